Context: an optimization exercise on an open-source flow, tuned for small area, a short achievable clock period and few clock cycles. The choices shown serve that exercise and are no tape-out recipe.
RTL that was checked went through simulation tests only; none was proved equivalent to the original.
The runs stand in the order in which they began. Some may have run side by side, so a run need not build on the results above it, and the first need not be the original design.
Some runs may be left out. An edit can pass the tests and still lose a function that they never use.
For runs 4, 6, 8 and 17, only the layout was checked, not whether the RTL still works.
No activity file was given, so power comes from the tool's default toggle rates.

--- design/flow/config.mk ---
export PLATFORM = sky130hd
export DESIGN_NAME = crc_codeword_packer_unit
export DESIGN_NICKNAME = crc_codeword_packer_unit
export VERILOG_FILES = /design/flow/design.v
export SDC_FILE = /design/flow/constraint.sdc
export NUM_CORES = 4
export LEC_CHECK = 0
export CAP_MARGIN = 20
export CORE_MARGIN = 2
export CORE_UTILIZATION = 40
export SLEW_MARGIN = 20
--- design/flow/constraint.sdc ---
create_clock -name core_clock -period 16.0 [get_ports {clock}]
set_input_delay 3.2000 -clock core_clock [delete_from_list [all_inputs] [get_ports {clock}]]
set_output_delay 3.2000 -clock core_clock [all_outputs]
set_load 0.01 [all_outputs]
--- design/flow/design.v ---
package ccp_pkg;
   localparam int GEN_MAX_LEN_DEF = 17;
   localparam int COUNT_WIDTH_DEF = 32;
   localparam int LEN_HARD_CAP = 17;
   localparam int CSR_DATA_W  = 32;
   localparam int CSR_INDEX_W = 2;
   localparam int POLY_W      = 17;
   localparam int GLEN_W      = 5;
   localparam int MSG_W       = 32;
   localparam int QUEUE_DEPTH_DEF = 2;
   localparam int PAD_W    = 4;
   localparam int CW_LEN_W = 6;
   typedef enum logic [CSR_INDEX_W-1:0] {
      CSR_DATAWORD_IS_BYTE = 2'd0,
      CSR_GEN_POLY         = 2'd1,
      CSR_GEN_LENGTH       = 2'd2,
      CSR_MESSAGE_BYTES    = 2'd3
   } csr_index_type;
   typedef struct packed {
      logic              dataword_is_byte;
      logic [POLY_W-1:0] gen_poly;
      logic [GLEN_W-1:0] gen_length;
      logic [MSG_W-1:0]  message_bytes;
   } cfg_type;
   typedef struct packed {
      logic                hdr;
      logic [PAD_W-1:0]    pad;
      logic                eom;
      logic [CW_LEN_W-1:0] cw_len;
   } job_ctl_type;
endpackage
import ccp_pkg::*;
module ccp_queue #(
   parameter int WIDTH = 8,
   parameter int DEPTH = ccp_pkg::QUEUE_DEPTH_DEF
) (
   input  logic             clock,
   input  logic             reset,
   input  logic             push,
   input  logic [WIDTH-1:0] push_data,
   input  logic             pop,
   output logic             full,
   output logic             not_empty,
   output logic [WIDTH-1:0] head_data
);
   localparam int PTR_W = (DEPTH > 1) ? $clog2(DEPTH) : 1;
   localparam int CNT_W = $clog2(DEPTH + 1);
   logic [WIDTH-1:0] entry_ff [DEPTH];
   logic [PTR_W-1:0] wr_ptr_ff;
   logic [PTR_W-1:0] wr_ptr_in;
   logic [PTR_W-1:0] rd_ptr_ff;
   logic [PTR_W-1:0] rd_ptr_in;
   logic [CNT_W-1:0] count_ff;
   logic [CNT_W-1:0] count_in;
   assign full      = (count_ff == CNT_W'(DEPTH));
   assign not_empty = (count_ff != '0);
   assign head_data = entry_ff[rd_ptr_ff];
   always_comb begin
      wr_ptr_in = wr_ptr_ff;
      rd_ptr_in = rd_ptr_ff;
      count_in  = count_ff;
      if (push) begin
         wr_ptr_in = (wr_ptr_ff == PTR_W'(DEPTH - 1)) ? '0 : wr_ptr_ff + PTR_W'(1);
      end
      if (pop) begin
         rd_ptr_in = (rd_ptr_ff == PTR_W'(DEPTH - 1)) ? '0 : rd_ptr_ff + PTR_W'(1);
      end
      if (push && !pop) begin
         count_in = count_ff + CNT_W'(1);
      end else if (pop && !push) begin
         count_in = count_ff - CNT_W'(1);
      end
   end
   always_ff @(posedge clock) begin
      if (reset) begin
         wr_ptr_ff <= '0;
         rd_ptr_ff <= '0;
         count_ff  <= '0;
      end else begin
         wr_ptr_ff <= wr_ptr_in;
         rd_ptr_ff <= rd_ptr_in;
         count_ff  <= count_in;
      end
   end
   always_ff @(posedge clock) begin
      if (push) begin
         entry_ff[wr_ptr_ff] <= push_data;
      end
   end
endmodule
import ccp_pkg::*;
module ccp_front #(
   parameter int  GEN_MAX_LEN = ccp_pkg::GEN_MAX_LEN_DEF,
   parameter int  COUNT_WIDTH = ccp_pkg::COUNT_WIDTH_DEF,
   localparam int CW_W        = 8 + 2 * (((GEN_MAX_LEN < ccp_pkg::LEN_HARD_CAP) ? GEN_MAX_LEN : ccp_pkg::LEN_HARD_CAP) - 1)
) (
   input  logic                 clock,
   input  logic                 reset,
   input  ccp_pkg::cfg_type     cfg,
   input  logic                 req_valid,
   output logic                 req_ready,
   input  logic [7:0]           req_data_byte,
   input  logic                 queue_full,
   output logic                 push,
   output ccp_pkg::job_ctl_type push_ctl,
   output logic [CW_W-1:0]      push_cw
);
   localparam int REM_W  = ((GEN_MAX_LEN < LEN_HARD_CAP) ? GEN_MAX_LEN : LEN_HARD_CAP) - 1;
   localparam int HALF_W = 4 + REM_W;
   localparam int R_W    = $clog2(REM_W + 1);
   localparam int MB_W   = (COUNT_WIDTH < MSG_W) ? COUNT_WIDTH : MSG_W;
   localparam int CMP_W  = (COUNT_WIDTH > MSG_W) ? COUNT_WIDTH : MSG_W;
   function automatic logic [REM_W-1:0] crc_rem(input logic [7:0]       d,
                                                input logic             nibble,
                                                input logic [REM_W-1:0] poly,
                                                input logic [REM_W-1:0] mask,
                                                input logic [REM_W-1:0] top);
      logic [REM_W-1:0] rem;
      logic             fb;
      int               i;
      rem = '0;
      fb  = 1'b0;
      for (i = 0; i < 8; i++) begin
         if (!nibble || (i < 4)) begin
            fb  = d[7-i] ^ (|(rem & top));
            rem = (rem << 1) & mask;
            if (fb) begin
               rem = rem ^ poly;
            end
         end
      end
      crc_rem = rem;
   endfunction
   logic [GLEN_W-1:0]      len_eff;
   logic [R_W-1:0]         r;
   logic [REM_W:0]         one_sh;
   logic [REM_W-1:0]       rmask;
   logic [REM_W-1:0]       topmask;
   logic [REM_W-1:0]       poly;
   logic [REM_W-1:0]       rem_b;
   logic [REM_W-1:0]       rem_hi;
   logic [REM_W-1:0]       rem_lo;
   logic [R_W-1:0]         align;
   logic [HALF_W-1:0]      cw_a;
   logic [HALF_W-1:0]      cw_b;
   logic [CW_W-1:0]        cw_byte;
   logic [CW_W-1:0]        cw_nib;
   logic [CW_LEN_W-1:0]    cw_len;
   logic [MB_W-1:0]        mb_masked;
   logic [CMP_W-1:0]       mb_eff;
   logic [2:0]             mb3;
   logic [5:0]             prod;
   logic [PAD_W-1:0]       pad;
   logic [COUNT_WIDTH-1:0] cnt_next;
   logic                   eom;
   logic                   accept;
   logic [COUNT_WIDTH-1:0] cnt_ff;
   logic [COUNT_WIDTH-1:0] cnt_in;
   logic                   hdr_sent_ff;
   logic                   hdr_sent_in;
   assign req_ready = !queue_full;
   assign accept       = req_valid && !queue_full;
   assign push         = accept;
   always_comb begin
      if (cfg.gen_length > GLEN_W'(REM_W + 1)) begin
         len_eff = GLEN_W'(REM_W + 1);
      end else if (cfg.gen_length == '0) begin
         len_eff = GLEN_W'(1);
      end else begin
         len_eff = cfg.gen_length;
      end
      r       = R_W'(len_eff - GLEN_W'(1));
      one_sh  = (REM_W + 1)'(1) << r;
      rmask   = REM_W'(one_sh - (REM_W + 1)'(1));
      topmask = REM_W'(one_sh >> 1);
      poly    = cfg.gen_poly[REM_W-1:0] & rmask;
   end
   assign rem_b  = crc_rem(req_data_byte, 1'b0, poly, rmask, topmask);
   assign rem_hi = crc_rem({req_data_byte[7:4], 4'b0000}, 1'b1, poly, rmask, topmask);
   assign rem_lo = crc_rem({req_data_byte[3:0], 4'b0000}, 1'b1, poly, rmask, topmask);
   assign align  = R_W'(REM_W) - r;
   always_comb begin
      cw_byte = {req_data_byte, rem_b << align, {REM_W{1'b0}}};
      cw_a    = {req_data_byte[7:4], rem_hi << align};
      cw_b    = {req_data_byte[3:0], rem_lo << align};
      cw_nib  = {cw_a, {HALF_W{1'b0}}}
              | ({cw_b, {HALF_W{1'b0}}} >> (CW_LEN_W'(r) + CW_LEN_W'(4)));
      if (cfg.dataword_is_byte) begin
         cw_len = CW_LEN_W'(8) + CW_LEN_W'(r);
      end else begin
         cw_len = CW_LEN_W'(8) + CW_LEN_W'(r) + CW_LEN_W'(r);
      end
   end
   always_comb begin
      mb_masked = cfg.message_bytes[MB_W-1:0];
      if (mb_masked == '0) begin
         mb_eff = CMP_W'(1);
         mb3    = 3'd1;
      end else begin
         mb_eff = CMP_W'(mb_masked);
         mb3    = mb_masked[2:0];
      end
      prod = 6'(mb3) * 6'(cw_len[2:0]);
      pad  = PAD_W'(8) - PAD_W'(prod[2:0]);
   end
   always_comb begin
      cnt_next    = cnt_ff + COUNT_WIDTH'(1);
      eom         = CMP_W'(cnt_next) >= mb_eff;
      cnt_in      = cnt_ff;
      hdr_sent_in = hdr_sent_ff;
      if (accept) begin
         cnt_in      = eom ? '0 : cnt_next;
         hdr_sent_in = !eom;
      end
   end
   always_comb begin
      push_ctl.hdr    = !hdr_sent_ff;
      push_ctl.pad    = pad;
      push_ctl.eom    = eom;
      push_ctl.cw_len = cw_len;
      push_cw         = cfg.dataword_is_byte ? cw_byte : cw_nib;
   end
   always_ff @(posedge clock) begin
      if (reset) begin
         cnt_ff      <= '0;
         hdr_sent_ff <= 1'b0;
      end else begin
         cnt_ff      <= cnt_in;
         hdr_sent_ff <= hdr_sent_in;
      end
   end
endmodule
import ccp_pkg::*;
module ccp_back #(
   parameter int  GEN_MAX_LEN = ccp_pkg::GEN_MAX_LEN_DEF,
   localparam int CW_W        = 8 + 2 * (((GEN_MAX_LEN < ccp_pkg::LEN_HARD_CAP) ? GEN_MAX_LEN : ccp_pkg::LEN_HARD_CAP) - 1)
) (
   input  logic                 clock,
   input  logic                 reset,
   input  logic                 job_valid,
   input  ccp_pkg::job_ctl_type job_ctl,
   input  logic [CW_W-1:0]      job_cw,
   output logic                 pop,
   output logic                 rsp_valid,
   input  logic                 rsp_ready,
   output logic [7:0]           rsp_out_byte,
   output logic                 rsp_is_header,
   output logic                 rsp_last_of_run
);
   localparam int WORK_W = 7 + 8 + CW_W;
   localparam int CNT_W  = $clog2(WORK_W + 1);
   logic              active_ff;
   logic              active_in;
   logic              hdr_pend_ff;
   logic              hdr_pend_in;
   logic [PAD_W-1:0]  pad_ff;
   logic [PAD_W-1:0]  pad_in;
   logic              eom_ff;
   logic              eom_in;
   logic [WORK_W-1:0] work_ff;
   logic [WORK_W-1:0] work_in;
   logic [CNT_W-1:0]  count_ff;
   logic [CNT_W-1:0]  count_in;
   logic              has_byte;
   logic              last;
   logic              fire;
   logic              done;
   logic              load;
   logic [WORK_W-1:0] keep_work;
   logic [CNT_W-1:0]  keep_cnt;
   logic [CNT_W-1:0]  shamt;
   assign has_byte           = (count_ff >= CNT_W'(8));
   assign last               = hdr_pend_ff ? !has_byte : (count_ff < CNT_W'(16));
   assign rsp_valid       = active_ff && (hdr_pend_ff || has_byte);
   assign rsp_out_byte    = hdr_pend_ff ? 8'(pad_ff) : work_ff[WORK_W-1 -: 8];
   assign rsp_is_header   = hdr_pend_ff;
   assign rsp_last_of_run = last;
   assign fire               = rsp_valid && rsp_ready;
   assign done = active_ff && ((fire && last) || (!hdr_pend_ff && !has_byte));
   assign load = job_valid && (!active_ff || done);
   assign pop  = load;
   always_comb begin
      keep_work = work_ff;
      keep_cnt  = count_ff;
      if (fire && !hdr_pend_ff) begin
         keep_work = work_ff << 8;
         keep_cnt  = count_ff - CNT_W'(8);
      end
      if (done && eom_ff) begin
         keep_work = '0;
         keep_cnt  = '0;
      end
   end
   always_comb begin
      shamt       = keep_cnt + (job_ctl.hdr ? CNT_W'(job_ctl.pad) : '0);
      work_in     = keep_work;
      count_in    = keep_cnt;
      active_in   = active_ff && !done;
      hdr_pend_in = hdr_pend_ff && !fire;
      pad_in      = pad_ff;
      eom_in      = eom_ff;
      if (load) begin
         work_in     = keep_work | ({job_cw, {(WORK_W - CW_W){1'b0}}} >> shamt);
         count_in    = shamt + CNT_W'(job_ctl.cw_len);
         active_in   = 1'b1;
         hdr_pend_in = job_ctl.hdr;
         pad_in      = job_ctl.pad;
         eom_in      = job_ctl.eom;
      end
   end
   always_ff @(posedge clock) begin
      if (reset) begin
         active_ff   <= 1'b0;
         hdr_pend_ff <= 1'b0;
         eom_ff      <= 1'b0;
         work_ff     <= '0;
         count_ff    <= '0;
      end else begin
         active_ff   <= active_in;
         hdr_pend_ff <= hdr_pend_in;
         eom_ff      <= eom_in;
         work_ff     <= work_in;
         count_ff    <= count_in;
      end
   end
   always_ff @(posedge clock) begin
      pad_ff <= pad_in;
   end
endmodule
import ccp_pkg::*;
module crc_codeword_packer_unit #(
   parameter int GEN_MAX_LEN = ccp_pkg::GEN_MAX_LEN_DEF,
   parameter int COUNT_WIDTH = ccp_pkg::COUNT_WIDTH_DEF
) (
   input  logic                           clock,
   input  logic                           reset,
   input  logic                           req_valid,
   output logic                           req_ready,
   input  logic [7:0]                     req_data_byte,
   output logic                           rsp_valid,
   input  logic                           rsp_ready,
   output logic [7:0]                     rsp_out_byte,
   output logic                           rsp_is_header,
   output logic                           rsp_last_of_run,
   input  logic                           csr_write_en,
   input  logic [ccp_pkg::CSR_INDEX_W-1:0] csr_index,
   input  logic [ccp_pkg::CSR_DATA_W-1:0]  csr_wdata
);
   localparam int CW_W  = 8 + 2 * (((GEN_MAX_LEN < LEN_HARD_CAP) ? GEN_MAX_LEN : LEN_HARD_CAP) - 1);
   localparam int JOB_W = 2 + PAD_W + CW_LEN_W + CW_W;
   ccp_pkg::cfg_type          cfg_ff;
   ccp_pkg::cfg_type          cfg_in;
   logic             q_push;
   ccp_pkg::job_ctl_type      push_ctl;
   logic [CW_W-1:0]  push_cw;
   logic             q_full;
   logic             q_not_empty;
   logic             q_pop;
   logic [JOB_W-1:0] q_head;
   ccp_pkg::job_ctl_type      head_ctl;
   logic [CW_W-1:0]  head_cw;
   always_comb begin
      cfg_in = cfg_ff;
      if (csr_write_en) begin
         case (csr_index)
            CSR_DATAWORD_IS_BYTE: cfg_in.dataword_is_byte = csr_wdata[0];
            CSR_GEN_POLY:         cfg_in.gen_poly         = csr_wdata[POLY_W-1:0];
            CSR_GEN_LENGTH:       cfg_in.gen_length       = csr_wdata[GLEN_W-1:0];
            CSR_MESSAGE_BYTES:    cfg_in.message_bytes    = csr_wdata[MSG_W-1:0];
            default: ;
         endcase
      end
   end
   always_ff @(posedge clock) begin
      if (reset) begin
         cfg_ff.dataword_is_byte <= 1'b1;
         cfg_ff.gen_poly         <= POLY_W'(13);
         cfg_ff.gen_length       <= GLEN_W'(4);
         cfg_ff.message_bytes    <= MSG_W'(1);
      end else begin
         cfg_ff <= cfg_in;
      end
   end
   ccp_front #(
      .GEN_MAX_LEN (GEN_MAX_LEN),
      .COUNT_WIDTH (COUNT_WIDTH)
   ) u_front (
      .clock      (clock),
      .reset      (reset),
      .cfg        (cfg_ff),
      .req_valid     (req_valid),
      .req_ready     (req_ready),
      .req_data_byte (req_data_byte),
      .queue_full (q_full),
      .push       (q_push),
      .push_ctl   (push_ctl),
      .push_cw    (push_cw)
   );
   ccp_queue #(
      .WIDTH (JOB_W),
      .DEPTH (QUEUE_DEPTH_DEF)
   ) u_queue (
      .clock     (clock),
      .reset     (reset),
      .push      (q_push),
      .push_data ({push_ctl, push_cw}),
      .pop       (q_pop),
      .full      (q_full),
      .not_empty (q_not_empty),
      .head_data (q_head)
   );
   assign head_ctl = q_head[JOB_W-1:CW_W];
   assign head_cw  = q_head[CW_W-1:0];
   ccp_back #(
      .GEN_MAX_LEN (GEN_MAX_LEN)
   ) u_back (
      .clock     (clock),
      .reset     (reset),
      .job_valid (q_not_empty),
      .job_ctl   (head_ctl),
      .job_cw    (head_cw),
      .pop       (q_pop),
      .rsp_valid       (rsp_valid),
      .rsp_ready       (rsp_ready),
      .rsp_out_byte    (rsp_out_byte),
      .rsp_is_header   (rsp_is_header),
      .rsp_last_of_run (rsp_last_of_run)
   );
endmodule
--- design/flow/run.sh ---
#!/bin/bash
# synth_recipe.tcl (not shown) runs the flow's synth.tcl, then flattens the netlist and writes it again
# the make line also repeats each setting of config.mk as NAME=value (left out here)
make -C /OpenROAD-flow-scripts/flow DESIGN_CONFIG=/design/flow/config.mk WORK_HOME=/design/flow/orfs CLKGATE_MAP_FILE= SYNTH_SCRIPT=/design/flow/synth_recipe.tcl finish
==> results of run 1 <==
==> repair_timing <==
item / in CTS / in global routing
setup endpoints to repair: 0 / 30
setup buffers: 0 / 1
resized for setup: 0 / 11
==> cell families (layout without fill, tap and decap cells) <==
| kind of cell | Yosys count | count (layout) | share of synthesized area |
|---|---|---|---|
| xor+xnor | 173 | 173 | 0.0581 |
| mux | 322 | 322 | 0.127 |
| buf+inv | 363 | 344 | 0.0551 |
| compound gates | 863 | 863 | 0.217 |
| fa+ha+maj | 59 | 59 | 0.0288 |
| flops | 264 | 264 | 0.244 |
| simple gates | 1542 | 1542 | 0.269 |
==> cell usage after synthesis, types with 37 or more instances <==
cell type,number
nand2_1,622
nor2_1,387
a21oi_1,287
mux2i_1,272
clkbuf_1,223
o21ai_0,162
dfxtp_1,156
nand3_1,136
xnor2_1,110
edfxtp_1,108
inv_1,81
nor3_1,81
and3_1,67
xor2_1,63
ha_1,56
mux2_2,45
a211oi_1,39
nand4_1,38
o211ai_1,38
nand2b_1,37
==> worst max-delay path: cells and delay by family <==
family	cells	cell delay, ps
AO/OA/AOI/OAI	19	4610
AND/OR/NAND/NOR	12	3680
multiplexers	7	2030
buffers and inverters	7	1780
XOR/XNOR	2	390
==> sequential cells by signal (all words and copies together), names as in the netlist, named ones only <==
signal,cells
u_queue.entry_ff,104
u_back.work_ff,55
cfg_ff,54
u_front.cnt_ff,32
u_back.count_ff,6
u_back.pad_ff,4
u_queue.count_ff,2
u_back.active_ff,1
u_back.eom_ff,1
u_back.hdr_pend_ff,1
u_front.hdr_sent_ff,1
u_queue.rd_ptr_ff,1
u_queue.wr_ptr_ff,1
==> per-stage QoR <==
| stage | TNS, ps | instances | setup slack, ps | power, mW |
|---|---|---|---|---|
| after global routing | -20.4 | 4422 | -6.78 | 5.04 |
| final | 0 | 4422 | 622 | 4.72 |
| after global placement | 0 | 4367 | 263 | 3.91 |
| after floorplan | 0 | 3586 | 7.09 | 3.06 |
| after CTS | 0 | 4419 | 659 | 4.66 |
| after detailed placement | 0 | 4367 | 113 | 3.92 |
==> layout make-up <==
class | instances | area share
multi-input cells | 2959 | 0.637
flip-flops and latches | 264 | 0.220
repair buffers | 207 | 0.0594
well taps | 855 | 0.0370
clock buffers | 33 | 0.0263
inverters | 85 | 0.0111
clock inverters | 19 | 0.00908
==> layer usage <==
layer / part of all wire / up-vias / wire, um / global-route usage
met2: 0.42 / 1478 / 43400 / 0.454
met5: 0.0014 / - / 145 / 0.00855
met1: 0.42 / 12938 / 43500 / 0.400
met4: 0.057 / 6 / 5910 / 0.139
met3: 0.097 / 423 / 9960 / 0.0558
li1: - / 12833 / - / -
==> power by group through the flow <==
| stage | combinational, mW | sequential, mW | clock (mW) |
|---|---|---|---|
| after floorplan | 2.17 | 0.889 | 0 |
| after global placement | 3.01 | 0.902 | 0 |
| after detailed placement | 3.01 | 0.905 | 0 |
| after CTS | 3.03 | 0.891 | 0.739 |
| after global routing | 3.37 | 0.903 | 0.764 |
| final | 3.10 | 0.890 | 0.727 |
==> how the worst max path moves through the flow <==
stage	end	startpoint	cells past startpoint	slack, ps
2_1_floorplan	u_queue.entry_ff[0][29]	cfg_ff[34]	65	7
3_3_place_gp	u_queue.entry_ff[0][28]	req_data_byte[7]	43	260
3_5_place_dp	u_queue.entry_ff[1][26]	req_data_byte[7]	44	110
4_1_cts	u_queue.entry_ff[0][26]	req_data_byte[7]	44	660
5_1_grt	u_queue.entry_ff[0][27]	req_data_byte[7]	44	-7
6_report	u_queue.entry_ff[1][29]	req_data_byte[7]	47	620
==> run notes, run 1 <==
Post-Syn Area per Cell -> 7.27 um2
worst skew pair latency -> 570 ps
area share of the largest cell type after synthesis -> 0.124
Setup Crit Path Kind -> input pin to flip-flop
DIE WIDTH -> 259 um
Reg area -> 6370 um2
CTS tree -> done
DR vias -> 27,678
1st-iter DRT viols -> 3,454
Worst EP required -> 16,370 ps
clock share of power -> 0.154
nature of the critical path startpoint -> input pin
# diodes -> 0
TritonCTS buffer count -> 29
MaxCap Viol Count -> 0
crit-path max FO -> 14
initial core utilization -> 0.404
max incr delay on CP -> 550 ps
synth top area cells -> edfxtp_1 (12%), dfxtp_1 (12%), mux2i_1 (10%), nand2_1 (9.0%), nor2_1 (5.6%)
Psw -> 2.36 mW
Multi-input gate area -> 18,400 um2
status -> complete, no violations
Rows -> 93
pin count of the biggest net entering global routing -> 91
most common cell after layout, fill and taps aside -> nand2_1
initial antenna violation count -> 3
CP most frequent cell -> buf_4
Final Util -> 0.449
post-synthesis sequential area ratio -> 0.244
Avg WL per Cell -> 23.3 um
largest area contributor in the netlist -> edfxtp_1
#FFs+latches synth -> 264
Slew HR -> 0.269
commonest non-fill, non-tap cells in the layout -> nand2_1 (622), nor2_1 (382), a21oi_1 (287)
Post-DP Area -> 27,800 um2
worst r2r dst -> u_queue.entry_ff[1][29]
port bufs -> 58
pwr dens -> 163 nW/um2
I/O pin count -> 59
Final #Nets -> 3,651
first-pass GRT wire length -> 156 mm
post-route ant nets -> 0
Final Max Slew Viols -> 0
share of cells above drive strength 1 -> 0.0911
combinational share of power -> 0.657
Final HPWL DP -> 73.7 mm
number of synthesized flops with an enable pin -> 108
vias in the first global route -> 25,465
cell count after synthesis -> 3,586
Reg power frac -> 0.189
R2R Path Start -> cfg_ff[34]
Leak -> 10.8 nW
CP Capture Type -> flip-flop
HP Start -> u_front.cnt_ff[30]
Worst-path clk slew -> 60 ps
number of cells on the worst hold path -> 2
Worst R2R Path Depth -> 56
mapped cell area -> 26,100 um2
CTS HTree Levels -> 1
GRT overflow -> 0
yosys warns -> 4
DRC Markers -> 0
hold worst-path end -> u_front.cnt_ff[30]
crit path DAT -> 15,750 ps
root buffer cell -> clkbuf_16
P&R area growth vs syn -> 11.1%
Tcrit/Tclk final -> 0.961
prevailing post-synth register cell -> dfxtp_1
Reg2Reg Setup Slack -> 740 ps
DIE AREA -> 67,200 um2
Int Power -> 2.35 mW
mean number of vias per cell -> 6.26
Detailed Routing Iterations Pass 1 -> 6
Peak Freq -> 65.0 MHz
clk_skew -> 35.0 ps
Core ar. -> 64,500 um2
hold_ws -> 460 ps
# setup viols final -> 0
Hold WC Path Type -> flip-flop to flip-flop
worst-margin pin slew -> 1090 ps
Crit-path slowest cell -> or4_4
Syn Nets -> 3,691
Tmin final -> 15,380 ps
gr usage total -> 0.296
Async SR Flop Fraction -> 0
Clock Tree Buf Depth -> 3
Fin. Hold Viols -> 0
post-route cell area -> 28,900 um2
total wire length -> 103 mm
IR drop worst, VDD -> 0.132 mV
Vert. Die Dim -> 259 um
Net Sw Frac -> 0.501
Sink Count -> 264
Yosys cell types -> 112
fillers -> 6,747
Final GP Congestion -> 1.03
Hold Buf Count CTS -> 0
Testbench counts, summed over its fixed seeds: cycles 14,467.
==> run 2: changes to the inputs <==
==> design/flow/design.v (replaced) <==
package ccp_pkg;
   localparam int GEN_MAX_LEN_DEF = 17;
   localparam int COUNT_WIDTH_DEF = 32;
   localparam int LEN_HARD_CAP = 17;
   localparam int CSR_DATA_W  = 32;
   localparam int CSR_INDEX_W = 2;
   localparam int POLY_W      = 17;
   localparam int GLEN_W      = 5;
   localparam int MSG_W       = 32;
   localparam int QUEUE_DEPTH_DEF = 2;
   localparam int PAD_W    = 4;
   localparam int CW_LEN_W = 6;
   typedef enum logic [CSR_INDEX_W-1:0] {
      CSR_DATAWORD_IS_BYTE = 2'd0,
      CSR_GEN_POLY         = 2'd1,
      CSR_GEN_LENGTH       = 2'd2,
      CSR_MESSAGE_BYTES    = 2'd3
   } csr_index_type;
   typedef struct packed {
      logic              dataword_is_byte;
      logic [POLY_W-1:0] gen_poly;
      logic [GLEN_W-1:0] gen_length;
      logic [MSG_W-1:0]  message_bytes;
   } cfg_type;
   typedef struct packed {
      logic                hdr;
      logic [PAD_W-1:0]    pad;
      logic                eom;
      logic [CW_LEN_W-1:0] cw_len;
   } job_ctl_type;
endpackage
module crc_codeword_packer_unit (
   input  logic        clock,
   input  logic        reset,
   input  logic        req_valid,
   output logic        req_ready,
   input  logic [7:0]  req_data_byte,
   output logic        rsp_valid,
   input  logic        rsp_ready,
   output logic [7:0]  rsp_out_byte,
   output logic        rsp_is_header,
   output logic        rsp_last_of_run,
   input  logic        csr_write_en,
   input  logic [1:0]  csr_index,
   input  logic [31:0] csr_wdata
);
   logic rst_ff;
   always_ff @(posedge clock) rst_ff <= reset;
   logic        isb;
   logic [15:0] poly;
   logic [4:0]  glen;
   logic [31:0] mreg;
   always_ff @(posedge clock) begin
      if (csr_write_en && csr_index == 2'd0)      isb <= csr_wdata[0];
      else if (rst_ff)                             isb <= 1'b1;
      if (csr_write_en && csr_index == 2'd1)      poly <= csr_wdata[15:0];
      else if (rst_ff)                             poly <= 16'd13;
      if (csr_write_en && csr_index == 2'd2)      glen <= csr_wdata[4:0];
      else if (rst_ff)                             glen <= 5'd4;
      if (csr_write_en && csr_index == 2'd3)      mreg <= csr_wdata;
      else if (rst_ff)                             mreg <= 32'd1;
   end
   logic [4:0]  r;
   logic [4:0]  sh;
   logic [15:0] pal;
   always_comb begin
      if (glen == 5'd0)       r = 5'd0;
      else if (glen > 5'd17)  r = 5'd16;
      else                    r = glen - 5'd1;
      sh  = 5'd16 - r;
      pal = (sh[4]) ? 16'd0 : (poly << sh[3:0]);
   end
   logic [7:1] qc;
   logic [7:0] qn;
   always_comb begin
      qn[0] = 1'b1;
      for (int k = 1; k < 8; k++) begin
         qn[k] = 1'b0;
         for (int m = 1; m <= k; m++) qn[k] = qn[k] ^ (pal[16-m] & qn[k-m]);
      end
   end
   always_ff @(posedge clock) qc <= qn[7:1];
   logic       rdy_ff;
   logic       acc_ff;
   logic       hv, tv;
   logic [7:0] hb, tb;
   logic       hhd;           
   logic       hph;           
   logic       heom, teom;    
   logic       hst, tst;      
   logic [31:0] cnt;
   logic        mopen;
   assign req_ready = rdy_ff;
   wire accept = req_valid & rdy_ff;
   logic [32:0] cnt_p1;
   logic        eom_new;
   assign cnt_p1  = {1'b0, cnt} + 33'd1;
   assign eom_new = cnt_p1 >= {1'b0, mreg};
   wire h_fresh = acc_ff & ~tv;
   wire t_fresh = acc_ff & tv;
   wire h_eom   = h_fresh ? eom_new : heom;
   wire h_st    = h_fresh ? ~mopen  : hst;
   wire t_eom   = t_fresh ? eom_new : teom;
   wire t_st    = t_fresh ? ~mopen  : tst;
   wire h_nhdr  = h_st & ~hhd;
   logic [7:0]  fb;
   logic [15:0] rem_hi;
   logic [15:0] rem_fin;
   always_comb begin
      for (int i = 0; i < 8; i++) begin
         fb[i] = hb[7-i];
         for (int j = 0; j < i; j++) begin
            if (i < 4 || j >= 4) fb[i] = fb[i] ^ (qc[i-j] & hb[7-j]);
            else                 fb[i] = fb[i] ^ (qc[i-j] & hb[7-j] & isb);
         end
      end
      rem_hi = 16'd0;
      for (int j = 0; j < 4; j++) rem_hi = rem_hi ^ ({16{fb[j]}} & (pal << (3 - j)));
      rem_fin = {16{isb}} & (rem_hi << 4);
      for (int j = 4; j < 8; j++) rem_fin = rem_fin ^ ({16{fb[j]}} & (pal << (7 - j)));
   end
   logic        nib_small;
   logic        p_final;
   logic [23:0] piece;
   logic [4:0]  plen;
   logic [6:0]  mx, my;
   logic [23:0] merged;
   always_comb begin
      nib_small = ~isb & (r < 5'd4);
      p_final   = isb | nib_small | hph;
      mx = {hb[7:4], rem_hi[15:13]};
      my = {hb[3:0], rem_fin[15:13]};
      merged = {mx, 17'd0} | ({my, 17'd0} >> (5'd4 + {3'd0, r[1:0]}));
      if (isb)            piece = {hb, rem_fin};
      else if (nib_small) piece = merged;
      else if (!hph)      piece = {hb[7:4], rem_hi, 4'd0};
      else                piece = {hb[3:0], rem_fin, 4'd0};
      if (isb)            plen = 5'd8 + r;
      else if (nib_small) plen = 5'd8 + {r[3:0], 1'b0};
      else                plen = 5'd4 + r;
   end
   logic [2:0] m3;
   logic [2:0] b8;
   logic [5:0] prod;
   logic [3:0] pad;
   always_comb begin
      m3   = (mreg == 32'd0) ? 3'd1 : mreg[2:0];
      b8   = isb ? r[2:0] : {r[1:0], 1'b0};
      prod = {3'd0, m3} * {3'd0, b8};
      pad  = 4'd8 - {1'b0, prod[2:0]};
   end
   logic [30:0] work;
   logic [4:0]  c;
   logic        vld, hdr, lst, fin;
   assign rsp_valid       = vld;
   assign rsp_out_byte    = work[30:23];
   assign rsp_is_header   = hdr;
   assign rsp_last_of_run = lst;
   wire fire = vld & rsp_ready;
   logic [4:0]  c1;
   logic [30:0] w1;
   logic        room;
   logic        byp;
   logic        ld_hdr, ld_pc, pop;
   logic [4:0]  sum;
   logic [30:0] work_n;
   logic [4:0]  c_n;
   logic        hdr_n, fin_n;
   always_comb begin
      c1   = fire ? (c - 5'd8) : c;
      w1   = fire ? {work[22:0], 8'd0} : work;
      room = (c1 < 5'd8);
      byp  = accept & ~hv & (c == 5'd0) & ~mopen;
      ld_hdr = byp | (hv & room & h_nhdr);
      ld_pc  = hv & room & ~h_nhdr;
      pop    = ld_pc & p_final;
      sum    = c1 + plen;
      work_n = w1;
      c_n    = c1;
      hdr_n  = hdr & ~fire;
      fin_n  = fin;
      if (ld_hdr) begin
         work_n = {4'd0, pad, 23'd0};
         c_n    = 5'd8 + {1'b0, pad};
         hdr_n  = 1'b1;
         fin_n  = 1'b0;
      end else if (ld_pc) begin
         work_n = w1 | ({piece, 7'd0} >> c1[2:0]);
         c_n    = (p_final & h_eom) ? {sum[4:3], 3'd0} : sum;
         hdr_n  = 1'b0;
         fin_n  = p_final;
      end
   end
   always_ff @(posedge clock) begin
      work <= work_n;
      if (rst_ff) begin
         c   <= 5'd0;
         hdr <= 1'b0;
         fin <= 1'b0;
         lst <= 1'b0;
      end else begin
         c   <= c_n;
         hdr <= hdr_n;
         fin <= fin_n;
         lst <= fin_n & (c_n < 5'd16);
      end
      if (reset || rst_ff) vld <= 1'b0;
      else                 vld <= (c_n >= 5'd8);
   end
   logic tv_n;
   always_comb begin
      if (pop | ~hv) tv_n = tv & accept;
      else           tv_n = tv | accept;
   end
   always_ff @(posedge clock) begin
      if (reset) rdy_ff <= 1'b0;
      else       rdy_ff <= rst_ff | ~tv_n;
   end
   always_ff @(posedge clock) begin
      if (rst_ff) begin
         acc_ff <= 1'b0;
         hv     <= 1'b0;
         tv     <= 1'b0;
         cnt    <= 32'd0;
         mopen  <= 1'b0;
      end else begin
         acc_ff <= accept;
         if (acc_ff) begin
            cnt   <= eom_new ? 32'd0 : cnt_p1[31:0];
            mopen <= ~eom_new;
         end
         tv <= tv_n;
         if (pop | ~hv) begin
            hv <= tv | accept;
         end
      end
      if (pop | ~hv) begin
         if (tv) begin
            hb   <= tb;
            heom <= t_eom;
            hst  <= t_st;
            hhd  <= 1'b0;
            hph  <= 1'b0;
         end else begin
            hb   <= req_data_byte;
            hhd  <= byp;
            hph  <= 1'b0;
         end
      end else begin
         heom <= h_eom;
         hst  <= h_st;
         if (ld_hdr) hhd <= 1'b1;
         if (ld_pc)  hph <= 1'b1;
      end
      if (tv) begin
         teom <= t_eom;
         tst  <= t_st;
      end
      if (accept & (tv | (hv & ~pop))) tb <= req_data_byte;
   end
endmodule
==> run 2 against run 1 <==
Global-route usage decreased by 5.1 points. Routed wire length decreased by 57%. Register-to-register slack improved by 6800 ps. Sequential power decreased by 39%. Non-clock buffer count decreased by 126. Still clean on timing, DRC and antenna. Sequential share of layout area increased by 3.7 points. Clock skew decreased by 27 ps. Final cell count decreased by 52%.
==> run notes, run 2 <==
mean number of vias per cell -> 6.02 (-3.8%)
worst-path cell chain -> inv_1 -> ha_1 -> or4b_1 -> o211ai_1 -> nor2_1 -> clkinv_1 -> ha_1 -> clkinv_1 -> nand2_1 -> mux2i_1 -> mux2_2 -> nor2_1 -> or3_1 -> xor2_1 -> nand2_1 -> xnor3_1 -> a211oi_4 -> mux2i_1 -> mux4_2 -> o2bb2ai_1
CP Capture Type -> flip-flop
number of cells on the worst hold path -> 2 (unchanged)
first-pass GRT wire length -> 69.7 mm (-55%)
Final #Nets -> 1,748 (-52%)
Sink Count -> 161 (-39%)
Tmin final -> 8490 ps (-6890 ps)
Post-DP Area -> 14,800 um2 (-47%)
#FFs+latches synth -> 161 (-39%)
Setup Crit Path Kind -> flip-flop to flip-flop
Core ar. -> 34,500 um2 (-47%)
CP top delay family -> simple AND/OR/NAND/NOR gates
DRT met1 WL -> 19.4 mm (-55%)
Crit-path slowest cell -> ha_1
number of synthesized flops with an enable pin -> 75 (-31%)
post-route cell area -> 15,500 um2 (-47%)
post-CTS sizing -> 0 (unchanged)
TritonCTS buffer count -> 17 (-41%)
I/O pin count -> 59 (unchanged)
# setup viols final -> 0 (unchanged)
Hold WC Path Type -> flip-flop to flip-flop
routed length on met2 -> 21.0 mm (-52%)
share of cells above drive strength 1 -> 0.0745 (-0.0166)
post-synthesis sequential area ratio -> 0.284 (+0.0402)
postcts setup bufs -> 0 (unchanged)
yosys warns -> 1 (-3)
root buffer cell -> clkbuf_16
DRC Markers -> 0 (unchanged)
Final Max Slew Viols -> 0 (unchanged)
IR drop worst, VDD -> 0.0944 mV (-28%)
vias in the first global route -> 12,402 (-51%)
Clock Tree Buf Depth -> 2 (-1)
worst skew pair latency -> 450 ps (-120 ps)
Top Registers -> cnt x32, mreg x32, work x31
initial core utilization -> 0.405 (+0.00114)
MaxCap Viol Count -> 0 (unchanged)
clk_skew -> 7.96 ps (-27.0 ps)
DIE AREA -> 36,400 um2 (-46%)
Worst-path clk slew -> 70 ps (about the same)
RSZ-0062 raised after global routing -> false
crit path DAT -> 8820 ps (-6930 ps)
post-route ant nets -> 0 (unchanged)
Yosys cell types -> 102 (-8.9%)
total power -> 2.15 mW (-54%)
most common cell after layout, fill and taps aside -> nand2_1
Rows -> 68 (-27%)
Tcrit/Tclk final -> 0.531 (-0.431)
R2R Path Start -> glen[0]
Reg2Reg Setup Slack -> 7510 ps (+6770 ps)
Slew HR -> 0.263 (-0.00673)
mapped cell area -> 14,000 um2 (-46%)
CTS HTree Levels -> 4 (+3)
Final HPWL DP -> 32.9 mm (-55%)
CTS tree -> done
worst r2r dst -> work[21]
Post-Syn Area per Cell -> 8.40 um2 (+16%)
initial antenna violation count -> 3 (unchanged)
# diodes -> 0 (unchanged)
largest area contributor in the netlist -> edfxtp_1
area share of the largest cell type after synthesis -> 0.161 (+0.0368)
crit-path max FO -> 23 (+9)
Setup crit start -> glen[0]
max incr delay on CP -> 990 ps (+440 ps)
list of most frequent post-synthesis cells -> nand2_1 (169), nor2_1 (131), a21oi_1 (108)
1st-iter DRT viols -> 1,104 (-68%)
Fin Setup TNS -> 0 ps (unchanged)
Final Worst Setup Slack -> 7510 ps (+6890 ps)
P&R area growth vs syn -> 10.7%
prevailing post-synth register cell -> dfxtp_1
HP Start -> work[7]
commonest non-fill, non-tap cells in the layout -> nand2_1 (169), nor2_1 (131), a21oi_1 (108)
most common cell in the synthesized netlist -> nand2_1
Detailed Routing Iterations Pass 1 -> 5 (-1)
Max Used Layer -> met5
Hold Buf Count CTS -> 0 (unchanged)
Syn Nets -> 1,760 (-52%)
Buf/Inv on CP -> 3 (-4)
fillers -> 3,387 (-50%)
Fin. Hold Viols -> 0 (unchanged)
pin count of the biggest net entering global routing -> 57 (-37%)
Vert. Die Dim -> 191 um (-26%)
gr usage total -> 0.245 (-0.0511)
Peak Freq -> 118 MHz (+81%)
DR vias -> 12,756 (-54%)
status -> complete, no violations
Worst R2R Path Depth -> 20 (-64%)
Leak -> 5.99 nW (-44%)
port bufs -> 58 (unchanged)
synth top area cells -> edfxtp_1 (16%), dfxtp_1 (12%), xnor2_1 (5.1%), mux2i_1 (4.9%), nand2_1 (4.5%)
pwr dens -> 139 nW/um2 (-14%)
wire length on met3 -> 2.42 mm (-76%)
Async SR Flop Fraction -> 0 (unchanged)
worst-margin pin slew -> 1110 ps (+18.5 ps)
total wire length -> 44.1 mm (-57%)
GRT overflow -> 0 (unchanged)
DIE WIDTH -> 191 um (-26%)
Avg WL per Cell -> 20.8 um (-11%)
hold worst-path end -> work[7]
DP Worst Slack -> 7740 ps (+7630 ps)
cell count after synthesis -> 1,663 (-54%)
Final GP Congestion -> 0.946 (-8.2%)
Worst EP required -> 16,340 ps (-30 ps)
nature of the critical path startpoint -> flip-flop
==> run 2: logic make-up after synthesis <==
family	after synthesis	share of synthesized area
buffers and inverters	171	0.0515
muxes	98	0.0777
DFF	161	0.284
adders and majority gates	51	0.0460
xor gates and xnor gates	148	0.113
AOI/OAI and AO/OA	392	0.195
and+or+nand+nor	642	0.232
==> run 2: power breakdown <==
part           switching, mW  internal (mW)
sequential            0.0570          0.487
combinational          0.686          0.463
clock                  0.182          0.279
==> run 2: how the worst max path moves through the flow <==
stage	end	depth (start not counted)
floorplan	work[21]	24
global placement	work[21]	20
detailed placement	work[21]	20
CTS	work[21]	20
global route	work[19]	20
finish	work[21]	20
==> run 2: cell type report <==
cell class,count,area (um2),share of cell area
Multi-Input combinational cell,1331,9280,0.601
Clock buffer,18,429,0.0278
Inverter,59,221,0.0143
Sequential cell,161,3980,0.257
Clock inverter,14,224,0.0145
Tap cell,455,569,0.0368
Timing Repair Buffer,81,753,0.0487
==> run 2: tightest hold or removal path, delay by kind of cell, from the launching register on <==
| family | cells | cell delay, ps |
|---|---|---|
| DFF | 1 | 310 |
| and+or+nand+nor | 1 | 50 |
| AOI/OAI and AO/OA | 1 | 50 |
==> run 2: metrics by stage <==
stage | hold WS, ps | std cells | utilization
2_1_floorplan | 432 | 1663 | -
3_3_place_gp | 447 | 2087 | 0.429
3_5_place_dp | 448 | 2087 | 0.429
4_1_cts | 459 | 2119 | 0.448
5_1_grt | 517 | 2119 | 0.449
6_report | 463 | 2119 | 0.449
==> run 2: per-layer routing <==
layer / vias up / track usage
met1: 6201 / 0.316
met4: 4 / 0.0888
li1: 6032 / -
met5: - / 0
met2: 441 / 0.413
met3: 78 / 0.0364
Testbench counts for the RTL of run 2, summed over its fixed seeds: cycles 14,147.
==> run 3: changes to the inputs <==
--- a/design/flow/config.mk
+++ b/design/flow/config.mk
@@ -6,6 +6,7 @@
 export NUM_CORES = 4
 export LEC_CHECK = 0
+export ABC_CLOCK_PERIOD_IN_PS = 3500
 export CAP_MARGIN = 20
 export CORE_MARGIN = 2
-export CORE_UTILIZATION = 40
+export CORE_UTILIZATION = 60
 export SLEW_MARGIN = 20
==> run 3 against run 2 <==
Global-route usage increased by 10 points. Register-to-register slack better by 260 ps. Final cell count decreased by 7.0%. Clock power is 4.8% lower. Critical path depth unchanged. Count of clock-buffer cells in the layout stayed put. Synthesized cell count is the same. Cell area fell by 1.7%. Still clean on timing, DRC and antenna. Routed wire length decreased by 4.8%. Core utilization grew 22 points. Sequential power about the same. Via count increased by 1.3%.
==> run notes, run 3 <==
DR vias -> 12,919 (+1.3%)
gr usage total -> 0.348 (+0.103)
Multi-input gate area -> 9280 um2 (about the same)
Hold WC Path Type -> flip-flop to flip-flop
Async SR Flop Fraction -> 0 (unchanged)
DIE WIDTH -> 157 um (-18%)
Worst-path clk slew -> 70 ps (about the same)
Yosys cell types -> 102 (unchanged)
Rows -> 55 (-19%)
initial antenna violation count -> 0 (-3)
Detailed Routing Iterations Pass 1 -> 6 (+1)
total wire length -> 42.0 mm (-4.8%)
crit path DAT -> 8520 ps (-300 ps)
prevailing post-synth register cell -> dfxtp_1
adder-cell area share of the yosys netlist -> 0.0460 (unchanged)
CP Capture Type -> flip-flop
# diodes -> 0 (unchanged)
Reg area -> 3980 um2 (unchanged)
DIE AREA -> 24,500 um2 (-33%)
Clock Tree Buf Depth -> 2 (unchanged)
complex-gate fraction of the synthesized area -> 0.195 (unchanged)
HP Start -> work[7]
share of cells above drive strength 1 -> 0.0706 (-0.00395)
Final GP Congestion -> 0.959 (+1.4%)
Syn Nets -> 1,760 (unchanged)
simple-gate share of the synthesized area -> 0.232 (unchanged)
Final Max Slew Viols -> 0 (unchanged)
RSZ-0062 raised after global routing -> false
Int Power -> 1.20 mW (-2.4%)
post-route ant nets -> 0 (unchanged)
most common cell after layout, fill and taps aside -> nand2_1
cell count after synthesis -> 1,663 (unchanged)
IR drop worst, VDD -> 0.0772 mV (-18%)
Tcrit/Tclk final -> 0.514 (-0.0165)
XOR/XNOR share of the synthesized area -> 0.113 (unchanged)
largest area contributor in the netlist -> edfxtp_1
pwr dens -> 140 nW/um2 (+0.45%)
Reg power frac -> 0.255 (+0.003)
Setup Crit Path Kind -> flip-flop to flip-flop
combinational share of power -> 0.539 (+0.006)
CTS tree -> done
number of synthesized flops with an enable pin -> 75 (unchanged)
worst skew pair latency -> 440 ps (about the same)
post-CTS sizing -> 0 (unchanged)
Post-Syn Area per Cell -> 8.40 um2 (unchanged)
#FFs+latches synth -> 161 (unchanged)
Peak Freq -> 122 MHz (+3.2%)
first-pass GRT wire length -> 66.9 mm (-3.9%)
clock share of power -> 0.206 (-0.008)
synth top area cells -> edfxtp_1 (16%), dfxtp_1 (12%), xnor2_1 (5.1%), mux2i_1 (4.9%), nand2_1 (4.5%)
list of most frequent post-synthesis cells -> nand2_1 (169), nor2_1 (131), a21oi_1 (108)
Top Registers -> cnt x32, mreg x32, work x31
mapped cell area -> 14,000 um2 (unchanged)
1st-iter DRT viols -> 1,292 (+17%)
Setup crit start -> glen[0]
vias in the first global route -> 12,249 (-1.2%)
status -> complete, no violations
Fin Setup TNS -> 0 ps (unchanged)
Leak -> 5.96 nW (-0.63%)
worst-margin pin slew -> 1040 ps (-61.5 ps)
Worst EP required -> 16,290 ps (-50 ps)
port bufs -> 58 (unchanged)
Avg WL per Cell -> 21.3 um (+2.4%)
Tmin final -> 8220 ps (-264 ps)
area share of the largest cell type after synthesis -> 0.161 (unchanged)
nature of the critical path startpoint -> flip-flop
largest family of logic cells by synthesized area -> simple AND/OR/NAND/NOR gates
Hold Buf Count CTS -> 0 (unchanged)
CTS HTree Levels -> 4 (unchanged)
post-synthesis sequential area ratio -> 0.284 (unchanged)
Sink Count -> 161 (unchanged)
Final #Nets -> 1,742 (-0.34%)
fillers -> 1,943 (-43%)
crit-path max FO -> 23 (unchanged)
mean number of vias per cell -> 6.55 (+8.9%)
MaxCap Viol Count -> 0 (unchanged)
I/O pin count -> 59 (unchanged)
commonest non-fill, non-tap cells in the layout -> nand2_1 (169), nor2_1 (131), a21oi_1 (108)
Slew HR -> 0.304 (+0.0410)
# setup viols final -> 0 (unchanged)
Fin. Hold Viols -> 0 (unchanged)
mux cell area share after synthesis -> 0.0777 (unchanged)
clk_skew -> 20.1 ps (+12.1 ps)
GRT overflow -> 0 (unchanged)
Final HPWL DP -> 30.8 mm (-6.3%)
yosys warns -> 1 (unchanged)
Psw -> 0.929 mW (+0.36%)
most common cell in the synthesized netlist -> nand2_1
Core ar. -> 22,800 um2 (-34%)
Net Sw Frac -> 0.436 (+0.00688)
postcts setup bufs -> 0 (unchanged)
hold_ws -> 467 ps (+4.01 ps)
Reg2Reg Setup Slack -> 7780 ps (+260 ps)
P&R area growth vs syn -> 8.80%
root buffer cell -> clkbuf_16
Vert. Die Dim -> 157 um (-18%)
R2R Path Start -> glen[0]
TritonCTS buffer count -> 17 (unchanged)
DRC Markers -> 0 (unchanged)
pin count of the biggest net entering global routing -> 57 (unchanged)
initial core utilization -> 0.613 (+0.208)
-- run 3: cell families after synthesis --
group,count (synthesis)
buffers and inverters,171
AOI/OAI and AO/OA,392
xor gates and xnor gates,148
DFF,161
adders and majority gates,51
and+or+nand+nor,642
muxes,98
-- run 3: cell type report --
class                      count  area share
sequential                   161       0.262
timing repair buffer          75      0.0466
multi-input combinational   1331       0.611
inverter                      59      0.0146
clock buffer                  18      0.0282
tap                          313      0.0258
clock inverter                14      0.0127
-- run 3: worst max-delay path, cell delays in order (launching register included) --
cell	delay [ps]
edfxtp_1	870
inv_1	240
ha_1	300
or4b_1	300
o211ai_1	190
nor2_1	690
clkinv_1	460
ha_1	960
clkinv_1	520
nand2_1	230
mux2i_1	280
mux2_2	390
nor2_1	470
or3_1	210
xor2_1	330
nand2_1	120
xnor3_1	390
a211oi_4	340
mux2i_1	140
mux4_2	510
o2bb2ai_1	130
-- run 3: path summary, 6_finish.rpt --
kind,end,cells past startpoint
max,work[21],20
min,work[7],2
min reg2reg,work[7],2
max reg2reg,work[21],20
-- run 3: routing by layer --
layer  track usage  vias up  wire, um  share of wire
met5             0        -         0              0
met2         0.583      616     19900           0.47
li1              -     6044         -              -
met1         0.451     6141     17500           0.42
met4         0.134        0      1550          0.037
met3        0.0568      118      3030          0.072
-- run 3: metrics by stage --
step	util	cell area (um2)	power, mW	cells	setup slack, ps
3_3_place_gp	0.640	14600	1.65	1939	8030
4_1_cts	0.667	15200	2.10	1971	7870
2_1_floorplan	-	14000	1.38	1663	9710
3_5_place_dp	0.640	14600	1.66	1939	7920
5_1_grt	0.667	15200	2.23	1971	7130
6_report	0.667	15200	2.13	1971	7780
-- run 3: power groups by stage --
stage / clock network, mW / registers [mW] / logic, mW
final: 0.439 / 0.543 / 1.15
after global routing: 0.459 / 0.548 / 1.23
after CTS: 0.443 / 0.540 / 1.12
after detailed placement: 0 / 0.548 / 1.11
after global placement: 0 / 0.547 / 1.10
after floorplan: 0 / 0.520 / 0.859
==> run 4: changes to the inputs <==
--- a/design/flow/design.v
+++ b/design/flow/design.v
@@ -61,24 +61,43 @@
       else if (rst_ff)                             mreg <= 32'd1;
    end
+   logic [4:0]  r_c;
+   logic [15:0] pal_c;
+   always_comb begin
+      if (glen == 5'd0)       r_c = 5'd0;
+      else if (glen > 5'd17)  r_c = 5'd16;
+      else                    r_c = glen - 5'd1;
+      pal_c = 16'd0;
+      for (int g = 2; g < 32; g++) begin
+         if (glen == 5'(g)) pal_c = poly << ((g > 17) ? 0 : (17 - g));
+      end
+   end
+   logic [7:0] cc;
+   logic [7:0] qa;    
+   logic [7:0] qn;
+   always_comb begin
+      cc = {pal_c[9], pal_c[10], pal_c[11], pal_c[12], pal_c[13], pal_c[14], pal_c[15], 1'b1};
+      qa[0] = 1'b1;
+      qa[1] = cc[1];
+      qa[2] = cc[2] ^ cc[1];
+      qa[3] = cc[3] ^ (cc[1] & cc[1]);
+      qa[4] = cc[4] ^ (cc[2] & cc[1]) ^ cc[2];
+      qa[5] = cc[5] ^ (cc[3] & cc[1]) ^ (cc[1] & cc[2]);
+      qa[6] = cc[6] ^ (cc[4] & cc[1]) ^ (cc[2] & cc[2]) ^ cc[3];
+      qa[7] = cc[7] ^ (cc[5] & cc[1]) ^ (cc[3] & cc[2]) ^ (cc[1] & cc[3]);
+      qn[0] = qa[0];
+      qn[1] = qa[1];
+      qn[2] = qa[2];
+      qn[3] = qa[3];
+      qn[4] = qa[4] ^ cc[1];
+      qn[5] = qa[5] ^ (qa[1] & cc[1]);
+      qn[6] = qa[6] ^ (qa[2] & cc[1]);
+      qn[7] = qa[7] ^ (qa[3] & cc[1]);
+   end
+   logic [15:0] pal;
    logic [4:0]  r;
-   logic [4:0]  sh;
-   logic [15:0] pal;
-   always_comb begin
-      if (glen == 5'd0)       r = 5'd0;
-      else if (glen > 5'd17)  r = 5'd16;
-      else                    r = glen - 5'd1;
-      sh  = 5'd16 - r;
-      pal = (sh[4]) ? 16'd0 : (poly << sh[3:0]);
-   end
-   logic [7:1] qc;
-   logic [7:0] qn;
-   always_comb begin
-      qn[0] = 1'b1;
-      for (int k = 1; k < 8; k++) begin
-         qn[k] = 1'b0;
-         for (int m = 1; m <= k; m++) qn[k] = qn[k] ^ (pal[16-m] & qn[k-m]);
-      end
-   end
-   always_ff @(posedge clock) qc <= qn[7:1];
+   always_ff @(posedge clock) begin
+      pal <= pal_c;
+      r   <= r_c;
+   end
    logic       rdy_ff;
    logic       acc_ff;
@@ -92,5 +111,4 @@
    logic        mopen;
    assign req_ready = rdy_ff;
-   wire accept = req_valid & rdy_ff;
    logic [32:0] cnt_p1;
    logic        eom_new;
@@ -104,19 +122,21 @@
    wire t_st    = t_fresh ? ~mopen  : tst;
    wire h_nhdr  = h_st & ~hhd;
-   logic [7:0]  fb;
+   logic [7:0]  hb_src;
+   logic [7:0]  fb_src;
+   logic [7:0]  hfb;
    logic [15:0] rem_hi;
    logic [15:0] rem_fin;
    always_comb begin
       for (int i = 0; i < 8; i++) begin
-         fb[i] = hb[7-i];
+         fb_src[i] = hb_src[7-i];
          for (int j = 0; j < i; j++) begin
-            if (i < 4 || j >= 4) fb[i] = fb[i] ^ (qc[i-j] & hb[7-j]);
-            else                 fb[i] = fb[i] ^ (qc[i-j] & hb[7-j] & isb);
+            if (i < 4 || j >= 4) fb_src[i] = fb_src[i] ^ (qn[i-j] & hb_src[7-j]);
+            else                 fb_src[i] = fb_src[i] ^ (qn[i-j] & hb_src[7-j] & isb);
          end
       end
       rem_hi = 16'd0;
-      for (int j = 0; j < 4; j++) rem_hi = rem_hi ^ ({16{fb[j]}} & (pal << (3 - j)));
+      for (int j = 0; j < 4; j++) rem_hi = rem_hi ^ ({16{hfb[j]}} & (pal << (3 - j)));
       rem_fin = {16{isb}} & (rem_hi << 4);
-      for (int j = 4; j < 8; j++) rem_fin = rem_fin ^ ({16{fb[j]}} & (pal << (7 - j)));
+      for (int j = 4; j < 8; j++) rem_fin = rem_fin ^ ({16{hfb[j]}} & (pal << (7 - j)));
    end
    logic        nib_small;
@@ -146,5 +166,5 @@
    always_comb begin
       m3   = (mreg == 32'd0) ? 3'd1 : mreg[2:0];
-      b8   = isb ? r[2:0] : {r[1:0], 1'b0};
+      b8   = isb ? r_c[2:0] : {r_c[1:0], 1'b0};
       prod = {3'd0, m3} * {3'd0, b8};
       pad  = 4'd8 - {1'b0, prod[2:0]};
@@ -157,39 +177,69 @@
    assign rsp_is_header   = hdr;
    assign rsp_last_of_run = lst;
-   wire fire = vld & rsp_ready;
-   logic [4:0]  c1;
-   logic [30:0] w1;
-   logic        room;
-   logic        byp;
-   logic        ld_hdr, ld_pc, pop;
-   logic [4:0]  sum;
+   logic [30:0] wn  [2];
+   logic [4:0]  cn  [2];
+   logic        hdn [2];
+   logic        fnn [2];
+   logic        ldh [2];
+   logic        ldp [2];
+   logic        upd [2];    
+   for (genvar f = 0; f < 2; f++) begin : g_f
+      logic [4:0]  c1;
+      logic [30:0] w1;
+      logic        room;
+      logic [4:0]  sum;
+      always_comb begin
+         c1   = f ? (c - 5'd8) : c;
+         w1   = f ? {work[22:0], 8'd0} : work;
+         room = f ? (c < 5'd16) : (c < 5'd8);
+         ldh[f] = hv & room & h_nhdr;
+         ldp[f] = hv & room & ~h_nhdr;
+         upd[f] = ~hv | (ldp[f] & p_final);
+         sum    = c1 + plen;
+         wn[f]  = w1;
+         cn[f]  = c1;
+         hdn[f] = f ? 1'b0 : hdr;
+         fnn[f] = fin;
+         if (ldh[f]) begin
+            wn[f]  = {4'd0, pad, 23'd0};
+            cn[f]  = 5'd8 + {1'b0, pad};
+            hdn[f] = 1'b1;
+            fnn[f] = 1'b0;
+         end else if (ldp[f]) begin
+            wn[f]  = w1 | ({piece, 7'd0} >> c[2:0]);
+            cn[f]  = (p_final & h_eom) ? {sum[4:3], 3'd0} : sum;
+            hdn[f] = 1'b0;
+            fnn[f] = p_final;
+         end
+      end
+   end
+   wire idle_start = ~hv & (c == 5'd0) & ~mopen;
+   wire accept     = req_valid & rdy_ff;
+   wire byp        = accept & idle_start;
    logic [30:0] work_n;
    logic [4:0]  c_n;
-   logic        hdr_n, fin_n;
-   always_comb begin
-      c1   = fire ? (c - 5'd8) : c;
-      w1   = fire ? {work[22:0], 8'd0} : work;
-      room = (c1 < 5'd8);
-      byp  = accept & ~hv & (c == 5'd0) & ~mopen;
-      ld_hdr = byp | (hv & room & h_nhdr);
-      ld_pc  = hv & room & ~h_nhdr;
-      pop    = ld_pc & p_final;
-      sum    = c1 + plen;
-      work_n = w1;
-      c_n    = c1;
-      hdr_n  = hdr & ~fire;
-      fin_n  = fin;
-      if (ld_hdr) begin
-         work_n = {4'd0, pad, 23'd0};
-         c_n    = 5'd8 + {1'b0, pad};
-         hdr_n  = 1'b1;
-         fin_n  = 1'b0;
-      end else if (ld_pc) begin
-         work_n = w1 | ({piece, 7'd0} >> c1[2:0]);
-         c_n    = (p_final & h_eom) ? {sum[4:3], 3'd0} : sum;
-         hdr_n  = 1'b0;
-         fin_n  = p_final;
-      end
-   end
+   logic        hdr_n, fin_n, u, ld_hdr, ld_pc;
+   logic [40:0] cand1, cand0, csel;
+   assign cand0 = {wn[0], cn[0], hdn[0], fnn[0], upd[0], ldh[0], ldp[0]};
+   assign cand1 = vld ? {wn[1], cn[1], hdn[1], fnn[1], upd[1], ldh[1], ldp[1]} : cand0;
+   ccp_mux #(.W(41)) u_fire_mux (
+      .sel (rsp_ready),
+      .a1  (cand1),
+      .a0  (cand0),
+      .y   (csel)
+   );
+   assign {u, ld_hdr, ld_pc} = csel[2:0];
+   ccp_hdr_ovr u_hdr_ovr (
+      .byp    (byp),
+      .pad    (pad),
+      .work_i (csel[40:10]),
+      .c_i    (csel[9:5]),
+      .hdr_i  (csel[4]),
+      .fin_i  (csel[3]),
+      .work_o (work_n),
+      .c_o    (c_n),
+      .hdr_o  (hdr_n),
+      .fin_o  (fin_n)
+   );
    always_ff @(posedge clock) begin
       work <= work_n;
@@ -208,9 +258,6 @@
       else                 vld <= (c_n >= 5'd8);
    end
-   logic tv_n;
-   always_comb begin
-      if (pop | ~hv) tv_n = tv & accept;
-      else           tv_n = tv | accept;
-   end
+   wire tv_n = ~u & (tv | accept);
+   assign hb_src = tv ? tb : req_data_byte;
    always_ff @(posedge clock) begin
       if (reset) rdy_ff <= 1'b0;
@@ -231,9 +278,8 @@
          end
          tv <= tv_n;
-         if (pop | ~hv) begin
-            hv <= tv | accept;
-         end
-      end
-      if (pop | ~hv) begin
+         hv <= ~u | tv | accept;
+      end
+      if (u) begin
+         hfb <= fb_src;
          if (tv) begin
             hb   <= tb;
@@ -241,10 +287,9 @@
             hst  <= t_st;
             hhd  <= 1'b0;
-            hph  <= 1'b0;
          end else begin
             hb   <= req_data_byte;
             hhd  <= byp;
-            hph  <= 1'b0;
          end
+         hph <= 1'b0;
       end else begin
          heom <= h_eom;
@@ -256,6 +301,34 @@
          teom <= t_eom;
          tst  <= t_st;
-      end
-      if (accept & (tv | (hv & ~pop))) tb <= req_data_byte;
+      end else begin
+         tb   <= req_data_byte;
+      end
    end
 endmodule
+module ccp_mux #(
+   parameter int W = 1
+) (
+   input  logic         sel,
+   input  logic [W-1:0] a1,
+   input  logic [W-1:0] a0,
+   output logic [W-1:0] y
+);
+   assign y = sel ? a1 : a0;
+endmodule
+module ccp_hdr_ovr (
+   input  logic        byp,
+   input  logic [3:0]  pad,
+   input  logic [30:0] work_i,
+   input  logic [4:0]  c_i,
+   input  logic        hdr_i,
+   input  logic        fin_i,
+   output logic [30:0] work_o,
+   output logic [4:0]  c_o,
+   output logic        hdr_o,
+   output logic        fin_o
+);
+   assign work_o = byp ? {4'd0, pad, 23'd0} : work_i;
+   assign c_o    = byp ? (5'd8 + {1'b0, pad}) : c_i;
+   assign hdr_o  = byp | hdr_i;
+   assign fin_o  = ~byp & fin_i;
+endmodule
==> design/flow/flow/run.sh (new file) <==
#!/bin/bash
# Standard layout, with the timing repair steps aiming for setup slack well
# above zero at the design's clock period.
set -euo pipefail
bash standard.sh SETUP_SLACK_MARGIN=11.5 finish > standard_make.log 2>&1
==> design/flow/standard.sh (new file) <==
#!/bin/bash
# synth_recipe.tcl (not shown) runs the flow's synth.tcl, then flattens the netlist and writes it again
# the make line also repeats each setting of config.mk as NAME=value (left out here)
make -C /OpenROAD-flow-scripts/flow DESIGN_CONFIG=/design/flow/config.mk WORK_HOME=/design/flow/orfs CLKGATE_MAP_FILE= SYNTH_SCRIPT=/design/flow/synth_recipe.tcl "${@:-finish}"
--- a/design/flow/config.mk
+++ b/design/flow/config.mk
@@ -6,7 +6,7 @@
 export NUM_CORES = 4
 export LEC_CHECK = 0
-export ABC_CLOCK_PERIOD_IN_PS = 3500
+export ABC_CLOCK_PERIOD_IN_PS = 3000
 export CAP_MARGIN = 20
 export CORE_MARGIN = 2
-export CORE_UTILIZATION = 60
+export CORE_UTILIZATION = 55
 export SLEW_MARGIN = 20
removed: design/flow/run.sh
==> run 4 against run 3 <==
Synthesized area up 1.4%. Synthesized cell count up 6.6%. Count of clock-buffer cells in the layout unchanged. Clock skew down 5.1 ps. Power down 23%. Routed wire length down 3.0%. Core utilization down 1.6 points. Critical path depth down 10. Worst setup slack better by 3600 ps. Clock power down 2%.
==> run notes, run 4 <==
share of cells above drive strength 1 -> 0.125 (+0.0549)
RSZ-0062 raised after global routing -> true
Worst-path clk slew -> 80 ps (about the same)
Reg2Reg Setup Slack -> 11,440 ps (+3660 ps)
Tmin final -> 4610 ps (-3610 ps)
post-synthesis sequential area ratio -> 0.309 (+0.0249)
IR drop worst, VDD -> 0.0640 mV (-17%)
Leak -> 6.36 nW (+6.7%)
Vert. Die Dim -> 165 um (+5.1%)
HP Start -> rdy_ff
pin count of the biggest net entering global routing -> 50 (-12%)
DRC Markers -> 0 (unchanged)
Core ar. -> 25,300 um2 (+11%)
max incr delay on CP -> 340 ps (-620 ps)
number of synthesized flops with an enable pin -> 74 (-1.3%)
crit path DAT -> 4800 ps (-3720 ps)
CTS HTree Levels -> 4 (unchanged)
largest family of logic cells by synthesized area -> simple AND/OR/NAND/NOR gates
complex-gate fraction of the synthesized area -> 0.193 (-0.00223)
Final #Nets -> 1,912 (+9.8%)
1st-iter DRT viols -> 1,344 (+4.0%)
Top Registers -> cnt x32, mreg x32, work x31
Fin. Hold Viols -> 0 (unchanged)
Sink Count -> 182 (+13%)
Syn Nets -> 1,872 (+6.4%)
worst-path cell chain -> dlygate4sd2_1 -> mux2i_4 -> buf_4 -> inv_2 -> nand3_1 -> o21ai_1 -> a221oi_2 -> o211a_1 -> o21ai_2 -> xor2_1
Tcrit/Tclk final -> 0.288 (-0.226)
Yosys cell types -> 92 (-9.8%)
Avg WL per Cell -> 18.9 um (-11%)
vias in the first global route -> 11,919 (-2.7%)
mux cell area share after synthesis -> 0.0446 (-0.0332)
TritonCTS buffer count -> 17 (unchanged)
adder-cell area share of the yosys netlist -> 0.0473 (+0.00129)
Final HPWL DP -> 28.3 mm (-8.3%)
Peak Freq -> 217 MHz (+78%)
XOR/XNOR share of the synthesized area -> 0.114 (+0.000609)
Post-Place Cells -> 2,045 (+5.5%)
Setup Crit Path Kind -> input pin to flip-flop
Clock Tree Buf Depth -> 2 (unchanged)
most common cell in the synthesized netlist -> nand2_1
cell count after synthesis -> 1,772 (+6.6%)
nature of the critical path startpoint -> input pin
DIE AREA -> 27,100 um2 (+10%)
port bufs -> 58 (unchanged)
Post-Syn Area per Cell -> 8.00 um2 (-4.8%)
post-route ant nets -> 0 (unchanged)
non-filler cells, final -> 2,155 (+9.3%)
list of most frequent post-synthesis cells -> nand2_1 (263), nor2_1 (158), xnor2_1 (126)
Final Max Slew Viols -> 0 (unchanged)
Final Util -> 0.652 (-0.0156)
mapped cell area -> 14,200 um2 (+1.4%)
commonest non-fill, non-tap cells in the layout -> nand2_1 (260), nor2_1 (153), xnor2_1 (125)
first-pass GRT wire length -> 63.7 mm (-4.9%)
gr usage total -> 0.297 (-0.0502)
Rows -> 58 (+5.5%)
crit-path max FO -> 6 (-74%)
Final GP Congestion -> 0.935 (-2.6%)
CP Capture Type -> flip-flop
simple-gate share of the synthesized area -> 0.229 (-0.00275)
status -> complete, no violations
# setup viols final -> 0 (unchanged)
mean number of vias per cell -> 6.05 (-7.8%)
Fin Setup TNS -> 0 ps (unchanged)
hold worst-path end -> acc_ff
MaxCap Viol Count -> 0 (unchanged)
worst-margin pin slew -> 1030 ps (-11.0 ps)
number of cells on the worst hold path -> 2 (unchanged)
initial core utilization -> 0.561 (-0.0522)
Slew HR -> 0.308 (+0.00477)
pwr dens -> 100 nW/um2 (-29%)
prevailing post-synth register cell -> dfxtp_1
P&R area growth vs syn -> 16.1%
area share of the largest cell type after synthesis -> 0.157 (-0.00440)
total wire length -> 40.7 mm (-3.0%)
yosys warns -> 8 (+7)
R2R Path Start -> glen[0]
worst skew pair latency -> 440 ps (about the same)
DIE WIDTH -> 165 um (+5.1%)
I/O pin count -> 59 (unchanged)
Detailed Routing Iterations Pass 1 -> 6 (unchanged)
Crit-path slowest cell -> a221oi_2
clk_skew -> 15.0 ps (-5.07 ps)
root buffer cell -> clkbuf_16
DR vias -> 13,029 (+0.85%)
# diodes -> 0 (unchanged)
initial antenna violation count -> 0 (unchanged)
CP top delay family -> compound AO/OA/AOI/OAI gates
#FFs+latches synth -> 182 (+13%)
Hold WC Path Type -> flip-flop to flip-flop
Worst R2R Path Depth -> 20 (unchanged)
CTS tree -> done
GRT overflow -> 0 (unchanged)
Buf/Inv on CP -> 3 (unchanged)
worst r2r dst -> hfb[6]
most common cell after layout, fill and taps aside -> nand2_1
synth top area cells -> edfxtp_1 (16%), dfxtp_1 (15%), xnor2_1 (7.8%), nand2_1 (7.0%), ha_1 (4.6%)
Async SR Flop Fraction -> 0 (unchanged)
largest area contributor in the netlist -> edfxtp_1
Worst EP required -> 16,190 ps (-100 ps)
[run 4: changes by cell type after synthesis, moves of 15 or more]
cell and delta:
nand2_1 +94, xnor2_1 +45, nor2_1 +27, clkbuf_1 +25, dfxtp_1 +22, inv_1 +19
nand2b_1 -19, o21ai_0 +18, a21oi_1 -17, mux2_2 -17, mux2i_1 -15
[run 4: how the worst max path moves through the flow]
stage                      from  endpoint  slack (ps)  cells after the start
3_5_place_dp          rsp_ready      heom       10110                     12
2_1_floorplan  req_data_byte[5]    hfb[7]       11140                      8
3_3_place_gp          rsp_ready      heom       10170                     12
5_1_grt                 glen[0]    hfb[7]       11300                     20
4_1_cts        req_data_byte[4]    hfb[7]       11390                      8
6_report       req_data_byte[4]    hfb[7]       11390                     10
[run 4: kinds of logic (layout without fill, tap and decap cells)]
logic type,Yosys count,in the layout
AOI/OAI and AO/OA,398,398
xor gates and xnor gates,177,177
adders and majority gates,53,53
buffers and inverters,210,260
DFF,182,182
muxes,61,61
and+or+nand+nor,691,694
[run 4: report_power, final]
part	switching (mW)	internal [mW]	total, mW
Clock	0.208	0.223	0.431
Sequential	0.0813	0.540	0.621
Combinational	0.339	0.256	0.595
[run 4: per-stage QoR]
step	cell area, um2	worst slack [ps]	power [mW]	hold slack (ps)
after global routing	16500	11300	1.73	488
after CTS	16100	11390	1.63	477
after detailed placement	14800	10110	1.18	479
after global placement	14800	10170	1.18	474
final	16500	11390	1.65	477
after floorplan	14300	11140	1.03	443
[run 4: area by class of cell]
cell class / count / area, um2
Timing Repair Buffer: 149 / 1390
Sequential cell: 182 / 4390
Clock inverter: 14 / 163
Tap cell: 330 / 413
Timing Repair inverter: 1 / 8.76
Clock buffer: 18 / 429
Multi-Input combinational cell: 1383 / 9350
Inverter: 78 / 309
Fill cell: 2188 / 8800
[run 4: metal layers]
| layer | vias to the layer above | GRT usage | share of wire |
|---|---|---|---|
| met5 | - | 0 | 0 |
| met4 | 0 | 0.100 | 0.033 |
| met3 | 116 | 0.0412 | 0.059 |
| met2 | 523 | 0.492 | 0.47 |
| met1 | 6060 | 0.401 | 0.44 |
| li1 | 6330 | - | - |
[run 4: worst min-delay path, stage by stage (launching register included)]
cell and delay (ps):
dfxtp_2 350, nand2_4 60, nor2_1 30
[run 4: timing repair]
item / 4_1_cts / 5_1_grt
resized for setup: 91 / 35
hold endpoints to repair: 0 / 0
cloned: 4 / 3
pin swaps: 38 / 30
setup endpoints to repair: 149 / 93
setup buffers: 51 / 20
hold buffers: 0 / 0
==> run 5: changes to the inputs <==
--- a/design/flow/design.v
+++ b/design/flow/design.v
@@ -67,8 +67,5 @@
       else if (glen > 5'd17)  r_c = 5'd16;
       else                    r_c = glen - 5'd1;
-      pal_c = 16'd0;
-      for (int g = 2; g < 32; g++) begin
-         if (glen == 5'(g)) pal_c = poly << ((g > 17) ? 0 : (17 - g));
-      end
+      pal_c = (r_c == 5'd0) ? 16'd0 : (poly << (5'd16 - r_c));
    end
    logic [7:0] cc;
@@ -96,7 +93,9 @@
    logic [15:0] pal;
    logic [4:0]  r;
+   logic [7:1]  qc;
    always_ff @(posedge clock) begin
       pal <= pal_c;
       r   <= r_c;
+      qc  <= qn[7:1];
    end
    logic       rdy_ff;
@@ -106,18 +105,18 @@
    logic       hhd;           
    logic       hph;           
-   logic       heom, teom;    
    logic       hst, tst;      
    logic [31:0] cnt;
+   logic        cclr;          
    logic        mopen;
    assign req_ready = rdy_ff;
+   logic [31:0] cnt_e;
    logic [32:0] cnt_p1;
    logic        eom_new;
-   assign cnt_p1  = {1'b0, cnt} + 33'd1;
+   assign cnt_e   = cclr ? 32'd0 : cnt;
+   assign cnt_p1  = {1'b0, cnt_e} + 33'd1;
    assign eom_new = cnt_p1 >= {1'b0, mreg};
    wire h_fresh = acc_ff & ~tv;
    wire t_fresh = acc_ff & tv;
-   wire h_eom   = h_fresh ? eom_new : heom;
    wire h_st    = h_fresh ? ~mopen  : hst;
-   wire t_eom   = t_fresh ? eom_new : teom;
    wire t_st    = t_fresh ? ~mopen  : tst;
    wire h_nhdr  = h_st & ~hhd;
@@ -131,6 +130,6 @@
          fb_src[i] = hb_src[7-i];
          for (int j = 0; j < i; j++) begin
-            if (i < 4 || j >= 4) fb_src[i] = fb_src[i] ^ (qn[i-j] & hb_src[7-j]);
-            else                 fb_src[i] = fb_src[i] ^ (qn[i-j] & hb_src[7-j] & isb);
+            if (i < 4 || j >= 4) fb_src[i] = fb_src[i] ^ (qc[i-j] & hb_src[7-j]);
+            else                 fb_src[i] = fb_src[i] ^ (qc[i-j] & hb_src[7-j] & isb);
          end
       end
@@ -166,5 +165,5 @@
    always_comb begin
       m3   = (mreg == 32'd0) ? 3'd1 : mreg[2:0];
-      b8   = isb ? r_c[2:0] : {r_c[1:0], 1'b0};
+      b8   = isb ? r[2:0] : {r[1:0], 1'b0};
       prod = {3'd0, m3} * {3'd0, b8};
       pad  = 4'd8 - {1'b0, prod[2:0]};
@@ -208,5 +207,5 @@
          end else if (ldp[f]) begin
             wn[f]  = w1 | ({piece, 7'd0} >> c[2:0]);
-            cn[f]  = (p_final & h_eom) ? {sum[4:3], 3'd0} : sum;
+            cn[f]  = sum;
             hdn[f] = 1'b0;
             fnn[f] = p_final;
@@ -217,29 +216,26 @@
    wire accept     = req_valid & rdy_ff;
    wire byp        = accept & idle_start;
-   logic [30:0] work_n;
-   logic [4:0]  c_n;
-   logic        hdr_n, fin_n, u, ld_hdr, ld_pc;
-   logic [40:0] cand1, cand0, csel;
-   assign cand0 = {wn[0], cn[0], hdn[0], fnn[0], upd[0], ldh[0], ldp[0]};
-   assign cand1 = vld ? {wn[1], cn[1], hdn[1], fnn[1], upd[1], ldh[1], ldp[1]} : cand0;
-   ccp_mux #(.W(41)) u_fire_mux (
-      .sel (rsp_ready),
-      .a1  (cand1),
-      .a0  (cand0),
-      .y   (csel)
-   );
-   assign {u, ld_hdr, ld_pc} = csel[2:0];
-   ccp_hdr_ovr u_hdr_ovr (
-      .byp    (byp),
-      .pad    (pad),
-      .work_i (csel[40:10]),
-      .c_i    (csel[9:5]),
-      .hdr_i  (csel[4]),
-      .fin_i  (csel[3]),
-      .work_o (work_n),
-      .c_o    (c_n),
-      .hdr_o  (hdr_n),
-      .fin_o  (fin_n)
-   );
+   logic [30:0] work_s, work_n;
+   logic [4:0]  c_s, c_n;
+   logic        hdr_s, fin_s, u, ld_hdr, ld_pc;
+   logic        hdr_n_w, fin_n_w;
+   logic        vld_n, lst_n;
+   always_comb begin
+      if (vld && rsp_ready) begin
+         work_s = wn[1];  c_s = cn[1];  hdr_s = hdn[1];  fin_s = fnn[1];
+         u = upd[1];  ld_hdr = ldh[1];  ld_pc = ldp[1];
+      end else begin
+         work_s = idle_start ? 31'd0 : wn[0];
+         c_s = cn[0];  hdr_s = hdn[0];  fin_s = fnn[0];
+         u = upd[0];  ld_hdr = ldh[0];  ld_pc = ldp[0];
+      end
+      work_n = work_s;
+      work_n[26:23] = work_s[26:23] | ({4{byp}} & pad);
+      c_n    = c_s | ({5{byp}} & (5'd8 + {1'b0, pad}));
+      hdr_n_w = hdr_s | byp;
+      fin_n_w = fin_s & ~byp;
+      vld_n  = byp | (c_s >= 5'd8);
+      lst_n  = ~byp & fin_s & (c_s >= 5'd8) & (c_s < 5'd16);
+   end
    always_ff @(posedge clock) begin
       work <= work_n;
@@ -251,16 +247,18 @@
       end else begin
          c   <= c_n;
-         hdr <= hdr_n;
-         fin <= fin_n;
-         lst <= fin_n & (c_n < 5'd16);
+         hdr <= hdr_n_w;
+         fin <= fin_n_w;
+         lst <= lst_n;
       end
       if (reset || rst_ff) vld <= 1'b0;
-      else                 vld <= (c_n >= 5'd8);
+      else                 vld <= vld_n;
    end
    wire tv_n = ~u & (tv | accept);
    assign hb_src = tv ? tb : req_data_byte;
    always_ff @(posedge clock) begin
-      if (reset) rdy_ff <= 1'b0;
-      else       rdy_ff <= rst_ff | ~tv_n;
+      if (reset || rst_ff || (csr_write_en && (csr_index == 2'd1 || csr_index == 2'd2)))
+         rdy_ff <= 1'b0;
+      else
+         rdy_ff <= ~tv_n;
    end
    always_ff @(posedge clock) begin
@@ -269,10 +267,11 @@
          hv     <= 1'b0;
          tv     <= 1'b0;
-         cnt    <= 32'd0;
+         cclr   <= 1'b1;
          mopen  <= 1'b0;
       end else begin
          acc_ff <= accept;
          if (acc_ff) begin
-            cnt   <= eom_new ? 32'd0 : cnt_p1[31:0];
+            cnt   <= cnt_p1[31:0];
+            cclr  <= eom_new;
             mopen <= ~eom_new;
          end
@@ -284,5 +283,4 @@
          if (tv) begin
             hb   <= tb;
-            heom <= t_eom;
             hst  <= t_st;
             hhd  <= 1'b0;
@@ -293,5 +291,4 @@
          hph <= 1'b0;
       end else begin
-         heom <= h_eom;
          hst  <= h_st;
          if (ld_hdr) hhd <= 1'b1;
@@ -299,5 +296,4 @@
       end
       if (tv) begin
-         teom <= t_eom;
          tst  <= t_st;
       end else begin
@@ -306,29 +302,2 @@
    end
 endmodule
-module ccp_mux #(
-   parameter int W = 1
-) (
-   input  logic         sel,
-   input  logic [W-1:0] a1,
-   input  logic [W-1:0] a0,
-   output logic [W-1:0] y
-);
-   assign y = sel ? a1 : a0;
-endmodule
-module ccp_hdr_ovr (
-   input  logic        byp,
-   input  logic [3:0]  pad,
-   input  logic [30:0] work_i,
-   input  logic [4:0]  c_i,
-   input  logic        hdr_i,
-   input  logic        fin_i,
-   output logic [30:0] work_o,
-   output logic [4:0]  c_o,
-   output logic        hdr_o,
-   output logic        fin_o
-);
-   assign work_o = byp ? {4'd0, pad, 23'd0} : work_i;
-   assign c_o    = byp ? (5'd8 + {1'b0, pad}) : c_i;
-   assign hdr_o  = byp | hdr_i;
-   assign fin_o  = ~byp & fin_i;
-endmodule
==> run 5 against run 4 <==
Synthesized area is 6.9% lower. Cell area is 10% lower. Combinational power is about 10% lower. Routed wire length is 18% lower. Sequential share of layout area is 7.5 points higher. Fmax is 3.6% higher. Critical path depth is 7 lower. Count of clock-buffer cells in the layout is 1 lower. Final cell count is 17% lower.
==> run notes, run 5 <==
number of synthesized flops with an enable pin -> 131 (+77%)
initial antenna violation count -> 0 (unchanged)
I/O pin count -> 59 (unchanged)
Tmin final -> 4450 ps (-158 ps)
#FFs+latches synth -> 187 (+2.7%)
RSZ-0062 raised after global routing -> true
DIE AREA -> 25,200 um2 (-6.7%)
Core ar. -> 23,500 um2 (-6.8%)
crit path DAT -> 4550 ps (-250 ps)
cell count after synthesis -> 1,437 (-19%)
Final Max Slew Viols -> 0 (unchanged)
Fin Setup TNS -> 0 ps (unchanged)
pwr dens -> 113 nW/um2 (+13%)
share of cells above drive strength 1 -> 0.0954 (-0.0301)
Worst-path clk slew -> 80 ps (about the same)
Reg area -> 5060 um2 (+15%)
Syn Nets -> 1,542 (-18%)
DR vias -> 10,549 (-19%)
Final Util -> 0.629 (-0.0227)
most common cell after layout, fill and taps aside -> nand2_1
Top Registers -> cnt x32, mreg x32, work x31
Leak -> 5.79 nW (-8.9%)
status -> complete, no violations
Psw -> 0.628 mW (-0.10%)
root buffer cell -> clkbuf_16
hold_ws -> 513 ps (+35.6 ps)
DIE WIDTH -> 159 um (-3.4%)
gr usage total -> 0.266 (-0.0315)
Hold WC Path Type -> flip-flop to flip-flop
clk_skew -> 20.8 ps (+5.86 ps)
initial core utilization -> 0.561 (about the same)
list of most frequent post-synthesis cells -> nand2_1 (237), edfxtp_1 (131), xnor2_1 (107)
TritonCTS buffer count -> 17 (unchanged)
Fin. Hold Viols -> 0 (unchanged)
XOR/XNOR share of the synthesized area -> 0.120 (+0.00620)
Sink Count -> 187 (+2.7%)
clock share of power -> 0.264 (+0.002)
combinational share of power -> 0.319 (-0.042)
vias in the first global route -> 9,959 (-16%)
Reg power frac -> 0.417 (+0.040)
first-pass GRT wire length -> 54.2 mm (-15%)
post-route ant nets -> 0 (unchanged)
crit-path max FO -> 33 (+27)
DRC Markers -> 0 (unchanged)
CP Capture Type -> flip-flop
IR drop worst, VDD -> 0.0908 mV (+42%)
# diodes -> 0 (unchanged)
MaxCap Viol Count -> 0 (unchanged)
# setup viols final -> 0 (unchanged)
Int Power -> 1.05 mW (+2.8%)
Post-Place Cells -> 1,736 (-15%)
worst-margin pin slew -> 887 ps (-147 ps)
P&R area growth vs syn -> 12.2%
non-filler cells, final -> 1,787 (-17%)
synth top area cells -> edfxtp_1 (30%), dfxtp_1 (8.5%), xnor2_1 (7.1%), nand2_1 (6.7%), ha_1 (5.4%)
largest family of logic cells by synthesized area -> simple AND/OR/NAND/NOR gates
Net Sw Frac -> 0.375 (-0.00667)
most common cell in the synthesized netlist -> nand2_1
Async SR Flop Fraction -> 0 (unchanged)
pin count of the biggest net entering global routing -> 57 (+14%)
Post-DP Area -> 13,900 um2 (-5.9%)
total wire length -> 33.4 mm (-18%)
Slew HR -> 0.408 (+0.0997)
Vert. Die Dim -> 159 um (-3.4%)
worst skew pair latency -> 450 ps (about the same)
port bufs -> 58 (unchanged)
adder-cell area share of the yosys netlist -> 0.0556 (+0.00823)
Multi-input gate area -> 7680 um2 (-18%)
Post-Syn Area per Cell -> 9.18 um2 (+15%)
nature of the critical path startpoint -> input pin
Final GP Congestion -> 0.882 (-5.6%)
Setup Crit Path Kind -> input pin to flip-flop
Final #Nets -> 1,560 (-18%)
GRT overflow -> 0 (unchanged)
mapped cell area -> 13,200 um2 (-6.9%)
prevailing post-synth register cell -> edfxtp_1
Detailed Routing Iterations Pass 1 -> 8 (+2)
Tcrit/Tclk final -> 0.278 (-0.00989)
mux cell area share after synthesis -> 0.0716 (+0.0270)
simple-gate share of the synthesized area -> 0.195 (-0.0339)
Yosys cell types -> 76 (-17%)
Clock Tree Buf Depth -> 2 (unchanged)
Peak Freq -> 225 MHz (+3.6%)
CTS HTree Levels -> 4 (unchanged)
area share of the largest cell type after synthesis -> 0.298 (+0.141)
Worst EP required -> 16,100 ps (-90 ps)
mean number of vias per cell -> 5.90 (-2.4%)
Avg WL per Cell -> 18.7 um (-1.1%)
yosys warns -> 8 (unchanged)
Final HPWL DP -> 24.0 mm (-15%)
1st-iter DRT viols -> 943 (-30%)
largest area contributor in the netlist -> edfxtp_1
Rows -> 56 (-3.4%)
complex-gate fraction of the synthesized area -> 0.128 (-0.0650)
fillers -> 2,033 (-7.1%)
post-synthesis sequential area ratio -> 0.383 (+0.0736)
post-route cell area -> 14,800 um2 (-10%)
CTS tree -> done
commonest non-fill, non-tap cells in the layout -> nand2_1 (232), edfxtp_1 (131), xnor2_1 (107)
## run 5: cell families after synthesis
group                    after synthesis
AO/OA/AOI/OAI                        259
multiplexers                          77
buffers and inverters                151
XOR/XNOR                             173
flip-flops                           187
adder cells (fa/ha/maj)               58
AND/OR/NAND/NOR                      532
## run 5: layer usage
metal / vias to the layer above / track usage / part of all wire
met1: 5024 / 0.400 / 0.49
met3: 31 / 0.0384 / 0.055
met2: 339 / 0.412 / 0.45
met5: - / 0 / 0
li1: 5155 / - / -
met4: 0 / 0.0525 / 0.010
## run 5: worst max-delay path, cell delays in order
cell	delay [ps]
clkdlybuf4s50_1	570
ha_4	350
a21o_4	420
## run 5: what timing repair did
action | 4_1_cts | 5_1_grt
pin swaps | 6 | 2
gates resized for setup | 27 | 17
setup buffers | 12 | 4
setup endpoints to repair | 110 | 63
hold buffers | 0 | 0
cloned | 1 | 2
## run 5: final timing paths
check	from	to	slack [ps]	cells past startpoint
max	csr_index[0]	mreg[31]	11550	3
min	mopen	mopen	510	2
max reg2reg	glen[0]	qc[7]	11820	15
min reg2reg	mopen	mopen	510	2
## run 5: area by class of cell
| cell class | count | area share |
|---|---|---|
| inverter | 60 | 0.0155 |
| timing repair inverter | 1 | 0.000507 |
| clock inverter | 15 | 0.0133 |
| clock buffer | 17 | 0.0287 |
| multi-input combinational | 1100 | 0.519 |
| timing repair buffer | 88 | 0.0545 |
| sequential | 187 | 0.341 |
| tap | 319 | 0.0270 |
## run 5: metrics by stage
| step | power, mW | worst slack, ps |
|---|---|---|
| floorplan | 1.08 | 11130 |
| CTS | 1.67 | 11420 |
| global route | 1.77 | 11490 |
| detailed placement | 1.23 | 10280 |
| finish | 1.67 | 11550 |
| global placement | 1.22 | 10350 |
## run 5: power groups by stage
| stage | clock, mW | sequential [mW] | combinational (mW) |
|---|---|---|---|
| 6_report | 0.442 | 0.698 | 0.535 |
| 5_1_grt | 0.472 | 0.706 | 0.587 |
| 4_1_cts | 0.451 | 0.695 | 0.524 |
| 3_5_place_dp | 0 | 0.705 | 0.521 |
| 3_3_place_gp | 0 | 0.705 | 0.515 |
| 2_1_floorplan | 0 | 0.642 | 0.440 |
Testbench counts for the RTL of run 5, summed over its fixed seeds: cycles 14,147.
==> run 6: changes to the inputs <==
--- a/design/flow/design.v
+++ b/design/flow/design.v
@@ -114,5 +114,5 @@
    logic        eom_new;
    assign cnt_e   = cclr ? 32'd0 : cnt;
-   assign cnt_p1  = {1'b0, cnt_e} + 33'd1;
+   assign cnt_p1  = {1'b0, cnt_e} + {32'd0, acc_ff};
    assign eom_new = cnt_p1 >= {1'b0, mreg};
    wire h_fresh = acc_ff & ~tv;
@@ -176,5 +176,4 @@
    assign rsp_is_header   = hdr;
    assign rsp_last_of_run = lst;
-   logic [30:0] wn  [2];
    logic [4:0]  cn  [2];
    logic        hdn [2];
@@ -183,29 +182,24 @@
    logic        ldp [2];
    logic        upd [2];    
+   logic [30:0] ps;
+   assign ps = {piece, 7'd0} >> c[2:0];
    for (genvar f = 0; f < 2; f++) begin : g_f
       logic [4:0]  c1;
-      logic [30:0] w1;
       logic        room;
-      logic [4:0]  sum;
       always_comb begin
          c1   = f ? (c - 5'd8) : c;
-         w1   = f ? {work[22:0], 8'd0} : work;
          room = f ? (c < 5'd16) : (c < 5'd8);
          ldh[f] = hv & room & h_nhdr;
          ldp[f] = hv & room & ~h_nhdr;
          upd[f] = ~hv | (ldp[f] & p_final);
-         sum    = c1 + plen;
-         wn[f]  = w1;
          cn[f]  = c1;
          hdn[f] = f ? 1'b0 : hdr;
          fnn[f] = fin;
          if (ldh[f]) begin
-            wn[f]  = {4'd0, pad, 23'd0};
             cn[f]  = 5'd8 + {1'b0, pad};
             hdn[f] = 1'b1;
             fnn[f] = 1'b0;
          end else if (ldp[f]) begin
-            wn[f]  = w1 | ({piece, 7'd0} >> c[2:0]);
-            cn[f]  = sum;
+            cn[f]  = c1 + plen;
             hdn[f] = 1'b0;
             fnn[f] = p_final;
@@ -223,11 +217,14 @@
    always_comb begin
       if (vld && rsp_ready) begin
-         work_s = wn[1];  c_s = cn[1];  hdr_s = hdn[1];  fin_s = fnn[1];
+         c_s = cn[1];  hdr_s = hdn[1];  fin_s = fnn[1];
          u = upd[1];  ld_hdr = ldh[1];  ld_pc = ldp[1];
+         work_s = {work[22:0], 8'd0};
       end else begin
-         work_s = idle_start ? 31'd0 : wn[0];
          c_s = cn[0];  hdr_s = hdn[0];  fin_s = fnn[0];
          u = upd[0];  ld_hdr = ldh[0];  ld_pc = ldp[0];
+         work_s = idle_start ? 31'd0 : work;
       end
+      if (ld_hdr)     work_s = {4'd0, pad, 23'd0};
+      else if (ld_pc) work_s = work_s | ps;
       work_n = work_s;
       work_n[26:23] = work_s[26:23] | ({4{byp}} & pad);
@@ -271,6 +268,6 @@
       end else begin
          acc_ff <= accept;
+         cnt <= cnt_p1[31:0];
          if (acc_ff) begin
-            cnt   <= cnt_p1[31:0];
             cclr  <= eom_new;
             mopen <= ~eom_new;
==> design/flow/flow/run.sh (replaced) <==
#!/bin/bash
# Standard layout, with the timing repair steps aiming for setup slack well
# above zero at the design's clock period, and clock tree synthesis without
# dummy loads.
set -euo pipefail
bash standard.sh SETUP_SLACK_MARGIN=11.5 \
  "CTS_ARGS=-sink_clustering_enable -repair_clock_nets -sink_clustering_size 30 -buf_list sky130_fd_sc_hd__clkbuf_8 -dont_use_dummy_load" \
  finish > standard_make.log 2>&1
--- a/design/flow/config.mk
+++ b/design/flow/config.mk
@@ -9,4 +9,6 @@
 export CAP_MARGIN = 20
 export CORE_MARGIN = 2
-export CORE_UTILIZATION = 55
+export CORE_UTILIZATION = 70
+export CTS_BUF_LIST = sky130_fd_sc_hd__clkbuf_8
+export CTS_CLUSTER_SIZE = 30
 export SLEW_MARGIN = 20
==> run 6 against run 5 <==
Sequential cell count unchanged. Synthesized cell count decreased by 2.7%. Via count shrank 1.4%. Count of clock-buffer cells in the layout is the same. Fmax down 1.0%. Critical endpoint is now work[25]. Combinational power grew 31%. Register-to-register slack worse by 120 ps. Highest routed layer unchanged. First-iteration DRC count rose by 15%.
==> run notes, run 6 <==
post-route ant nets -> 0 (unchanged)
worst skew pair latency -> 490 ps (+40 ps)
Post-DP Area -> 13,300 um2 (-4.3%)
Hold WC Path Type -> flip-flop to flip-flop
Final Worst Setup Slack -> 11,500 ps (-46.7 ps)
largest area contributor in the netlist -> edfxtp_1
DP Worst Slack -> 9790 ps (-489 ps)
Syn Nets -> 1,504 (-2.5%)
CTS HTree Levels -> 4 (unchanged)
#FFs+latches synth -> 187 (unchanged)
Final #Nets -> 1,529 (-2.0%)
Final Max Slew Viols -> 0 (unchanged)
Fin Setup TNS -> 0 ps (unchanged)
CP Capture Type -> flip-flop
Fin. Hold Viols -> 0 (unchanged)
Sink Count -> 187 (unchanged)
# setup viols final -> 0 (unchanged)
DIE AREA -> 19,200 um2 (-24%)
status -> complete, no violations
GRT overflow -> 0 (unchanged)
root buffer cell -> clkbuf_8
port bufs -> 58 (unchanged)
Final HPWL DP -> 22.7 mm (-5.4%)
first-pass GRT wire length -> 50.8 mm (-6.2%)
cell count after synthesis -> 1,398 (-2.7%)
# diodes -> 0 (unchanged)
total power -> 1.62 mW (-3.5%)
I/O pin count -> 59 (unchanged)
pwr dens -> 116 nW/um2 (+2.7%)
nature of the critical path startpoint -> input pin
share of cells above drive strength 1 -> 0.0971 (+0.00175)
synth top area cells -> edfxtp_1 (25%), dfxtp_1 (13%), xnor2_1 (7.9%), nand2_1 (6.9%), ha_1 (5.7%)
TritonCTS buffer count -> 17 (unchanged)
1st-iter DRT viols -> 1,089 (+15%)
total wire length -> 31.4 mm (-6.1%)
fillers -> 1,319 (-35%)
Top Registers -> cnt x32, mreg x32, work x31
worst-margin pin slew -> 924 ps (+37.3 ps)
yosys warns -> 7 (-1)
RSZ-0062 raised after global routing -> true
Slew HR -> 0.382 (-0.0263)
initial core utilization -> 0.710 (+0.149)
list of most frequent post-synthesis cells -> nand2_1 (232), xnor2_1 (115), edfxtp_1 (104)
gr usage total -> 0.328 (+0.0625)
DRC Markers -> 0 (unchanged)
Peak Freq -> 222 MHz (-1.0%)
mean number of vias per cell -> 6.30 (+6.8%)
Async SR Flop Fraction -> 0 (unchanged)
Detailed Routing Iterations Pass 1 -> 6 (-2)
clk_skew -> 37.1 ps (+16.2 ps)
Avg WL per Cell -> 19.0 um (+1.7%)
Reg2Reg Setup Slack -> 11,700 ps (-120 ps)
most common cell after layout, fill and taps aside -> nand2_1
non-filler cells, final -> 1,650 (-7.7%)
Final GP Congestion -> 0.950 (+7.7%)
crit-path max FO -> 5 (-85%)
Tmin final -> 4500 ps (+46.7 ps)
IR drop worst, VDD -> 0.111 mV (+22%)
DR vias -> 10,399 (-1.4%)
Yosys cell types -> 78 (+2.6%)
Clock Tree Buf Depth -> 2 (unchanged)
CTS tree -> done
post-synthesis sequential area ratio -> 0.377 (-0.00652)
initial antenna violation count -> 0 (unchanged)
Worst EP required -> 16,350 ps (+250 ps)
most common cell in the synthesized netlist -> nand2_1
number of synthesized flops with an enable pin -> 104 (-21%)
commonest non-fill, non-tap cells in the layout -> nand2_1 (224), xnor2_1 (114), edfxtp_1 (104)
Vert. Die Dim -> 139 um (-13%)
area share of the largest cell type after synthesis -> 0.246 (-0.0523)
Core ar. -> 17,900 um2 (-24%)
Hold Buf Count CTS -> 0 (unchanged)
crit path DAT -> 4840 ps (+290 ps)
DIE WIDTH -> 139 um (-13%)
Tcrit/Tclk final -> 0.281 (+0.00292)
MaxCap Viol Count -> 0 (unchanged)
P&R area growth vs syn -> 9.49%
vias in the first global route -> 9,749 (-2.1%)
post-route cell area -> 13,900 um2 (-6.0%)
Post-Syn Area per Cell -> 9.09 um2 (-1.0%)
prevailing post-synth register cell -> edfxtp_1
Setup Crit Path Kind -> input pin to flip-flop
Rows -> 49 (-13%)
pin count of the biggest net entering global routing -> 54 (-5.3%)
Worst-path clk slew -> 90 ps (about the same)
Leak -> 5.59 nW (-3.5%)
Post-Place Cells -> 1,611 (-7.2%)
mapped cell area -> 12,700 um2 (-3.7%)
-- run 6: cell count changes after synthesis, moves of 16 or more --
cell      change
dfxtp_1      +27
edfxtp_1     -27
o21ai_0      -25
a21oi_1      -18
mux2i_1      +17
clkbuf_1     -16
-- run 6: cell type report --
class / instances / area, um2 / share of cell area
clock buffers: 17 / 234 / 0.0168
inverters: 61 / 233 / 0.0167
multi-input cells: 1070 / 7580 / 0.545
flip-flops and latches: 187 / 4790 / 0.344
well taps: 229 / 287 / 0.0206
repair buffers: 84 / 777 / 0.0558
repair inverters: 2 / 12.5 / 0.000899
-- run 6: what timing repair did --
action,4_1_cts,5_1_grt
hold endpoints to repair,0,0
pin swaps,7,7
endpoints found under the setup margin,131,74
gates resized for setup,45,17
setup buffers,14,5
gates cloned,2,1
-- run 6: where the power goes --
part | internal, mW | total [mW] | switching, mW | leakage, nW
Combinational | 0.304 | 0.700 | 0.395 | 3.74
Clock | 0.0941 | 0.246 | 0.152 | 0.122
Sequential | 0.573 | 0.671 | 0.0982 | 1.72
-- run 6: per-stage QoR --
stage	utilization	hold slack [ps]
after floorplan	-	438
after global placement	0.744	475
after detailed placement	0.745	464
after CTS	0.770	477
after global routing	0.777	521
final	0.777	492
-- run 6: worst paths after layout --
| check | startpoint | end | depth (start not counted) |
|---|---|---|---|
| max | rsp_ready | work[25] | 11 |
| max reg2reg | cclr | cclr | 19 |
| min | fin | fin | 2 |
| min reg2reg | fin | fin | 2 |
-- run 6: kinds of logic (layout without fill, tap and decap cells) --
group           after synthesis  after routing  share of synthesized area
fa+ha+maj                    59             59                     0.0587
simple gates                531            532                      0.197
compound gates              214            214                      0.117
buf+inv                     142            164                     0.0460
xor+xnor                    171            171                      0.123
mux                          94             94                     0.0824
flops                       187            187                      0.377
-- run 6: layer usage --
layer / vias up / GRT usage / wire, um
met4: 0 / 0.108 / 818
met3: 64 / 0.0608 / 2380
met1: 4937 / 0.462 / 13700
met5: - / 0 / 0
li1: 4960 / - / -
met2: 438 / 0.519 / 14500
-- run 6: worst max-delay path, stage by stage --
cell	delay, ps
buf_8	100
and2_4	140
o21a_4	210
nor3_4	230
buf_8	130
nor2_4	60
nand2_4	110
nor2_4	70
a222oi_1	310
a21boi_2	210
o21ai_1	70
==> run 7: changes to the inputs <==
--- a/design/flow/design.v
+++ b/design/flow/design.v
@@ -208,31 +208,50 @@
    end
    wire idle_start = ~hv & (c == 5'd0) & ~mopen;
-   wire accept     = req_valid & rdy_ff;
-   wire byp        = accept & idle_start;
-   logic [30:0] work_s, work_n;
-   logic [4:0]  c_s, c_n;
-   logic        hdr_s, fin_s, u, ld_hdr, ld_pc;
-   logic        hdr_n_w, fin_n_w;
-   logic        vld_n, lst_n;
+   logic [30:0] wk [2];
+   logic        vl [2];
+   logic        ls [2];
    always_comb begin
-      if (vld && rsp_ready) begin
-         c_s = cn[1];  hdr_s = hdn[1];  fin_s = fnn[1];
-         u = upd[1];  ld_hdr = ldh[1];  ld_pc = ldp[1];
-         work_s = {work[22:0], 8'd0};
-      end else begin
-         c_s = cn[0];  hdr_s = hdn[0];  fin_s = fnn[0];
-         u = upd[0];  ld_hdr = ldh[0];  ld_pc = ldp[0];
-         work_s = idle_start ? 31'd0 : work;
+      wk[1] = ldh[1] ? {4'd0, pad, 23'd0} : ({work[22:0], 8'd0} | (ldp[1] ? ps : 31'd0));
+      wk[0] = ldh[0] ? {4'd0, pad, 23'd0} : idle_start ? 31'd0 : (work | (ldp[0] ? ps : 31'd0));
+      for (int f = 0; f < 2; f++) begin
+         vl[f] = cn[f] >= 5'd8;
+         ls[f] = fnn[f] & (cn[f] >= 5'd8) & (cn[f] < 5'd16);
       end
-      if (ld_hdr)     work_s = {4'd0, pad, 23'd0};
-      else if (ld_pc) work_s = work_s | ps;
-      work_n = work_s;
-      work_n[26:23] = work_s[26:23] | ({4{byp}} & pad);
-      c_n    = c_s | ({5{byp}} & (5'd8 + {1'b0, pad}));
-      hdr_n_w = hdr_s | byp;
-      fin_n_w = fin_s & ~byp;
-      vld_n  = byp | (c_s >= 5'd8);
-      lst_n  = ~byp & fin_s & (c_s >= 5'd8) & (c_s < 5'd16);
    end
+   logic [30:0] work_n;
+   logic [4:0]  c_n;
+   logic        hdr_n_w, fin_n_w, vld_n, lst_n, u, ld_hdr, ld_pc, accept, byp;
+   logic        tv_n, hv_n, rdy_n;
+   ccp_late u_late (
+      .rsp_ready (rsp_ready),
+      .req_valid (req_valid),
+      .vld       (vld),
+      .rdy       (rdy_ff),
+      .idle      (idle_start),
+      .tv        (tv),
+      .pad       (pad),
+      .wk1 (wk[1]),  .wk0 (wk[0]),
+      .cn1 (cn[1]),  .cn0 (cn[0]),
+      .hd1 (hdn[1]), .hd0 (hdn[0]),
+      .fn1 (fnn[1]), .fn0 (fnn[0]),
+      .vl1 (vl[1]),  .vl0 (vl[0]),
+      .ls1 (ls[1]),  .ls0 (ls[0]),
+      .up1 (upd[1]), .up0 (upd[0]),
+      .lh1 (ldh[1]), .lh0 (ldh[0]),
+      .lp1 (ldp[1]), .lp0 (ldp[0]),
+      .work_n (work_n),
+      .c_n    (c_n),
+      .hdr_n  (hdr_n_w),
+      .fin_n  (fin_n_w),
+      .vld_n  (vld_n),
+      .lst_n  (lst_n),
+      .u      (u),
+      .ld_hdr (ld_hdr),
+      .ld_pc  (ld_pc),
+      .accept (accept),
+      .byp    (byp),
+      .tv_n   (tv_n),
+      .hv_n   (hv_n)
+   );
    always_ff @(posedge clock) begin
       work <= work_n;
@@ -251,5 +270,4 @@
       else                 vld <= vld_n;
    end
-   wire tv_n = ~u & (tv | accept);
    assign hb_src = tv ? tb : req_data_byte;
    always_ff @(posedge clock) begin
@@ -274,5 +292,5 @@
          end
          tv <= tv_n;
-         hv <= ~u | tv | accept;
+         hv <= hv_n;
       end
       if (u) begin
@@ -299,2 +317,51 @@
    end
 endmodule
+module ccp_late (
+   input  logic        rsp_ready,
+   input  logic        req_valid,
+   input  logic        vld,
+   input  logic        rdy,
+   input  logic        idle,
+   input  logic        tv,
+   input  logic [3:0]  pad,
+   input  logic [30:0] wk1, wk0,
+   input  logic [4:0]  cn1, cn0,
+   input  logic        hd1, hd0,
+   input  logic        fn1, fn0,
+   input  logic        vl1, vl0,
+   input  logic        ls1, ls0,
+   input  logic        up1, up0,
+   input  logic        lh1, lh0,
+   input  logic        lp1, lp0,
+   output logic [30:0] work_n,
+   output logic [4:0]  c_n,
+   output logic        hdr_n,
+   output logic        fin_n,
+   output logic        vld_n,
+   output logic        lst_n,
+   output logic        u,
+   output logic        ld_hdr,
+   output logic        ld_pc,
+   output logic        accept,
+   output logic        byp,
+   output logic        tv_n,
+   output logic        hv_n
+);
+   wire fire = vld & rsp_ready;
+   assign accept = req_valid & rdy;
+   assign byp    = accept & idle;
+   always_comb begin
+      work_n = fire ? wk1 : wk0;
+      work_n[26:23] = (fire ? wk1[26:23] : wk0[26:23]) | ({4{byp}} & pad);
+      c_n    = (fire ? cn1 : cn0) | ({5{byp}} & (5'd8 + {1'b0, pad}));
+      hdr_n  = (fire ? hd1 : hd0) | byp;
+      fin_n  = (fire ? fn1 : fn0) & ~byp;
+      vld_n  = (fire ? vl1 : vl0) | byp;
+      lst_n  = (fire ? ls1 : ls0) & ~byp;
+      u      = fire ? up1 : up0;
+      ld_hdr = fire ? lh1 : lh0;
+      ld_pc  = fire ? lp1 : lp0;
+      tv_n   = ~u & (tv | accept);
+      hv_n   = ~u | tv | accept;
+   end
+endmodule
==> run 7 against run 6 <==
Power is 2.3% lower. Still clean on timing, DRC and antenna. Combinational power decreased by 3.7%. Cell area shrank 0.12%. Clock skew grew 7.5 ps. Synthesized area grew 1.3%. Largest power group unchanged. Clock power is 2% lower. Non-clock buffer count down 6. Worst hold slack got worse by 19 ps. Final cell count up 1.0%. Critical path type unchanged.
==> run notes, run 7 <==
yosys warns -> 20 (+13)
commonest non-fill, non-tap cells in the layout -> nand2_1 (231), xnor2_1 (119), edfxtp_1 (104)
initial antenna violation count -> 0 (unchanged)
initial core utilization -> 0.714 (+0.00433)
CTS HTree Levels -> 4 (unchanged)
Setup Crit Path Kind -> input pin to flip-flop
P&R area growth vs syn -> 7.96%
I/O pin count -> 59 (unchanged)
total power -> 1.58 mW (-2.3%)
synth top area cells -> edfxtp_1 (24%), dfxtp_1 (13%), xnor2_1 (8.1%), nand2_1 (7.0%), ha_1 (5.6%)
Worst-path clk slew -> 90 ps (about the same)
Avg WL per Cell -> 18.5 um (-2.9%)
Worst EP required -> 16,190 ps (-160 ps)
M1 GR Usage -> 0.391 (-0.0714)
cell count after synthesis -> 1,429 (+2.2%)
Buf/Inv on CP -> 1 (-1)
# diodes -> 0 (unchanged)
Hold Buf Count CTS -> 0 (unchanged)
vias in the first global route -> 10,268 (+5.3%)
list of most frequent post-synthesis cells -> nand2_1 (241), xnor2_1 (119), edfxtp_1 (104)
mean number of vias per cell -> 6.36 (+0.98%)
Final Max Slew Viols -> 0 (unchanged)
Async SR Flop Fraction -> 0 (unchanged)
Tmin final -> 4470 ps (-30.0 ps)
DP Worst Slack -> 10,420 ps (+622 ps)
Leak -> 5.53 nW (-1.0%)
Final #Nets -> 1,546 (+1.1%)
#FFs+latches synth -> 187 (unchanged)
DIE WIDTH -> 140 um (+0.63%)
hold_ws -> 473 ps (-18.7 ps)
post-synthesis sequential area ratio -> 0.372 (-0.00483)
Tcrit/Tclk final -> 0.279 (-0.00187)
crit path DAT -> 4660 ps (-180 ps)
# setup viols final -> 0 (unchanged)
post-route ant nets -> 0 (unchanged)
CP Capture Type -> flip-flop
Slew HR -> 0.307 (-0.0748)
IR drop worst, VDD -> 0.0911 mV (-18%)
nature of the critical path startpoint -> input pin
port bufs -> 58 (unchanged)
gr usage total -> 0.315 (-0.0133)
DRC Markers -> 0 (unchanged)
Final HPWL DP -> 22.8 mm (+0.56%)
Final Worst Setup Slack -> 11,530 ps (+30.0 ps)
clk_skew -> 44.6 ps (+7.52 ps)
Syn Nets -> 1,535 (+2.1%)
Crit-path slowest cell -> xnor3_1
root buffer cell -> clkbuf_8
area share of the largest cell type after synthesis -> 0.243 (-0.00315)
worst-path cell chain -> clkdlybuf4s50_1 -> mux2_2 -> nand2_1 -> xor2_1 -> xnor3_1
share of cells above drive strength 1 -> 0.0688 (-0.0283)
Final GP Congestion -> 0.918 (-3.4%)
number of synthesized flops with an enable pin -> 104 (unchanged)
CTS tree -> done
most common cell in the synthesized netlist -> nand2_1
pwr dens -> 114 nW/um2 (-2.2%)
worst-margin pin slew -> 1030 ps (+108 ps)
Core ar. -> 18,000 um2 (+0.68%)
Post-Syn Area per Cell -> 9.01 um2 (-0.90%)
Clock Tree Buf Depth -> 2 (unchanged)
most common cell after layout, fill and taps aside -> nand2_1
Yosys cell types -> 77 (-1.3%)
fillers -> 1,292 (-2.0%)
pin count of the biggest net entering global routing -> 54 (unchanged)
busiest grt layer -> met2
total wire length -> 30.8 mm (-1.9%)
1st-iter DRT viols -> 989 (-9.2%)
mapped cell area -> 12,900 um2 (+1.3%)
Hold WC Path Type -> flip-flop to flip-flop
met2 GRT Util -> 0.546 (+0.0272)
Sink Count -> 187 (unchanged)
Peak Freq -> 224 MHz (+0.67%)
Fin Setup TNS -> 0 ps (unchanged)
status -> complete, no violations
DR vias -> 10,609 (+2.0%)
Detailed Routing Iterations Pass 1 -> 6 (unchanged)
crit-path max FO -> 5 (unchanged)
Top Registers -> cnt x32, mreg x32, work x31
worst skew pair latency -> 470 ps (-20 ps)
Fin. Hold Viols -> 0 (unchanged)
TritonCTS buffer count -> 17 (unchanged)
RSZ-0062 raised after global routing -> true
first-pass GRT wire length -> 50.0 mm (-1.6%)
GRT overflow -> 0 (unchanged)
DIE AREA -> 19,500 um2 (+1.3%)
max incr delay on CP -> 420 ps (+110 ps)
largest area contributor in the netlist -> edfxtp_1
Vert. Die Dim -> 140 um (+0.63%)
MaxCap Viol Count -> 0 (unchanged)
met3 Use GR -> 0.0499 (-0.0109)
prevailing post-synth register cell -> edfxtp_1
Rows -> 49 (unchanged)
CP top delay family -> XOR/XNOR gates
run 7: cell types whose count changed in the layout (fill, tap and decap cells not counted), moves of 6 or more:
cell,before,now
nand2_1,224,231
nand2b_1,19,13
o211ai_1,1,7
mux2_2,22,14
a22oi_1,23,13
nor2_4,8,1
a211o_1,1,7
o221ai_1,3,11
mux2i_1,63,56
nand4_1,14,22
nor3_1,13,19
o21ai_0,39,50
nor2_1,79,72
run 7: timing repair:
| action | in CTS | in global routing |
|---|---|---|
| setup endpoints to repair | 117 | 83 |
| pin swaps | 3 | 5 |
| cloned | 1 | 0 |
| setup buffers | 8 | 3 |
| resized for setup | 31 | 17 |
run 7: per-stage QoR:
step	util	cells	instance area [um2]
finish	0.771	1667	13900
global route	0.771	1667	13900
CTS	0.766	1664	13800
detailed placement	0.746	1638	13400
global placement	0.746	1638	13400
floorplan	-	1429	12900
run 7: power by group:
group	internal, mW	switching, mW	total, mW	leakage, nW
registers	0.569	0.0968	0.665	1.72
logic	0.298	0.375	0.674	3.69
clock network	0.0942	0.145	0.240	0.122
total	0.961	0.618	1.58	5.53
run 7: worst min-delay path, delay by kind of cell, from the launching register on:
kind	cells	cell delay, ps
flip-flops	1	340
AO/OA/AOI/OAI	1	60
AND/OR/NAND/NOR	1	50
run 7: path summary, 6_finish.rpt:
check	from	endpoint	slack [ps]	cells past startpoint
setup reg to reg	cclr	mopen	11770	17
hold / removal	work[26]	work[26]	470	2
setup / recovery	req_data_byte[2]	hfb[7]	11530	5
hold reg to reg	work[26]	work[26]	470	2
run 7: kinds of logic after synthesis:
group / share of synthesized area
simple gates: 0.198
mux: 0.0765
buf+inv: 0.0499
fa+ha+maj: 0.0579
xor+xnor: 0.118
compound gates: 0.128
flops: 0.372
run 7: layout make-up:
class	instances	area (um2)	share of cell area
repair inverters	1	6.26	0.000450
clock buffers	17	234	0.0168
inverters	65	258	0.0185
multi-input cells	1090	7610	0.547
repair buffers	78	722	0.0519
flip-flops and latches	187	4780	0.344
well taps	229	287	0.0206
run 7: routing by layer:
layer,part of all wire,wire [um]
met1,0.41,12700
met2,0.50,15300
met3,0.052,1600
met4,0.038,1170
met5,0,0
Testbench counts for the RTL of run 7, summed over its fixed seeds: cycles 14,147.
==> run 8: changes to the inputs <==
--- a/design/flow/design.v
+++ b/design/flow/design.v
@@ -49,6 +49,12 @@
    logic        isb;
    logic [15:0] poly;
-   logic [4:0]  glen;
+   logic [4:0]  r;              
+   logic [4:0]  r_w;
    logic [31:0] mreg;
+   always_comb begin
+      if (csr_wdata[4:0] == 5'd0)      r_w = 5'd0;
+      else if (csr_wdata[4:0] > 5'd17) r_w = 5'd16;
+      else                             r_w = csr_wdata[4:0] - 5'd1;
+   end
    always_ff @(posedge clock) begin
       if (csr_write_en && csr_index == 2'd0)      isb <= csr_wdata[0];
@@ -56,16 +62,12 @@
       if (csr_write_en && csr_index == 2'd1)      poly <= csr_wdata[15:0];
       else if (rst_ff)                             poly <= 16'd13;
-      if (csr_write_en && csr_index == 2'd2)      glen <= csr_wdata[4:0];
-      else if (rst_ff)                             glen <= 5'd4;
+      if (csr_write_en && csr_index == 2'd2)      r <= r_w;
+      else if (rst_ff)                             r <= 5'd3;
       if (csr_write_en && csr_index == 2'd3)      mreg <= csr_wdata;
       else if (rst_ff)                             mreg <= 32'd1;
    end
-   logic [4:0]  r_c;
    logic [15:0] pal_c;
    always_comb begin
-      if (glen == 5'd0)       r_c = 5'd0;
-      else if (glen > 5'd17)  r_c = 5'd16;
-      else                    r_c = glen - 5'd1;
-      pal_c = (r_c == 5'd0) ? 16'd0 : (poly << (5'd16 - r_c));
+      pal_c = (r == 5'd0) ? 16'd0 : (poly << (5'd16 - r));
    end
    logic [7:0] cc;
@@ -92,9 +94,7 @@
    end
    logic [15:0] pal;
-   logic [4:0]  r;
    logic [7:1]  qc;
    always_ff @(posedge clock) begin
       pal <= pal_c;
-      r   <= r_c;
       qc  <= qn[7:1];
    end
@@ -106,14 +106,30 @@
    logic       hph;           
    logic       hst, tst;      
-   logic [31:0] cnt;
+   logic [31:0] n1;
    logic        cclr;          
    logic        mopen;
    assign req_ready = rdy_ff;
-   logic [31:0] cnt_e;
-   logic [32:0] cnt_p1;
+   logic [31:0] n1_p1;
+   logic        ge_raw;
    logic        eom_new;
-   assign cnt_e   = cclr ? 32'd0 : cnt;
-   assign cnt_p1  = {1'b0, cnt_e} + {32'd0, acc_ff};
-   assign eom_new = cnt_p1 >= {1'b0, mreg};
+   logic [31:0] tg [6];
+   logic [31:0] te [6];
+   always_comb begin
+      for (int i = 0; i < 32; i++) begin
+         tg[0][i] = n1[i] & ~mreg[i];
+         te[0][i] = ~(n1[i] ^ mreg[i]);
+      end
+      for (int l = 1; l < 6; l++) begin
+         tg[l] = '0;
+         te[l] = '0;
+         for (int i = 0; i < (32 >> l); i++) begin
+            tg[l][i] = tg[l-1][2*i+1] | (te[l-1][2*i+1] & tg[l-1][2*i]);
+            te[l][i] = te[l-1][2*i+1] & te[l-1][2*i];
+         end
+      end
+      ge_raw  = tg[5][0] | te[5][0];
+      eom_new = cclr ? (mreg[31:1] == 31'd0) : ge_raw;
+      n1_p1   = {n1[31:1] & {31{~cclr}}, n1[0] | cclr} + {31'd0, acc_ff};
+   end
    wire h_fresh = acc_ff & ~tv;
    wire t_fresh = acc_ff & tv;
@@ -286,5 +302,5 @@
       end else begin
          acc_ff <= accept;
-         cnt <= cnt_p1[31:0];
+         n1 <= n1_p1;
          if (acc_ff) begin
             cclr  <= eom_new;
==> run 8 against run 7 <==
Die area increased by 0.33%. Sequential power down 5.7%. Synthesized cell count grew 1.5%. Fmax increased by 0.62%. Routed wire length up 2.0%. Cell area up 0.34%. Clock power about the same. Non-clock buffer count up 3. First-iteration DRC count up 12%. Sequential share of layout area fell by 0.83 points. Critical endpoint is now hfb[6]. Largest cell class unchanged. Highest routed layer unchanged.
==> run notes, run 8 <==
status -> complete, no violations
# diodes -> 0 (unchanged)
Worst EP required -> 16,240 ps (+50 ps)
Clock Tree Buf Depth -> 2 (unchanged)
Hold Buf Count CTS -> 0 (unchanged)
total wire length -> 31.4 mm (+2.0%)
# setup viols final -> 0 (unchanged)
DR vias -> 10,678 (+0.65%)
#FFs+latches synth -> 182 (-2.7%)
DIE WIDTH -> 140 um (+0.16%)
Worst R2R Path Depth -> 11 (-6)
cell count after synthesis -> 1,450 (+1.5%)
worst-margin pin slew -> 1050 ps (+14.4 ps)
MaxCap Viol Count -> 0 (unchanged)
Vert. Die Dim -> 140 um (+0.16%)
Multi-input gate area -> 7700 um2 (+1.3%)
TritonCTS buffer count -> 17 (unchanged)
Fin. Hold Viols -> 0 (unchanged)
Final Max Slew Viols -> 0 (unchanged)
RSZ-0062 raised after global routing -> true
Syn Nets -> 1,556 (+1.4%)
Fin Setup TNS -> 0 ps (unchanged)
Leak -> 5.39 nW (-2.5%)
Final HPWL DP -> 22.7 mm (-0.54%)
Reg area -> 4690 um2 (-2.1%)
synth top area cells -> edfxtp_1 (24%), dfxtp_1 (12%), xnor2_1 (7.7%), nand2_1 (6.9%), ha_1 (5.6%)
total power -> 1.36 mW (-14%)
most common cell after layout, fill and taps aside -> nand2_1
DRT met1 WL -> 14.3 mm (+13%)
worst skew pair latency -> 480 ps (about the same)
mean number of vias per cell -> 6.34 (-0.42%)
CP Capture Type -> flip-flop
vias in the first global route -> 9,910 (-3.5%)
pin count of the biggest net entering global routing -> 52 (-3.7%)
Max Used Layer -> met4
wire length on met3 -> 2.36 mm (+47%)
CTS tree -> done
Hold WC Path Type -> flip-flop to flip-flop
R2R Path Start -> r[1]
Yosys cell types -> 84 (+9.1%)
P&R area growth vs syn -> 7.96% (about the same)
root buffer cell -> clkbuf_8
Detailed Routing Iterations Pass 1 -> 7 (+1)
I/O pin count -> 59 (unchanged)
prevailing post-synth register cell -> edfxtp_1
Reg2Reg Setup Slack -> 11,770 ps (about the same)
commonest non-fill, non-tap cells in the layout -> nand2_1 (231), xnor2_1 (113), edfxtp_1 (104)
area share of the largest cell type after synthesis -> 0.242 (-0.000823)
gr usage total -> 0.323 (+0.00780)
Final GP Congestion -> 0.954 (+4.0%)
Async SR Flop Fraction -> 0 (unchanged)
Core ar. -> 18,000 um2 (unchanged)
HP Start -> work[2]
Top Registers -> mreg x32, n1 x32, work x31
DRC Markers -> 0 (unchanged)
Worst-path clk slew -> 100 ps (about the same)
DIE AREA -> 19,600 um2 (+0.33%)
fillers -> 1,292 (unchanged)
Avg WL per Cell -> 18.6 um (+0.89%)
Final #Nets -> 1,564 (+1.2%)
post-synthesis sequential area ratio -> 0.363 (-0.00901)
Peak Freq -> 225 MHz (+0.62%)
crit path DAT -> 4680 ps (+20 ps)
pwr dens -> 97.4 nW/um2 (-14%)
Slew HR -> 0.300 (-0.00700)
yosys warns -> 24 (+20%)
IR drop worst, VDD -> 0.0864 mV (-5.2%)
number of synthesized flops with an enable pin -> 104 (unchanged)
Tmin final -> 4440 ps (-27.7 ps)
mapped cell area -> 12,900 um2 (+0.34%)
Setup crit start -> req_data_byte[7]
list of most frequent post-synthesis cells -> nand2_1 (238), xnor2_1 (114), edfxtp_1 (104)
nature of the critical path startpoint -> input pin
initial core utilization -> 0.717 (+0.00243)
CTS HTree Levels -> 4 (unchanged)
clk_skew -> 42.0 ps (-2.55 ps)
GRT overflow -> 0 (unchanged)
most common cell in the synthesized netlist -> nand2_1
share of cells above drive strength 1 -> 0.0900 (+0.0211)
Rows -> 49 (unchanged)
port bufs -> 58 (unchanged)
largest area contributor in the netlist -> edfxtp_1
number of cells on the worst hold path -> 2 (unchanged)
initial antenna violation count -> 0 (unchanged)
routed length on met2 -> 14.2 mm (-6.9%)
Tcrit/Tclk final -> 0.278 (-0.00173)
Post-Syn Area per Cell -> 8.91 um2 (-1.1%)
Sink Count -> 182 (-2.7%)
Setup Crit Path Kind -> input pin to flip-flop
post-route ant nets -> 0 (unchanged)
crit-path max FO -> 8 (+3)
first-pass GRT wire length -> 51.1 mm (+2.2%)
1st-iter DRT viols -> 1,112 (+12%)
[run 8: critical path, cell delays in order]
cell and delay [ps]:
clkdlybuf4s50_1 420, mux2_4 290, buf_6 140, nand2_1 80, xor2_1 170, xnor2_1 130
nand2_1 90, xnor2_1 150
[run 8: logic make-up (layout without fill, tap and decap cells)]
logic type | Yosys count | after routing | share of synthesized area
AOI/OAI and AO/OA | 263 | 263 | 0.135
DFF | 182 | 182 | 0.363
buffers and inverters | 155 | 161 | 0.0546
xor gates and xnor gates | 176 | 176 | 0.128
adders and majority gates | 59 | 59 | 0.0577
muxes | 66 | 66 | 0.0615
and+or+nand+nor | 549 | 549 | 0.201
[run 8: what timing repair did]
item | 4_1_cts | 5_1_grt
setup buffers | 9 | 4
gates resized for setup | 35 | 20
endpoints found under the setup margin | 105 | 90
pin swaps | 6 | 12
cloned | 1 | 0
[run 8: final timing paths]
path	to
setup / recovery	hfb[6]
hold / removal	work[2]
setup reg to reg	qc[7]
hold reg to reg	work[2]
[run 8: cell type report]
class / count / share of cell area
tap: 229 / 0.0205
multi-input combinational: 1113 / 0.552
inverter: 62 / 0.0176
timing repair inverter: 1 / 0.000449
timing repair buffer: 81 / 0.0563
clock buffer: 17 / 0.0168
sequential: 182 / 0.336
[run 8: metal layers]
metal | vias up | global-route usage
li1 | 5103 | -
met1 | 5041 | 0.477
met2 | 496 | 0.509
met3 | 38 | 0.0454
met4 | 0 | 0.0737
met5 | - | 0
[run 8: where the power goes]
part / internal (mW) / switching (mW)
registers: 0.545 / 0.0816
clock network: 0.0941 / 0.146
logic: 0.215 / 0.276
[run 8: through the flow]
stage,cells,util,area [um2],hold slack (ps),setup WS [ps]
after global routing,1685,0.774,13900,499,11470
after global placement,1654,0.744,13400,443,10500
final,1685,0.774,13900,463,11560
after detailed placement,1654,0.744,13400,443,10430
after floorplan,1450,-,13000,426,11410
after CTS,1681,0.767,13800,462,11460
==> run 9: changes to the inputs <==
--- a/design/flow/design.v
+++ b/design/flow/design.v
@@ -49,12 +49,6 @@
    logic        isb;
    logic [15:0] poly;
-   logic [4:0]  r;              
-   logic [4:0]  r_w;
+   logic [4:0]  glen;
    logic [31:0] mreg;
-   always_comb begin
-      if (csr_wdata[4:0] == 5'd0)      r_w = 5'd0;
-      else if (csr_wdata[4:0] > 5'd17) r_w = 5'd16;
-      else                             r_w = csr_wdata[4:0] - 5'd1;
-   end
    always_ff @(posedge clock) begin
       if (csr_write_en && csr_index == 2'd0)      isb <= csr_wdata[0];
@@ -62,12 +56,16 @@
       if (csr_write_en && csr_index == 2'd1)      poly <= csr_wdata[15:0];
       else if (rst_ff)                             poly <= 16'd13;
-      if (csr_write_en && csr_index == 2'd2)      r <= r_w;
-      else if (rst_ff)                             r <= 5'd3;
+      if (csr_write_en && csr_index == 2'd2)      glen <= csr_wdata[4:0];
+      else if (rst_ff)                             glen <= 5'd4;
       if (csr_write_en && csr_index == 2'd3)      mreg <= csr_wdata;
       else if (rst_ff)                             mreg <= 32'd1;
    end
+   logic [4:0]  r_c;
    logic [15:0] pal_c;
    always_comb begin
-      pal_c = (r == 5'd0) ? 16'd0 : (poly << (5'd16 - r));
+      if (glen == 5'd0)       r_c = 5'd0;
+      else if (glen > 5'd17)  r_c = 5'd16;
+      else                    r_c = glen - 5'd1;
+      pal_c = (r_c == 5'd0) ? 16'd0 : (poly << (5'd16 - r_c));
    end
    logic [7:0] cc;
@@ -94,7 +92,9 @@
    end
    logic [15:0] pal;
+   logic [4:0]  r;
    logic [7:1]  qc;
    always_ff @(posedge clock) begin
       pal <= pal_c;
+      r   <= r_c;
       qc  <= qn[7:1];
    end
@@ -130,5 +130,5 @@
       ge_raw  = tg[5][0] | te[5][0];
       eom_new = cclr ? (mreg[31:1] == 31'd0) : ge_raw;
-      n1_p1   = {n1[31:1] & {31{~cclr}}, n1[0] | cclr} + {31'd0, acc_ff};
+      n1_p1   = n1 + 32'd1;
    end
    wire h_fresh = acc_ff & ~tv;
@@ -302,6 +302,6 @@
       end else begin
          acc_ff <= accept;
-         n1 <= n1_p1;
          if (acc_ff) begin
+            n1    <= cclr ? 32'd2 : n1_p1;
             cclr  <= eom_new;
             mopen <= ~eom_new;
--- a/design/flow/flow/run.sh
+++ b/design/flow/flow/run.sh
@@ -4,5 +4,5 @@
 # dummy loads.
 set -euo pipefail
-bash standard.sh SETUP_SLACK_MARGIN=11.5 \
+bash standard.sh SETUP_SLACK_MARGIN=11.3 \
   "CTS_ARGS=-sink_clustering_enable -repair_clock_nets -sink_clustering_size 30 -buf_list sky130_fd_sc_hd__clkbuf_8 -dont_use_dummy_load" \
   finish > standard_make.log 2>&1
==> run 9 against run 8 <==
Worst hold slack improved by 1.2 ps. Critical path depth decreased by 1. Combinational power increased by 2%. Worst setup slack got worse by 180 ps. Critical path type unchanged. Critical endpoint is now hfb[7].
==> run notes, run 9 <==
clk_skew -> 36.0 ps (-6.06 ps)
Worst R2R Path Depth -> 14 (+3)
Avg WL per Cell -> 18.6 um (-0.38%)
status -> complete, no violations
post-route ant nets -> 0 (unchanged)
Reg2Reg Setup Slack -> 11,670 ps (-100 ps)
MaxCap Viol Count -> 0 (unchanged)
pwr dens -> 101 nW/um2 (+3.3%)
# setup viols final -> 0 (unchanged)
most common cell after layout, fill and taps aside -> nand2_1
Core ar. -> 18,000 um2 (-0.34%)
IR drop worst, VDD -> 0.0648 mV (-25%)
DP Worst Slack -> 10,500 ps (+69.6 ps)
Final #Nets -> 1,550 (-0.90%)
most common cell in the synthesized netlist -> nand2_1
DRC Markers -> 0 (unchanged)
port bufs -> 58 (unchanged)
Final GP Congestion -> 0.958 (+0.40%)
largest area contributor in the netlist -> edfxtp_1
Hold Buf Count CTS -> 0 (unchanged)
share of cells above drive strength 1 -> 0.0603 (-0.0297)
worst skew pair latency -> 470 ps (about the same)
Final HPWL DP -> 22.9 mm (+0.81%)
initial antenna violation count -> 0 (unchanged)
Rows -> 49 (unchanged)
CP Capture Type -> flip-flop
wire length on met3 -> 1.69 mm (-28%)
list of most frequent post-synthesis cells -> nand2_1 (245), xnor2_1 (111), edfxtp_1 (104)
Vert. Die Dim -> 139 um (-0.39%)
Max Used Layer -> met4
Fin. Hold Viols -> 0 (unchanged)
Slew HR -> 0.429 (+0.129)
Clock Tree Buf Depth -> 2 (unchanged)
gr usage total -> 0.323 (about the same)
Peak Freq -> 216 MHz (-3.9%)
crit-path max FO -> 9 (+1)
number of synthesized flops with an enable pin -> 104 (unchanged)
mean number of vias per cell -> 6.30 (-0.54%)
Tcrit/Tclk final -> 0.289 (+0.0113)
routed length on met2 -> 15.4 mm (+7.9%)
R2R Path Start -> glen[0]
CTS tree -> done
synth top area cells -> edfxtp_1 (24%), dfxtp_1 (13%), xnor2_1 (7.6%), nand2_1 (7.2%), ha_1 (5.6%)
1st-iter DRT viols -> 1,027 (-7.6%)
#FFs+latches synth -> 187 (+2.7%)
Yosys cell types -> 74 (-12%)
Top Registers -> mreg x32, n1 x32, work x31
cell count after synthesis -> 1,444 (-0.41%)
commonest non-fill, non-tap cells in the layout -> nand2_1 (243), xnor2_1 (111), edfxtp_1 (104)
total wire length -> 31.0 mm (-1.2%)
Final Max Slew Viols -> 0 (unchanged)
DR vias -> 10,538 (-1.3%)
Hold WC Path Type -> flip-flop to flip-flop
DRT met1 WL -> 13.0 mm (-9.6%)
pin count of the biggest net entering global routing -> 57 (+9.6%)
mapped cell area -> 12,800 um2 (-0.79%)
number of cells on the worst hold path -> 2 (unchanged)
# diodes -> 0 (unchanged)
worst-margin pin slew -> 853 ps (-193 ps)
vias in the first global route -> 10,176 (+2.7%)
Detailed Routing Iterations Pass 1 -> 5 (-2)
DIE AREA -> 19,400 um2 (-0.77%)
HP Start -> work[6]
Fin Setup TNS -> 0 ps (unchanged)
Leak -> 5.28 nW (-2.1%)
I/O pin count -> 59 (unchanged)
Setup Crit Path Kind -> input pin to flip-flop
non-filler cells, final -> 1,672 (-0.77%)
root buffer cell -> clkbuf_8
Worst EP required -> 16,180 ps (-60 ps)
GRT overflow -> 0 (unchanged)
CTS HTree Levels -> 4 (unchanged)
Sink Count -> 187 (+2.7%)
P&R area growth vs syn -> 6.91%
yosys warns -> 24 (unchanged)
RSZ-0062 raised after global routing -> false
Tmin final -> 4620 ps (+181 ps)
area share of the largest cell type after synthesis -> 0.244 (+0.00194)
Worst-path clk slew -> 80 ps (-20 ps)
crit path DAT -> 4810 ps (+130 ps)
first-pass GRT wire length -> 50.8 mm (-0.61%)
post-synthesis sequential area ratio -> 0.373 (+0.0107)
Syn Nets -> 1,549 (-0.45%)
TritonCTS buffer count -> 17 (unchanged)
Async SR Flop Fraction -> 0 (unchanged)
Post-Syn Area per Cell -> 8.87 um2 (-0.38%)
Post-Place Cells -> 1,652 (-0.12%)
nature of the critical path startpoint -> input pin
Final Worst Setup Slack -> 11,380 ps (-181 ps)
worst r2r dst -> qc[7]
prevailing post-synth register cell -> edfxtp_1
hold worst-path end -> work[6]
DIE WIDTH -> 139 um (-0.39%)
initial core utilization -> 0.713 (-0.00327)
-- run 9: cell types whose count changed after synthesis, moves of 7 or more --
| cell | previous run | this run |
|---|---|---|
| mux4_2 | 8 | 1 |
| nand3_1 | 33 | 23 |
| nand2_1 | 238 | 245 |
| a21oi_1 | 67 | 56 |
| clkbuf_1 | 44 | 67 |
| and3_1 | 48 | 61 |
| nor2b_1 | 19 | 8 |
| nand2_2 | 9 | 1 |
| mux2i_1 | 37 | 65 |
| xor2_1 | 50 | 60 |
| buf_2 | 27 | 10 |
-- run 9: worst max path at each step --
stage                      from        to  slack (ps)  depth (start not counted)
5_1_grt        req_data_byte[7]    hfb[7]       11280                          7
3_5_place_dp          rsp_ready    rdy_ff       10500                          8
2_1_floorplan         rsp_ready    rdy_ff       11320                          8
6_report       req_data_byte[7]    hfb[7]       11380                          7
4_1_cts               rsp_ready  work[11]       11240                          8
3_3_place_gp          rsp_ready    rdy_ff       10530                          8
-- run 9: cells by family (layout without fill, tap and decap cells) --
group,count (synthesis),count (layout),synth area share
AND/OR/NAND/NOR,526,526,0.188
AO/OA/AOI/OAI,257,258,0.136
flip-flops,187,187,0.373
XOR/XNOR,174,174,0.123
buffers and inverters,154,152,0.0503
multiplexers,88,88,0.0730
adder cells (fa/ha/maj),58,58,0.0572
-- run 9: routing by layer --
layer / vias up / track usage
met5: - / 0
met4: 0 / 0.124
met3: 82 / 0.0492
met2: 383 / 0.558
met1: 5001 / 0.410
li1: 5072 / -
-- run 9: area by class of cell --
cell class	instances	area [um2]
multi-input combinational	1104	7470
sequential	187	4780
fill	1378	4260
timing repair buffer	72	686
tap	229	287
inverter	63	236
clock buffer	17	234
-- run 9: timing repair --
action / CTS / global route
resized for setup: 2 / 12
setup buffers: 2 / 0
pin swaps: 2 / 1
cloned: 1 / 0
endpoints found under the setup margin: 31 / 95
-- run 9: stage by stage --
stage | utilization | hold WS, ps | total power, mW | area [um2]
finish | 0.763 | 464 | 1.38 | 13700
floorplan | - | 426 | 1.01 | 12800
global placement | 0.745 | 435 | 1.12 | 13400
detailed placement | 0.745 | 445 | 1.13 | 13400
global route | 0.763 | 476 | 1.45 | 13700
CTS | 0.760 | 463 | 1.37 | 13700
-- run 9: where the power goes --
| part | leakage (nW) | total [mW] | internal (mW) | switching [mW] |
|---|---|---|---|---|
| sequential | 1.77 | 0.632 | 0.553 | 0.0792 |
| combinational | 3.39 | 0.504 | 0.217 | 0.286 |
| clock | 0.122 | 0.243 | 0.0942 | 0.149 |
| total | 5.28 | 1.38 | 0.865 | 0.515 |
-- run 9: worst max-delay path, cell delays in order --
cell             delay, ps
clkdlybuf4s50_1        430
mux2_4                 330
nand2_1                130
xor2_2                 150
xnor2_1                130
nand2_1                 70
xnor3_1                360
Testbench counts for the RTL of run 9, summed over its fixed seeds: cycles 14,147.
==> run 10: changes to the inputs <==
--- a/design/flow/flow/run.sh
+++ b/design/flow/flow/run.sh
@@ -4,5 +4,5 @@
 # dummy loads.
 set -euo pipefail
-bash standard.sh SETUP_SLACK_MARGIN=11.3 \
+bash standard.sh SETUP_SLACK_MARGIN=11.5 \
   "CTS_ARGS=-sink_clustering_enable -repair_clock_nets -sink_clustering_size 30 -buf_list sky130_fd_sc_hd__clkbuf_8 -dont_use_dummy_load" \
   finish > standard_make.log 2>&1
==> run 10 against run 9 <==
Die area unchanged. Core utilization is 0.31 points higher. Cell area up 0.41%. Clock power decreased by 2%. Count of clock-buffer cells in the layout unchanged. Still clean on timing, DRC and antenna. Non-clock buffer count is the same. Critical path type unchanged.
==> run notes, run 10 <==
Buf/Inv on CP -> 1 (unchanged)
worst-path cell chain -> clkdlybuf4s50_1 -> mux2_4 -> nand2_2 -> xor2_1 -> xnor2_1 -> nand2_1 -> xnor3_1
Final Max Slew Viols -> 0 (unchanged)
Avg WL per Cell -> 18.3 um (-1.2%)
Tcrit/Tclk final -> 0.278 (-0.0113)
I/O pin count -> 59 (unchanged)
complex-gate fraction of the synthesized area -> 0.136 (unchanged)
worst skew pair latency -> 470 ps (about the same)
share of cells above drive strength 1 -> 0.0672 (+0.00688)
P&R area growth vs syn -> 7.35%
CP Capture Type -> flip-flop
MaxCap Viol Count -> 0 (unchanged)
number of synthesized flops with an enable pin -> 104 (unchanged)
mean number of vias per cell -> 6.27 (-0.56%)
CTS HTree Levels -> 4 (unchanged)
Fin Setup TNS -> 0 ps (unchanged)
largest family of logic cells by synthesized area -> simple AND/OR/NAND/NOR gates
mux cell area share after synthesis -> 0.0730 (unchanged)
simple-gate share of the synthesized area -> 0.188 (unchanged)
non-filler cells, final -> 1,673 (+0.060%)
total wire length -> 30.7 mm (-1.2%)
Setup Crit Path Kind -> input pin to flip-flop
RSZ-0062 raised after global routing -> false
prevailing post-synth register cell -> edfxtp_1
Tmin final -> 4440 ps (-181 ps)
first-pass GRT wire length -> 49.6 mm (-2.3%)
Core ar. -> 18,000 um2 (unchanged)
clock share of power -> 0.173 (-0.003)
Post-Place Cells -> 1,651 (-0.061%)
max incr delay on CP -> 400 ps (-30 ps)
GRT overflow -> 0 (unchanged)
#FFs+latches synth -> 187 (unchanged)
DRT met1 WL -> 12.8 mm (-1.2%)
clk_skew -> 50.6 ps (+14.6 ps)
status -> complete, no violations
nature of the critical path startpoint -> input pin
commonest non-fill, non-tap cells in the layout -> nand2_1 (238), xnor2_1 (111), edfxtp_1 (104)
most common cell in the synthesized netlist -> nand2_1
gr usage total -> 0.314 (-0.00854)
root buffer cell -> clkbuf_8
pwr dens -> 100 nW/um2 (-0.70%)
wire length on met3 -> 1.58 mm (-6.6%)
IR drop worst, VDD -> 0.0747 mV (+15%)
CP top delay family -> XOR/XNOR gates
crit-path max FO -> 9 (unchanged)
DIE WIDTH -> 139 um (unchanged)
post-route ant nets -> 0 (unchanged)
Reg power frac -> 0.459 (about the same)
most common cell after layout, fill and taps aside -> nand2_1
# setup viols final -> 0 (unchanged)
Post-Syn Area per Cell -> 8.87 um2 (unchanged)
mapped cell area -> 12,800 um2 (unchanged)
worst-margin pin slew -> 846 ps (-7.59 ps)
crit path DAT -> 4610 ps (-200 ps)
synth top area cells -> edfxtp_1 (24%), dfxtp_1 (13%), xnor2_1 (7.6%), nand2_1 (7.2%), ha_1 (5.6%)
Worst-path clk slew -> 70 ps (about the same)
1st-iter DRT viols -> 1,080 (+5.2%)
CTS tree -> done
Clock Tree Buf Depth -> 2 (unchanged)
XOR/XNOR share of the synthesized area -> 0.123 (unchanged)
Yosys cell types -> 74 (unchanged)
DIE AREA -> 19,400 um2 (unchanged)
Final HPWL DP -> 22.6 mm (-1.3%)
Sink Count -> 187 (unchanged)
DR vias -> 10,485 (-0.50%)
Psw -> 0.514 mW (-0.16%)
adder-cell area share of the yosys netlist -> 0.0572 (unchanged)
Final #Nets -> 1,551 (+0.065%)
Max Used Layer -> met4
initial core utilization -> 0.713 (unchanged)
Vert. Die Dim -> 139 um (unchanged)
post-synthesis sequential area ratio -> 0.373 (unchanged)
TritonCTS buffer count -> 17 (unchanged)
Fin. Hold Viols -> 0 (unchanged)
cell count after synthesis -> 1,444 (unchanged)
Detailed Routing Iterations Pass 1 -> 8 (+3)
Crit-path slowest cell -> clkdlybuf4s50_1
list of most frequent post-synthesis cells -> nand2_1 (245), xnor2_1 (111), edfxtp_1 (104)
port bufs -> 58 (unchanged)
Slew HR -> 0.434 (+0.00508)
Top Registers -> mreg x32, n1 x32, work x31
largest area contributor in the netlist -> edfxtp_1
Syn Nets -> 1,549 (unchanged)
Worst EP required -> 16,170 ps (about the same)
Async SR Flop Fraction -> 0 (unchanged)
DRC Markers -> 0 (unchanged)
Net Sw Frac -> 0.374 (+0.000523)
Rows -> 49 (unchanged)
Int Power -> 0.861 mW (-0.38%)
Leak -> 5.38 nW (+1.9%)
combinational share of power -> 0.368 (+0.003)
Hold WC Path Type -> flip-flop to flip-flop
vias in the first global route -> 10,099 (-0.76%)
yosys warns -> 24 (unchanged)
Final GP Congestion -> 0.937 (-2.2%)
area share of the largest cell type after synthesis -> 0.244 (unchanged)
# diodes -> 0 (unchanged)
routed length on met2 -> 15.3 mm (-0.49%)
initial antenna violation count -> 0 (unchanged)
pin count of the biggest net entering global routing -> 57 (unchanged)
Peak Freq -> 225 MHz (+4.1%)
## run 10: cell families (layout without fill, tap and decap cells)
family	Yosys count	in the layout
adders and majority gates	58	58
buffers and inverters	154	152
and+or+nand+nor	526	526
xor gates and xnor gates	174	174
DFF	187	187
AOI/OAI and AO/OA	257	259
muxes	88	88
## run 10: path summary, 6_finish.rpt
kind	endpoint	depth (start not counted)	start	slack, ps
max	hfb[7]	7	req_data_byte[6]	11560
min	work[1]	2	work[1]	470
max reg2reg	qc[7]	14	glen[0]	11850
min reg2reg	work[1]	2	work[1]	470
## run 10: area by class of cell
type / count / area, um2
Inverter: 63 / 236
Sequential cell: 187 / 4790
Multi-Input combinational cell: 1105 / 7530
Fill cell: 1330 / 4210
Tap cell: 229 / 287
Clock buffer: 17 / 234
Timing Repair Buffer: 72 / 677
## run 10: worst register-to-register path: stages (launching register included)
cell and delay (ps):
edfxtp_1 450, inv_1 150, ha_1 230, or3b_1 400, a32oi_2 210, buf_4 310
ha_2 310, xor2_4 490, mux2i_1 340, o22a_1 280, inv_1 140, ha_1 250
xnor2_1 220, xnor2_1 170, xnor2_1 140
## run 10: stage by stage
| step | power [mW] | hold WS [ps] | utilization | setup WS [ps] | instance area (um2) |
|---|---|---|---|---|---|
| finish | 1.38 | 465 | 0.766 | 11560 | 13800 |
| global route | 1.45 | 497 | 0.766 | 11510 | 13800 |
| CTS | 1.36 | 466 | 0.763 | 11490 | 13700 |
| detailed placement | 1.13 | 448 | 0.747 | 10510 | 13400 |
| global placement | 1.12 | 443 | 0.747 | 10560 | 13400 |
| floorplan | 1.01 | 426 | - | 11410 | 12900 |
## run 10: power by group through the flow
stage / Clock, mW / Sequential (mW) / Combinational, mW
3_5_place_dp: 0 / 0.638 / 0.496
2_1_floorplan: 0 / 0.586 / 0.421
6_report: 0.238 / 0.631 / 0.506
4_1_cts: 0.239 / 0.628 / 0.498
5_1_grt: 0.257 / 0.637 / 0.552
3_3_place_gp: 0 / 0.637 / 0.486
## run 10: repair_timing
action / in CTS / in global routing
pin swaps: 1 / 2
setup endpoints to repair: 108 / 62
setup buffers: 2 / 1
gates cloned: 1 / 1
gates resized for setup: 25 / 8
hold buffers: 0 / 0
## run 10: per-layer routing
layer	vias up	GRT usage
met5	-	0
met4	0	0.115
met3	84	0.0499
met2	375	0.547
met1	4948	0.397
li1	5078	-
==> run 11: changes to the inputs <==
--- a/design/flow/flow/run.sh
+++ b/design/flow/flow/run.sh
@@ -4,5 +4,5 @@
 # dummy loads.
 set -euo pipefail
-bash standard.sh SETUP_SLACK_MARGIN=11.5 \
+bash standard.sh SETUP_SLACK_MARGIN=11.65 \
   "CTS_ARGS=-sink_clustering_enable -repair_clock_nets -sink_clustering_size 30 -buf_list sky130_fd_sc_hd__clkbuf_8 -dont_use_dummy_load" \
   finish > standard_make.log 2>&1
==> run 11 against run 10 <==
Fmax is 2.1% higher. Synthesized area stayed put. Still clean on timing, DRC and antenna. Via count is 1.9% higher. Largest cell class unchanged. Global-route usage is 0.92 points higher. Core utilization is 1.6 points higher.
==> run notes, run 11 <==
status -> complete, no violations
Detailed Routing Iterations Pass 1 -> 8 (unchanged)
Setup Crit Path Kind -> input pin to flip-flop
1st-iter DRT viols -> 866 (-20%)
first-pass GRT wire length -> 51.0 mm (+2.8%)
Reg2Reg Setup Slack -> 11,930 ps (+80 ps)
Final GP Congestion -> 0.933 (-0.41%)
Hold WC Path Type -> flip-flop to flip-flop
area share of the largest cell type after synthesis -> 0.244 (unchanged)
Peak Freq -> 230 MHz (+2.1%)
clock share of power -> 0.173 (about the same)
Final Max Slew Viols -> 0 (unchanged)
Core ar. -> 18,000 um2 (unchanged)
cell count after synthesis -> 1,444 (unchanged)
pin count of the biggest net entering global routing -> 58 (+1.8%)
post-route ant nets -> 0 (unchanged)
Fin Setup TNS -> 0 ps (unchanged)
Final #Nets -> 1,569 (+1.2%)
Leak -> 5.56 nW (+3.3%)
most common cell in the synthesized netlist -> nand2_1
Reg power frac -> 0.452 (-0.007)
mapped cell area -> 12,800 um2 (unchanged)
total wire length -> 31.6 mm (+3.0%)
CTS tree -> done
Syn Nets -> 1,549 (unchanged)
clk_skew -> 34.5 ps (-16.1 ps)
most common cell after layout, fill and taps aside -> nand2_1
pwr dens -> 99.9 nW/um2 (about the same)
initial core utilization -> 0.713 (unchanged)
# diodes -> 0 (unchanged)
Final Worst Setup Slack -> 11,650 ps (+93.3 ps)
I/O pin count -> 59 (unchanged)
RSZ-0062 raised after global routing -> true
Crit-path slowest cell -> clkdlybuf4s50_1
TritonCTS buffer count -> 17 (unchanged)
root buffer cell -> clkbuf_8
CP Capture Type -> flip-flop
Fin. Hold Viols -> 0 (unchanged)
# setup viols final -> 0 (unchanged)
IR drop worst, VDD -> 0.0563 mV (-25%)
non-filler cells, final -> 1,691 (+1.1%)
Avg WL per Cell -> 18.7 um (+1.9%)
Tmin final -> 4350 ps (-93.3 ps)
GRT overflow -> 0 (unchanged)
Vert. Die Dim -> 139 um (unchanged)
combinational share of power -> 0.375 (+0.007)
#FFs+latches synth -> 187 (unchanged)
max incr delay on CP -> 460 ps (+60 ps)
MaxCap Viol Count -> 0 (unchanged)
commonest non-fill, non-tap cells in the layout -> nand2_1 (231), xnor2_1 (109), edfxtp_1 (104)
Net Sw Frac -> 0.377 (+0.00350)
P&R area growth vs syn -> 9.63%
vias in the first global route -> 10,343 (+2.4%)
nature of the critical path startpoint -> input pin
Post-Place Cells -> 1,651 (unchanged)
CTS HTree Levels -> 4 (unchanged)
number of cells on the worst hold path -> 2 (unchanged)
hold worst-path end -> work[2]
crit path DAT -> 4550 ps (-60 ps)
fillers -> 1,260 (-5.3%)
gr usage total -> 0.324 (+0.00921)
yosys warns -> 24 (unchanged)
Hold Buf Count CTS -> 0 (unchanged)
worst-margin pin slew -> 834 ps (-11.8 ps)
Psw -> 0.529 mW (+3.0%)
DR vias -> 10,681 (+1.9%)
Final HPWL DP -> 22.7 mm (+0.31%)
CP top delay family -> XOR/XNOR gates
number of synthesized flops with an enable pin -> 104 (unchanged)
Yosys cell types -> 74 (unchanged)
Final Util -> 0.782 (+0.0162)
Async SR Flop Fraction -> 0 (unchanged)
Top Registers -> mreg x32, n1 x32, work x31
DIE AREA -> 19,400 um2 (unchanged)
worst skew pair latency -> 460 ps (about the same)
DP Worst Slack -> 10,490 ps (-18.3 ps)
Sink Count -> 187 (unchanged)
Worst-path clk slew -> 80 ps (about the same)
Clock Tree Buf Depth -> 2 (unchanged)
list of most frequent post-synthesis cells -> nand2_1 (245), xnor2_1 (111), edfxtp_1 (104)
Int Power -> 0.874 mW (+1.5%)
port bufs -> 58 (unchanged)
Tcrit/Tclk final -> 0.272 (-0.00583)
worst r2r dst -> qc[7]
prevailing post-synth register cell -> edfxtp_1
synth top area cells -> edfxtp_1 (24%), dfxtp_1 (13%), xnor2_1 (7.6%), nand2_1 (7.2%), ha_1 (5.6%)
crit-path max FO -> 5 (-4)
largest area contributor in the netlist -> edfxtp_1
R2R Path Start -> glen[0]
initial antenna violation count -> 0 (unchanged)
Worst R2R Path Depth -> 14 (unchanged)
worst-path cell chain -> clkdlybuf4s50_1 -> mux2_2 -> nand2_1 -> xnor2_1 -> xnor3_1
DIE WIDTH -> 139 um (unchanged)
Post-Syn Area per Cell -> 8.87 um2 (unchanged)
Rows -> 49 (unchanged)
Worst EP required -> 16,200 ps (+30 ps)
Buf/Inv on CP -> 1 (unchanged)
mean number of vias per cell -> 6.32 (+0.78%)
Slew HR -> 0.440 (+0.00550)
share of cells above drive strength 1 -> 0.0889 (+0.0217)
post-synthesis sequential area ratio -> 0.373 (unchanged)
HP Start -> work[2]
DRC Markers -> 0 (unchanged)
## run 11: area by class of cell
class,count,area [um2],area share
Multi-Input combinational cell,1106,7670,0.546
Inverter,63,236,0.0168
Tap cell,229,287,0.0204
Clock buffer,17,234,0.0167
Timing Repair Buffer,89,832,0.0592
Sequential cell,187,4790,0.341
## run 11: power by group through the flow
stage                     sequential [mW]  combinational [mW]  clock, mW
final                               0.635               0.526      0.242
after global routing                0.642               0.572      0.260
after CTS                           0.628               0.499      0.241
after detailed placement            0.639               0.495          0
after global placement              0.638               0.485          0
after floorplan                     0.586               0.422          0
## run 11: routing by layer
metal  routed length (um)  share of wire  GRT usage  vias to the layer above
li1                     -              -          -                     5105
met1                13200           0.42      0.415                     5061
met2                15700           0.50      0.552                      431
met3                 1780          0.056     0.0420                       84
met4                  991          0.031      0.142                        0
met5                    0              0          0                        -
## run 11: cells by family (layout without fill, tap and decap cells)
group,count (synthesis),after routing,synth area share
xor+xnor,174,174,0.123
simple gates,526,527,0.188
compound gates,257,259,0.136
mux,88,88,0.0730
fa+ha+maj,58,58,0.0572
buf+inv,154,169,0.0503
flops,187,187,0.373
## run 11: what timing repair did
item	CTS	global route
cloned	2	1
setup buffers	6	14
pin swaps	4	15
setup endpoints to repair	152	83
resized for setup	30	35
## run 11: worst max-delay path by stage
stage                           from  endpoint  slack (ps)  cells after the start
floorplan                  rsp_ready    rdy_ff       11410                      8
detailed placement         rsp_ready    rdy_ff       10490                      8
global route            csr_index[1]   poly[0]       11620                      5
finish              req_data_byte[2]    hfb[7]       11650                      5
CTS                        rsp_ready    rdy_ff       11420                      8
global placement           rsp_ready    rdy_ff       10570                      8
## run 11: through the flow
| step | total power, mW | hold slack (ps) | area [um2] |
|---|---|---|---|
| floorplan | 1.01 | 426 | 12900 |
| global placement | 1.12 | 437 | 13400 |
| detailed placement | 1.13 | 444 | 13400 |
| CTS | 1.37 | 462 | 13800 |
| global route | 1.47 | 493 | 14000 |
| finish | 1.40 | 464 | 14000 |
## run 11: worst register-to-register path, cell delays in order, from the launching register on
cell	delay (ps)
edfxtp_1	450
inv_1	140
ha_1	250
or3b_1	410
a32oi_2	220
buf_4	330
o211ai_1	210
xor2_2	490
nand2b_1	260
o22a_1	260
inv_1	130
ha_1	240
xnor2_1	230
xnor2_1	190
xnor2_1	170
==> run 12: changes to the inputs <==
--- a/design/flow/flow/run.sh
+++ b/design/flow/flow/run.sh
@@ -4,5 +4,5 @@
 # dummy loads.
 set -euo pipefail
-bash standard.sh SETUP_SLACK_MARGIN=11.65 \
+bash standard.sh SETUP_SLACK_MARGIN=11.5 \
   "CTS_ARGS=-sink_clustering_enable -repair_clock_nets -sink_clustering_size 30 -buf_list sky130_fd_sc_hd__clkbuf_8 -dont_use_dummy_load" \
   finish > standard_make.log 2>&1
--- a/design/flow/config.mk
+++ b/design/flow/config.mk
@@ -9,6 +9,5 @@
 export CAP_MARGIN = 20
 export CORE_MARGIN = 2
-export CORE_UTILIZATION = 70
-export CTS_BUF_LIST = sky130_fd_sc_hd__clkbuf_8
-export CTS_CLUSTER_SIZE = 30
+export CORE_UTILIZATION = 75
+export PLACE_DENSITY = 0.85
 export SLEW_MARGIN = 20
==> run 12 against run 11 <==
Synthesized cell count stayed put. Combinational power is 3% lower. Via count is 0.93% higher. Worst hold slack better by 1.9 ps. Worst setup slack worse by 98 ps. First-iteration DRC count is 28% higher. Still clean. Routed wire length is 0.21% lower. Die area is 6.5% lower. Clock power hardly changed. Clock skew is 3.6 ps higher.
==> run notes, run 12 <==
status -> complete, no violations
1st-iter DRT viols -> 1,105 (+28%)
fillers -> 1,045 (-17%)
Worst R2R Path Depth -> 14 (unchanged)
first-pass GRT wire length -> 50.8 mm (-0.46%)
commonest non-fill, non-tap cells in the layout -> nand2_1 (238), xnor2_1 (111), edfxtp_1 (104)
CTS tree -> done
CTS HTree Levels -> 4 (unchanged)
DRC Markers -> 0 (unchanged)
Sink Count -> 187 (unchanged)
Top Registers -> mreg x32, n1 x32, work x31
DIE AREA -> 18,100 um2 (-6.5%)
non-filler cells, final -> 1,669 (-1.3%)
Post-Syn Area per Cell -> 8.87 um2 (unchanged)
Final Util -> 0.828 (+0.0464)
# diodes -> 0 (unchanged)
Peak Freq -> 225 MHz (-2.2%)
Leak -> 5.39 nW (-3.0%)
vias in the first global route -> 10,485 (+1.4%)
port bufs -> 58 (unchanged)
post-route ant nets -> 0 (unchanged)
Final HPWL DP -> 23.0 mm (+1.4%)
pwr dens -> 100 nW/um2 (+0.47%)
Async SR Flop Fraction -> 0 (unchanged)
nature of the critical path startpoint -> input pin
share of cells above drive strength 1 -> 0.0704 (-0.0185)
Post-DP Area -> 13,400 um2 (about the same)
post-route cell area -> 13,800 um2 (-1.9%)
crit-path max FO -> 5 (unchanged)
Detailed Routing Iterations Pass 1 -> 8 (unchanged)
GRT overflow -> 0 (unchanged)
P&R area growth vs syn -> 7.60%
Yosys cell types -> 74 (unchanged)
yosys warns -> 24 (unchanged)
mean number of vias per cell -> 6.46 (+2.3%)
crit path DAT -> 4630 ps (+80 ps)
Tmin final -> 4450 ps (+98.0 ps)
Syn Nets -> 1,549 (unchanged)
most common cell after layout, fill and taps aside -> nand2_1
I/O pin count -> 59 (unchanged)
Setup Crit Path Kind -> input pin to flip-flop
Final GP Congestion -> 0.925 (-0.85%)
most common cell in the synthesized netlist -> nand2_1
DIE WIDTH -> 135 um (-3.3%)
total wire length -> 31.5 mm (-0.21%)
number of synthesized flops with an enable pin -> 104 (unchanged)
initial antenna violation count -> 0 (unchanged)
root buffer cell -> clkbuf_8
IR drop worst, VDD -> 0.0735 mV (+30%)
Multi-input gate area -> 7530 um2 (-1.9%)
pin count of the biggest net entering global routing -> 57 (-1.7%)
#FFs+latches synth -> 187 (unchanged)
list of most frequent post-synthesis cells -> nand2_1 (245), xnor2_1 (111), edfxtp_1 (104)
worst-margin pin slew -> 898 ps (+63.9 ps)
Core ar. -> 16,600 um2 (-7.4%)
Hold WC Path Type -> flip-flop to flip-flop
Avg WL per Cell -> 18.9 um (+1.1%)
Fin. Hold Viols -> 0 (unchanged)
Final Max Slew Viols -> 0 (unchanged)
Vert. Die Dim -> 135 um (-3.3%)
Final #Nets -> 1,556 (-0.83%)
Reg area -> 4790 um2 (about the same)
MaxCap Viol Count -> 0 (unchanged)
synth top area cells -> edfxtp_1 (24%), dfxtp_1 (13%), xnor2_1 (7.6%), nand2_1 (7.2%), ha_1 (5.6%)
largest area contributor in the netlist -> edfxtp_1
cell count after synthesis -> 1,444 (unchanged)
CP Capture Type -> flip-flop
Slew HR -> 0.399 (-0.0403)
Clock Tree Buf Depth -> 2 (unchanged)
prevailing post-synth register cell -> edfxtp_1
initial core utilization -> 0.770 (+0.0566)
Worst-path clk slew -> 60 ps (-20 ps)
Tcrit/Tclk final -> 0.278 (+0.00612)
RSZ-0062 raised after global routing -> false
worst skew pair latency -> 490 ps (+30 ps)
DR vias -> 10,780 (+0.93%)
post-synthesis sequential area ratio -> 0.373 (unchanged)
clk_skew -> 38.1 ps (+3.64 ps)
mapped cell area -> 12,800 um2 (unchanged)
area share of the largest cell type after synthesis -> 0.244 (unchanged)
Worst EP required -> 16,190 ps (about the same)
Fin Setup TNS -> 0 ps (unchanged)
gr usage total -> 0.351 (+0.0271)
# setup viols final -> 0 (unchanged)
TritonCTS buffer count -> 17 (unchanged)
Rows -> 47 (-4.1%)
Post-Place Cells -> 1,642 (-0.55%)
number of cells on the worst hold path -> 2 (unchanged)
==> run 12: cell counts after synthesis <==
No cell type changed its count.
==> run 12: metal layers <==
metal  global-route usage  vias up  part of all wire
met4                0.154        0             0.037
met3               0.0604       97             0.063
met5                    0        -                 0
li1                     -     5086                 -
met1                0.423     5129              0.40
met2                0.617      468              0.50
==> run 12: critical path, stage by stage <==
cell	delay, ps
clkdlybuf4s50_1	450
mux2_2	230
nand2_1	110
xnor2_1	290
xnor2_1	220
xnor2_1	120
==> run 12: stage by stage <==
step                      hold WS (ps)  power [mW]  setup WS [ps]
after detailed placement           443        1.13          10470
after global routing               486        1.45          11500
final                              466        1.38          11550
after floorplan                    426        1.01          11410
after global placement             439        1.12          10560
after CTS                          463        1.37          11450
==> run 12: final cells by class <==
type                       instances  share of cell area
clock buffer                      17              0.0170
tap                              220              0.0200
multi-input combinational       1104               0.546
inverter                          63              0.0172
timing repair buffer              78              0.0528
sequential                       187               0.347
==> run 12: power breakdown <==
group          switching [mW]  internal, mW
sequential             0.0790         0.553
clock                   0.145        0.0940
combinational           0.297         0.215
total                   0.521         0.863
==> run 12: repair_timing <==
item / 4_1_cts / 5_1_grt
setup endpoints to repair: 109 / 65
cloned: 1 / 0
setup buffers: 1 / 8
gates resized for setup: 23 / 9
pin swaps: 2 / 4
hold buffers: 0 / 0
==> run 12: cells by family after synthesis <==
family,Yosys count,synth area share
DFF,187,0.373
buffers and inverters,154,0.0503
adders and majority gates,58,0.0572
and+or+nand+nor,526,0.188
muxes,88,0.0730
xor gates and xnor gates,174,0.123
AOI/OAI and AO/OA,257,0.136
==> run 12: path summary, 6_finish.rpt <==
| check | startpoint | to | slack, ps |
|---|---|---|---|
| setup / recovery | req_data_byte[2] | hfb[6] | 11550 |
| hold / removal | work[2] | work[2] | 470 |
| setup reg to reg | glen[0] | qc[7] | 11860 |
| hold reg to reg | work[2] | work[2] | 470 |
==> run 13: changes to the inputs <==
--- a/design/flow/config.mk
+++ b/design/flow/config.mk
@@ -9,5 +9,7 @@
 export CAP_MARGIN = 20
 export CORE_MARGIN = 2
-export CORE_UTILIZATION = 75
-export PLACE_DENSITY = 0.85
+export CORE_UTILIZATION = 70
+export CTS_BUF_LIST = sky130_fd_sc_hd__clkbuf_8
+export CTS_CLUSTER_SIZE = 30
 export SLEW_MARGIN = 20
+export TNS_END_PERCENT = 10
==> run 13 against run 12 <==
Still clean on timing, DRC and antenna. Fmax down 2.9%. Non-clock buffer count unchanged. Core utilization down 6.1 points. Synthesized cell count unchanged. Count of clock-buffer cells in the layout unchanged. Routed wire length down 2.3%. Cell area about the same. Worst hold slack better by 4.7 ps. Clock skew up 4.4 ps. Worst setup slack worse by 130 ps. Combinational power down 1%. Critical path type is now flip-flop to output port. Critical endpoint is now rsp_out_byte[3].
==> run notes, run 13 <==
status -> complete, no violations
number of cells on the worst hold path -> 2 (unchanged)
Reg2Reg Setup Slack -> 11,930 ps (+70 ps)
Final HPWL DP -> 22.4 mm (-2.5%)
Rows -> 49 (+4.3%)
fillers -> 1,323 (+27%)
P&R area growth vs syn -> 7.52% (about the same)
prevailing post-synth register cell -> edfxtp_1
RSZ-0062 raised after global routing -> true
HP Start -> work[6]
complex-gate fraction of the synthesized area -> 0.136 (unchanged)
vias in the first global route -> 9,994 (-4.7%)
Clock Tree Buf Depth -> 2 (unchanged)
Crit-path slowest cell -> clkdlybuf4s50_1
worst-path cell chain -> clkdlybuf4s50_1
Final Max Slew Viols -> 0 (unchanged)
worst skew pair latency -> 470 ps (-20 ps)
Core ar. -> 18,000 um2 (+7.9%)
CTS tree -> done
Post-Syn Area per Cell -> 8.87 um2 (unchanged)
Setup Crit Path Kind -> flip-flop to output port
area share of the largest cell type after synthesis -> 0.244 (unchanged)
Detailed Routing Iterations Pass 1 -> 7 (-1)
Buf/Inv on CP -> 1 (unchanged)
GRT overflow -> 0 (unchanged)
IR drop worst, VDD -> 0.0685 mV (-6.8%)
nature of the critical path startpoint -> flip-flop
XOR/XNOR share of the synthesized area -> 0.123 (unchanged)
Final #Nets -> 1,557 (+0.064%)
total wire length -> 30.8 mm (-2.3%)
yosys warns -> 24 (unchanged)
Final Util -> 0.767 (-0.0615)
DP Worst Slack -> 10,470 ps (-0.600 ps)
post-route ant nets -> 0 (unchanged)
gr usage total -> 0.320 (-0.0312)
DR vias -> 10,485 (-2.7%)
most common cell after layout, fill and taps aside -> nand2_1
worst r2r dst -> qc[7]
Worst-path clk slew -> 70 ps (about the same)
max incr delay on CP -> 570 ps (+120 ps)
Worst EP required -> 12,800 ps (-3390 ps)
DRC Markers -> 0 (unchanged)
Syn Nets -> 1,549 (unchanged)
root buffer cell -> clkbuf_8
largest area contributor in the netlist -> edfxtp_1
initial antenna violation count -> 0 (unchanged)
Async SR Flop Fraction -> 0 (unchanged)
mapped cell area -> 12,800 um2 (unchanged)
largest family of logic cells by synthesized area -> simple AND/OR/NAND/NOR gates
pin count of the biggest net entering global routing -> 57 (unchanged)
port bufs -> 58 (unchanged)
Sink Count -> 187 (unchanged)
cell count after synthesis -> 1,444 (unchanged)
MaxCap Viol Count -> 0 (unchanged)
Hold WC Path Type -> flip-flop to flip-flop
number of synthesized flops with an enable pin -> 104 (unchanged)
crit path DAT -> 1380 ps (-3250 ps)
Fin. Hold Viols -> 0 (unchanged)
DIE WIDTH -> 139 um (+3.4%)
# setup viols final -> 0 (unchanged)
Tcrit/Tclk final -> 0.286 (+0.00837)
Hold Buf Count CTS -> 0 (unchanged)
DIE AREA -> 19,400 um2 (+6.9%)
Vert. Die Dim -> 139 um (+3.4%)
Final GP Congestion -> 0.958 (+3.6%)
Slew HR -> 0.442 (+0.0428)
Worst R2R Path Depth -> 13 (-1)
Yosys cell types -> 74 (unchanged)
#FFs+latches synth -> 187 (unchanged)
Avg WL per Cell -> 18.3 um (-2.9%)
post-synthesis sequential area ratio -> 0.373 (unchanged)
list of most frequent post-synthesis cells -> nand2_1 (245), xnor2_1 (111), edfxtp_1 (104)
simple-gate share of the synthesized area -> 0.188 (unchanged)
I/O pin count -> 59 (unchanged)
CP Capture Type -> output port
mux cell area share after synthesis -> 0.0730 (unchanged)
commonest non-fill, non-tap cells in the layout -> nand2_1 (241), xnor2_1 (111), edfxtp_1 (104)
# diodes -> 0 (unchanged)
clk_skew -> 42.5 ps (+4.35 ps)
Reg area -> 4790 um2 (about the same)
adder-cell area share of the yosys netlist -> 0.0572 (unchanged)
Peak Freq -> 218 MHz (-2.9%)
Top Registers -> mreg x32, n1 x32, work x31
pwr dens -> 100 nW/um2 (-0.23%)
Final Worst Setup Slack -> 11,420 ps (-134 ps)
hold_ws -> 471 ps (+4.68 ps)
Leak -> 5.36 nW (-0.64%)
worst-margin pin slew -> 834 ps (-64.0 ps)
Multi-input gate area -> 7500 um2 (-0.42%)
initial core utilization -> 0.713 (-0.0566)
CP top delay family -> buffers and inverters
1st-iter DRT viols -> 963 (-13%)
crit-path max FO -> 2 (-3)
most common cell in the synthesized netlist -> nand2_1
hold worst-path end -> work[6]
R2R Path Start -> glen[0]
Tmin final -> 4580 ps (+134 ps)
mean number of vias per cell -> 6.24 (-3.3%)
CTS HTree Levels -> 4 (unchanged)
TritonCTS buffer count -> 17 (unchanged)
share of cells above drive strength 1 -> 0.0669 (-0.00350)
Fin Setup TNS -> 0 ps (unchanged)
synth top area cells -> edfxtp_1 (24%), dfxtp_1 (13%), xnor2_1 (7.6%), nand2_1 (7.2%), ha_1 (5.6%)
first-pass GRT wire length -> 50.4 mm (-0.88%)
run 13: cell types whose count changed in the layout (fill, tap and decap cells not counted), moves of 2 or more:
cell	previous run	this run
ha_2	2	0
clkdlybuf4s50_1	45	57
nand2_1	238	241
dlygate4sd2_1	12	0
nand2_2	4	1
ha_1	54	57
run 13: worst max path at each step:
stage | start | endpoint | slack, ps | cells after the start
detailed placement | rsp_ready | rdy_ff | 10470 | 8
floorplan | rsp_ready | rdy_ff | 11410 | 8
CTS | csr_index[0] | mreg[4] | 11320 | 4
global route | work[27] | rsp_out_byte[4] | 11370 | 1
finish | work[26] | rsp_out_byte[3] | 11420 | 1
global placement | rsp_ready | rdy_ff | 10540 | 8
run 13: metrics by stage:
stage | cell area (um2) | total power [mW] | instances
after floorplan | 12900 | 1.01 | 1444
after global placement | 13400 | 1.12 | 1652
after detailed placement | 13400 | 1.13 | 1652
after CTS | 13700 | 1.37 | 1674
after global routing | 13800 | 1.45 | 1679
final | 13800 | 1.38 | 1679
run 13: cell families (layout without fill, tap and decap cells):
kind of cell	count (synthesis)	in the layout
compound gates	257	259
xor+xnor	174	174
fa+ha+maj	58	58
buf+inv	154	158
flops	187	187
mux	88	88
simple gates	526	526
run 13: power breakdown:
part	total, mW	switching (mW)	internal (mW)
clock	0.241	0.147	0.0941
sequential	0.631	0.0779	0.554
combinational	0.507	0.290	0.217
run 13: final cells by class:
cell class,count,area share
Multi-Input combinational cell,1105,0.544
Sequential cell,187,0.347
Timing Repair Buffer,78,0.0535
Tap cell,229,0.0208
Inverter,63,0.0172
Clock buffer,17,0.0170
run 13: routing by layer:
metal / vias up / share of wire / GRT usage
met5: - / 0 / 0
met4: 0 / 0.027 / 0.105
met3: 64 / 0.054 / 0.0430
met2: 403 / 0.50 / 0.553
met1: 4932 / 0.42 / 0.416
li1: 5086 / - / -
run 13: timing repair:
action,in CTS,in global routing
gates resized for setup,8,8
cloned,1,1
setup buffers,4,4
pin swaps,2,2
endpoints found under the setup margin,108,101
==> run 14: changes to the inputs <==
==> design/flow/flow/run.sh (replaced) <==
#!/bin/bash
# Standard layout, with the timing repair steps aiming for setup slack well
# above zero at the design's clock period, plain buffers on the ports, and
# clock tree synthesis without dummy loads.
set -euo pipefail
bash standard.sh SETUP_SLACK_MARGIN=11.65 \
  "BUFFER_PORTS_ARGS=-buffer_cell sky130_fd_sc_hd__buf_4" \
  "CTS_ARGS=-sink_clustering_enable -repair_clock_nets -sink_clustering_size 30 -buf_list sky130_fd_sc_hd__clkbuf_8 -dont_use_dummy_load" \
  finish > standard_make.log 2>&1
--- a/design/flow/config.mk
+++ b/design/flow/config.mk
@@ -13,3 +13,2 @@
 export CTS_CLUSTER_SIZE = 30
 export SLEW_MARGIN = 20
-export TNS_END_PERCENT = 10
==> run 14 against run 13 <==
First-iteration DRC count is 16% lower. Sequential power is essentially flat. Final cell count fell by 0.24%. Via count up 0.34%. Worst hold slack is essentially flat. Synthesized cell count is the same. Sequential share of layout area increased by 0.41 points. Die area did not move. Clock power about the same. Highest routed layer unchanged.
==> run notes, run 14 <==
status -> complete, no violations
Peak Freq -> 237 MHz (+8.5%)
GRT overflow -> 0 (unchanged)
initial antenna violation count -> 0 (unchanged)
prevailing post-synth register cell -> edfxtp_1
most common cell after layout, fill and taps aside -> nand2_1
DRT met1 WL -> 12.5 mm (-3.1%)
initial core utilization -> 0.713 (unchanged)
Core ar. -> 18,000 um2 (unchanged)
Worst R2R Path Depth -> 14 (+1)
CTS HTree Levels -> 4 (unchanged)
Tmin final -> 4220 ps (-357 ps)
DRC Markers -> 0 (unchanged)
gr usage total -> 0.323 (+0.00340)
1st-iter DRT viols -> 806 (-16%)
Multi-input gate area -> 7510 um2 (+0.13%)
CP endpoint -> rsp_out_byte[1]
crit-path max FO -> 4 (+2)
#FFs+latches synth -> 187 (unchanged)
Setup crit start -> work[24]
Leak -> 5.38 nW (+0.43%)
area share of the largest cell type after synthesis -> 0.244 (unchanged)
DR vias -> 10,521 (+0.34%)
pin count of the biggest net entering global routing -> 57 (unchanged)
Detailed Routing Iterations Pass 1 -> 6 (-1)
routed length on met2 -> 15.3 mm (-0.67%)
# diodes -> 0 (unchanged)
IR drop worst, VDD -> 0.0584 mV (-15%)
max incr delay on CP -> 410 ps (-160 ps)
Sink Count -> 187 (unchanged)
Reg2Reg Setup Slack -> 11,830 ps (-100 ps)
nature of the critical path startpoint -> flip-flop
# setup viols final -> 0 (unchanged)
CTS tree -> done
CP top delay family -> flip-flops
TritonCTS buffer count -> 17 (unchanged)
Vert. Die Dim -> 139 um (unchanged)
Worst-path clk slew -> 80 ps (about the same)
Slew HR -> 0.452 (+0.00970)
number of synthesized flops with an enable pin -> 104 (unchanged)
fillers -> 1,360 (+2.8%)
root buffer cell -> clkbuf_8
Clock Tree Buf Depth -> 2 (unchanged)
clk_skew -> 58.1 ps (+15.7 ps)
Final GP Congestion -> 0.938 (-2.1%)
Reg area -> 4780 um2 (about the same)
Post-DP Area -> 13,300 um2 (-1.0%)
Hold WC Path Type -> flip-flop to flip-flop
Setup Crit Path Kind -> flip-flop to output port
Buf/Inv on CP -> 1 (unchanged)
Syn Nets -> 1,549 (unchanged)
post-route ant nets -> 0 (unchanged)
mapped cell area -> 12,800 um2 (unchanged)
Max Used Layer -> met4
Worst EP required -> 12,800 ps (about the same)
Yosys cell types -> 74 (unchanged)
crit path DAT -> 1020 ps (-360 ps)
I/O pin count -> 59 (unchanged)
CP Capture Type -> output port
commonest non-fill, non-tap cells in the layout -> nand2_1 (239), xnor2_1 (111), edfxtp_1 (104)
cell count after synthesis -> 1,444 (unchanged)
P&R area growth vs syn -> 6.22%
Async SR Flop Fraction -> 0 (unchanged)
first-pass GRT wire length -> 51.1 mm (+1.5%)
total wire length -> 30.5 mm (-0.95%)
post-route cell area -> 13,600 um2 (-1.2%)
list of most frequent post-synthesis cells -> nand2_1 (245), xnor2_1 (111), edfxtp_1 (104)
Fin. Hold Viols -> 0 (unchanged)
post-synthesis sequential area ratio -> 0.373 (unchanged)
Top Registers -> mreg x32, n1 x32, work x31
worst-margin pin slew -> 821 ps (-12.9 ps)
RSZ-0062 raised after global routing -> true
Post-Syn Area per Cell -> 8.87 um2 (unchanged)
Final HPWL DP -> 22.5 mm (+0.29%)
share of cells above drive strength 1 -> 0.107 (+0.0396)
worst r2r dst -> qc[7]
Tcrit/Tclk final -> 0.264 (-0.0223)
Final Max Slew Viols -> 0 (unchanged)
DIE WIDTH -> 139 um (unchanged)
worst-path cell chain -> buf_4
Hold Buf Count CTS -> 0 (unchanged)
Fin Setup TNS -> 0 ps (unchanged)
yosys warns -> 24 (unchanged)
cell count along the critical path -> 1 (unchanged)
pwr dens -> 101 nW/um2 (+1.0%)
most common cell in the synthesized netlist -> nand2_1
Crit-path slowest cell -> dfxtp_1
R2R Path Start -> glen[0]
Final #Nets -> 1,553 (-0.26%)
largest area contributor in the netlist -> edfxtp_1
synth top area cells -> edfxtp_1 (24%), dfxtp_1 (13%), xnor2_1 (7.6%), nand2_1 (7.2%), ha_1 (5.6%)
vias in the first global route -> 10,355 (+3.6%)
DIE AREA -> 19,400 um2 (unchanged)
Avg WL per Cell -> 18.2 um (-0.71%)
worst skew pair latency -> 490 ps (+20 ps)
port bufs -> 58 (unchanged)
mean number of vias per cell -> 6.28 (+0.58%)
wire length on met3 -> 1.62 mm (-2.6%)
MaxCap Viol Count -> 0 (unchanged)
Rows -> 49 (unchanged)
## run 14: changes by cell type in the layout (fill, tap and decap cells not counted), sizes merged
cell,before,now
a21o,16,15
clkdlybuf4s50,57,0
buf,20,75
dlymetal6s2s,1,0
## run 14: kinds of logic (layout without fill, tap and decap cells)
kind of cell / Yosys count / after routing / share of synthesized area
simple gates: 526 / 526 / 0.188
compound gates: 257 / 258 / 0.136
flops: 187 / 187 / 0.373
xor+xnor: 174 / 174 / 0.123
buf+inv: 154 / 155 / 0.0503
mux: 88 / 88 / 0.0730
fa+ha+maj: 58 / 58 / 0.0572
## run 14: repair_timing
item                                    in CTS  in global routing
resized for setup                            5                  7
setup buffers                                2                  4
pin swaps                                    1                  0
endpoints found under the hold margin        0                  0
cloned                                       1                  0
endpoints found under the setup margin      52                 36
## run 14: layer usage
metal | track usage | up-vias
li1 | - | 5076
met1 | 0.409 | 4980
met2 | 0.560 | 372
met3 | 0.0492 | 93
met4 | 0.122 | 0
met5 | 0 | -
## run 14: cell type report
class                   count  share of cell area
multi-input cells        1104               0.551
flip-flops and latches    187               0.352
repair buffers             75              0.0414
well taps                 229              0.0211
inverters                  63              0.0174
clock buffers              17              0.0172
## run 14: how the worst min path moves through the flow
stage            start       to  slack [ps]  cells after the start
2_1_floorplan  work[0]  work[0]         430                      2
3_3_place_gp   work[0]  work[0]         440                      2
3_5_place_dp   work[4]  work[4]         450                      2
4_1_cts        work[4]  work[4]         470                      2
5_1_grt        work[4]  work[4]         490                      2
6_report       work[0]  work[0]         470                      2
## run 14: stage by stage
stage / worst slack [ps] / utilization / hold slack [ps] / total power [mW] / std cells
finish: 11780 / 0.758 / 470 / 1.38 / 1675
global route: 11530 / 0.758 / 485 / 1.45 / 1675
CTS: 11700 / 0.755 / 465 / 1.37 / 1671
detailed placement: 10790 / 0.739 / 448 / 1.13 / 1651
global placement: 10790 / 0.739 / 438 / 1.12 / 1651
floorplan: 11410 / - / 426 / 1.01 / 1444
## run 14: where the power goes
group	switching [mW]	internal (mW)	total [mW]
registers	0.0781	0.553	0.631
logic	0.289	0.214	0.503
clock network	0.148	0.0941	0.242
total	0.516	0.861	1.38
==> run 15: changes to the inputs <==
--- a/design/flow/flow/run.sh
+++ b/design/flow/flow/run.sh
@@ -4,5 +4,5 @@
 # clock tree synthesis without dummy loads.
 set -euo pipefail
-bash standard.sh SETUP_SLACK_MARGIN=11.65 \
+bash standard.sh SETUP_SLACK_MARGIN=12.0 \
   "BUFFER_PORTS_ARGS=-buffer_cell sky130_fd_sc_hd__buf_4" \
   "CTS_ARGS=-sink_clustering_enable -repair_clock_nets -sink_clustering_size 30 -buf_list sky130_fd_sc_hd__clkbuf_8 -dont_use_dummy_load" \
==> run 15 against run 14 <==
Still clean on timing, DRC and antenna. Clock skew fell by 14 ps. Worst setup slack improved by 98 ps. Synthesized cell count did not move. Power rose by 2.9%. Worst hold slack improved by 1.3 ps. Global-route usage fell by 0.084 points. Routed wire length rose by 1.9%. Sequential cell count did not move. Sequential share of layout area fell by 1.2 points. Sequential power rose by 2%. Largest cell class unchanged. Highest routed layer unchanged.
==> run notes, run 15 <==
Rows -> 49 (unchanged)
DR vias -> 10,653 (+1.3%)
Fin. Hold Viols -> 0 (unchanged)
prevailing post-synth register cell -> edfxtp_1
most common cell in the synthesized netlist -> nand2_1
P&R area growth vs syn -> 10.5%
worst-path cell chain -> buf_6
Final GP Congestion -> 0.923 (-1.6%)
Peak Freq -> 242 MHz (+2.4%)
Worst R2R Path Depth -> 17 (+3)
initial antenna violation count -> 0 (unchanged)
Post-Place Cells -> 1,648 (-0.18%)
Worst EP required -> 12,800 ps (about the same)
CP top delay family -> flip-flops
Avg WL per Cell -> 18.3 um (+0.49%)
cell count after synthesis -> 1,444 (unchanged)
port bufs -> 58 (unchanged)
commonest non-fill, non-tap cells in the layout -> nand2_1 (221), xnor2_1 (107), edfxtp_1 (104)
DP Worst Slack -> 10,730 ps (-60.4 ps)
Final Max Slew Viols -> 0 (unchanged)
list of most frequent post-synthesis cells -> nand2_1 (245), xnor2_1 (111), edfxtp_1 (104)
Yosys cell types -> 74 (unchanged)
GRT overflow -> 0 (unchanged)
first-pass GRT wire length -> 50.9 mm (-0.47%)
non-filler cells, final -> 1,699 (+1.4%)
Vert. Die Dim -> 139 um (unchanged)
mapped cell area -> 12,800 um2 (unchanged)
Leak -> 5.63 nW (+4.6%)
root buffer cell -> clkbuf_8
# diodes -> 0 (unchanged)
CP endpoint -> rsp_out_byte[0]
I/O pin count -> 59 (unchanged)
pwr dens -> 100 nW/um2 (-1.1%)
Syn Nets -> 1,549 (unchanged)
area share of the largest cell type after synthesis -> 0.244 (unchanged)
status -> complete, no violations
worst skew pair latency -> 470 ps (-20 ps)
IR drop worst, VDD -> 0.0694 mV (+19%)
initial core utilization -> 0.713 (unchanged)
1st-iter DRT viols -> 1,029 (+28%)
Crit-path slowest cell -> dfxtp_2
CP Capture Type -> output port
share of cells above drive strength 1 -> 0.152 (+0.0459)
post-route ant nets -> 0 (unchanged)
cell count along the critical path -> 1 (unchanged)
Final HPWL DP -> 22.2 mm (-1.2%)
max incr delay on CP -> 340 ps (-70 ps)
Buf/Inv on CP -> 1 (unchanged)
Sink Count -> 187 (unchanged)
Hold WC Path Type -> flip-flop to flip-flop
# setup viols final -> 0 (unchanged)
vias in the first global route -> 10,192 (-1.6%)
crit-path max FO -> 2 (-2)
Tmin final -> 4120 ps (-97.5 ps)
mean number of vias per cell -> 6.27 (-0.18%)
MaxCap Viol Count -> 0 (unchanged)
Async SR Flop Fraction -> 0 (unchanged)
worst r2r dst -> qc[7]
Tcrit/Tclk final -> 0.258 (-0.00609)
total wire length -> 31.1 mm (+1.9%)
R2R Path Start -> glen[0]
RSZ-0062 raised after global routing -> true
number of synthesized flops with an enable pin -> 104 (unchanged)
Final Worst Setup Slack -> 11,880 ps (+97.5 ps)
Reg2Reg Setup Slack -> 12,170 ps (+340 ps)
Clock Tree Buf Depth -> 2 (unchanged)
TritonCTS buffer count -> 17 (unchanged)
Slew HR -> 0.361 (-0.0905)
Worst-path clk slew -> 100 ps (+20 ps)
gr usage total -> 0.322 (-0.000841)
clk_skew -> 43.7 ps (-14.4 ps)
Fin Setup TNS -> 0 ps (unchanged)
CTS HTree Levels -> 4 (unchanged)
most common cell after layout, fill and taps aside -> nand2_1
Core ar. -> 18,000 um2 (unchanged)
DIE WIDTH -> 139 um (unchanged)
DIE AREA -> 19,400 um2 (unchanged)
Detailed Routing Iterations Pass 1 -> 6 (unchanged)
largest area contributor in the netlist -> edfxtp_1
synth top area cells -> edfxtp_1 (24%), dfxtp_1 (13%), xnor2_1 (7.6%), nand2_1 (7.2%), ha_1 (5.6%)
#FFs+latches synth -> 187 (unchanged)
post-synthesis sequential area ratio -> 0.373 (unchanged)
worst-margin pin slew -> 957 ps (+136 ps)
Setup Crit Path Kind -> flip-flop to output port
Post-Syn Area per Cell -> 8.87 um2 (unchanged)
CTS tree -> done
DRC Markers -> 0 (unchanged)
Setup crit start -> work[23]
Top Registers -> mreg x32, n1 x32, work x31
nature of the critical path startpoint -> flip-flop
crit path DAT -> 920 ps (-100 ps)
pin count of the biggest net entering global routing -> 57 (unchanged)
yosys warns -> 24 (unchanged)
Final #Nets -> 1,577 (+1.5%)
run 15: cell counts after synthesis:
Identical to the previous run, type by type.
run 15: metrics by stage:
stage / hold slack, ps / power (mW) / utilization / area, um2
final: 472 / 1.42 / 0.788 / 14200
after global routing: 490 / 1.49 / 0.788 / 14200
after CTS: 469 / 1.39 / 0.779 / 14000
after detailed placement: 449 / 1.13 / 0.744 / 13400
after global placement: 435 / 1.12 / 0.744 / 13400
after floorplan: 425 / 1.02 / - / 13100
run 15: logic make-up (layout without fill, tap and decap cells):
group,after synthesis,in the layout,share of synthesized area
and+or+nand+nor,526,527,0.188
AOI/OAI and AO/OA,257,259,0.136
DFF,187,187,0.373
xor gates and xnor gates,174,174,0.123
buffers and inverters,154,177,0.0503
muxes,88,88,0.0730
adders and majority gates,58,58,0.0572
run 15: worst min-delay path by stage:
stage                       start  endpoint  slack, ps  cells past startpoint
after floorplan           work[0]   work[0]        420                      2
after global placement    work[0]   work[0]        440                      2
after detailed placement  work[6]   work[6]        450                      2
after CTS                 work[6]   work[6]        470                      2
after global routing      work[0]   work[0]        490                      2
final                     work[6]   work[6]        470                      2
run 15: power breakdown:
part,switching (mW),internal (mW)
Sequential,0.0860,0.555
Clock,0.144,0.0941
Combinational,0.304,0.235
Total,0.533,0.884
run 15: final cells by class:
type                            instances  area, um2
Multi-Input combinational cell       1106       7760
Sequential cell                       187       4800
Fill cell                            1229       3800
Timing Repair Buffer                   97        843
Tap cell                              229        287
Inverter                               63        236
Clock buffer                           17        234
run 15: timing repair:
action	in CTS	in global routing
cloned	2	1
pin swaps	11	18
setup buffers	26	5
setup endpoints to repair	81	73
resized for setup	43	31
hold buffers	0	0
run 15: metal layers:
metal  part of all wire  wire length, um  vias up  global-route usage
li1                   -                -     5135                   -
met3              0.057             1780       91              0.0496
met5                  0                0        -                   0
met4              0.037             1140        0               0.132
met1               0.41            12800     5015               0.412
met2               0.49            15300      412               0.550
==> run 16: changes to the inputs <==
--- a/design/flow/flow/run.sh
+++ b/design/flow/flow/run.sh
@@ -4,5 +4,5 @@
 # clock tree synthesis without dummy loads.
 set -euo pipefail
-bash standard.sh SETUP_SLACK_MARGIN=12.0 \
+bash standard.sh SETUP_SLACK_MARGIN=11.8 \
   "BUFFER_PORTS_ARGS=-buffer_cell sky130_fd_sc_hd__buf_4" \
   "CTS_ARGS=-sink_clustering_enable -repair_clock_nets -sink_clustering_size 30 -buf_list sky130_fd_sc_hd__clkbuf_8 -dont_use_dummy_load" \
==> run 16 against run 15 <==
Via count fell by 1.5%. Cell area decreased by 3.4%. Clock skew grew 1.0 ps. Combinational power decreased by 6.5%. Non-clock buffer count down 22. Power fell by 2.8%. Die area is the same. Core utilization shrank 2.7 points. Synthesized cell count is the same. Critical path type unchanged. Fmax shrank 0.86%. Still clean. Sequential share of layout area rose by 1.1 points.
==> run notes, run 16 <==
largest area contributor in the netlist -> edfxtp_1
root buffer cell -> clkbuf_8
worst-path cell chain -> buf_4
post-synthesis sequential area ratio -> 0.373 (unchanged)
DR vias -> 10,494 (-1.5%)
# diodes -> 0 (unchanged)
fillers -> 1,338 (+8.9%)
port bufs -> 58 (unchanged)
Final #Nets -> 1,553 (-1.5%)
DIE WIDTH -> 139 um (unchanged)
Worst EP required -> 12,800 ps (about the same)
pwr dens -> 101 nW/um2 (+0.63%)
Slew HR -> 0.404 (+0.0422)
status -> complete, no violations
clk_skew -> 44.7 ps (+1.03 ps)
Yosys cell types -> 74 (unchanged)
nature of the critical path startpoint -> flip-flop
first-pass GRT wire length -> 49.3 mm (-3.1%)
Int Power -> 0.866 mW (-2.1%)
Tcrit/Tclk final -> 0.260 (+0.00223)
Async SR Flop Fraction -> 0 (unchanged)
gr usage total -> 0.315 (-0.00741)
share of cells above drive strength 1 -> 0.114 (-0.0383)
RSZ-0062 raised after global routing -> false
worst-margin pin slew -> 893 ps (-63.2 ps)
Top Registers -> mreg x32, n1 x32, work x31
DIE AREA -> 19,400 um2 (unchanged)
Fin. Hold Viols -> 0 (unchanged)
TritonCTS buffer count -> 17 (unchanged)
CTS HTree Levels -> 4 (unchanged)
crit-path max FO -> 3 (+1)
Final GP Congestion -> 0.932 (+0.95%)
Vert. Die Dim -> 139 um (unchanged)
Setup Crit Path Kind -> flip-flop to output port
Setup crit start -> vld
non-filler cells, final -> 1,675 (-1.4%)
# setup viols final -> 0 (unchanged)
initial antenna violation count -> 0 (unchanged)
Core ar. -> 18,000 um2 (unchanged)
pin count of the biggest net entering global routing -> 57 (unchanged)
Net Sw Frac -> 0.372 (-0.00467)
Post-Syn Area per Cell -> 8.87 um2 (unchanged)
Sink Count -> 187 (unchanged)
CP top delay family -> flip-flops
area share of the largest cell type after synthesis -> 0.244 (unchanged)
Buf/Inv on CP -> 1 (unchanged)
CTS tree -> done
yosys warns -> 24 (unchanged)
worst skew pair latency -> 480 ps (about the same)
Avg WL per Cell -> 18.1 um (-1.1%)
Final Max Slew Viols -> 0 (unchanged)
max incr delay on CP -> 370 ps (+30 ps)
Detailed Routing Iterations Pass 1 -> 7 (+1)
list of most frequent post-synthesis cells -> nand2_1 (245), xnor2_1 (111), edfxtp_1 (104)
Tmin final -> 4160 ps (+35.7 ps)
1st-iter DRT viols -> 948 (-7.9%)
R2R Path Start -> glen[0]
Post-Place Cells -> 1,649 (+0.061%)
Final Worst Setup Slack -> 11,840 ps (-35.7 ps)
cell count after synthesis -> 1,444 (unchanged)
Syn Nets -> 1,549 (unchanged)
IR drop worst, VDD -> 0.0618 mV (-11%)
DRC Markers -> 0 (unchanged)
total wire length -> 30.3 mm (-2.5%)
Peak Freq -> 240 MHz (-0.86%)
Psw -> 0.512 mW (-4.0%)
initial core utilization -> 0.713 (unchanged)
most common cell in the synthesized netlist -> nand2_1
most common cell after layout, fill and taps aside -> nand2_1
synth top area cells -> edfxtp_1 (24%), dfxtp_1 (13%), xnor2_1 (7.6%), nand2_1 (7.2%), ha_1 (5.6%)
I/O pin count -> 59 (unchanged)
number of synthesized flops with an enable pin -> 104 (unchanged)
P&R area growth vs syn -> 6.75%
Rows -> 49 (unchanged)
MaxCap Viol Count -> 0 (unchanged)
#FFs+latches synth -> 187 (unchanged)
Worst-path clk slew -> 80 ps (-20 ps)
Hold WC Path Type -> flip-flop to flip-flop
commonest non-fill, non-tap cells in the layout -> nand2_1 (233), xnor2_1 (111), edfxtp_1 (104)
GRT overflow -> 0 (unchanged)
Hold Buf Count CTS -> 0 (unchanged)
HP Start -> work[4]
post-route ant nets -> 0 (unchanged)
vias in the first global route -> 9,914 (-2.7%)
Clock Tree Buf Depth -> 2 (unchanged)
prevailing post-synth register cell -> edfxtp_1
Fin Setup TNS -> 0 ps (unchanged)
mapped cell area -> 12,800 um2 (unchanged)
combinational share of power -> 0.366 (-0.014)
hold_ws -> 464 ps (-7.53 ps)
DP Worst Slack -> 10,800 ps (+65.4 ps)
mean number of vias per cell -> 6.27 (about the same)
CP Capture Type -> output port
clock share of power -> 0.174 (+0.006)
crit path DAT -> 960 ps (+40 ps)
Crit-path slowest cell -> dfxtp_2
Leak -> 5.40 nW (-4.1%)
Final HPWL DP -> 22.2 mm (-0.16%)
Reg power frac -> 0.461 (+0.009)
run 16: final cells by class:
class / instances / area [um2] / area share
inverters: 63 / 236 / 0.0173
flip-flops and latches: 187 / 4790 / 0.350
clock buffers: 17 / 234 / 0.0171
multi-input cells: 1104 / 7550 / 0.552
well taps: 229 / 287 / 0.0209
repair buffers: 75 / 579 / 0.0424
run 16: power by group through the flow:
stage	sequential, mW	clock, mW	combinational (mW)
finish	0.635	0.239	0.503
global route	0.642	0.258	0.553
CTS	0.631	0.242	0.490
detailed placement	0.641	0	0.484
global placement	0.640	0	0.478
floorplan	0.587	0	0.425
run 16: logic make-up (layout without fill, tap and decap cells):
family | after synthesis | in the layout | share of synthesized area
AND/OR/NAND/NOR | 526 | 526 | 0.188
AO/OA/AOI/OAI | 257 | 258 | 0.136
flip-flops | 187 | 187 | 0.373
XOR/XNOR | 174 | 174 | 0.123
buffers and inverters | 154 | 155 | 0.0503
multiplexers | 88 | 88 | 0.0730
adder cells (fa/ha/maj) | 58 | 58 | 0.0572
run 16: stage by stage:
stage	power, mW	area (um2)	utilization
after floorplan	1.01	12900	-
after global placement	1.12	13300	0.740
after detailed placement	1.13	13300	0.740
after CTS	1.36	13600	0.756
after global routing	1.45	13700	0.761
final	1.38	13700	0.761
run 16: timing repair:
item,in CTS,in global routing
resized for setup,9,11
cloned,1,0
setup endpoints to repair,61,47
pin swaps,2,1
setup buffers,2,6
run 16: per-layer routing:
layer	track usage	share of wire	up-vias
li1	-	-	5094
met1	0.401	0.41	4904
met2	0.532	0.49	400
met3	0.0485	0.059	96
met4	0.143	0.040	0
met5	0	0	-
run 16: path summary, 6_finish.rpt:
path	end	slack, ps	depth (start not counted)
worst max-delay path	rsp_valid	11840	1
worst min-delay path	work[4]	460	2
worst max register to register	qc[7]	12070	17
worst min register to register	work[4]	460	2
run 16: tightest hold or removal path, delay by kind of cell, from the launching register on:
family / cells / cell delay (ps)
compound gates: 1 / 60
simple gates: 1 / 40
flops: 1 / 330
==> run 17: changes to the inputs <==
--- a/design/flow/design.v
+++ b/design/flow/design.v
@@ -49,6 +49,12 @@
    logic        isb;
    logic [15:0] poly;
-   logic [4:0]  glen;
+   logic [4:0]  r;              
+   logic [4:0]  r_w;
    logic [31:0] mreg;
+   always_comb begin
+      if (csr_wdata[4:0] == 5'd0)      r_w = 5'd0;
+      else if (csr_wdata[4:0] > 5'd17) r_w = 5'd16;
+      else                             r_w = csr_wdata[4:0] - 5'd1;
+   end
    always_ff @(posedge clock) begin
       if (csr_write_en && csr_index == 2'd0)      isb <= csr_wdata[0];
@@ -56,16 +62,12 @@
       if (csr_write_en && csr_index == 2'd1)      poly <= csr_wdata[15:0];
       else if (rst_ff)                             poly <= 16'd13;
-      if (csr_write_en && csr_index == 2'd2)      glen <= csr_wdata[4:0];
-      else if (rst_ff)                             glen <= 5'd4;
+      if (csr_write_en && csr_index == 2'd2)      r <= r_w;
+      else if (rst_ff)                             r <= 5'd3;
       if (csr_write_en && csr_index == 2'd3)      mreg <= csr_wdata;
       else if (rst_ff)                             mreg <= 32'd1;
    end
-   logic [4:0]  r_c;
    logic [15:0] pal_c;
    always_comb begin
-      if (glen == 5'd0)       r_c = 5'd0;
-      else if (glen > 5'd17)  r_c = 5'd16;
-      else                    r_c = glen - 5'd1;
-      pal_c = (r_c == 5'd0) ? 16'd0 : (poly << (5'd16 - r_c));
+      pal_c = (r == 5'd0) ? 16'd0 : (poly << (5'd16 - r));
    end
    logic [7:0] cc;
@@ -92,9 +94,7 @@
    end
    logic [15:0] pal;
-   logic [4:0]  r;
    logic [7:1]  qc;
    always_ff @(posedge clock) begin
       pal <= pal_c;
-      r   <= r_c;
       qc  <= qn[7:1];
    end
@@ -130,5 +130,5 @@
       ge_raw  = tg[5][0] | te[5][0];
       eom_new = cclr ? (mreg[31:1] == 31'd0) : ge_raw;
-      n1_p1   = n1 + 32'd1;
+      n1_p1   = {n1[31:1] & {31{~cclr}}, n1[0] | cclr} + {31'd0, acc_ff};
    end
    wire h_fresh = acc_ff & ~tv;
@@ -302,6 +302,6 @@
       end else begin
          acc_ff <= accept;
+         n1 <= n1_p1;
          if (acc_ff) begin
-            n1    <= cclr ? 32'd2 : n1_p1;
             cclr  <= eom_new;
             mopen <= ~eom_new;
==> run 17 against run 16 <==
Combinational power decreased by 4%. Synthesized cell count increased by 0.42%. Synthesized area increased by 0.80%. Die area increased by 0.78%. Sequential power decreased by 0.8%. Sequential cell count decreased by 5. Core utilization decreased by 0.14 points. Clock skew decreased by 5.9 ps. Worst setup slack got worse by 27 ps. Register-to-register slack about the same. Power decreased by 1.8%. Largest cell class unchanged. Largest power group unchanged.
==> run notes, run 17 <==
crit path DAT -> 4520 ps (+3560 ps)
met3 Use GR -> 0.0650 (+0.0165)
CP Capture Type -> flip-flop
RSZ-0062 raised after global routing -> true
Rows -> 49 (unchanged)
Sink Count -> 182 (-2.7%)
Avg WL per Cell -> 18.5 um (+2.0%)
number of synthesized flops with an enable pin -> 104 (unchanged)
gr usage total -> 0.318 (+0.00327)
GRT overflow -> 0 (unchanged)
Final GP Congestion -> 0.971 (+4.2%)
crit-path max FO -> 8 (+5)
CP endpoint -> work[19]
TritonCTS buffer count -> 17 (unchanged)
post-synthesis sequential area ratio -> 0.363 (-0.0107)
prevailing post-synth register cell -> edfxtp_1
Tcrit/Tclk final -> 0.262 (+0.00168)
pwr dens -> 98.7 nW/um2 (-2.0%)
list of most frequent post-synthesis cells -> nand2_1 (238), xnor2_1 (114), edfxtp_1 (104)
total wire length -> 31.0 mm (+2.2%)
root buffer cell -> clkbuf_8
busiest grt layer -> met2
status -> complete, no violations
P&R area growth vs syn -> 6.06%
initial core utilization -> 0.717 (+0.00327)
clk_skew -> 38.8 ps (-5.91 ps)
DR vias -> 10,540 (+0.44%)
Post-Syn Area per Cell -> 8.91 um2 (+0.38%)
Yosys cell types -> 84 (+14%)
most common cell after layout, fill and taps aside -> nand2_1
Setup Crit Path Kind -> input pin to flip-flop
Syn Nets -> 1,556 (+0.45%)
Vert. Die Dim -> 140 um (+0.39%)
DIE AREA -> 19,600 um2 (+0.78%)
Worst EP required -> 16,340 ps (+3540 ps)
MaxCap Viol Count -> 0 (unchanged)
Clock Tree Buf Depth -> 2 (unchanged)
nature of the critical path startpoint -> input pin
commonest non-fill, non-tap cells in the layout -> nand2_1 (227), xnor2_1 (114), edfxtp_1 (104)
Hold Buf Count CTS -> 0 (unchanged)
met2 GRT Util -> 0.486 (-0.0460)
Fin Setup TNS -> 0 ps (unchanged)
DP Worst Slack -> 11,050 ps (+249 ps)
Post-DP Area -> 13,300 um2 (+0.40%)
worst-margin pin slew -> 1030 ps (+133 ps)
initial antenna violation count -> 0 (unchanged)
Tmin final -> 4190 ps (+26.9 ps)
DIE WIDTH -> 140 um (+0.39%)
area share of the largest cell type after synthesis -> 0.242 (-0.00194)
Worst R2R Path Depth -> 11 (-6)
worst skew pair latency -> 470 ps (about the same)
Post-Place Cells -> 1,651 (+0.12%)
IR drop worst, VDD -> 0.113 mV (+82%)
1st-iter DRT viols -> 1,114 (+18%)
Detailed Routing Iterations Pass 1 -> 5 (-2)
DRC Markers -> 0 (unchanged)
R2R Path Start -> r[1]
cell count after synthesis -> 1,450 (+0.42%)
first-pass GRT wire length -> 50.5 mm (+2.5%)
M1 GR Usage -> 0.470 (+0.0690)
Fin. Hold Viols -> 0 (unchanged)
Final #Nets -> 1,557 (+0.26%)
post-route cell area -> 13,700 um2 (+0.16%)
#FFs+latches synth -> 182 (-2.7%)
share of cells above drive strength 1 -> 0.128 (+0.0143)
Top Registers -> mreg x32, n1 x32, work x31
vias in the first global route -> 9,935 (+0.21%)
post-route ant nets -> 0 (unchanged)
total power -> 1.35 mW (-1.8%)
Leak -> 5.34 nW (-1.1%)
CTS HTree Levels -> 4 (unchanged)
non-filler cells, final -> 1,678 (+0.18%)
# diodes -> 0 (unchanged)
Final Max Slew Viols -> 0 (unchanged)
Reg2Reg Setup Slack -> 12,060 ps (about the same)
yosys warns -> 24 (unchanged)
largest area contributor in the netlist -> edfxtp_1
pin count of the biggest net entering global routing -> 52 (-8.8%)
Async SR Flop Fraction -> 0 (unchanged)
mapped cell area -> 12,900 um2 (+0.80%)
CTS tree -> done
synth top area cells -> edfxtp_1 (24%), dfxtp_1 (12%), xnor2_1 (7.7%), nand2_1 (6.9%), ha_1 (5.6%)
Final HPWL DP -> 23.1 mm (+4.0%)
Peak Freq -> 239 MHz (-0.64%)
Hold WC Path Type -> flip-flop to flip-flop
# setup viols final -> 0 (unchanged)
port bufs -> 58 (unchanged)
Setup crit start -> rsp_ready
most common cell in the synthesized netlist -> nand2_1
I/O pin count -> 59 (unchanged)
Core ar. -> 18,000 um2 (+0.34%)
Worst-path clk slew -> 80 ps (about the same)
worst r2r dst -> qc[7]
mean number of vias per cell -> 6.28 (+0.26%)
Slew HR -> 0.313 (-0.0901)
Final Worst Setup Slack -> 11,810 ps (-26.9 ps)
[run 17: worst min path at each step]
stage | depth (start not counted) | endpoint | from | slack, ps
5_1_grt | 2 | work[3] | work[3] | 480
6_report | 2 | work[1] | work[1] | 460
2_1_floorplan | 2 | work[0] | work[0] | 430
3_3_place_gp | 2 | work[2] | work[2] | 450
3_5_place_dp | 2 | work[3] | work[3] | 460
4_1_cts | 2 | work[3] | work[3] | 460
[run 17: per-stage QoR]
| stage | utilization | hold slack, ps |
|---|---|---|
| floorplan | - | 426 |
| global placement | 0.740 | 446 |
| detailed placement | 0.740 | 455 |
| CTS | 0.756 | 464 |
| global route | 0.760 | 475 |
| finish | 0.760 | 461 |
[run 17: worst max-delay path, stage by stage]
cell and delay [ps]:
buf_6 70, and2_4 200, nor2_4 60, a21oi_4 190, or2_2 280, nor2_4 80, a222oi_1 330, o21ai_1 100
[run 17: area by class of cell]
cell class                      instances  area [um2]
Clock buffer                           17         234
Timing Repair Buffer                   74         572
Fill cell                            1344        4330
Inverter                               62         240
Sequential cell                       182        4680
Timing Repair inverter                  1        6.26
Multi-Input combinational cell       1113        7680
Tap cell                              229         287
[run 17: kinds of logic (layout without fill, tap and decap cells)]
family,Yosys count,in the layout,share of synthesized area
buffers and inverters,155,154,0.0546
DFF,182,182,0.363
xor gates and xnor gates,176,176,0.128
AOI/OAI and AO/OA,263,263,0.135
and+or+nand+nor,549,549,0.201
muxes,66,66,0.0615
adders and majority gates,59,59,0.0577
[run 17: repair_timing]
action                                  in CTS  in global routing
cloned                                       1                  0
endpoints found under the setup margin      41                 47
setup buffers                                2                  7
resized for setup                            5                  6
pin swaps                                    1                  4
[run 17: where the power goes]
part | internal [mW] | switching (mW) | total (mW)
registers | 0.545 | 0.0847 | 0.630
logic | 0.211 | 0.274 | 0.485
clock network | 0.0941 | 0.143 | 0.237
[run 17: routing by layer]
layer / routed length [um] / up-vias / share of wire
met4: 458 / 0 / 0.015
li1: - / 5081 / -
met3: 2710 / 46 / 0.087
met2: 13900 / 459 / 0.45
met5: 0 / - / 0
met1: 13900 / 4954 / 0.45
==> run 18: changes to the inputs <==
--- a/design/flow/design.v
+++ b/design/flow/design.v
@@ -49,12 +49,6 @@
    logic        isb;
    logic [15:0] poly;
-   logic [4:0]  r;              
-   logic [4:0]  r_w;
+   logic [4:0]  glen;
    logic [31:0] mreg;
-   always_comb begin
-      if (csr_wdata[4:0] == 5'd0)      r_w = 5'd0;
-      else if (csr_wdata[4:0] > 5'd17) r_w = 5'd16;
-      else                             r_w = csr_wdata[4:0] - 5'd1;
-   end
    always_ff @(posedge clock) begin
       if (csr_write_en && csr_index == 2'd0)      isb <= csr_wdata[0];
@@ -62,12 +56,16 @@
       if (csr_write_en && csr_index == 2'd1)      poly <= csr_wdata[15:0];
       else if (rst_ff)                             poly <= 16'd13;
-      if (csr_write_en && csr_index == 2'd2)      r <= r_w;
-      else if (rst_ff)                             r <= 5'd3;
+      if (csr_write_en && csr_index == 2'd2)      glen <= csr_wdata[4:0];
+      else if (rst_ff)                             glen <= 5'd4;
       if (csr_write_en && csr_index == 2'd3)      mreg <= csr_wdata;
       else if (rst_ff)                             mreg <= 32'd1;
    end
+   logic [4:0]  r_c;
    logic [15:0] pal_c;
    always_comb begin
-      pal_c = (r == 5'd0) ? 16'd0 : (poly << (5'd16 - r));
+      if (glen == 5'd0)       r_c = 5'd0;
+      else if (glen > 5'd17)  r_c = 5'd16;
+      else                    r_c = glen - 5'd1;
+      pal_c = (r_c == 5'd0) ? 16'd0 : (poly << (5'd16 - r_c));
    end
    logic [7:0] cc;
@@ -94,7 +92,9 @@
    end
    logic [15:0] pal;
+   logic [4:0]  r;
    logic [7:1]  qc;
    always_ff @(posedge clock) begin
       pal <= pal_c;
+      r   <= r_c;
       qc  <= qn[7:1];
    end
@@ -130,5 +130,5 @@
       ge_raw  = tg[5][0] | te[5][0];
       eom_new = cclr ? (mreg[31:1] == 31'd0) : ge_raw;
-      n1_p1   = {n1[31:1] & {31{~cclr}}, n1[0] | cclr} + {31'd0, acc_ff};
+      n1_p1   = n1 + 32'd1;
    end
    wire h_fresh = acc_ff & ~tv;
@@ -302,6 +302,6 @@
       end else begin
          acc_ff <= accept;
-         n1 <= n1_p1;
          if (acc_ff) begin
+            n1    <= cclr ? 32'd2 : n1_p1;
             cclr  <= eom_new;
             mopen <= ~eom_new;
--- a/design/flow/config.mk
+++ b/design/flow/config.mk
@@ -9,6 +9,7 @@
 export CAP_MARGIN = 20
 export CORE_MARGIN = 2
-export CORE_UTILIZATION = 70
+export CORE_UTILIZATION = 75
 export CTS_BUF_LIST = sky130_fd_sc_hd__clkbuf_8
 export CTS_CLUSTER_SIZE = 30
+export PLACE_DENSITY = 0.8
 export SLEW_MARGIN = 20
==> run 18 against run 17 <==
Critical path depth shrank 7. Sequential power grew 0.6%. Register-to-register slack lost 100 ps. Clock skew shrank 3.1 ps. Largest power group unchanged. Power grew 2.1%. Highest routed layer unchanged. Routed wire length grew 0.13%. First-iteration DRC count is the same. Global-route usage grew 2.7 points.
==> run notes, run 18 <==
CP Capture Type -> output port
number of synthesized flops with an enable pin -> 104 (unchanged)
initial antenna violation count -> 0 (unchanged)
wire length on met3 -> 1.92 mm (-29%)
Detailed Routing Iterations Pass 1 -> 6 (+1)
post-route ant nets -> 0 (unchanged)
Rows -> 47 (-4.1%)
share of cells above drive strength 1 -> 0.112 (-0.0168)
Final GP Congestion -> 0.918 (-5.4%)
pin count of the biggest net entering global routing -> 57 (+9.6%)
mapped cell area -> 12,800 um2 (-0.79%)
Reg2Reg Setup Slack -> 11,960 ps (-100 ps)
# setup viols final -> 0 (unchanged)
crit path DAT -> 980 ps (-3540 ps)
Reg power frac -> 0.459 (-0.007)
Async SR Flop Fraction -> 0 (unchanged)
cell count after synthesis -> 1,444 (-0.41%)
list of most frequent post-synthesis cells -> nand2_1 (245), xnor2_1 (111), edfxtp_1 (104)
post-synthesis sequential area ratio -> 0.373 (+0.0107)
Final Max Slew Viols -> 0 (unchanged)
#FFs+latches synth -> 187 (+2.7%)
Final #Nets -> 1,550 (-0.45%)
status -> complete, no violations
prevailing post-synth register cell -> edfxtp_1
Core ar. -> 16,600 um2 (-7.7%)
Vert. Die Dim -> 135 um (-3.7%)
Leak -> 5.39 nW (+0.91%)
Psw -> 0.518 mW (+3.1%)
HP Start -> work[4]
Tmin final -> 4180 ps (-11.0 ps)
Net Sw Frac -> 0.375 (+0.00362)
P&R area growth vs syn -> 6.42%
MaxCap Viol Count -> 0 (unchanged)
Int Power -> 0.863 mW (+1.5%)
DRC Markers -> 0 (unchanged)
Max Used Layer -> met4
worst-path cell chain -> buf_4
routed length on met2 -> 15.4 mm (+11%)
area share of the largest cell type after synthesis -> 0.244 (+0.00194)
CTS HTree Levels -> 4 (unchanged)
Worst EP required -> 12,800 ps (-3540 ps)
DIE WIDTH -> 135 um (-3.7%)
root buffer cell -> clkbuf_8
clock share of power -> 0.177 (about the same)
Worst-path clk slew -> 90 ps (about the same)
Buf/Inv on CP -> 1 (unchanged)
Top Registers -> mreg x32, n1 x32, work x31
gr usage total -> 0.345 (+0.0271)
Yosys cell types -> 74 (-12%)
IR drop worst, VDD -> 0.0678 mV (-40%)
initial core utilization -> 0.770 (+0.0534)
port bufs -> 58 (unchanged)
Hold WC Path Type -> flip-flop to flip-flop
largest area contributor in the netlist -> edfxtp_1
pwr dens -> 101 nW/um2 (+2.6%)
1st-iter DRT viols -> 1,114 (unchanged)
R2R Path Start -> glen[0]
Fin Setup TNS -> 0 ps (unchanged)
max incr delay on CP -> 370 ps (+40 ps)
most common cell after layout, fill and taps aside -> nand2_1
I/O pin count -> 59 (unchanged)
first-pass GRT wire length -> 49.8 mm (-1.3%)
CTS tree -> done
fillers -> 1,102 (-18%)
crit-path max FO -> 4 (-4)
Post-Syn Area per Cell -> 8.87 um2 (-0.38%)
RSZ-0062 raised after global routing -> true
total power -> 1.38 mW (+2.1%)
GRT overflow -> 0 (unchanged)
Final HPWL DP -> 22.5 mm (-2.3%)
Sink Count -> 187 (+2.7%)
Slew HR -> 0.275 (-0.0389)
Hold Buf Count CTS -> 0 (unchanged)
TritonCTS buffer count -> 17 (unchanged)
vias in the first global route -> 10,177 (+2.4%)
worst-margin pin slew -> 1080 ps (+55.9 ps)
Setup Crit Path Kind -> flip-flop to output port
yosys warns -> 24 (unchanged)
DR vias -> 10,707 (+1.6%)
Tcrit/Tclk final -> 0.261 (-0.000688)
DIE AREA -> 18,100 um2 (-7.2%)
mean number of vias per cell -> 6.44 (+2.5%)
combinational share of power -> 0.364 (+0.005)
Crit-path slowest cell -> dfxtp_2
Setup crit start -> rdy_ff
Fin. Hold Viols -> 0 (unchanged)
CP top delay family -> flip-flops
clk_skew -> 35.7 ps (-3.11 ps)
hold_ws -> 458 ps (-2.65 ps)
Syn Nets -> 1,549 (-0.45%)
total wire length -> 31.0 mm (+0.13%)
worst skew pair latency -> 490 ps (+20 ps)
Avg WL per Cell -> 18.7 um (+1.0%)
most common cell in the synthesized netlist -> nand2_1
Peak Freq -> 239 MHz (+0.26%)
Clock Tree Buf Depth -> 2 (unchanged)
commonest non-fill, non-tap cells in the layout -> nand2_1 (233), xnor2_1 (111), edfxtp_1 (104)
nature of the critical path startpoint -> flip-flop
DRT met1 WL -> 12.6 mm (-9.5%)
synth top area cells -> edfxtp_1 (24%), dfxtp_1 (13%), xnor2_1 (7.6%), nand2_1 (7.2%), ha_1 (5.6%)
# diodes -> 0 (unchanged)
==> run 18: cell count changes after synthesis, sizes merged, moves of 6 or more <==
cell,change
and3,+13
buf,-25
clkbuf,+23
a21oi,-11
mux2i,+28
nor2b,-12
xor2,+6
nand3,-10
mux4,-6
xnor2,-9
==> run 18: per-stage QoR <==
step	setup slack, ps	area [um2]	instances	util
finish	11820	13600	1663	0.819
CTS	11780	13600	1659	0.815
detailed placement	10760	13300	1639	0.798
floorplan	11410	12900	1444	-
global placement	10860	13300	1639	0.798
global route	11670	13600	1663	0.819
==> run 18: power groups by stage <==
stage	sequential (mW)	combinational, mW	clock (mW)
5_1_grt	0.641	0.542	0.261
3_3_place_gp	0.640	0.473	0
2_1_floorplan	0.587	0.425	0
6_report	0.634	0.503	0.244
3_5_place_dp	0.641	0.485	0
4_1_cts	0.631	0.489	0.243
==> run 18: area by class of cell <==
cell class / count / area [um2] / area share
sequential: 187 / 4790 / 0.351
inverter: 63 / 236 / 0.0173
clock buffer: 17 / 234 / 0.0172
tap: 220 / 275 / 0.0202
timing repair buffer: 72 / 544 / 0.0399
multi-input combinational: 1104 / 7560 / 0.554
==> run 18: kinds of logic (layout without fill, tap and decap cells) <==
| group | Yosys count | in the layout | share of synthesized area |
|---|---|---|---|
| xor+xnor | 174 | 174 | 0.123 |
| flops | 187 | 187 | 0.373 |
| buf+inv | 154 | 152 | 0.0503 |
| compound gates | 257 | 258 | 0.136 |
| simple gates | 526 | 526 | 0.188 |
| fa+ha+maj | 58 | 58 | 0.0572 |
| mux | 88 | 88 | 0.0730 |
==> run 18: timing repair <==
action,4_1_cts,5_1_grt
resized for setup,8,9
pin swaps,1,1
setup endpoints to repair,52,35
hold endpoints to repair,0,0
setup buffers,2,4
gates cloned,1,0
==> run 18: path summary, 6_finish.rpt <==
check                                 end  depth (start not counted)
worst max-delay path            req_ready                          1
worst min-delay path              work[4]                          2
worst max register to register      qc[7]                         17
worst min register to register    work[4]                          2
==> run 18: layer usage <==
layer | up-vias | GRT usage
met5 | - | 0
met4 | 0 | 0.143
met3 | 99 | 0.0548
met2 | 481 | 0.599
met1 | 5059 | 0.430
li1 | 5068 | -
Testbench counts for the RTL of run 18, summed over its fixed seeds: cycles 14,147.
==> run 19: changes to the inputs <==
--- a/design/flow/config.mk
+++ b/design/flow/config.mk
@@ -9,7 +9,6 @@
 export CAP_MARGIN = 20
 export CORE_MARGIN = 2
-export CORE_UTILIZATION = 75
+export CORE_UTILIZATION = 65
 export CTS_BUF_LIST = sky130_fd_sc_hd__clkbuf_8
 export CTS_CLUSTER_SIZE = 30
-export PLACE_DENSITY = 0.8
 export SLEW_MARGIN = 20
==> run 19 against run 18 <==
Critical path depth unchanged. Largest power group unchanged. Combinational power about the same. Clock power shrank 2%. Synthesized area did not move. Still clean. Highest routed layer unchanged.
==> run notes, run 19 <==
Setup Crit Path Kind -> flip-flop to output port
Final Max Slew Viols -> 0 (unchanged)
status -> complete, no violations
Core ar. -> 19,400 um2 (+17%)
mean number of vias per cell -> 6.06 (-5.8%)
initial core utilization -> 0.661 (-0.109)
gr usage total -> 0.302 (-0.0435)
crit-path max FO -> 4 (unchanged)
# diodes -> 0 (unchanged)
list of most frequent post-synthesis cells -> nand2_1 (245), xnor2_1 (111), edfxtp_1 (104)
I/O pin count -> 59 (unchanged)
Post-Syn Area per Cell -> 8.87 um2 (unchanged)
post-synthesis sequential area ratio -> 0.373 (unchanged)
Clock Tree Buf Depth -> 2 (unchanged)
mapped cell area -> 12,800 um2 (unchanged)
Fin Setup TNS -> 0 ps (unchanged)
Slew HR -> 0.403 (+0.128)
Tmin final -> 4170 ps (-6.00 ps)
largest area contributor in the netlist -> edfxtp_1
fillers -> 1,558 (+41%)
pin count of the biggest net entering global routing -> 57 (unchanged)
hold_ws -> 467 ps (+8.34 ps)
Detailed Routing Iterations Pass 1 -> 6 (unchanged)
1st-iter DRT viols -> 860 (-23%)
area share of the largest cell type after synthesis -> 0.244 (unchanged)
port bufs -> 58 (unchanged)
Worst EP required -> 12,800 ps (about the same)
root buffer cell -> clkbuf_8
CP Capture Type -> output port
GRT overflow -> 0 (unchanged)
post-route ant nets -> 0 (unchanged)
Leak -> 5.40 nW (+0.34%)
Async SR Flop Fraction -> 0 (unchanged)
Final GP Congestion -> 0.925 (+0.80%)
vias in the first global route -> 9,649 (-5.2%)
cell count after synthesis -> 1,444 (unchanged)
commonest non-fill, non-tap cells in the layout -> nand2_1 (233), xnor2_1 (111), edfxtp_1 (104)
complex-gate fraction of the synthesized area -> 0.136 (unchanged)
Hold Buf Count CTS -> 0 (unchanged)
Buf/Inv on CP -> 1 (unchanged)
Worst-path clk slew -> 80 ps (about the same)
Syn Nets -> 1,549 (unchanged)
number of synthesized flops with an enable pin -> 104 (unchanged)
XOR/XNOR share of the synthesized area -> 0.123 (unchanged)
total wire length -> 30.6 mm (-1.4%)
CTS HTree Levels -> 4 (unchanged)
yosys warns -> 24 (unchanged)
simple-gate share of the synthesized area -> 0.188 (unchanged)
most common cell after layout, fill and taps aside -> nand2_1
Fin. Hold Viols -> 0 (unchanged)
worst skew pair latency -> 480 ps (about the same)
worst-path cell chain -> buf_4
adder-cell area share of the yosys netlist -> 0.0572 (unchanged)
# setup viols final -> 0 (unchanged)
Multi-input gate area -> 7540 um2 (-0.17%)
max incr delay on CP -> 370 ps (about the same)
MaxCap Viol Count -> 0 (unchanged)
RSZ-0062 raised after global routing -> true
share of cells above drive strength 1 -> 0.111 (-0.000154)
Avg WL per Cell -> 17.9 um (-4.1%)
synth top area cells -> edfxtp_1 (24%), dfxtp_1 (13%), xnor2_1 (7.6%), nand2_1 (7.2%), ha_1 (5.6%)
Peak Freq -> 240 MHz (+0.14%)
CP top delay family -> flip-flops
Rows -> 51 (+8.5%)
Sink Count -> 187 (unchanged)
Crit-path slowest cell -> dfxtp_4
DR vias -> 10,370 (-3.1%)
Yosys cell types -> 74 (unchanged)
largest family of logic cells by synthesized area -> simple AND/OR/NAND/NOR gates
TritonCTS buffer count -> 17 (unchanged)
initial antenna violation count -> 0 (unchanged)
CTS tree -> done
DRC Markers -> 0 (unchanged)
Hold WC Path Type -> flip-flop to flip-flop
clk_skew -> 44.5 ps (+8.85 ps)
Tcrit/Tclk final -> 0.261 (-0.000375)
#FFs+latches synth -> 187 (unchanged)
DIE WIDTH -> 144 um (+7.2%)
crit path DAT -> 970 ps (about the same)
worst-margin pin slew -> 894 ps (-188 ps)
Reg area -> 4790 um2 (about the same)
first-pass GRT wire length -> 49.1 mm (-1.4%)
most common cell in the synthesized netlist -> nand2_1
Final #Nets -> 1,552 (+0.13%)
nature of the critical path startpoint -> flip-flop
prevailing post-synth register cell -> edfxtp_1
DIE AREA -> 20,900 um2 (+15%)
IR drop worst, VDD -> 0.0527 mV (-22%)
Top Registers -> mreg x32, n1 x32, work x31
mux cell area share after synthesis -> 0.0730 (unchanged)
Final HPWL DP -> 22.5 mm (-0.21%)
pwr dens -> 100 nW/um2 (-1.1%)
Vert. Die Dim -> 144 um (+7.2%)
P&R area growth vs syn -> 7.06%
-- run 19: cell counts after synthesis --
Identical to the previous run, type by type.
-- run 19: through the flow --
| stage | utilization | area, um2 | instances | setup WS [ps] | power, mW |
|---|---|---|---|---|---|
| after floorplan | - | 12900 | 1444 | 11410 | 1.01 |
| after global placement | 0.687 | 13300 | 1685 | 10850 | 1.12 |
| after detailed placement | 0.687 | 13300 | 1685 | 10780 | 1.13 |
| after CTS | 0.704 | 13700 | 1707 | 11780 | 1.37 |
| after global routing | 0.707 | 13700 | 1710 | 11760 | 1.45 |
| final | 0.707 | 13700 | 1710 | 11830 | 1.37 |
-- run 19: kinds of logic (layout without fill, tap and decap cells) --
family,Yosys count,count (layout)
simple gates,526,526
compound gates,257,258
flops,187,187
xor+xnor,174,174
buf+inv,154,154
mux,88,88
fa+ha+maj,58,58
-- run 19: worst paths after layout --
| check | start | end | slack (ps) | cells past startpoint |
|---|---|---|---|---|
| worst max-delay path | work[24] | rsp_out_byte[1] | 11830 | 1 |
| worst min-delay path | work[6] | work[6] | 470 | 2 |
| worst max register to register | glen[0] | qc[7] | 12090 | 14 |
| worst min register to register | work[6] | work[6] | 470 | 2 |
-- run 19: report_power, final --
part | internal, mW | switching, mW | leakage (nW) | total, mW
Clock | 0.0940 | 0.146 | 0.122 | 0.240
Sequential | 0.554 | 0.0802 | 1.77 | 0.634
Combinational | 0.215 | 0.285 | 3.51 | 0.500
-- run 19: what timing repair did --
action / CTS / global route
gates resized for setup: 7 / 8
endpoints found under the setup margin: 46 / 61
pin swaps: 2 / 2
gates cloned: 1 / 0
setup buffers: 4 / 3
-- run 19: layout make-up --
class                   count  area share
well taps                 265      0.0242
multi-input cells        1104       0.550
repair buffers             74      0.0423
flip-flops and latches    187       0.349
inverters                  63      0.0172
clock buffers              17      0.0171
-- run 19: metal layers --
layer | wire length (um) | GRT usage
met1 | 13200 | 0.396
met2 | 14900 | 0.509
met4 | 1070 | 0.114
met5 | 0 | 0
met3 | 1420 | 0.0397
==> run 20: changes to the inputs <==
--- a/design/flow/flow/run.sh
+++ b/design/flow/flow/run.sh
@@ -4,5 +4,5 @@
 # clock tree synthesis without dummy loads.
 set -euo pipefail
-bash standard.sh SETUP_SLACK_MARGIN=11.8 \
+bash standard.sh SETUP_SLACK_MARGIN=11.85 \
   "BUFFER_PORTS_ARGS=-buffer_cell sky130_fd_sc_hd__buf_4" \
   "CTS_ARGS=-sink_clustering_enable -repair_clock_nets -sink_clustering_size 30 -buf_list sky130_fd_sc_hd__clkbuf_8 -dont_use_dummy_load" \
--- a/design/flow/config.mk
+++ b/design/flow/config.mk
@@ -9,5 +9,5 @@
 export CAP_MARGIN = 20
 export CORE_MARGIN = 2
-export CORE_UTILIZATION = 65
+export CORE_UTILIZATION = 70
 export CTS_BUF_LIST = sky130_fd_sc_hd__clkbuf_8
 export CTS_CLUSTER_SIZE = 30
==> run 20 against run 19 <==
Still clean on timing, DRC and antenna. Worst setup slack improved by 43 ps. Worst hold slack got worse by 5.2 ps. Power increased by 1.1%. Combinational power increased by 3%. Cell area increased by 0.56%. Sequential share of layout area decreased by 0.12 points. Clock skew increased by 5.3 ps. Sequential power about the same. Global-route usage increased by 1.3 points. Clock power about the same. Register-to-register slack got worse by 30 ps. Critical endpoint is now req_ready. Highest routed layer unchanged.
==> run notes, run 20 <==
status -> complete, no violations
Async SR Flop Fraction -> 0 (unchanged)
cell count along the critical path -> 1 (unchanged)
Crit-path slowest cell -> dfxtp_2
worst-margin pin slew -> 981 ps (+86.9 ps)
Final HPWL DP -> 22.3 mm (-0.72%)
worst r2r dst -> qc[7]
IR drop worst, VDD -> 0.0792 mV (+50%)
total wire length -> 30.7 mm (+0.23%)
yosys warns -> 24 (unchanged)
Syn Nets -> 1,549 (unchanged)
Avg WL per Cell -> 18.2 um (+1.9%)
Setup Crit Path Kind -> flip-flop to output port
Hold WC Path Type -> flip-flop to flip-flop
post-route cell area -> 13,800 um2 (+0.56%)
Worst-path clk slew -> 100 ps (+20 ps)
GRT overflow -> 0 (unchanged)
fillers -> 1,305 (-16%)
R2R Path Start -> glen[0]
Worst EP required -> 12,800 ps (about the same)
Fin Setup TNS -> 0 ps (unchanged)
pin count of the biggest net entering global routing -> 57 (unchanged)
Sink Count -> 187 (unchanged)
I/O pin count -> 59 (unchanged)
CP Capture Type -> output port
DR vias -> 10,533 (+1.6%)
Final Util -> 0.768 (+0.0607)
Clock Tree Buf Depth -> 2 (unchanged)
Setup crit start -> rdy_ff
post-synthesis sequential area ratio -> 0.373 (unchanged)
non-filler cells, final -> 1,682 (-1.6%)
DIE AREA -> 19,400 um2 (-7.0%)
prevailing post-synth register cell -> edfxtp_1
MaxCap Viol Count -> 0 (unchanged)
# setup viols final -> 0 (unchanged)
worst-path cell chain -> buf_6
CTS HTree Levels -> 4 (unchanged)
crit path DAT -> 930 ps (-40 ps)
clk_skew -> 49.8 ps (+5.30 ps)
Fin. Hold Viols -> 0 (unchanged)
list of most frequent post-synthesis cells -> nand2_1 (245), xnor2_1 (111), edfxtp_1 (104)
Yosys cell types -> 74 (unchanged)
#FFs+latches synth -> 187 (unchanged)
gr usage total -> 0.315 (+0.0134)
Post-Syn Area per Cell -> 8.87 um2 (unchanged)
1st-iter DRT viols -> 992 (+15%)
Worst R2R Path Depth -> 17 (+3)
worst skew pair latency -> 470 ps (about the same)
Vert. Die Dim -> 139 um (-3.5%)
first-pass GRT wire length -> 49.7 mm (+1.2%)
Leak -> 5.44 nW (+0.71%)
DRC Markers -> 0 (unchanged)
Final Max Slew Viols -> 0 (unchanged)
Buf/Inv on CP -> 1 (unchanged)
CP top delay family -> flip-flops
Final #Nets -> 1,560 (+0.52%)
DIE WIDTH -> 139 um (-3.5%)
max incr delay on CP -> 370 ps (about the same)
Final Worst Setup Slack -> 11,870 ps (+42.7 ps)
largest area contributor in the netlist -> edfxtp_1
vias in the first global route -> 9,917 (+2.8%)
Reg2Reg Setup Slack -> 12,060 ps (-30 ps)
mapped cell area -> 12,800 um2 (unchanged)
mean number of vias per cell -> 6.26 (+3.3%)
synth top area cells -> edfxtp_1 (24%), dfxtp_1 (13%), xnor2_1 (7.6%), nand2_1 (7.2%), ha_1 (5.6%)
# diodes -> 0 (unchanged)
pwr dens -> 101 nW/um2 (+0.50%)
root buffer cell -> clkbuf_8
share of cells above drive strength 1 -> 0.125 (+0.0138)
initial core utilization -> 0.713 (+0.0528)
number of synthesized flops with an enable pin -> 104 (unchanged)
cell count after synthesis -> 1,444 (unchanged)
Detailed Routing Iterations Pass 1 -> 6 (unchanged)
port bufs -> 58 (unchanged)
Reg area -> 4800 um2 (+0.21%)
most common cell in the synthesized netlist -> nand2_1
DP Worst Slack -> 10,790 ps (+13.4 ps)
P&R area growth vs syn -> 7.66%
Tmin final -> 4130 ps (-42.7 ps)
number of cells on the worst hold path -> 2 (unchanged)
Rows -> 49 (-3.9%)
RSZ-0062 raised after global routing -> true
area share of the largest cell type after synthesis -> 0.244 (unchanged)
Post-Place Cells -> 1,650 (-2.1%)
Hold Buf Count CTS -> 0 (unchanged)
initial antenna violation count -> 0 (unchanged)
Slew HR -> 0.345 (-0.0580)
hold worst-path end -> work[1]
post-route ant nets -> 0 (unchanged)
TritonCTS buffer count -> 17 (unchanged)
Multi-input gate area -> 7590 um2 (+0.61%)
Core ar. -> 18,000 um2 (-7.4%)
Post-DP Area -> 13,300 um2 (-0.19%)
Tcrit/Tclk final -> 0.258 (-0.00267)
most common cell after layout, fill and taps aside -> nand2_1
commonest non-fill, non-tap cells in the layout -> nand2_1 (232), xnor2_1 (111), edfxtp_1 (104)
crit-path max FO -> 2 (-2)
Top Registers -> mreg x32, n1 x32, work x31
nature of the critical path startpoint -> flip-flop
Peak Freq -> 242 MHz (+1.0%)
HP Start -> work[1]
Final GP Congestion -> 0.932 (+0.67%)
CTS tree -> done
run 20: changes by cell type in the layout (fill, tap and decap cells not counted), moves of 2 or more:
cell	before	now
buf_6	0	8
nor2_1	97	95
dfxtp_1	80	72
buf_4	72	74
buf_12	2	0
dfxtp_2	2	10
run 20: worst max path at each step:
| stage | end | slack (ps) |
|---|---|---|
| floorplan | rdy_ff | 11410 |
| global placement | work[15] | 10790 |
| detailed placement | rdy_ff | 10790 |
| CTS | rsp_valid | 11800 |
| global route | qc[7] | 11720 |
| finish | req_ready | 11870 |
run 20: area by class of cell:
| cell class | instances | area share |
|---|---|---|
| sequential | 187 | 0.348 |
| multi-input combinational | 1104 | 0.550 |
| tap | 229 | 0.0208 |
| timing repair buffer | 82 | 0.0468 |
| clock buffer | 17 | 0.0170 |
| inverter | 63 | 0.0171 |
run 20: stage by stage:
stage	power [mW]	hold slack [ps]
final	1.39	462
after global routing	1.46	496
after detailed placement	1.13	446
after global placement	1.12	436
after CTS	1.37	463
after floorplan	1.02	426
run 20: routing by layer:
metal	wire, um	vias up	track usage
li1	-	5088	-
met3	1850	78	0.0489
met1	12600	4956	0.403
met2	15400	411	0.546
met4	875	0	0.110
met5	0	-	0
run 20: repair_timing:
item | CTS | global route
pin swaps | 1 | 2
gates cloned | 1 | 0
setup buffers | 5 | 9
hold endpoints to repair | 0 | 0
resized for setup | 14 | 24
endpoints found under the setup margin | 65 | 60
run 20: cells by family (layout without fill, tap and decap cells):
logic type,Yosys count,in the layout,synth area share
compound gates,257,258,0.136
xor+xnor,174,174,0.123
fa+ha+maj,58,58,0.0572
buf+inv,154,162,0.0503
flops,187,187,0.373
mux,88,88,0.0730
simple gates,526,526,0.188
run 20: where the power goes:
group / leakage (nW) / internal [mW] / switching (mW) / total [mW]
Combinational: 3.55 / 0.223 / 0.291 / 0.514
Sequential: 1.77 / 0.554 / 0.0809 / 0.635
Clock: 0.122 / 0.0942 / 0.145 / 0.239
Total: 5.44 / 0.871 / 0.518 / 1.39
==> run 21: changes to the inputs <==
--- a/design/flow/flow/run.sh
+++ b/design/flow/flow/run.sh
@@ -4,5 +4,5 @@
 # clock tree synthesis without dummy loads.
 set -euo pipefail
-bash standard.sh SETUP_SLACK_MARGIN=11.85 \
+bash standard.sh SETUP_SLACK_MARGIN=11.8 \
   "BUFFER_PORTS_ARGS=-buffer_cell sky130_fd_sc_hd__buf_4" \
   "CTS_ARGS=-sink_clustering_enable -repair_clock_nets -sink_clustering_size 30 -buf_list sky130_fd_sc_hd__clkbuf_8 -dont_use_dummy_load" \
--- a/design/flow/config.mk
+++ b/design/flow/config.mk
@@ -12,3 +12,4 @@
 export CTS_BUF_LIST = sky130_fd_sc_hd__clkbuf_8
 export CTS_CLUSTER_SIZE = 30
+export GPL_ROUTABILITY_DRIVEN = 0
 export SLEW_MARGIN = 20
==> run 21 against run 20 <==
Non-clock buffer count is 9 lower. Cell area is 1.1% lower. Sequential share of layout area is 0.29 points higher. Synthesized area stayed put. Still clean. Clock skew is 11 ps lower. Combinational power is 3% lower. First-iteration DRC count is 8.4% lower. Critical path depth stayed put. Via count is 0.91% lower. Clock power hardly changed. Fmax is 0.93% lower. Count of clock-buffer cells in the layout stayed put. Highest routed layer unchanged.
==> run notes, run 21 <==
CP top delay family -> flip-flops
CTS HTree Levels -> 4 (unchanged)
R2R Path Start -> glen[0]
Slew HR -> 0.258 (-0.0868)
crit path DAT -> 970 ps (+40 ps)
share of cells above drive strength 1 -> 0.112 (-0.0131)
Syn Nets -> 1,549 (unchanged)
DRC Markers -> 0 (unchanged)
CTS tree -> done
total power -> 1.37 mW (-1.3%)
list of most frequent post-synthesis cells -> nand2_1 (245), xnor2_1 (111), edfxtp_1 (104)
Vert. Die Dim -> 139 um (unchanged)
Top Registers -> mreg x32, n1 x32, work x31
Hold WC Path Type -> flip-flop to flip-flop
gr usage total -> 0.312 (-0.00289)
Tcrit/Tclk final -> 0.260 (+0.00244)
root buffer cell -> clkbuf_8
P&R area growth vs syn -> 6.48%
prevailing post-synth register cell -> edfxtp_1
IR drop worst, VDD -> 0.0707 mV (-11%)
DIE WIDTH -> 139 um (unchanged)
Hold Buf Count CTS -> 0 (unchanged)
HP Start -> work[4]
yosys warns -> 24 (unchanged)
post-synthesis sequential area ratio -> 0.373 (unchanged)
most common cell in the synthesized netlist -> nand2_1
crit-path max FO -> 4 (+2)
commonest non-fill, non-tap cells in the layout -> nand2_1 (232), xnor2_1 (111), edfxtp_1 (104)
vias in the first global route -> 10,099 (+1.8%)
Core ar. -> 18,000 um2 (unchanged)
Post-Syn Area per Cell -> 8.87 um2 (unchanged)
port bufs -> 58 (unchanged)
Leak -> 5.39 nW (-1.0%)
Final Worst Setup Slack -> 11,830 ps (-39.0 ps)
max incr delay on CP -> 380 ps (about the same)
Crit-path slowest cell -> dfxtp_2
#FFs+latches synth -> 187 (unchanged)
clk_skew -> 39.3 ps (-10.5 ps)
post-route cell area -> 13,600 um2 (-1.1%)
Worst EP required -> 12,800 ps (about the same)
worst-path cell chain -> buf_4
area share of the largest cell type after synthesis -> 0.244 (unchanged)
initial antenna violation count -> 0 (unchanged)
Post-Place Cells -> 1,648 (-0.12%)
GRT overflow -> 0 (unchanged)
fillers -> 1,337 (+2.5%)
Peak Freq -> 240 MHz (-0.93%)
post-route ant nets -> 0 (unchanged)
1st-iter DRT viols -> 909 (-8.4%)
initial core utilization -> 0.713 (unchanged)
nature of the critical path startpoint -> flip-flop
Setup Crit Path Kind -> flip-flop to output port
RSZ-0062 raised after global routing -> false
mean number of vias per cell -> 6.24 (-0.38%)
number of synthesized flops with an enable pin -> 104 (unchanged)
Final Max Slew Viols -> 0 (unchanged)
I/O pin count -> 59 (unchanged)
Final HPWL DP -> 22.1 mm (-1.2%)
Setup crit start -> work[24]
synth top area cells -> edfxtp_1 (24%), dfxtp_1 (13%), xnor2_1 (7.6%), nand2_1 (7.2%), ha_1 (5.6%)
Detailed Routing Iterations Pass 1 -> 6 (unchanged)
status -> complete, no violations
Yosys cell types -> 74 (unchanged)
Final #Nets -> 1,551 (-0.58%)
Avg WL per Cell -> 17.8 um (-2.3%)
DR vias -> 10,437 (-0.91%)
worst skew pair latency -> 470 ps (about the same)
Fin Setup TNS -> 0 ps (unchanged)
most common cell after layout, fill and taps aside -> nand2_1
largest area contributor in the netlist -> edfxtp_1
DIE AREA -> 19,400 um2 (unchanged)
Tmin final -> 4170 ps (+39.0 ps)
Final Util -> 0.760 (-0.00836)
hold_ws -> 463 ps (+1.44 ps)
Async SR Flop Fraction -> 0 (unchanged)
mapped cell area -> 12,800 um2 (unchanged)
TritonCTS buffer count -> 17 (unchanged)
total wire length -> 29.8 mm (-2.9%)
# setup viols final -> 0 (unchanged)
Worst-path clk slew -> 80 ps (-20 ps)
# diodes -> 0 (unchanged)
Post-DP Area -> 13,300 um2 (-0.17%)
worst-margin pin slew -> 1110 ps (+126 ps)
CP Capture Type -> output port
first-pass GRT wire length -> 49.5 mm (-0.48%)
Fin. Hold Viols -> 0 (unchanged)
Buf/Inv on CP -> 1 (unchanged)
MaxCap Viol Count -> 0 (unchanged)
non-filler cells, final -> 1,673 (-0.54%)
Rows -> 49 (unchanged)
pwr dens -> 101 nW/um2 (-0.18%)
Sink Count -> 187 (unchanged)
Clock Tree Buf Depth -> 2 (unchanged)
pin count of the biggest net entering global routing -> 57 (unchanged)
cell count after synthesis -> 1,444 (unchanged)
DP Worst Slack -> 10,820 ps (+25.1 ps)
[run 21: cell counts after synthesis]
Identical to the previous run, type by type.
[run 21: worst register-to-register path: cells and delay by family, from the launching register on]
kind,cells,cell delay (ps)
AOI/OAI and AO/OA,2,490
DFF,1,460
adders and majority gates,4,970
and+or+nand+nor,5,890
buffers and inverters,3,600
xor gates and xnor gates,3,480
[run 21: area by class of cell]
type	instances	area, um2	area share
Tap cell	229	287	0.0210
Inverter	63	236	0.0173
Sequential cell	187	4790	0.351
Clock buffer	17	234	0.0171
Timing Repair Buffer	73	561	0.0411
Multi-Input combinational cell	1104	7540	0.553
[run 21: repair_timing]
item / CTS / global route
setup endpoints to repair: 49 / 45
gates cloned: 1 / 0
resized for setup: 8 / 6
setup buffers: 2 / 5
pin swaps: 1 / 1
[run 21: metal layers]
| metal | global-route usage | vias to the layer above | routed length [um] |
|---|---|---|---|
| met5 | 0 | - | 0 |
| met3 | 0.0420 | 87 | 1500 |
| li1 | - | 5073 | - |
| met2 | 0.527 | 395 | 14600 |
| met4 | 0.139 | 0 | 1090 |
| met1 | 0.403 | 4882 | 12600 |
[run 21: worst paths after layout]
check / end / slack, ps / cells after the start
worst max-delay path: rsp_out_byte[1] / 11830 / 1
worst min-delay path: work[4] / 460 / 2
worst max register to register: qc[7] / 12060 / 17
worst min register to register: work[4] / 460 / 2
[run 21: logic make-up (layout without fill, tap and decap cells)]
group	Yosys count	after routing	share of synthesized area
xor gates and xnor gates	174	174	0.123
buffers and inverters	154	153	0.0503
DFF	187	187	0.373
AOI/OAI and AO/OA	257	258	0.136
and+or+nand+nor	526	526	0.188
adders and majority gates	58	58	0.0572
muxes	88	88	0.0730
[run 21: power by group]
part	switching, mW	leakage (nW)	internal (mW)	total [mW]
sequential	0.0812	1.77	0.554	0.635
clock	0.144	0.122	0.0940	0.238
combinational	0.283	3.50	0.216	0.498
==> run 22: changes to the inputs <==
--- a/design/flow/config.mk
+++ b/design/flow/config.mk
@@ -9,7 +9,8 @@
 export CAP_MARGIN = 20
 export CORE_MARGIN = 2
-export CORE_UTILIZATION = 70
+export CORE_UTILIZATION = 75
 export CTS_BUF_LIST = sky130_fd_sc_hd__clkbuf_8
 export CTS_CLUSTER_SIZE = 30
 export GPL_ROUTABILITY_DRIVEN = 0
+export PLACE_DENSITY = 0.8
 export SLEW_MARGIN = 20
==> run 22 against run 21 <==
Global-route usage rose by 2.9 points. Power rose by 1.1%. Worst hold slack improved by 15 ps. First-iteration DRC count rose by 44%. Still clean on timing, DRC and antenna. Non-clock buffer count rose by 3. Via count rose by 2.8%. Sequential cell count did not move. Worst setup slack got worse by 26 ps.
==> run notes, run 22 <==
initial antenna violation count -> 0 (unchanged)
hold_ws -> 478 ps (+14.7 ps)
DIE AREA -> 18,100 um2 (-6.5%)
Final Max Slew Viols -> 0 (unchanged)
Slew HR -> 0.422 (+0.164)
total power -> 1.39 mW (+1.1%)
# setup viols final -> 0 (unchanged)
Hold Buf Count CTS -> 0 (unchanged)
DIE WIDTH -> 135 um (-3.3%)
synth top area cells -> edfxtp_1 (24%), dfxtp_1 (13%), xnor2_1 (7.6%), nand2_1 (7.2%), ha_1 (5.6%)
Reg area -> 4790 um2 (about the same)
MaxCap Viol Count -> 0 (unchanged)
DR vias -> 10,732 (+2.8%)
most common cell in the synthesized netlist -> nand2_1
Core ar. -> 16,600 um2 (-7.4%)
pin count of the biggest net entering global routing -> 57 (unchanged)
pwr dens -> 101 nW/um2 (+0.87%)
Post-DP Area -> 13,300 um2 (about the same)
Fin. Hold Viols -> 0 (unchanged)
most common cell after layout, fill and taps aside -> nand2_1
Top Registers -> mreg x32, n1 x32, work x31
#FFs+latches synth -> 187 (unchanged)
CP Capture Type -> flip-flop
TritonCTS buffer count -> 17 (unchanged)
Leak -> 5.40 nW (+0.29%)
HP Start -> work[4]
list of most frequent post-synthesis cells -> nand2_1 (245), xnor2_1 (111), edfxtp_1 (104)
Peak Freq -> 238 MHz (-0.63%)
Rows -> 47 (-4.1%)
Clock Tree Buf Depth -> 2 (unchanged)
CTS tree -> done
yosys warns -> 24 (unchanged)
mapped cell area -> 12,800 um2 (unchanged)
RSZ-0062 raised after global routing -> true
Sink Count -> 187 (unchanged)
Worst-path clk slew -> 80 ps (about the same)
GRT overflow -> 0 (unchanged)
Multi-input gate area -> 7550 um2 (+0.18%)
status -> complete, no violations
share of cells above drive strength 1 -> 0.115 (+0.00322)
Yosys cell types -> 74 (unchanged)
Worst EP required -> 16,090 ps (+3290 ps)
fillers -> 1,049 (-22%)
Vert. Die Dim -> 135 um (-3.3%)
root buffer cell -> clkbuf_8
first-pass GRT wire length -> 49.4 mm (about the same)
area share of the largest cell type after synthesis -> 0.244 (unchanged)
R2R Path Start -> glen[0]
CTS HTree Levels -> 4 (unchanged)
prevailing post-synth register cell -> edfxtp_1
Tmin final -> 4190 ps (+26.4 ps)
Detailed Routing Iterations Pass 1 -> 6 (unchanged)
Async SR Flop Fraction -> 0 (unchanged)
1st-iter DRT viols -> 1,312 (+44%)
Hold WC Path Type -> flip-flop to flip-flop
post-route cell area -> 13,700 um2 (+0.19%)
I/O pin count -> 59 (unchanged)
cell count after synthesis -> 1,444 (unchanged)
Syn Nets -> 1,549 (unchanged)
Tcrit/Tclk final -> 0.262 (+0.00165)
# diodes -> 0 (unchanged)
initial core utilization -> 0.770 (+0.0566)
Setup crit start -> rsp_ready
clk_skew -> 43.6 ps (+4.27 ps)
number of synthesized flops with an enable pin -> 104 (unchanged)
port bufs -> 58 (unchanged)
Final #Nets -> 1,554 (+0.19%)
Final HPWL DP -> 22.1 mm (+0.42%)
crit-path max FO -> 13 (+9)
Setup Crit Path Kind -> input pin to flip-flop
total wire length -> 30.7 mm (+3.1%)
P&R area growth vs syn -> 6.69%
crit path DAT -> 4280 ps (+3310 ps)
post-synthesis sequential area ratio -> 0.373 (unchanged)
DRC Markers -> 0 (unchanged)
post-route ant nets -> 0 (unchanged)
worst-margin pin slew -> 865 ps (-241 ps)
worst skew pair latency -> 470 ps (about the same)
commonest non-fill, non-tap cells in the layout -> nand2_1 (233), xnor2_1 (111), edfxtp_1 (104)
gr usage total -> 0.341 (+0.0291)
vias in the first global route -> 10,211 (+1.1%)
nature of the critical path startpoint -> input pin
largest area contributor in the netlist -> edfxtp_1
Avg WL per Cell -> 18.4 um (+3.5%)
Fin Setup TNS -> 0 ps (unchanged)
Post-Syn Area per Cell -> 8.87 um2 (unchanged)
IR drop worst, VDD -> 0.0597 mV (-16%)
mean number of vias per cell -> 6.44 (+3.2%)
[run 22: cell families after synthesis]
group | count (synthesis) | share of synthesized area
xor+xnor | 174 | 0.123
mux | 88 | 0.0730
flops | 187 | 0.373
buf+inv | 154 | 0.0503
compound gates | 257 | 0.136
fa+ha+maj | 58 | 0.0572
simple gates | 526 | 0.188
[run 22: final timing paths]
check / to / depth (start not counted) / slack (ps)
max: hb[2] / 6 / 11810
max reg2reg: qc[7] / 17 / 11890
min: work[4] / 2 / 480
min reg2reg: work[4] / 2 / 480
[run 22: cell type report]
cell class / instances / share of cell area
inverters: 63 / 0.0173
repair buffers: 76 / 0.0427
multi-input cells: 1104 / 0.552
well taps: 220 / 0.0201
flip-flops and latches: 187 / 0.350
clock buffers: 17 / 0.0171
[run 22: per-layer routing]
layer	wire, um	global-route usage	share of wire
met3	1970	0.0458	0.064
met5	0	0	0
met4	1290	0.171	0.042
met1	12400	0.433	0.40
met2	15000	0.575	0.49
[run 22: repair_timing]
action | CTS | global route
setup buffers | 2 | 7
gates resized for setup | 10 | 8
pin swaps | 1 | 2
endpoints found under the setup margin | 54 | 21
gates cloned | 1 | 0
[run 22: where the power goes]
group / total, mW / internal (mW) / switching, mW
combinational: 0.507 / 0.219 / 0.289
sequential: 0.635 / 0.554 / 0.0813
clock: 0.244 / 0.0942 / 0.150
total: 1.39 / 0.867 / 0.519
[run 22: critical path: stages]
cell and delay [ps]:
buf_4 120, nand2_4 140, nand2_1 150, nand2_4 120
nand2_4 130, o21ai_4 410
[run 22: stage by stage]
step	setup slack [ps]	util	std cells
6_report	11810	0.821	1667
5_1_grt	11650	0.821	1667
4_1_cts	11790	0.815	1660
3_5_place_dp	10830	0.798	1640
3_3_place_gp	10880	0.798	1640
2_1_floorplan	11410	-	1444

==> re-timing with driven ports <==
Ports are ideal in the flow. The routed layouts listed here were re-timed in OpenROAD.
Step 1 assumes that a clkbuf_16 drives the clock port and a buf_2 every other input.
Step 2 times the ports against the registers' clock, not the clock port: input delays grow and output delays shrink by t, the midpoint of the rising clock arrivals with the driver on.
Slacks: ideal / step 1 / step 2; pairs: ideal / step 1.
| run | t (ns) | setup slack, ns | hold WS [ns] | clock arrival spread, ns |
|---|---|---|---|---|
| run 1 | 0.607 | 0.622 / 0.610 / 0.004 | 0.460 / 0.460 / 0.460 | 0.035 / 0.035 |
| run 2 | 0.498 | 7.512 / 7.512 / 7.512 | 0.463 / 0.463 / 0.463 | 0.008 / 0.008 |
| run 3 | 0.479 | 7.776 / 7.776 / 7.776 | 0.467 / 0.467 / 0.467 | 0.020 / 0.020 |
| run 4 | 0.487 | 11.391 / 11.419 / 10.931 | 0.477 / 0.477 / 0.477 | 0.015 / 0.015 |
| run 5 | 0.490 | 11.549 / 11.575 / 11.084 | 0.513 / 0.513 / 0.513 | 0.021 / 0.021 |
| run 6 | 0.516 | 11.502 / 11.509 / 10.992 | 0.492 / 0.492 / 0.492 | 0.039 / 0.039 |
| run 7 | 0.488 | 11.532 / 11.550 / 11.062 | 0.473 / 0.473 / 0.473 | 0.046 / 0.046 |
| run 8 | 0.502 | 11.560 / 11.579 / 11.076 | 0.463 / 0.463 / 0.463 | 0.043 / 0.043 |
| run 9 | 0.497 | 11.379 / 11.343 / 10.901 | 0.464 / 0.464 / 0.464 | 0.038 / 0.038 |
| run 10 | 0.494 | 11.559 / 11.581 / 11.087 | 0.465 / 0.465 / 0.465 | 0.052 / 0.051 |
| run 11 | 0.495 | 11.653 / 11.630 / 11.164 | 0.464 / 0.464 / 0.464 | 0.044 / 0.044 |
| run 12 | 0.514 | 11.555 / 11.577 / 11.063 | 0.466 / 0.466 / 0.466 | 0.041 / 0.041 |
| run 13 | 0.490 | 11.421 / 11.381 / 10.962 | 0.471 / 0.471 / 0.471 | 0.048 / 0.048 |
| run 14 | 0.508 | 11.778 / 11.734 / 11.351 | 0.470 / 0.470 / 0.470 | 0.061 / 0.061 |
| run 15 | 0.495 | 11.875 / 11.832 / 11.411 | 0.472 / 0.472 / 0.472 | 0.045 / 0.046 |
| run 16 | 0.502 | 11.840 / 11.796 / 11.371 | 0.464 / 0.464 / 0.464 | 0.045 / 0.045 |
| run 17 | 0.498 | 11.813 / 11.801 / 11.319 | 0.461 / 0.461 / 0.461 | 0.039 / 0.039 |
| run 18 | 0.512 | 11.824 / 11.779 / 11.349 | 0.458 / 0.458 / 0.458 | 0.044 / 0.045 |
| run 19 | 0.504 | 11.830 / 11.784 / 11.359 | 0.467 / 0.467 / 0.467 | 0.051 / 0.051 |
| run 20 | 0.485 | 11.872 / 11.832 / 11.412 | 0.462 / 0.462 / 0.462 | 0.050 / 0.051 |
| run 21 | 0.502 | 11.833 / 11.788 / 11.396 | 0.463 / 0.463 / 0.463 | 0.045 / 0.045 |
| run 22 | 0.498 | 11.807 / 11.792 / 11.330 | 0.478 / 0.478 / 0.478 | 0.048 / 0.048 |
After both steps setup and hold are still met in every run listed. The setup slack of run 1, which loses most, moves by -0.012 ns with the drivers and by -0.618 ns with both steps.
